Context: an optimization exercise on an open-source flow, tuned for small area and a short achievable clock period. The choices shown serve that exercise and are no tape-out recipe. RTL that was checked went through simulation tests only; none was proved equivalent to the original. The runs stand in the order in which they began. Some may have run side by side, so a run need not build on the results above it, and the first need not be the original design. Not every run is shown, and edits may drop behaviour that the tests do not exercise. For runs 5 to 8, 14, 15, 21 and 23, only the layout was checked, not whether the RTL still works.

<file path="flow/config.mk">
export PLATFORM = sky130hd
export DESIGN_NAME = param_stack
export DESIGN_NICKNAME = param_stack
export VERILOG_FILES = /design/flow/design.v
export SDC_FILE = /design/flow/constraint.sdc
export NUM_CORES = 4
export LEC_CHECK = 0
export CAP_MARGIN = 20
export CORE_MARGIN = 2
export CORE_UTILIZATION = 45
export SLEW_MARGIN = 20
</file>
<file path="flow/constraint.sdc">
create_clock -name core_clock -period 4.5 [get_ports {clk}]
set_input_delay 0.9000 -clock core_clock [delete_from_list [all_inputs] [get_ports {clk}]]
set_output_delay 0.9000 -clock core_clock [all_outputs]
set_load 0.01 [all_outputs]
</file>
<file path="flow/design.v">
package stack_pkg;
  localparam int DATA_W_DEF = 8;
  localparam int DEPTH_DEF  = 256;
  typedef enum logic [2:0] {
    OP_NONE,
    OP_PUSH,
    OP_POP,
    OP_REPL,
    OP_TOS
  } stack_op_e;
  function automatic int clog2(input int value);
    int r;
    r = 0;
    for (int i = 0; i < 31; i++) begin
      if ((1 << i) < value) r = i + 1;
    end
    clog2 = r;
  endfunction
endpackage
module stack_ram #(
  parameter int DATA_W = 8,
  parameter int DEPTH  = 256,
  parameter int ADDR_W = 8
) (
  input  logic              clk,
  input  logic              we_i,
  input  logic [ADDR_W-1:0] waddr_i,
  input  logic [DATA_W-1:0] wdata_i,
  input  logic [ADDR_W-1:0] raddr_i,
  output logic [DATA_W-1:0] rdata_o
);
  logic [DATA_W-1:0] mem_q [DEPTH];
  always_ff @(posedge clk) begin
    if (we_i) mem_q[waddr_i] <= wdata_i;
  end
  assign rdata_o = mem_q[raddr_i];
endmodule
module param_stack #(
  parameter int DATA_W = stack_pkg::DATA_W_DEF,
  parameter int DEPTH  = stack_pkg::DEPTH_DEF,
  parameter int PTR_W  = stack_pkg::clog2(DEPTH)
) (
  input  logic              clk,
  input  logic              rst,
  input  logic              push,
  input  logic              pop,
  input  logic              tos,
  input  logic              clr_err,
  input  logic [DATA_W-1:0] d_in,
  output logic [DATA_W-1:0] d_out,
  output logic              d_out_vld,
  output logic [PTR_W:0]    count,
  output logic              empty,
  output logic              full,
  output logic              overflow,
  output logic              underflow
);
  localparam logic [PTR_W:0]   FULL_CNT = (PTR_W + 1)'(DEPTH);
  localparam logic [PTR_W:0]   CNT_ONE  = (PTR_W + 1)'(1);
  localparam logic [PTR_W-1:0] PTR_ONE  = PTR_W'(1);
  stack_pkg::stack_op_e op;
  logic [PTR_W:0]    count_q, count_d;
  logic [DATA_W-1:0] dout_q, dout_d;
  logic              vld_q, vld_d;
  logic              ovf_q, ovf_d;
  logic              unf_q, unf_d;
  logic              ovf_set, unf_set;
  logic              is_empty, is_full;
  logic              we;
  logic [PTR_W-1:0]  top_addr, wr_addr;
  logic [DATA_W-1:0] rd_data;
  assign is_empty = (count_q == '0);
  assign is_full  = (count_q == FULL_CNT);
  assign top_addr = count_q[PTR_W-1:0] - PTR_ONE;
  assign wr_addr  = (op == stack_pkg::OP_REPL && !is_empty) ? top_addr : count_q[PTR_W-1:0];
  always_comb begin
    op = stack_pkg::OP_NONE;
    if (push && pop) op = stack_pkg::OP_REPL;
    else if (push)       op = stack_pkg::OP_PUSH;
    else if (pop)        op = stack_pkg::OP_POP;
    else if (tos)        op = stack_pkg::OP_TOS;
  end
  always_comb begin
    count_d = count_q;
    dout_d  = dout_q;
    vld_d   = 1'b0;
    ovf_set = 1'b0;
    unf_set = 1'b0;
    we      = 1'b0;
    case (op)
      stack_pkg::OP_REPL: begin
        we = 1'b1;
        if (!is_empty) begin
          dout_d = rd_data;
          vld_d  = 1'b1;
        end else begin
          count_d = count_q + CNT_ONE;
          unf_set = 1'b1;
        end
      end
      stack_pkg::OP_PUSH: begin
        if (!is_full) begin
          we      = 1'b1;
          count_d = count_q + CNT_ONE;
        end else begin
          ovf_set = 1'b1;
        end
      end
      stack_pkg::OP_POP: begin
        if (!is_empty) begin
          dout_d  = rd_data;
          vld_d   = 1'b1;
          count_d = count_q - CNT_ONE;
        end else begin
          unf_set = 1'b1;
        end
      end
      stack_pkg::OP_TOS: begin
        if (!is_empty) begin
          dout_d = rd_data;
          vld_d  = 1'b1;
        end else begin
          unf_set = 1'b1;
        end
      end
      default: ;
    endcase
    ovf_d = (ovf_q && !clr_err) || ovf_set;
    unf_d = (unf_q && !clr_err) || unf_set;
  end
  always_ff @(posedge clk) begin
    if (rst) begin
      count_q <= '0;
      dout_q  <= '0;
      vld_q   <= 1'b0;
      ovf_q   <= 1'b0;
      unf_q   <= 1'b0;
    end else begin
      count_q <= count_d;
      dout_q  <= dout_d;
      vld_q   <= vld_d;
      ovf_q   <= ovf_d;
      unf_q   <= unf_d;
    end
  end
  stack_ram #(
    .DATA_W (DATA_W),
    .DEPTH  (DEPTH),
    .ADDR_W (PTR_W)
  ) u_ram (
    .clk     (clk),
    .we_i    (we && !rst),
    .waddr_i (wr_addr),
    .wdata_i (d_in),
    .raddr_i (top_addr),
    .rdata_o (rd_data)
  );
  assign count     = count_q;
  assign empty     = is_empty;
  assign full      = is_full;
  assign d_out     = dout_q;
  assign d_out_vld = vld_q;
  assign overflow  = ovf_q;
  assign underflow = unf_q;
endmodule
</file>
<file path="flow/run.sh">
#!/bin/bash
# synth_recipe.tcl (not shown) runs the flow's synth.tcl, then flattens the netlist and writes it again
# the make line also repeats each setting of config.mk as NAME=value (left out here)
make -C /OpenROAD-flow-scripts/flow DESIGN_CONFIG=/design/flow/config.mk WORK_HOME=/design/flow/orfs CLKGATE_MAP_FILE= SYNTH_SCRIPT=/design/flow/synth_recipe.tcl finish
</file>
==> results of run 1 <==
==> layout make-up <==
class                      instances  area, um^2  area share (%)
inverter                          10       37.54         0.03966
sequential                      2068       61900           65.41
tap                             2370        2965           3.133
clock buffer                     245        5394           5.699
timing repair buffer             426        3846           4.064
clock inverter                   144        1978           2.090
antenna                            3       7.507        0.007932
multi-input combinational       1739       18510           19.56
==> cells in the final DEF (no fill, tap or decap), drive strengths merged, types with 9 or more instances in the layout <==
cell	n
inv	12
nor4	11
nor2	295
bufinv	38
a31oi	18
nand2b	9
a211oi	31
xnor2	14
clkbuf	245
mux4	520
clkinvlp	11
dfxtp	20
edfxtp	2048
nand2	385
mux2i	92
clkdlybuf4s50	27
o221ai	15
nor3	36
ha	9
a21oi	23
o22ai	12
a2111oi	9
nand3	142
and3	9
clkinv	93
buf	399
==> sequential cells by signal, summed over array words and instances, names as in the netlist <==
signal / cells
unf_q: 1
vld_q: 1
ovf_q: 1
count_q: 9
dout_q: 8
u_ram.mem_q: 2048
==> kinds of logic after synthesis <==
group	share of synthesized area [%]
flip-flops	75.96
AND/OR/NAND/NOR	4.995
multiplexers	15.52
buffers and inverters	1.453
AO/OA/AOI/OAI	1.720
XOR/XNOR	0.1935
adder cells (fa/ha/maj)	0.1628
==> worst max-delay path, stage by stage, from the launching register on <==
cell and delay (ns):
sky130_fd_sc_hd__dfxtp_4 0.36, sky130_fd_sc_hd__inv_1 0.22, sky130_fd_sc_hd__ha_4 0.19, sky130_fd_sc_hd__nor4b_2 0.63
sky130_fd_sc_hd__a31oi_1 0.24, sky130_fd_sc_hd__buf_4 0.23, sky130_fd_sc_hd__a21oi_1 0.16, sky130_fd_sc_hd__a31oi_1 0.06
sky130_fd_sc_hd__o21ai_0 0.57, sky130_fd_sc_hd__nand2_2 0.17, sky130_fd_sc_hd__buf_4 0.25, sky130_fd_sc_hd__nor2_1 0.74
==> layer usage <==
layer / vias up / part of all wire (%) / track usage [%]
li1: 17350 / - / -
met1: 21770 / 41 / 31.42
met2: 1606 / 49 / 35.82
met3: 300 / 6.7 / 3.474
met4: 0 / 3.0 / 6.921
met5: - / 0 / 0
==> stage by stage <==
step | instances | hold WS (ns)
2_1_floorplan | 4056 | 0.5288
6_report | 7005 | 0.5005
5_1_grt | 7003 | 0.4898
3_5_place_dp | 6612 | 0.4857
3_3_place_gp | 6612 | 0.4762
4_1_cts | 7001 | 0.4993
==> worst paths after layout <==
path / from / to / slack, ns / cells past startpoint
min: unf_q / unf_q / 0.50 / 2
max: count_q[0] / u_ram.mem_q[35][5] / 0.25 / 11
min reg2reg: unf_q / unf_q / 0.50 / 2
max reg2reg: count_q[0] / u_ram.mem_q[35][5] / 0.25 / 11
==> results.txt, run 1 <==
data required time of the worst path: 4.92 ns
mean area per synthesized cell: 20.09 um^2
Routed WL per cell: 29.24 um
Hold Violations, Final: 0
number of buffers inserted by post-CTS setup repair: 0
number of antenna-violating nets in the routed design: 0
reported max-cap violation count: 0
proportion of synthesized flip-flops having asynchronous set or reset: 0%
final number of max-transition violations: 0
clock tree from TritonCTS: built
Mapped Nets: 4080
number of port buffers: 35
Netlist Area Pre-Place: 81490 um^2
Final setup violation count: 0
flops & latches, synth: 2068
Vert. Die Dim: 429.5 um
number of rows created at floorplan: 156
clock edge transition at the registers on the reported setup and hold paths: 0.06 ns
area of the placeable core: 180400 um^2
drc violations: 0
proportion of netlist area held by the largest area contributor: 75.47%
number of buffers inserted during clock tree synthesis: 208
clk sink count: 2068
top_reg_cell synth: sky130_fd_sc_hd__edfxtp_1
final cycle utilization of the critical path: 94.42%
cell with the most instances after synthesis: sky130_fd_sc_hd__edfxtp_1
initial antenna violation count: 3
post-DP HPWL: 124.3 mm
number of distinct library cells after synthesis: 80
status: finished clean
layout overhead on the synthesized area: 16.14%
highest attainable clock frequency: 0.2353 GHz
number of placed I/O pins: 36
largest net degree at the start of global routing: 148
number of filler cells placed in the layout: 14140
cell accounting for the most synthesized area: sky130_fd_sc_hd__edfxtp_1
net total in the final layout: 4477
number of flops mapped to enable cells by yosys: 2048
Routability Congestion: 0.8417
Worst Setup Slack post-DPL: 0.07231 ns
detail-routed via count per cell: 5.856
buffer levels on the longest clock path: 3
worst min path class: reg2reg
global-route wire length before repair: 297.7 mm
area of all placed cells without fillers: 94640 um^2
instance count of the mapped netlist: 4056
maximum fanout along the worst path: 10
clock root buffer: sky130_fd_sc_hd__clkbuf_16
category of the worst setup path capture point: register
Starting DRT DRC Count: 4829
final setup slack of the worst path: 0.2510 ns
DIE WIDTH: 429.5 um
Warnings, synthesis: 2
number of iterations in the first detailed-routing pass: 6
worst relative slew slack: 29.09%
count of cells resized by post-cts repair: 0
Total Wirelength: 204.9 mm
vias after detailed routing: 41020
clock latency on the worst-skew pair: 0.86 ns
number of global-route vias before repair: 41740
largest cells by area after synthesis: sky130_fd_sc_hd__edfxtp_1 (75%), sky130_fd_sc_hd__mux4_2 (14%), sky130_fd_sc_hd__nand2_1 (1.8%)
most common library cells after synthesis: sky130_fd_sc_hd__edfxtp_1 (2048), sky130_fd_sc_hd__mux4_2 (520), sky130_fd_sc_hd__nand2_1 (381)
time the final worst path needs with I/O delays and setup: 4.249 ns
CTS Hold Bufs: 0
setup repair after global routing missed its margin: no
proportion of layout cells with a drive suffix above 1: 28.48%
Worst Setup Path Type: reg2reg
worst-case clock skew: 0.07675 ns
setup TNS: 0 ns
Congestion Overflow GR: 0
post-layout utilization of the core: 52.48%
GR Util All Layers: 22.23%
overall die area: 184500 um^2
worst-margin pin slew: 1.064 ns
H-tree depth: 4
sequential fraction of the synthesis area: 75.96%
Initial Utilization: 45.18%
critical path data arrival time: 4.67 ns
startpoint class of the critical path: register
Area after DPL: 87230 um^2
Power of run 1 is not shown: the default activity estimate is doubtful for this run.
==> inputs of run 2 (changes only) <==
==> flow/design.v (replaced) <==
package stack_pkg;
  localparam int DATA_W_DEF = 8;
  localparam int DEPTH_DEF  = 256;
endpackage
module stack_ram (
  input  logic       clk,
  input  logic [1:0] wb_en_i,
  input  logic [3:0] wb_row0_i,
  input  logic [3:0] wb_row1_i,
  input  logic [7:0] wb_data0_i,
  input  logic [7:0] wb_data1_i,
  input  logic [3:0] rd_row0_i,
  input  logic [3:0] rd_row1_i,
  output logic [7:0] rd_data0_o,
  output logic [7:0] rd_data1_o
);
  logic [31:0][7:0][7:0] ring_q;
  logic [15:0][7:0]      tail0, tail1;
  always_ff @(posedge clk) begin
    for (int g = 0; g < 32; g++) begin
      ring_q[g][0] <= ring_q[g][7];
      if (g % 2 == 0) begin
        if (wb_en_i[0] && wb_row0_i == 4'(g / 2)) ring_q[g][1] <= wb_data0_i;
        else                                      ring_q[g][1] <= ring_q[g][0];
      end else begin
        if (wb_en_i[1] && wb_row1_i == 4'(g / 2)) ring_q[g][1] <= wb_data1_i;
        else                                      ring_q[g][1] <= ring_q[g][0];
      end
      for (int j = 2; j < 8; j++) ring_q[g][j] <= ring_q[g][j-1];
    end
  end
  always_comb begin
    for (int h = 0; h < 16; h++) begin
      tail0[h] = ring_q[2*h][7];
      tail1[h] = ring_q[2*h+1][7];
    end
  end
  assign rd_data0_o = tail0[rd_row0_i];
  assign rd_data1_o = tail1[rd_row1_i];
endmodule
module param_stack #(
  parameter int DATA_W = stack_pkg::DATA_W_DEF,
  parameter int DEPTH  = stack_pkg::DEPTH_DEF,
  parameter int PTR_W  = 8
) (
  input  logic              clk,
  input  logic              rst,
  input  logic              push,
  input  logic              pop,
  input  logic              tos,
  input  logic              clr_err,
  input  logic [DATA_W-1:0] d_in,
  output logic [DATA_W-1:0] d_out,
  output logic              d_out_vld,
  output logic [PTR_W:0]    count,
  output logic              empty,
  output logic              full,
  output logic              overflow,
  output logic              underflow
);
  logic [8:0]       cnt_q;
  logic             empty_q, full_q;
  logic [7:0]       dout_q;
  logic             vld_q, ovf_q, unf_q;
  logic [15:0][7:0] cache_q;
  logic [15:0]      sv_q;       
  logic [15:0]      sd_q;       
  logic [2:0]       ph_q;       
  logic [1:0]       evt_q;      
  logic [1:0][3:0]  hi_q;       
  logic [1:0]       wb_en_q, ld_en_q;
  logic [1:0][3:0]  wb_row_q;
  logic [1:0][7:0]  wb_data_q, ld_data_q;
  logic [2:0]       ld_off_q;
  logic [7:0]       rd_data0, rd_data1;
  logic       inc, dec, repl, rd;
  logic [3:0] sa, sb;
  assign sa   = cnt_q[3:0];
  assign sb   = cnt_q[3:0] - 4'd1;
  assign inc  = push && !full_q && (!pop || empty_q);
  assign dec  = pop && !push && !empty_q;
  assign repl = push && pop && !empty_q;
  assign rd   = !empty_q && (pop || (tos && !push));
  logic [2:0] ph_n;
  assign ph_n = ph_q + 3'd1;
  logic [1:0][3:0] hi_d;
  logic [1:0]      evt_d;
  always_comb begin
    for (int p = 0; p < 2; p++) begin
      logic [3:0] s;
      s = {p[0], ph_n};
      hi_d[p]  = (s < cnt_q[3:0]) ? cnt_q[7:4] : cnt_q[7:4] - 4'd1;
      evt_d[p] = (inc && sa == s) || ((dec || repl) && sb == s);
    end
  end
  logic [1:0] wb_go, ld_go;
  always_comb begin
    for (int p = 0; p < 2; p++) begin
      wb_go[p] = sd_q[{p[0], ph_q}] && !evt_q[p];
      ld_go[p] = !sv_q[{p[0], ph_q}] && !evt_q[p];
    end
  end
  always_ff @(posedge clk) begin
    ld_data_q[0] <= rd_data0;
    ld_data_q[1] <= rd_data1;
    for (int p = 0; p < 2; p++) begin
      wb_data_q[p] <= cache_q[{p[0], ph_q}];
      wb_row_q[p]  <= hi_q[p];
    end
    hi_q     <= hi_d;
    evt_q    <= evt_d;
    ld_off_q <= ph_q;
  end
  always_ff @(posedge clk) begin
    if (rst) begin
      cnt_q   <= '0;
      empty_q <= 1'b1;
      full_q  <= 1'b0;
      dout_q  <= '0;
      vld_q   <= 1'b0;
      ovf_q   <= 1'b0;
      unf_q   <= 1'b0;
      sv_q    <= '1;
      sd_q    <= '0;
      ph_q    <= '0;
      wb_en_q <= '0;
      ld_en_q <= '0;
    end else begin
      ph_q    <= ph_n;
      wb_en_q <= wb_go;
      ld_en_q <= ld_go;
      if (inc) begin
        cnt_q   <= cnt_q + 9'd1;
        empty_q <= 1'b0;
        full_q  <= (cnt_q == 9'd255);
      end else if (dec) begin
        cnt_q   <= cnt_q - 9'd1;
        empty_q <= (cnt_q == 9'd1);
        full_q  <= 1'b0;
      end
      vld_q <= rd;
      if (rd) dout_q <= cache_q[sb];
      ovf_q <= (ovf_q && !clr_err) || (push && !pop && full_q);
      unf_q <= (unf_q && !clr_err) || (empty_q && (pop || (tos && !push)));
      for (int s = 0; s < 16; s++) begin
        if ((inc && sa == 4'(s)) || (repl && sb == 4'(s))) begin
          cache_q[s] <= d_in;
          sv_q[s]    <= 1'b1;
          sd_q[s]    <= 1'b1;
        end else if (dec && sb == 4'(s)) begin
          sv_q[s] <= (cnt_q <= 9'd16);
          sd_q[s] <= 1'b0;
        end else begin
          if (ld_en_q[s / 8] && ld_off_q == 3'(s % 8) && !sv_q[s]) begin
            cache_q[s] <= ld_data_q[s / 8];
            sv_q[s]    <= 1'b1;
          end
          if (ph_q == 3'(s % 8) && wb_go[s / 8]) sd_q[s] <= 1'b0;
        end
      end
    end
  end
  stack_ram u_ram (
    .clk        (clk),
    .wb_en_i    (wb_en_q),
    .wb_row0_i  (wb_row_q[0]),
    .wb_row1_i  (wb_row_q[1]),
    .wb_data0_i (wb_data_q[0]),
    .wb_data1_i (wb_data_q[1]),
    .rd_row0_i  (hi_q[0]),
    .rd_row1_i  (hi_q[1]),
    .rd_data0_o (rd_data0),
    .rd_data1_o (rd_data1)
  );
  assign count     = cnt_q;
  assign empty     = empty_q;
  assign full      = full_q;
  assign d_out     = dout_q;
  assign d_out_vld = vld_q;
  assign overflow  = ovf_q;
  assign underflow = unf_q;
endmodule
==> results.txt, run 2 <==
cell accounting for the most synthesized area: sky130_fd_sc_hd__dfxtp_1
number of buffers inserted by post-CTS setup repair: 0 (unchanged)
CTS Hold Bufs: 0 (unchanged)
category of the worst setup path capture point: register
post-DP HPWL: 65.86 mm (-47%)
DIE WIDTH: 365.2 um (-15%)
largest net degree at the start of global routing: 43 (-71%)
count of cells resized by post-cts repair: 0 (unchanged)
most common library cells after synthesis: sky130_fd_sc_hd__dfxtp_1 (2162), sky130_fd_sc_hd__mux2_2 (337), sky130_fd_sc_hd__mux4_2 (148)
layout overhead on the synthesized area: 15.44%
Mapped Nets: 3501 (-14%)
startpoint of the lowest-slack hold path: u_ram.ring_q[1500]
detail-routed via count per cell: 4.641 (-21%)
top flop regs: u_ram.ring_q x2048, cache_q x128
flops & latches, synth: 2290 (+11%)
proportion of netlist area held by the largest area contributor: 73.72% (-1.8 points)
vias after detailed routing: 25660 (-37%)
Hold Violations, Final: 0 (unchanged)
worst min path class: reg2reg
Final setup violation count: 0 (unchanged)
clock edge transition at the registers on the reported setup and hold paths: 0.06 ns (about the same)
R2R Path Start: cnt_q[1]
drc violations: 0 (unchanged)
Initial Utilization: 45.34% (+0.16 points)
overall die area: 133400 um^2 (-28%)
number of flip-flops under the largest register name: 2048 (unchanged)
Vert. Die Dim: 365.2 um (-15%)
setup TNS: 0 ns (unchanged)
mean area per synthesized cell: 16.92 um^2 (-16%)
number of antenna-violating nets in the routed design: 0 (unchanged)
Area after DPL: 60910 um^2 (-30%)
proportion of synthesized flip-flops having asynchronous set or reset: 0% (unchanged)
critical path data arrival time: 4.30 ns (-0.37 ns)
commonest non-fill, non-tap cell in the layout: sky130_fd_sc_hd__dfxtp_1
worst-case clock skew: 0.03970 ns (-0.03705 ns)
cell with the most instances after synthesis: sky130_fd_sc_hd__dfxtp_1
final number of max-transition violations: 0 (unchanged)
number of placed I/O pins: 36 (unchanged)
most frequent cells in the layout: sky130_fd_sc_hd__dfxtp_1 (2155), sky130_fd_sc_hd__mux2_2 (337), sky130_fd_sc_hd__clkbuf_16 (203)
number of filler cells placed in the layout: 10500 (-26%)
highest attainable clock frequency: 0.2567 GHz (+9.1%)
Worst Setup Slack post-DPL: 0.5857 ns (+0.5134 ns)
net total in the final layout: 3651 (-18%)
Starting DRT DRC Count: 1750 (-64%)
Total Wirelength: 105.7 mm (-48%)
GR Util All Layers: 15.97% (-6.3 points)
global-route wire length before repair: 159.4 mm (-46%)
Congestion Overflow GR: 0 (unchanged)
clock latency on the worst-skew pair: 0.81 ns (-0.05 ns)
number of port buffers: 35 (unchanged)
worst-margin pin slew: 1.211 ns (+0.1469 ns)
Worst Setup Path Type: reg2reg
sequential fraction of the synthesis area: 80.27% (+4.3 points)
initial antenna violation count: 4 (+1)
area of all placed cells without fillers: 67780 um^2 (-28%)
number of rows created at floorplan: 132 (-15%)
number of flops mapped to enable cells by yosys: 128 (-94%)
area of the placeable core: 129500 um^2 (-28%)
time the final worst path needs with I/O delays and setup: 3.896 ns (-0.3535 ns)
final cycle utilization of the critical path: 86.57% (-7.9 points)
setup repair after global routing missed its margin: no
number of iterations in the first detailed-routing pass: 5 (-1)
worst relative slew slack: 19.04% (-10 points)
number of distinct library cells after synthesis: 68 (-15%)
buffer levels on the longest clock path: 3 (unchanged)
post-layout utilization of the core: 52.34% (-0.13 points)
number of buffers inserted during clock tree synthesis: 200 (-3.8%)
Routed WL per cell: 19.11 um (-35%)
clock root buffer: sky130_fd_sc_hd__clkbuf_16
number of global-route vias before repair: 25730 (-38%)
startpoint class of the critical path: register
data required time of the worst path: 4.91 ns (about the same)
Warnings, synthesis: 2 (unchanged)
crit path from: cnt_q[1]
clk sink count: 2290 (+11%)
top_reg_cell synth: sky130_fd_sc_hd__dfxtp_1
final setup slack of the worst path: 0.6044 ns (+0.3535 ns)
clock tree from TritonCTS: built
Routability Congestion: 0.8867 (+5.3%)
H-tree depth: 4 (unchanged)
proportion of layout cells with a drive suffix above 1: 23.35% (-5.1 points)
instance count of the mapped netlist: 3469 (-14%)
status: finished clean
largest cells by area after synthesis: sky130_fd_sc_hd__dfxtp_1 (74%), sky130_fd_sc_hd__edfxtp_1 (6.5%), sky130_fd_sc_hd__mux2_2 (6.5%)
Biggest register: u_ram.ring_q
reported max-cap violation count: 0 (unchanged)
Netlist Area Pre-Place: 58710 um^2 (-28%)
maximum fanout along the worst path: 12 (+2)
==> run 2: cell count changes after synthesis, moves of 26 or more <==
cell | before | now
sky130_fd_sc_hd__nand3_1 | 141 | 17
sky130_fd_sc_hd__nor2_1 | 284 | 83
sky130_fd_sc_hd__a21oi_1 | 23 | 58
sky130_fd_sc_hd__mux4_2 | 520 | 148
sky130_fd_sc_hd__buf_1 | 31 | 5
sky130_fd_sc_hd__edfxtp_1 | 2048 | 128
sky130_fd_sc_hd__mux2i_1 | 92 | 18
sky130_fd_sc_hd__dfxtp_1 | 20 | 2162
sky130_fd_sc_hd__buf_2 | 106 | 26
sky130_fd_sc_hd__mux2_1 | 0 | 43
sky130_fd_sc_hd__nand2_1 | 381 | 89
sky130_fd_sc_hd__mux2_2 | 1 | 337
==> run 2: cell families (layout without fill, tap and decap cells) <==
group                      count (synthesis)  after routing  synth area share (%)
AOI/OAI and AO/OA                        150            150                 1.833
xor gates and xnor gates                  17             17                0.2856
adders and majority gates                 18             18                0.3836
buffers and inverters                    146            463                 1.206
DFF                                     2290           2290                 80.27
muxes                                    556            556                 13.59
other                                      0              2                     0
and+or+nand+nor                          292            292                 2.440
==> run 2: metrics by stage <==
stage                     hold slack, ns  instances
final                             0.2951       5530
after global routing              0.2951       5528
after floorplan                   0.3096       3469
after CTS                         0.2948       5527
after detailed placement          0.3121       5158
after global placement            0.3096       5157
==> run 2: per-layer routing <==
metal  global-route usage, %  vias up  part of all wire [%]
li1                        -    12160                     -
met1                   22.52    12710                    48
met2                   24.48      593                    45
met5                       0        -                 0.011
met4                   5.358        2                   2.4
met3                   3.439      199                   4.5
==> run 2: final cells by class <==
type                    instances  area [um^2]  share of cell area [%]
flip-flops and latches       2290        47130                   69.54
diodes                          2        5.005                0.007384
inverters                      21        78.83                  0.1163
clock buffers                 290         5837                   8.612
multi-input cells            1033        10890                   16.07
clock inverters                79         1005                   1.482
repair buffers                 73        643.1                  0.9489
well taps                    1742         2180                   3.216
==> run 2: final timing paths <==
kind	end	cells past startpoint	slack, ns
worst max-delay path	cache_q[33]	7	0.60
worst min-delay path	u_ram.ring_q[1508]	0	0.30
worst max register to register	cache_q[33]	7	0.60
worst min register to register	u_ram.ring_q[1508]	0	0.30
==> run 2: critical path: stages, from the launching register on <==
cell and delay [ns]:
sky130_fd_sc_hd__dfxtp_1 0.44, sky130_fd_sc_hd__inv_1 0.20, sky130_fd_sc_hd__ha_1 0.62, sky130_fd_sc_hd__nand2b_1 0.21, sky130_fd_sc_hd__o32ai_2 0.75, sky130_fd_sc_hd__a32o_1 0.62, sky130_fd_sc_hd__a41oi_1 0.08, sky130_fd_sc_hd__nor2_1 0.59
Power of run 2 is not shown: the default activity estimate is doubtful for this run.
==> inputs of run 3 (changes only) <==
--- a/flow/config.mk
+++ b/flow/config.mk
@@ -8,4 +8,5 @@
 export CAP_MARGIN = 20
 export CORE_MARGIN = 2
-export CORE_UTILIZATION = 45
+export CORE_UTILIZATION = 60
+export SETUP_SLACK_MARGIN = 2.0
 export SLEW_MARGIN = 20
==> results.txt, run 3 <==
status: finished clean
Initial Utilization: 60.62% (+15 points)
number of filler cells placed in the layout: 6318 (-40%)
top flop regs: u_ram.ring_q x2048, cache_q x128
largest net degree at the start of global routing: 37 (-14%)
Warnings, synthesis: 2 (unchanged)
Worst Setup Slack post-DPL: 0.5569 ns (-0.02888 ns)
number of placed I/O pins: 36 (unchanged)
worst-margin pin slew: 1.216 ns (+0.005027 ns)
startpoint of the lowest-slack hold path: u_ram.ring_q[1522]
sequential fraction of the synthesis area: 80.27% (unchanged)
Final setup violation count: 0 (unchanged)
Vert. Die Dim: 316.8 um (-13%)
DIE WIDTH: 316.8 um (-13%)
setup TNS: 0 ns (unchanged)
startpoint class of the critical path: register
number of distinct library cells after synthesis: 68 (unchanged)
Starting DRT DRC Count: 1714 (-2.1%)
number of port buffers: 35 (unchanged)
Worst Setup Path Type: reg2reg
drc violations: 0 (unchanged)
highest attainable clock frequency: 0.4022 GHz (+57%)
worst-case clock skew: 0.02035 ns (-0.01935 ns)
final number of max-transition violations: 0 (unchanged)
top_reg_cell synth: sky130_fd_sc_hd__dfxtp_1
Mapped Nets: 3501 (unchanged)
slowest stage cell, crit path: sky130_fd_sc_hd__mux2i_1
clock latency on the worst-skew pair: 0.78 ns (-0.03 ns)
cell with the most instances after synthesis: sky130_fd_sc_hd__dfxtp_1
buffer levels on the longest clock path: 3 (unchanged)
overall die area: 100400 um^2 (-25%)
setup repair after global routing missed its margin: yes
R2R Path Start: cnt_q[1]
most frequent cells in the layout: sky130_fd_sc_hd__dfxtp_1 (2144), sky130_fd_sc_hd__mux2_2 (336), sky130_fd_sc_hd__clkbuf_16 (201)
mean area per synthesized cell: 16.92 um^2 (unchanged)
area of all placed cells without fillers: 67750 um^2 (about the same)
H-tree depth: 4 (unchanged)
Hold Violations, Final: 0 (unchanged)
cell accounting for the most synthesized area: sky130_fd_sc_hd__dfxtp_1
instance count of the mapped netlist: 3469 (unchanged)
largest cells by area after synthesis: sky130_fd_sc_hd__dfxtp_1 (74%), sky130_fd_sc_hd__edfxtp_1 (6.5%), sky130_fd_sc_hd__mux2_2 (6.5%)
worst relative slew slack: 18.70% (-0.34 points)
time the final worst path needs with I/O delays and setup: 2.487 ns (-1.409 ns)
global-route wire length before repair: 172.4 mm (+8.2%)
maximum cell stage delay along the critical path: 0.39 ns (-0.36 ns)
final cycle utilization of the critical path: 55.26% (-31 points)
final setup slack of the worst path: 2.013 ns (+1.409 ns)
worst min path class: reg2reg
clock tree from TritonCTS: built
clock edge transition at the registers on the reported setup and hold paths: 0.06 ns (about the same)
number of antenna-violating nets in the routed design: 0 (unchanged)
area of the placeable core: 96850 um^2 (-25%)
cells along the critical path: clkinvlp_4 -> ha_4 -> buf_6 -> mux4_2 -> mux2i_1 -> nor2_1 -> a21oi_1 -> a211oi_1
GR Util All Layers: 23.11% (+7.1 points)
category of the worst setup path capture point: register
maximum fanout along the worst path: 10 (-2)
post-layout utilization of the core: 69.95% (+18 points)
flops & latches, synth: 2290 (unchanged)
number of flip-flops under the largest register name: 2048 (unchanged)
proportion of layout cells with a drive suffix above 1: 25.29% (+1.9 points)
commonest non-fill, non-tap cell in the layout: sky130_fd_sc_hd__dfxtp_1
crit path from: cnt_q[1]
post-DP HPWL: 69.30 mm (+5.2%)
Routability Congestion: 0.8898 (+0.35%)
Routed WL per cell: 22.40 um (+17%)
number of rows created at floorplan: 114 (-14%)
number of buffers inserted during clock tree synthesis: 196 (-2.0%)
initial antenna violation count: 1 (-3)
proportion of netlist area held by the largest area contributor: 73.72% (unchanged)
number of global-route vias before repair: 27530 (+7.0%)
layout overhead on the synthesized area: 15.39% (about the same)
clock root buffer: sky130_fd_sc_hd__clkbuf_16
Total Wirelength: 113.8 mm (+7.7%)
reported max-cap violation count: 0 (unchanged)
proportion of synthesized flip-flops having asynchronous set or reset: 0% (unchanged)
area of the multi-input gates: 11300 um^2 (+3.8%)
net total in the final layout: 3683 (+0.88%)
vias after detailed routing: 26340 (+2.6%)
number of flops mapped to enable cells by yosys: 128 (unchanged)
data required time of the worst path: 5.12 ns (+0.21 ns)
most common library cells after synthesis: sky130_fd_sc_hd__dfxtp_1 (2162), sky130_fd_sc_hd__mux2_2 (337), sky130_fd_sc_hd__mux4_2 (148)
Biggest register: u_ram.ring_q
Area after DPL: 60350 um^2 (-0.93%)
Netlist Area Pre-Place: 58710 um^2 (unchanged)
clk sink count: 2290 (unchanged)
critical path data arrival time: 3.10 ns (-1.20 ns)
Storage cell area: 47170 um^2 (about the same)
number of iterations in the first detailed-routing pass: 5 (unchanged)
Congestion Overflow GR: 0 (unchanged)
detail-routed via count per cell: 5.183 (+12%)
==> run 3: cell types whose count changed in the layout (fill, tap and decap cells not counted), moves of 9 or more <==
cell,change
sky130_fd_sc_hd__a21oi_1,-10
sky130_fd_sc_hd__clkdlybuf4s50_1,-26
sky130_fd_sc_hd__buf_6,+9
sky130_fd_sc_hd__clkbuf_1,+12
sky130_fd_sc_hd__dfxtp_1,-11
sky130_fd_sc_hd__buf_12,+13
sky130_fd_sc_hd__buf_4,+11
sky130_fd_sc_hd__clkbuf_8,-11
sky130_fd_sc_hd__dlygate4sd2_1,+23
sky130_fd_sc_hd__clkinv_2,-19
==> run 3: layout make-up <==
type | instances | area share (%)
Clock inverter | 62 | 1.236
Sequential cell | 2290 | 69.62
Inverter | 21 | 0.1293
Multi-Input combinational cell | 1036 | 16.68
Timing Repair Buffer | 106 | 1.577
Tap cell | 1276 | 2.357
Antenna cell | 2 | 0.007388
Clock buffer | 289 | 8.385
==> run 3: cell families after synthesis <==
logic type,synth area share [%]
AOI/OAI and AO/OA,1.833
buffers and inverters,1.206
xor gates and xnor gates,0.2856
DFF,80.27
and+or+nand+nor,2.440
adders and majority gates,0.3836
muxes,13.59
==> run 3: final timing paths <==
| path | endpoint | slack (ns) | depth (start not counted) |
|---|---|---|---|
| worst max-delay path | dout_q[6] | 2.01 | 8 |
| worst min-delay path | u_ram.ring_q[1530] | 0.31 | 0 |
| worst max register to register | dout_q[6] | 2.01 | 8 |
| worst min register to register | u_ram.ring_q[1530] | 0.31 | 0 |
==> run 3: per-layer routing <==
metal  vias up  share of wire [%]  global-route usage (%)
met3       198                4.6                   3.965
met4         2                2.3                   7.290
met2       688                 48                   37.59
met5         -             0.0097                       0
met1     13200                 45                   31.89
li1      12250                  -                       -
==> run 3: critical path, delay by kind of cell (launching register included) <==
| family | cells | cell delay (ns) |
|---|---|---|
| muxes | 2 | 0.75 |
| adders and majority gates | 1 | 0.37 |
| AOI/OAI and AO/OA | 2 | 0.27 |
| buffers and inverters | 2 | 0.34 |
| and+or+nand+nor | 1 | 0.21 |
| DFF | 1 | 0.38 |
==> run 3: what timing repair did <==
item                                    in CTS  in global routing
gates resized for setup                     98                 22
setup buffers                               42                  6
hold buffers                                 0                  0
pin swaps                                   14                  6
endpoints found under the setup margin     323                119
gates cloned                                 2                  1
==> run 3: through the flow <==
stage,hold slack [ns],instances
after floorplan,0.3096,3469
final,0.3133,5082
after CTS,0.3096,5073
after detailed placement,0.3121,4678
after global routing,0.3133,5080
after global placement,0.3099,4678
Power of run 3 is not shown: the default activity estimate is doubtful for this run.
==> inputs of run 4 (changes only) <==
--- a/flow/config.mk
+++ b/flow/config.mk
@@ -9,4 +9,4 @@
 export CORE_MARGIN = 2
 export CORE_UTILIZATION = 60
-export SETUP_SLACK_MARGIN = 2.0
+export SETUP_SLACK_MARGIN = 2.5
 export SLEW_MARGIN = 20
==> results.txt, run 4 <==
proportion of layout cells with a drive suffix above 1: 33.00% (+7.7 points)
most frequent cells in the layout: sky130_fd_sc_hd__dfxtp_1 (2134), sky130_fd_sc_hd__mux2_2 (259), sky130_fd_sc_hd__clkbuf_16 (200)
top_reg_cell synth: sky130_fd_sc_hd__dfxtp_1
Storage cell area: 47200 um^2 (about the same)
worst-case clock skew: 0.03618 ns (+0.01582 ns)
GR Util All Layers: 23.71% (+0.59 points)
largest net degree at the start of global routing: 27 (-27%)
clock latency on the worst-skew pair: 0.78 ns (about the same)
critical path data arrival time: 2.93 ns (-0.17 ns)
commonest non-fill, non-tap cell in the layout: sky130_fd_sc_hd__dfxtp_1
time the final worst path needs with I/O delays and setup: 2.501 ns (+0.01420 ns)
final number of max-transition violations: 0 (unchanged)
startpoint class of the critical path: register
number of iterations in the first detailed-routing pass: 5 (unchanged)
mux cell area share after synthesis: 13.59% (unchanged)
Starting DRT DRC Count: 1925 (+12%)
highest attainable clock frequency: 0.3999 GHz (-0.57%)
top flop regs: u_ram.ring_q x2048, cache_q x128
Mapped Nets: 3501 (unchanged)
initial antenna violation count: 4 (+3)
Compound-Gate Fraction of Synth Area: 1.833% (unchanged)
flops & latches, synth: 2290 (unchanged)
detail-routed via count per cell: 5.176 (-0.12%)
number of port buffers: 35 (unchanged)
proportion of netlist area held by the largest area contributor: 73.72% (unchanged)
DIE WIDTH: 316.8 um (unchanged)
number of filler cells placed in the layout: 5928 (-6.2%)
final cycle utilization of the critical path: 55.57% (+0.32 points)
status: finished clean
sequential fraction of the synthesis area: 80.27% (unchanged)
Hold Violations, Final: 0 (unchanged)
Biggest register: u_ram.ring_q
mean area per synthesized cell: 16.92 um^2 (unchanged)
post-DP HPWL: 69.53 mm (+0.32%)
startpoint of the lowest-slack hold path: u_ram.ring_q[2003]
R2R Path Start: cnt_q[1]
setup TNS: 0 ns (unchanged)
drc violations: 0 (unchanged)
area of the placeable core: 96850 um^2 (unchanged)
H-tree depth: 4 (unchanged)
number of flops mapped to enable cells by yosys: 128 (unchanged)
crit path from: cnt_q[1]
area of the multi-input gates: 12670 um^2 (+12%)
Routed WL per cell: 22.46 um (+0.29%)
reported max-cap violation count: 0 (unchanged)
category of the worst setup path capture point: register
setup repair after global routing missed its margin: yes
Vert. Die Dim: 316.8 um (unchanged)
vias after detailed routing: 27160 (+3.1%)
number of flip-flops under the largest register name: 2048 (unchanged)
layout overhead on the synthesized area: 21.25%
buffer levels on the longest clock path: 3 (unchanged)
xor and xnor fraction of the mapped netlist area: 0.2856% (unchanged)
Netlist Area Pre-Place: 58710 um^2 (unchanged)
net total in the final layout: 3830 (+4.0%)
proportion of synthesized flip-flops having asynchronous set or reset: 0% (unchanged)
maximum fanout along the worst path: 8 (-2)
data required time of the worst path: 4.93 ns (-0.19 ns)
Worst Setup Path Type: reg2reg
Worst R2R Setup Slack: 2.00 ns (about the same)
largest cells by area after synthesis: sky130_fd_sc_hd__dfxtp_1 (74%), sky130_fd_sc_hd__edfxtp_1 (6.5%), sky130_fd_sc_hd__mux2_2 (6.5%)
global-route wire length before repair: 176.6 mm (+2.4%)
worst-margin pin slew: 1.239 ns (+0.02358 ns)
Warnings, synthesis: 2 (unchanged)
clock tree from TritonCTS: built
last element of the critical path: cache_q[26]
Final setup violation count: 0 (unchanged)
Routability Congestion: 0.8927 (+0.33%)
simple-gate area share of the yosys netlist: 2.440% (unchanged)
combinational family with the most area after synthesis: multiplexers
post-layout utilization of the core: 73.50% (+3.6 points)
Total Wirelength: 117.9 mm (+3.5%)
worst flop-to-flop path endpoint: cache_q[26]
worst relative slew slack: 17.13% (-1.6 points)
number of placed I/O pins: 36 (unchanged)
number of antenna-violating nets in the routed design: 0 (unchanged)
instance count of the mapped netlist: 3469 (unchanged)
worst min path class: reg2reg
Congestion Overflow GR: 0 (unchanged)
cell with the most instances after synthesis: sky130_fd_sc_hd__dfxtp_1
clock root buffer: sky130_fd_sc_hd__clkbuf_16
clock edge transition at the registers on the reported setup and hold paths: 0.06 ns (about the same)
number of cells on the worst reg-to-reg path: 8 (unchanged)
Initial Utilization: 60.62% (unchanged)
cell accounting for the most synthesized area: sky130_fd_sc_hd__dfxtp_1
most common library cells after synthesis: sky130_fd_sc_hd__dfxtp_1 (2162), sky130_fd_sc_hd__mux2_2 (337), sky130_fd_sc_hd__mux4_2 (148)
number of distinct library cells after synthesis: 68 (unchanged)
number of buffers inserted during clock tree synthesis: 198 (+1.0%)
number of rows created at floorplan: 114 (unchanged)
overall die area: 100400 um^2 (unchanged)
clk sink count: 2290 (unchanged)
adder-cell area share of the yosys netlist: 0.3836% (unchanged)
number of global-route vias before repair: 28550 (+3.7%)
## run 4: area by class of cell
| cell class | count | share of cell area (%) |
|---|---|---|
| clock buffer | 284 | 8.050 |
| tap | 1276 | 2.243 |
| antenna | 1 | 0.003515 |
| multi-input combinational | 1039 | 17.80 |
| timing repair buffer | 248 | 3.754 |
| clock inverter | 88 | 1.712 |
| sequential | 2290 | 66.31 |
| inverter | 21 | 0.1353 |
## run 4: timing repair
| item | CTS | global route |
|---|---|---|
| setup buffers | 133 | 38 |
| gates cloned | 11 | 1 |
| hold buffers | 0 | 0 |
| setup endpoints to repair | 376 | 390 |
| pin swaps | 47 | 59 |
| gates resized for setup | 358 | 152 |
## run 4: worst min-delay path by stage
| stage | depth (start not counted) | slack, ns | to |
|---|---|---|---|
| after CTS | 0 | 0.31 | u_ram.ring_q[2011] |
| after detailed placement | 0 | 0.31 | u_ram.ring_q[1148] |
| after global routing | 0 | 0.32 | u_ram.ring_q[244] |
| final | 0 | 0.31 | u_ram.ring_q[2011] |
| after floorplan | 0 | 0.31 | u_ram.ring_q[1000] |
| after global placement | 0 | 0.31 | u_ram.ring_q[814] |
## run 4: cells by family after synthesis
family | after synthesis
buf+inv | 146
simple gates | 292
flops | 2290
mux | 556
compound gates | 150
fa+ha+maj | 18
xor+xnor | 17
## run 4: through the flow
stage               instances  area [um^2]  hold slack, ns  setup slack, ns
CTS                      5207        70230          0.3101            2.030
finish                   5247        71190          0.3077            1.999
detailed placement       4691        60860          0.3121           0.7701
floorplan                3469        59420          0.3096            1.904
global placement         4690        60840          0.3095           0.8613
global route             5246        71190          0.3165            1.955
## run 4: worst max-delay path: stages (launching register included)
cell	delay [ns]
sky130_fd_sc_hd__dfxtp_4	0.38
sky130_fd_sc_hd__clkinvlp_4	0.14
sky130_fd_sc_hd__ha_4	0.23
sky130_fd_sc_hd__nand3b_1	0.16
sky130_fd_sc_hd__o41ai_4	0.15
sky130_fd_sc_hd__buf_4	0.17
sky130_fd_sc_hd__and2_4	0.14
sky130_fd_sc_hd__or4b_4	0.52
sky130_fd_sc_hd__a21oi_4	0.28
## run 4: metal layers
layer | vias to the layer above | share of wire, % | global-route usage [%]
li1 | 12570 | - | -
met1 | 13570 | 45 | 32.67
met2 | 779 | 46 | 37.31
met3 | 241 | 5.3 | 4.708
met4 | 4 | 3.1 | 9.230
met5 | - | 0.021 | 0
Power of run 4 is not shown: the default activity estimate is doubtful for this run.
==> inputs of run 5 (changes only) <==
--- a/flow/design.v
+++ b/flow/design.v
@@ -75,7 +75,15 @@
   logic [7:0]       rd_data0, rd_data1;
   logic       inc, dec, repl, rd;
-  logic [3:0] sa, sb;
-  assign sa   = cnt_q[3:0];
-  assign sb   = cnt_q[3:0] - 4'd1;
+  logic [3:0]       sa;
+  logic [15:0]      oh_a, oh_b;    
+  logic [15:0][7:0] cache_top;     
+  assign sa = cnt_q[3:0];
+  always_comb begin
+    for (int s = 0; s < 16; s++) begin
+      oh_a[s]      = (sa == 4'(s));
+      oh_b[s]      = (sa == 4'(s + 1));
+      cache_top[s] = cache_q[(s + 15) % 16];
+    end
+  end
   assign inc  = push && !full_q && (!pop || empty_q);
   assign dec  = pop && !push && !empty_q;
@@ -91,5 +99,5 @@
       s = {p[0], ph_n};
       hi_d[p]  = (s < cnt_q[3:0]) ? cnt_q[7:4] : cnt_q[7:4] - 4'd1;
-      evt_d[p] = (inc && sa == s) || ((dec || repl) && sb == s);
+      evt_d[p] = (inc && oh_a[s]) || ((dec || repl) && oh_b[s]);
     end
   end
@@ -140,13 +148,13 @@
       end
       vld_q <= rd;
-      if (rd) dout_q <= cache_q[sb];
+      if (rd) dout_q <= cache_top[sa];
       ovf_q <= (ovf_q && !clr_err) || (push && !pop && full_q);
       unf_q <= (unf_q && !clr_err) || (empty_q && (pop || (tos && !push)));
       for (int s = 0; s < 16; s++) begin
-        if ((inc && sa == 4'(s)) || (repl && sb == 4'(s))) begin
+        if ((inc && oh_a[s]) || (repl && oh_b[s])) begin
           cache_q[s] <= d_in;
           sv_q[s]    <= 1'b1;
           sd_q[s]    <= 1'b1;
-        end else if (dec && sb == 4'(s)) begin
+        end else if (dec && oh_b[s]) begin
           sv_q[s] <= (cnt_q <= 9'd16);
           sd_q[s] <= 1'b0;
--- a/flow/config.mk
+++ b/flow/config.mk
@@ -8,5 +8,6 @@
 export CAP_MARGIN = 20
 export CORE_MARGIN = 2
-export CORE_UTILIZATION = 60
-export SETUP_SLACK_MARGIN = 2.5
+export CORE_UTILIZATION = 70
+export CTS_BUF_LIST = sky130_fd_sc_hd__clkbuf_8 sky130_fd_sc_hd__clkbuf_4
+export SETUP_SLACK_MARGIN = 2.3
 export SLEW_MARGIN = 20
==> results.txt, run 5 <==
status: finished clean
startpoint class of the critical path: register
H-tree depth: 5 (+1)
category of the worst setup path capture point: register
post-DP HPWL: 71.43 mm (+2.7%)
number of iterations in the first detailed-routing pass: 6 (+1)
cell accounting for the most synthesized area: sky130_fd_sc_hd__dfxtp_1
R2R Path Start: cnt_q[1]
commonest non-fill, non-tap cell in the layout: sky130_fd_sc_hd__dfxtp_1
net total in the final layout: 3908 (+2.0%)
vias after detailed routing: 28710 (+5.7%)
hold depth: 0 (unchanged)
mean area per synthesized cell: 16.94 um^2 (about the same)
crit path from: cnt_q[1]
maximum fanout along the worst path: 8 (unchanged)
setup repair after global routing missed its margin: yes
most common library cells after synthesis: sky130_fd_sc_hd__dfxtp_1 (2162), sky130_fd_sc_hd__mux2_2 (348), sky130_fd_sc_hd__edfxtp_1 (128)
clk sink count: 2290 (unchanged)
global-route wire length before repair: 193.2 mm (+9.4%)
clock latency on the worst-skew pair: 1.00 ns (+0.22 ns)
time the final worst path needs with I/O delays and setup: 2.435 ns (-0.06591 ns)
worst-case clock skew: 0.1017 ns (+0.06552 ns)
worst min path class: reg2reg
proportion of synthesized flip-flops having asynchronous set or reset: 0% (unchanged)
number of cells on the worst reg-to-reg path: 10 (+2)
final cycle utilization of the critical path: 54.11% (-1.5 points)
GR Util All Layers: 30.33% (+6.6 points)
Congestion Overflow GR: 0 (unchanged)
clock root buffer: sky130_fd_sc_hd__clkbuf_8
number of rows created at floorplan: 106 (-7.0%)
Worst R2R Setup Slack: 2.07 ns (+0.07 ns)
end point of the worst hold path: u_ram.ring_q[554]
reported max-cap violation count: 0 (unchanged)
sequential fraction of the synthesis area: 79.73% (-0.54 points)
worst relative slew slack: 19.22% (+2.1 points)
area of the placeable core: 83690 um^2 (-14%)
most frequent cells in the layout: sky130_fd_sc_hd__dfxtp_1 (2135), sky130_fd_sc_hd__clkbuf_8 (402), sky130_fd_sc_hd__mux2_2 (292)
Warnings, synthesis: 2 (unchanged)
startpoint of the lowest-slack hold path: u_ram.ring_q[546]
top_reg_cell synth: sky130_fd_sc_hd__dfxtp_1
number of distinct library cells after synthesis: 80 (+18%)
flops & latches, synth: 2290 (unchanged)
number of placed I/O pins: 36 (unchanged)
worst-margin pin slew: 1.208 ns (-0.03137 ns)
Routed WL per cell: 24.86 um (+11%)
final number of max-transition violations: 0 (unchanged)
proportion of netlist area held by the largest area contributor: 73.22% (-0.50 points)
largest net degree at the start of global routing: 61 (+130%)
number of buffers inserted during clock tree synthesis: 329 (+66%)
Biggest register: u_ram.ring_q
Mapped Nets: 3522 (+0.60%)
number of flops mapped to enable cells by yosys: 128 (unchanged)
highest attainable clock frequency: 0.4107 GHz (+2.7%)
instance count of the mapped netlist: 3490 (+0.61%)
layout overhead on the synthesized area: 17.53%
Routability Congestion: 0.9465 (+6.0%)
number of port buffers: 35 (unchanged)
Starting DRT DRC Count: 2277 (+18%)
top flop regs: u_ram.ring_q x2048, cache_q x128
data required time of the worst path: 5.07 ns (+0.14 ns)
worst flop-to-flop path endpoint: cache_q[93]
Netlist Area Pre-Place: 59110 um^2 (+0.68%)
Worst Setup Path Type: reg2reg
cell with the most instances after synthesis: sky130_fd_sc_hd__dfxtp_1
number of antenna-violating nets in the routed design: 0 (unchanged)
Hold Violations, Final: 0 (unchanged)
initial antenna violation count: 4 (unchanged)
number of flip-flops under the largest register name: 2048 (unchanged)
detail-routed via count per cell: 5.480 (+5.9%)
number of global-route vias before repair: 30990 (+8.5%)
clock edge transition at the registers on the reported setup and hold paths: 0.07 ns (about the same)
DIE WIDTH: 294.6 um (-7.0%)
clock tree from TritonCTS: built
buffer levels on the longest clock path: 4 (+1)
proportion of layout cells with a drive suffix above 1: 32.27% (-0.73 points)
Vert. Die Dim: 294.6 um (-7.0%)
Final setup violation count: 0 (unchanged)
setup TNS: 0 ns (unchanged)
Total Wirelength: 130.2 mm (+11%)
critical path data arrival time: 3.00 ns (+0.07 ns)
largest cells by area after synthesis: sky130_fd_sc_hd__dfxtp_1 (73%), sky130_fd_sc_hd__mux2_2 (6.6%), sky130_fd_sc_hd__edfxtp_1 (6.5%)
Initial Utilization: 70.63% (+10 points)
drc violations: 0 (unchanged)
number of filler cells placed in the layout: 3736 (-37%)
overall die area: 86780 um^2 (-14%)
[run 5: cell count changes in the layout (fill, tap and decap cells not counted), sizes merged, moves of 21 or more]
cell | before | now
clkbuf | 285 | 510
mux2i | 18 | 39
nor2 | 83 | 58
buf | 236 | 155
nand3 | 17 | 64
[run 5: worst max path at each step]
stage,endpoint,depth (start not counted)
after detailed placement,cache_q[56],5
after global placement,cache_q[57],5
after global routing,cache_q[92],10
after CTS,count[1],2
final,cache_q[93],10
after floorplan,cache_q[24],9
[run 5: area by class of cell]
cell class	instances	area, um^2	area share [%]
flip-flops and latches	2290	47200	67.94
multi-input cells	1063	12130	17.46
clock buffers	508	6329	9.110
repair buffers	171	1873	2.696
well taps	1134	1419	2.042
clock inverters	50	425.4	0.6123
inverters	21	86.33	0.1243
diodes	2	5.005	0.007204
[run 5: cell families (layout without fill, tap and decap cells)]
logic type / after synthesis / after routing / share of synthesized area, %
adders and majority gates: 18 / 18 / 0.3810
xor gates and xnor gates: 9 / 9 / 0.1333
other: 0 / 2 / 0
DFF: 2290 / 2290 / 79.73
AOI/OAI and AO/OA: 143 / 144 / 1.615
and+or+nand+nor: 302 / 312 / 2.775
muxes: 580 / 580 / 13.98
buffers and inverters: 148 / 750 / 1.391
[run 5: per-layer routing]
metal,wire (um),share of wire (%),track usage (%),vias to the layer above
met5,34,0.026,0,-
met4,4147,3.2,11.77,6
met3,8058,6.2,6.153,303
met2,63140,48,49.65,1131
met1,54860,42,40.14,14410
li1,-,-,-,12860
[run 5: worst max-delay path, stage by stage, from the launching register on]
cell                         delay, ns
sky130_fd_sc_hd__dfxtp_4          0.36
sky130_fd_sc_hd__buf_4            0.14
sky130_fd_sc_hd__buf_12           0.13
sky130_fd_sc_hd__clkinvlp_4       0.12
sky130_fd_sc_hd__ha_4             0.19
sky130_fd_sc_hd__and4b_2          0.27
sky130_fd_sc_hd__and2_4           0.19
sky130_fd_sc_hd__o21ai_4          0.09
sky130_fd_sc_hd__clkbuf_16        0.19
sky130_fd_sc_hd__buf_6            0.12
sky130_fd_sc_hd__a21oi_4          0.28
[run 5: repair_timing]
| item | in CTS | in global routing |
|---|---|---|
| pin swaps | 15 | 30 |
| endpoints found under the setup margin | 354 | 302 |
| cloned | 12 | 4 |
| setup buffers | 58 | 44 |
| hold buffers | 0 | 0 |
| resized for setup | 215 | 56 |
[run 5: stage by stage]
step / setup slack (ns) / cell area [um^2] / cells / utilization, % / hold WS, ns
floorplan: 2.248 / 59620 / 3490 / - / 0.3096
detailed placement: 1.076 / 60800 / 4561 / 72.65 / 0.3121
global placement: 1.112 / 60800 / 4561 / 72.65 / 0.3097
global route: 2.041 / 69470 / 5239 / 83.01 / 0.2629
finish: 2.065 / 69470 / 5239 / 83.01 / 0.2537
CTS: 2.039 / 68770 / 5189 / 82.18 / 0.2474
Power of run 5 is not shown: the default activity estimate is doubtful for this run.
==> inputs of run 6 (changes only) <==
--- a/flow/config.mk
+++ b/flow/config.mk
@@ -9,5 +9,4 @@
 export CORE_MARGIN = 2
 export CORE_UTILIZATION = 70
-export CTS_BUF_LIST = sky130_fd_sc_hd__clkbuf_8 sky130_fd_sc_hd__clkbuf_4
 export SETUP_SLACK_MARGIN = 2.3
 export SLEW_MARGIN = 20
==> results.txt, run 6 <==
overall die area: 86780 um^2 (unchanged)
startpoint of the lowest-slack hold path: u_ram.ring_q[476]
startpoint class of the critical path: register
number of iterations in the first detailed-routing pass: 6 (unchanged)
number of antenna-violating nets in the routed design: 0 (unchanged)
status: finished clean
time the final worst path needs with I/O delays and setup: 2.336 ns (-0.09850 ns)
cell with the most instances after synthesis: sky130_fd_sc_hd__dfxtp_1
setup repair after global routing missed its margin: yes
mean area per synthesized cell: 16.94 um^2 (unchanged)
most common library cells after synthesis: sky130_fd_sc_hd__dfxtp_1 (2162), sky130_fd_sc_hd__mux2_2 (348), sky130_fd_sc_hd__edfxtp_1 (128)
Routability Congestion: 0.9465 (unchanged)
Congestion Overflow GR: 0 (unchanged)
number of global-route vias before repair: 31130 (+0.47%)
clock latency on the worst-skew pair: 0.81 ns (-0.19 ns)
worst min path class: reg2reg
GR Util All Layers: 33.56% (+3.2 points)
maximum cell stage delay along the critical path: 0.69 ns (+0.33 ns)
Warnings, synthesis: 2 (unchanged)
highest attainable clock frequency: 0.4280 GHz (+4.2%)
crit path from: wb_en_q[1]
sequential fraction of the synthesis area: 79.73% (unchanged)
most frequent cells in the layout: sky130_fd_sc_hd__dfxtp_1 (2136), sky130_fd_sc_hd__mux2_2 (291), sky130_fd_sc_hd__clkbuf_16 (192)
setup TNS: 0 ns (unchanged)
Mapped Nets: 3522 (unchanged)
worst-margin pin slew: 1.190 ns (-0.01738 ns)
category of the worst setup path capture point: register
slowest stage cell, crit path: sky130_fd_sc_hd__nand2b_1
final instance count without filler cells: 5013 (-4.3%)
data required time of the worst path: 5.18 ns (+0.11 ns)
instance count of the mapped netlist: 3490 (unchanged)
number of flip-flops under the largest register name: 2048 (unchanged)
commonest non-fill, non-tap cell in the layout: sky130_fd_sc_hd__dfxtp_1
proportion of synthesized flip-flops having asynchronous set or reset: 0% (unchanged)
number of buffers inserted during clock tree synthesis: 191 (-42%)
clock edge transition at the registers on the reported setup and hold paths: 0.07 ns (about the same)
Biggest register: u_ram.ring_q
Hold Violations, Final: 0 (unchanged)
clock root buffer: sky130_fd_sc_hd__clkbuf_16
post-DP HPWL: 71.43 mm (unchanged)
Netlist Area Pre-Place: 59110 um^2 (unchanged)
DIE WIDTH: 294.6 um (unchanged)
number of placed I/O pins: 36 (unchanged)
buffer levels on the longest clock path: 3 (-1)
largest net degree at the start of global routing: 61 (unchanged)
final cycle utilization of the critical path: 51.92% (-2.2 points)
H-tree depth: 4 (-1)
worst-case clock skew: 0.05370 ns (-0.04800 ns)
number of flops mapped to enable cells by yosys: 128 (unchanged)
Total Wirelength: 142.6 mm (+9.5%)
drc violations: 0 (unchanged)
number of rows created at floorplan: 106 (unchanged)
clock tree from TritonCTS: built
clk sink count: 2290 (unchanged)
placed cell count: 4561 (unchanged)
initial antenna violation count: 8 (+4)
# diodes: 0 (-2)
flops & latches, synth: 2290 (unchanged)
global-route wire length before repair: 210.4 mm (+8.9%)
proportion of netlist area held by the largest area contributor: 73.22% (unchanged)
last element of the critical path: u_ram.ring_q[328]
number of cells on the worst reg-to-reg path: 3 (-7)
number of port buffers: 35 (unchanged)
proportion of layout cells with a drive suffix above 1: 26.97% (-5.3 points)
area of the placeable core: 83690 um^2 (unchanged)
R2R Path Start: wb_en_q[1]
top_reg_cell synth: sky130_fd_sc_hd__dfxtp_1
Worst R2R Setup Slack: 2.16 ns (+0.10 ns)
net total in the final layout: 3748 (-4.1%)
vias after detailed routing: 28530 (-0.63%)
cell accounting for the most synthesized area: sky130_fd_sc_hd__dfxtp_1
final setup slack of the worst path: 2.164 ns (+0.09850 ns)
Starting DRT DRC Count: 2386 (+4.8%)
Final setup violation count: 0 (unchanged)
cells along the critical path: nor3b_1 -> nand2b_1 -> mux2_2
worst flop-to-flop path endpoint: u_ram.ring_q[328]
layout overhead on the synthesized area: 16.62%
Worst Setup Slack post-DPL: 1.076 ns (unchanged)
Worst Setup Path Type: reg2reg
top flop regs: u_ram.ring_q x2048, cache_q x128
Routed WL per cell: 28.45 um (+14%)
reported max-cap violation count: 0 (unchanged)
critical path data arrival time: 3.02 ns (+0.02 ns)
maximum fanout along the worst path: 8 (unchanged)
largest cells by area after synthesis: sky130_fd_sc_hd__dfxtp_1 (73%), sky130_fd_sc_hd__mux2_2 (6.6%), sky130_fd_sc_hd__edfxtp_1 (6.5%)
final number of max-transition violations: 0 (unchanged)
detail-routed via count per cell: 5.691 (+3.8%)
worst relative slew slack: 20.34% (+1.1 points)
number of distinct library cells after synthesis: 80 (unchanged)
Initial Utilization: 70.63% (unchanged)
Vert. Die Dim: 294.6 um (unchanged)
-- run 6: worst min path at each step --
stage                         end  slack [ns]  depth (start not counted)
5_1_grt         u_ram.ring_q[376]        0.32                          0
3_5_place_dp   u_ram.ring_q[1020]        0.31                          0
6_report        u_ram.ring_q[484]        0.31                          0
3_3_place_gp    u_ram.ring_q[248]        0.31                          0
2_1_floorplan  u_ram.ring_q[1000]        0.31                          0
4_1_cts         u_ram.ring_q[484]        0.31                          0
-- run 6: cell families (layout without fill, tap and decap cells) --
kind of cell	Yosys count	after routing	share of synthesized area [%]
xor+xnor	9	9	0.1333
fa+ha+maj	18	18	0.3810
compound gates	143	144	1.615
simple gates	302	310	2.775
buf+inv	148	528	1.391
mux	580	580	13.98
flops	2290	2290	79.73
-- run 6: through the flow --
step / util, % / hold WS (ns) / cell area (um^2)
3_3_place_gp: 72.65 / 0.3097 / 60800
3_5_place_dp: 72.65 / 0.3121 / 60800
6_report: 82.37 / 0.3136 / 68930
5_1_grt: 82.37 / 0.3242 / 68930
4_1_cts: 82.02 / 0.3084 / 68640
2_1_floorplan: - / 0.3096 / 59620
-- run 6: what timing repair did --
item,CTS,global route
hold buffers,0,0
hold endpoints to repair,0,0
pin swaps,25,22
setup buffers,72,11
gates resized for setup,185,43
setup endpoints to repair,355,254
cloned,10,3
-- run 6: per-layer routing --
metal / track usage (%) / wire, um / vias to the layer above
met5: 0 / 86 / -
met4: 14.31 / 5958 / 14
met3: 6.576 / 8374 / 359
met2: 56.53 / 70850 / 1116
met1: 42.61 / 57340 / 14540
li1: - / - / 12500
-- run 6: cell type report --
cell class              instances  area [um^2]
repair buffers                151         1585
multi-input cells            1061        12020
flip-flops and latches       2290        47200
inverters                      21        88.84
clock buffers                 278         5548
clock inverters                78         1069
well taps                    1134         1419
fillers                      3687        14750
-- run 6: critical path: cells and delay by family (launching register included) --
family / cells / cell delay, ns
flops: 1 / 0.41
simple gates: 2 / 1.29
mux: 1 / 0.52
Power of run 6 is not shown: the default activity estimate is doubtful for this run.
==> inputs of run 7 (changes only) <==
--- a/flow/design.v
+++ b/flow/design.v
@@ -5,9 +5,8 @@
 module stack_ram (
   input  logic       clk,
-  input  logic [1:0] wb_en_i,
-  input  logic [3:0] wb_row0_i,
-  input  logic [3:0] wb_row1_i,
-  input  logic [7:0] wb_data0_i,
-  input  logic [7:0] wb_data1_i,
+  input  logic [15:0] wb_we0_i,   
+  input  logic [15:0] wb_we1_i,   
+  input  logic [7:0]  wb_data0_i,
+  input  logic [7:0]  wb_data1_i,
   input  logic [3:0] rd_row0_i,
   input  logic [3:0] rd_row1_i,
@@ -21,8 +20,8 @@
       ring_q[g][0] <= ring_q[g][7];
       if (g % 2 == 0) begin
-        if (wb_en_i[0] && wb_row0_i == 4'(g / 2)) ring_q[g][1] <= wb_data0_i;
+        if (wb_we0_i[g / 2]) ring_q[g][1] <= wb_data0_i;
         else                                      ring_q[g][1] <= ring_q[g][0];
       end else begin
-        if (wb_en_i[1] && wb_row1_i == 4'(g / 2)) ring_q[g][1] <= wb_data1_i;
+        if (wb_we1_i[g / 2]) ring_q[g][1] <= wb_data1_i;
         else                                      ring_q[g][1] <= ring_q[g][0];
       end
@@ -69,6 +68,6 @@
   logic [1:0]       evt_q;      
   logic [1:0][3:0]  hi_q;       
-  logic [1:0]       wb_en_q, ld_en_q;
-  logic [1:0][3:0]  wb_row_q;
+  logic [1:0]       ld_en_q;
+  logic [1:0][15:0] wb_we_q;    
   logic [1:0][7:0]  wb_data_q, ld_data_q;
   logic [2:0]       ld_off_q;
@@ -114,5 +113,5 @@
     for (int p = 0; p < 2; p++) begin
       wb_data_q[p] <= cache_q[{p[0], ph_q}];
-      wb_row_q[p]  <= hi_q[p];
+      for (int h = 0; h < 16; h++) wb_we_q[p][h] <= wb_go[p] && hi_q[p] == 4'(h);
     end
     hi_q     <= hi_d;
@@ -132,9 +131,7 @@
       sd_q    <= '0;
       ph_q    <= '0;
-      wb_en_q <= '0;
       ld_en_q <= '0;
     end else begin
       ph_q    <= ph_n;
-      wb_en_q <= wb_go;
       ld_en_q <= ld_go;
       if (inc) begin
@@ -171,7 +168,6 @@
   stack_ram u_ram (
     .clk        (clk),
-    .wb_en_i    (wb_en_q),
-    .wb_row0_i  (wb_row_q[0]),
-    .wb_row1_i  (wb_row_q[1]),
+    .wb_we0_i   (wb_we_q[0]),
+    .wb_we1_i   (wb_we_q[1]),
     .wb_data0_i (wb_data_q[0]),
     .wb_data1_i (wb_data_q[1]),
==> results.txt, run 7 <==
area of the placeable core: 83690 um^2 (unchanged)
post-DP HPWL: 76.21 mm (+6.7%)
vias after detailed routing: 28990 (+1.6%)
final setup slack of the worst path: 2.220 ns (+0.05599 ns)
number of port buffers: 35 (unchanged)
R2R Path Start: cnt_q[1]
clock latency on the worst-skew pair: 0.82 ns (about the same)
time the final worst path needs with I/O delays and setup: 2.280 ns (-0.05599 ns)
clock edge transition at the registers on the reported setup and hold paths: 0.07 ns (about the same)
number of placed I/O pins: 36 (unchanged)
Mapped Nets: 3563 (+1.2%)
net total in the final layout: 3747 (-0.027%)
number of antenna-violating nets in the routed design: 0 (unchanged)
Final setup violation count: 0 (unchanged)
worst-margin pin slew: 1.223 ns (+0.03275 ns)
Worst Setup Path Type: reg2reg
Routed WL per cell: 30.02 um (+5.5%)
reported max-cap violation count: 0 (unchanged)
worst-case clock skew: 0.05964 ns (+0.005938 ns)
maximum cell stage delay along the critical path: 0.41 ns (-0.28 ns)
setup TNS: 0 ns (unchanged)
detail-routed via count per cell: 5.786 (+1.7%)
highest attainable clock frequency: 0.4385 GHz (+2.5%)
commonest non-fill, non-tap cell in the layout: sky130_fd_sc_hd__dfxtp_1
final number of max-transition violations: 0 (unchanged)
maximum fanout along the worst path: 8 (unchanged)
number of global-route vias before repair: 31090 (-0.13%)
Total Wirelength: 150.4 mm (+5.5%)
number of distinct library cells after synthesis: 63 (-21%)
buffer levels on the longest clock path: 3 (unchanged)
mean area per synthesized cell: 16.78 um^2 (-0.91%)
Vert. Die Dim: 295.0 um (+0.12%)
H-tree depth: 4 (unchanged)
Starting DRT DRC Count: 2817 (+18%)
number of filler cells placed in the layout: 3506 (-4.9%)
critical path data arrival time: 2.79 ns (-0.23 ns)
worst relative slew slack: 18.20% (-2.1 points)
final cycle utilization of the critical path: 50.68% (-1.2 points)
clock tree from TritonCTS: built
Netlist Area Pre-Place: 59260 um^2 (+0.25%)
number of iterations in the first detailed-routing pass: 7 (+1)
sequential fraction of the synthesis area: 80.27% (+0.54 points)
slowest stage cell, crit path: sky130_fd_sc_hd__mux2_4
GR Util All Layers: 35.00% (+1.4 points)
layout overhead on the synthesized area: 16.10%
global-route wire length before repair: 218.0 mm (+3.6%)
cell with the most instances after synthesis: sky130_fd_sc_hd__dfxtp_1
number of flops mapped to enable cells by yosys: 128 (unchanged)
number of flip-flops under the largest register name: 2048 (unchanged)
clock root buffer: sky130_fd_sc_hd__clkbuf_16
proportion of synthesized flip-flops having asynchronous set or reset: 0% (unchanged)
largest net degree at the start of global routing: 40 (-34%)
Worst Setup Slack post-DPL: 1.041 ns (-0.03518 ns)
top_reg_cell synth: sky130_fd_sc_hd__dfxtp_1
data required time of the worst path: 5.01 ns (-0.17 ns)
cells along the critical path: buf_6 -> clkinvlp_4 -> buf_12 -> ha_4 -> buf_6 -> mux2_4 -> nand3_4 -> mux2_2
most frequent cell on the critical path: sky130_fd_sc_hd__buf_6
Worst R2R Setup Slack: 2.22 ns (+0.06 ns)
Largest delay share family, worst path: multiplexers
startpoint class of the critical path: register
proportion of netlist area held by the largest area contributor: 73.78% (+0.56 points)
most frequent cells in the layout: sky130_fd_sc_hd__dfxtp_1 (2163), sky130_fd_sc_hd__mux2_2 (371), sky130_fd_sc_hd__clkbuf_16 (193)
worst min path class: reg2reg
category of the worst setup path capture point: register
Routability Congestion: 0.9312 (-1.6%)
most common library cells after synthesis: sky130_fd_sc_hd__dfxtp_1 (2184), sky130_fd_sc_hd__mux2_2 (409), sky130_fd_sc_hd__mux4_2 (142)
CTS Hold Bufs: 0 (unchanged)
number of buffers inserted during clock tree synthesis: 191 (unchanged)
flops & latches, synth: 2312 (+0.96%)
Warnings, synthesis: 2 (unchanged)
largest cells by area after synthesis: sky130_fd_sc_hd__dfxtp_1 (74%), sky130_fd_sc_hd__mux2_2 (7.8%), sky130_fd_sc_hd__edfxtp_1 (6.5%)
drc violations: 0 (unchanged)
Buf+Inv Stages, Crit Path: 4 (+4)
status: finished clean
Congestion Overflow GR: 0 (unchanged)
Biggest register: u_ram.ring_q
setup repair after global routing missed its margin: yes
startpoint of the lowest-slack hold path: u_ram.ring_q[51]
top flop regs: u_ram.ring_q x2048, cache_q x128, wb_we_q x32
Hold Violations, Final: 0 (unchanged)
hold depth: 0 (unchanged)
Initial Utilization: 70.81% (+0.18 points)
cell accounting for the most synthesized area: sky130_fd_sc_hd__dfxtp_1
number of rows created at floorplan: 106 (unchanged)
proportion of layout cells with a drive suffix above 1: 28.66% (+1.7 points)
end point of the worst hold path: u_ram.ring_q[59]
DIE WIDTH: 295.0 um (+0.12%)
number of cells on the worst reg-to-reg path: 8 (+5)
instance count of the mapped netlist: 3531 (+1.2%)
overall die area: 87000 um^2 (+0.25%)
clk sink count: 2312 (+0.96%)
worst flop-to-flop path endpoint: cache_q[35]
initial antenna violation count: 5 (-3)
run 7: cell count changes in the layout (fill, tap and decap cells not counted), moves of 27 or more:
cell,previous run,this run
sky130_fd_sc_hd__mux4_1,36,4
sky130_fd_sc_hd__dfxtp_1,2136,2163
sky130_fd_sc_hd__mux2_4,101,38
sky130_fd_sc_hd__nor2_1,55,22
sky130_fd_sc_hd__mux2_2,291,371
sky130_fd_sc_hd__nor3_1,13,42
sky130_fd_sc_hd__mux4_2,99,142
run 7: worst register-to-register path, stage by stage (launching register included):
cell and delay, ns:
sky130_fd_sc_hd__dfxtp_4 0.37, sky130_fd_sc_hd__buf_6 0.11, sky130_fd_sc_hd__clkinvlp_4 0.11, sky130_fd_sc_hd__buf_12 0.15, sky130_fd_sc_hd__ha_4 0.16, sky130_fd_sc_hd__buf_6 0.12, sky130_fd_sc_hd__mux2_4 0.42, sky130_fd_sc_hd__nand3_4 0.23
sky130_fd_sc_hd__mux2_2 0.36
run 7: logic make-up (layout without fill, tap and decap cells):
family | count (synthesis) | in the layout | synth area share (%)
AOI/OAI and AO/OA | 134 | 134 | 1.446
xor gates and xnor gates | 9 | 9 | 0.1330
adders and majority gates | 18 | 18 | 0.3801
buffers and inverters | 179 | 517 | 1.368
DFF | 2312 | 2312 | 80.27
muxes | 581 | 581 | 13.79
other | 0 | 1 | 0
and+or+nand+nor | 298 | 305 | 2.618
run 7: stage by stage:
stage / cell area, um^2 / util (%) / instances / hold slack (ns)
after floorplan: 59720 / - / 3531 / 0.3096
after global placement: 60810 / 72.66 / 4568 / 0.3102
after detailed placement: 60810 / 72.66 / 4568 / 0.3121
after CTS: 68220 / 81.52 / 4973 / 0.2907
after global routing: 68800 / 82.21 / 5010 / 0.3069
final: 68800 / 82.21 / 5011 / 0.2978
run 7: worst max path at each step:
stage	from	to	slack, ns	cells past startpoint
after floorplan	pop	cache_q[80]	2.08	5
after global placement	push	cache_q[80]	1.15	6
after detailed placement	pop	cache_q[47]	1.04	5
after CTS	cnt_q[0]	count[0]	2.16	1
after global routing	cnt_q[1]	count[1]	2.22	2
final	cnt_q[1]	cache_q[35]	2.22	8
run 7: cell type report:
type | instances | area (um^2) | share of cell area [%]
flip-flops and latches | 2312 | 47630 | 69.24
multi-input cells | 1047 | 11730 | 17.05
clock buffers | 269 | 5515 | 8.016
well taps | 1134 | 1419 | 2.062
repair buffers | 138 | 1320 | 1.919
clock inverters | 85 | 1075 | 1.562
inverters | 25 | 105.1 | 0.1528
diodes | 1 | 2.502 | 0.003637
run 7: per-layer routing:
metal  track usage (%)  part of all wire (%)  wire, um
met5                 0                 0.015        23
met2             57.64                    49     73670
met4             13.19                   3.6      5446
met1             46.62                    41     61980
met3             6.668                   6.2      9318
run 7: what timing repair did:
action / in CTS / in global routing
pin swaps: 12 / 12
setup buffers: 47 / 32
cloned: 4 / 5
resized for setup: 190 / 65
endpoints found under the setup margin: 395 / 211
Power of run 7 is not shown: the default activity estimate is doubtful for this run.
==> inputs of run 8 (changes only) <==
--- a/flow/config.mk
+++ b/flow/config.mk
@@ -9,4 +9,6 @@
 export CORE_MARGIN = 2
 export CORE_UTILIZATION = 70
-export SETUP_SLACK_MARGIN = 2.3
+export CTS_CLUSTER_DIAMETER = 100
+export CTS_CLUSTER_SIZE = 25
+export SETUP_SLACK_MARGIN = 2.35
 export SLEW_MARGIN = 20
==> results.txt, run 8 <==
startpoint class of the critical path: register
mean area per synthesized cell: 16.78 um^2 (unchanged)
number of port buffers: 35 (unchanged)
overall die area: 87000 um^2 (unchanged)
hold depth: 0 (unchanged)
worst relative slew slack: 15.41% (-2.8 points)
setup repair after global routing missed its margin: yes
Congestion Overflow GR: 0 (unchanged)
clock tree from TritonCTS: built
Biggest register: u_ram.ring_q
clock latency on the worst-skew pair: 0.72 ns (-0.10 ns)
CTS Hold Bufs: 0 (unchanged)
reported max-cap violation count: 0 (unchanged)
proportion of layout cells with a drive suffix above 1: 26.50% (-2.2 points)
final cycle utilization of the critical path: 50.27% (-0.41 points)
highest attainable clock frequency: 0.4421 GHz (+0.81%)
H-tree depth: 3 (-1)
maximum fanout along the worst path: 5 (-3)
cell with the most instances after synthesis: sky130_fd_sc_hd__dfxtp_1
setup TNS: 0 ns (unchanged)
final number of max-transition violations: 0 (unchanged)
Largest delay share family, worst path: simple AND/OR/NAND/NOR gates
vias after detailed routing: 27610 (-4.8%)
post-DP HPWL: 72.49 mm (-4.9%)
area of the placeable core: 83690 um^2 (unchanged)
number of rows created at floorplan: 106 (unchanged)
adder-cell area share of the yosys netlist: 0.3801% (unchanged)
instance count of the mapped netlist: 3531 (unchanged)
global-route wire length before repair: 185.7 mm (-15%)
hold slack final: 0.2912 ns (-0.006592 ns)
proportion of synthesized flip-flops having asynchronous set or reset: 0% (unchanged)
number of flip-flops under the largest register name: 2048 (unchanged)
Hold Violations, Final: 0 (unchanged)
number of global-route vias before repair: 28480 (-8.4%)
clock edge transition at the registers on the reported setup and hold paths: 0.11 ns (+0.04 ns)
proportion of netlist area held by the largest area contributor: 73.78% (unchanged)
Vert. Die Dim: 295.0 um (unchanged)
Starting DRT DRC Count: 2730 (-3.1%)
Final setup violation count: 0 (unchanged)
most common library cells after synthesis: sky130_fd_sc_hd__dfxtp_1 (2184), sky130_fd_sc_hd__mux2_2 (409), sky130_fd_sc_hd__mux4_2 (142)
xor and xnor fraction of the mapped netlist area: 0.1330% (unchanged)
Worst Setup Slack post-DPL: 1.100 ns (+0.05888 ns)
data required time of the worst path: 5.03 ns (+0.02 ns)
status: finished clean
top_reg_cell synth: sky130_fd_sc_hd__dfxtp_1
layout overhead on the synthesized area: 11.37%
time the final worst path needs with I/O delays and setup: 2.262 ns (-0.01836 ns)
cell accounting for the most synthesized area: sky130_fd_sc_hd__dfxtp_1
number of flops mapped to enable cells by yosys: 128 (unchanged)
post-layout utilization of the core: 78.86% (-3.4 points)
Netlist Area Pre-Place: 59260 um^2 (unchanged)
Worst Setup Path Type: reg2reg
Buf+Inv Stages, Crit Path: 3 (-1)
number of cells on the worst reg-to-reg path: 8 (unchanged)
sequential fraction of the synthesis area: 80.27% (unchanged)
mux cell area share after synthesis: 13.79% (unchanged)
top flop regs: u_ram.ring_q x2048, cache_q x128, wb_we_q x32
Mapped Nets: 3563 (unchanged)
worst-case clock skew: 0.07126 ns (+0.01163 ns)
net total in the final layout: 3717 (-0.80%)
drc violations: 0 (unchanged)
Routability Congestion: 0.9535 (+2.4%)
number of antenna-violating nets in the routed design: 0 (unchanged)
maximum cell stage delay along the critical path: 0.39 ns (-0.02 ns)
most frequent cell on the critical path: sky130_fd_sc_hd__buf_6
cells along the critical path: buf_6 -> clkinvlp_4 -> ha_4 -> buf_6 -> mux2i_1 -> nor4_1 -> nor3_1 -> o221ai_1
Compound-Gate Fraction of Synth Area: 1.446% (unchanged)
worst min path class: reg2reg
Total Wirelength: 127.5 mm (-15%)
commonest non-fill, non-tap cell in the layout: sky130_fd_sc_hd__dfxtp_1
combinational family with the most area after synthesis: multiplexers
most frequent cells in the layout: sky130_fd_sc_hd__dfxtp_1 (2155), sky130_fd_sc_hd__mux2_2 (325), sky130_fd_sc_hd__mux4_2 (142)
DIE WIDTH: 295.0 um (unchanged)
number of iterations in the first detailed-routing pass: 9 (+2)
Routed WL per cell: 26.33 um (-12%)
clk sink count: 2312 (unchanged)
slowest stage cell, crit path: sky130_fd_sc_hd__mux2i_1
worst-margin pin slew: 1.265 ns (+0.04166 ns)
flops & latches, synth: 2312 (unchanged)
number of distinct library cells after synthesis: 63 (unchanged)
largest net degree at the start of global routing: 57 (+43%)
clock root buffer: sky130_fd_sc_hd__clkbuf_16
final setup slack of the worst path: 2.238 ns (+0.01836 ns)
initial antenna violation count: 7 (+2)
Warnings, synthesis: 2 (unchanged)
GR Util All Layers: 29.07% (-5.9 points)
detail-routed via count per cell: 5.704 (-1.4%)
buffer levels on the longest clock path: 3 (unchanged)
largest cells by area after synthesis: sky130_fd_sc_hd__dfxtp_1 (74%), sky130_fd_sc_hd__mux2_2 (7.8%), sky130_fd_sc_hd__edfxtp_1 (6.5%)
Initial Utilization: 70.81% (unchanged)
number of buffers inserted during clock tree synthesis: 102 (-47%)
number of placed I/O pins: 36 (unchanged)
critical path data arrival time: 2.79 ns (about the same)
simple-gate area share of the yosys netlist: 2.618% (unchanged)
logic depth of the worst setup path including buffers: 8 (unchanged)
category of the worst setup path capture point: register
## run 8: cell counts after synthesis
No cell type changed its count.
## run 8: timing repair
item | 4_1_cts | 5_1_grt
setup endpoints to repair | 397 | 255
setup buffers | 96 | 33
gates resized for setup | 260 | 94
gates cloned | 11 | 7
pin swaps | 37 | 38
## run 8: metal layers
metal	wire, um	vias up	track usage (%)	share of wire (%)
li1	-	12270	-	-
met1	54760	13810	41.48	43
met2	57710	1162	45.56	45
met3	8773	361	4.263	6.9
met4	6159	6	11.56	4.8
met5	46	-	0	0.036
## run 8: final cells by class
type | count | area, um^2
Antenna cell | 2 | 5.005
Clock buffer | 116 | 2648
Clock inverter | 8 | 181.4
Fill cell | 4248 | 17690
Inverter | 25 | 115.1
Multi-Input combinational cell | 1054 | 12090
Sequential cell | 2312 | 47640
Tap cell | 1134 | 1419
Timing Repair Buffer | 190 | 1897
## run 8: stage by stage
stage	std cells	cell area, um^2
finish	4841	66000
global route	4839	65990
CTS	4799	65270
detailed placement	4568	60800
global placement	4568	60800
floorplan	3531	59720
## run 8: final timing paths
check                    startpoint                end  slack [ns]
setup / recovery           cnt_q[1]           evt_q[1]        2.24
hold / removal    u_ram.ring_q[949]  u_ram.ring_q[957]        0.29
setup reg to reg           cnt_q[1]           evt_q[1]        2.24
hold reg to reg   u_ram.ring_q[949]  u_ram.ring_q[957]        0.29
## run 8: kinds of logic (layout without fill, tap and decap cells)
kind of cell    count (synthesis)  after routing
compound gates                134            134
xor+xnor                        9              9
fa+ha+maj                      18             18
buf+inv                       179            339
flops                        2312           2312
mux                           581            581
other cells                     0              2
simple gates                  298            312
Power of run 8 is not shown: the default activity estimate is doubtful for this run.
==> inputs of run 9 (changes only) <==
--- a/flow/design.v
+++ b/flow/design.v
@@ -66,5 +66,6 @@
   logic [15:0]      sd_q;       
   logic [2:0]       ph_q;       
-  logic [1:0]       evt_q;      
+  logic [1:0]       wbg_q;      
+  logic [1:0]       ldg_q;      
   logic [1:0][3:0]  hi_q;       
   logic [1:0]       ld_en_q;
@@ -101,11 +102,13 @@
     end
   end
-  logic [1:0] wb_go, ld_go;
+  logic [1:0] wb_go, ld_go, wbg_d, ldg_d;
   always_comb begin
     for (int p = 0; p < 2; p++) begin
-      wb_go[p] = sd_q[{p[0], ph_q}] && !evt_q[p];
-      ld_go[p] = !sv_q[{p[0], ph_q}] && !evt_q[p];
+      wbg_d[p] = sd_q[{p[0], ph_n}] && !evt_d[p];
+      ldg_d[p] = !sv_q[{p[0], ph_n}] && !evt_d[p];
     end
   end
+  assign wb_go = wbg_q;
+  assign ld_go = ldg_q;
   always_ff @(posedge clk) begin
     ld_data_q[0] <= rd_data0;
@@ -116,5 +119,4 @@
     end
     hi_q     <= hi_d;
-    evt_q    <= evt_d;
     ld_off_q <= ph_q;
   end
@@ -132,7 +134,11 @@
       ph_q    <= '0;
       ld_en_q <= '0;
+      wbg_q   <= '0;
+      ldg_q   <= '0;
     end else begin
       ph_q    <= ph_n;
       ld_en_q <= ld_go;
+      wbg_q   <= wbg_d;
+      ldg_q   <= ldg_d;
       if (inc) begin
         cnt_q   <= cnt_q + 9'd1;
==> results.txt, run 9 <==
Initial Utilization: 70.68% (-0.13 points)
setup repair after global routing missed its margin: yes
number of flops mapped to enable cells by yosys: 128 (unchanged)
worst relative slew slack: 31.44% (+16 points)
drc violations: 0 (unchanged)
Mapped Nets: 3549 (-0.39%)
net total in the final layout: 3655 (-1.7%)
initial antenna violation count: 6 (-1)
number of placed I/O pins: 36 (unchanged)
largest cells by area after synthesis: sky130_fd_sc_hd__dfxtp_1 (74%), sky130_fd_sc_hd__edfxtp_1 (6.5%), sky130_fd_sc_hd__mux4_2 (5.8%)
sequential fraction of the synthesis area: 80.61% (+0.34 points)
number of buffers inserted during clock tree synthesis: 102 (unchanged)
Vert. Die Dim: 294.5 um (-0.17%)
clock root buffer: sky130_fd_sc_hd__clkbuf_16
global-route wire length before repair: 184.7 mm (-0.51%)
post-layout utilization of the core: 77.66% (-1.2 points)
post-DP HPWL: 71.34 mm (-1.6%)
worst-margin pin slew: 1.027 ns (-0.2379 ns)
number of flip-flops under the largest register name: 2048 (unchanged)
mean area per synthesized cell: 16.79 um^2 (about the same)
number of iterations in the first detailed-routing pass: 5 (-4)
overall die area: 86710 um^2 (-0.34%)
maximum cell stage delay along the critical path: 0.37 ns (-0.02 ns)
vias after detailed routing: 26810 (-2.9%)
critical path data arrival time: 1.30 ns (-1.49 ns)
top flop regs: u_ram.ring_q x2048, cache_q x128, wb_we_q x32
grt peak-use layer: met2
startpoint class of the critical path: register
area of the placeable core: 83560 um^2 (-0.16%)
number of global-route vias before repair: 28220 (-0.90%)
Starting DRT DRC Count: 2285 (-16%)
most frequent cells in the layout: sky130_fd_sc_hd__dfxtp_1 (2157), sky130_fd_sc_hd__mux2_2 (270), sky130_fd_sc_hd__mux4_2 (153)
GR Util All Layers: 28.90% (-0.17 points)
# diodes: 0 (-2)
commonest non-fill, non-tap cell in the layout: sky130_fd_sc_hd__dfxtp_1
number of port buffers: 35 (unchanged)
time the final worst path needs with I/O delays and setup: 2.201 ns (-0.06064 ns)
category of the worst setup path capture point: primary output
final number of max-transition violations: 0 (unchanged)
GRT met1 Usage: 41.41% (-0.066 points)
largest net degree at the start of global routing: 55 (-3.5%)
area of all placed cells without fillers: 64890 um^2 (-1.7%)
data required time of the worst path: 3.60 ns (-1.43 ns)
final cycle utilization of the critical path: 48.92% (-1.3 points)
setup TNS: 0 ns (unchanged)
clock latency on the worst-skew pair: 0.71 ns (about the same)
cell with the most instances after synthesis: sky130_fd_sc_hd__dfxtp_1
worst min path class: reg2reg
number of antenna-violating nets in the routed design: 0 (unchanged)
H-tree depth: 3 (unchanged)
CTS Hold Bufs: 0 (unchanged)
Congestion Overflow GR: 0 (unchanged)
Worst Setup Slack post-DPL: 1.094 ns (-0.006150 ns)
most common library cells after synthesis: sky130_fd_sc_hd__dfxtp_1 (2186), sky130_fd_sc_hd__mux2_2 (274), sky130_fd_sc_hd__mux4_2 (153)
Routed WL per cell: 26.35 um (+0.10%)
Biggest register: u_ram.ring_q
Final setup violation count: 0 (unchanged)
reported max-cap violation count: 0 (unchanged)
proportion of netlist area held by the largest area contributor: 74.10% (+0.32 points)
proportion of layout cells with a drive suffix above 1: 21.99% (-4.5 points)
cell accounting for the most synthesized area: sky130_fd_sc_hd__dfxtp_1
Warnings, synthesis: 2 (unchanged)
number of distinct library cells after synthesis: 63 (unchanged)
clock edge transition at the registers on the reported setup and hold paths: 0.11 ns (about the same)
slowest stage cell, crit path: sky130_fd_sc_hd__dfxtp_4
proportion of synthesized flip-flops having asynchronous set or reset: 0% (unchanged)
Area after DPL: 60540 um^2 (-0.44%)
instance count of the mapped netlist: 3518 (-0.37%)
buffer levels on the longest clock path: 3 (unchanged)
Netlist Area Pre-Place: 59060 um^2 (-0.34%)
Total Wirelength: 124.5 mm (-2.3%)
maximum fanout along the worst path: 2 (-3)
Routability Congestion: 0.9215 (-3.4%)
clock tree from TritonCTS: built
highest attainable clock frequency: 0.4542 GHz (+2.8%)
met3 GRT Util: 4.148% (-0.12 points)
clk sink count: 2314 (+0.087%)
status: finished clean
met2 Track Usage GR: 46.42% (+0.86 points)
top_reg_cell synth: sky130_fd_sc_hd__dfxtp_1
Hold Violations, Final: 0 (unchanged)
layout overhead on the synthesized area: 9.879%
Worst Setup Path Type: reg2out
number of rows created at floorplan: 106 (unchanged)
worst-case clock skew: 0.05661 ns (-0.01465 ns)
DIE WIDTH: 294.5 um (-0.17%)
cells along the critical path: buf_12 -> buf_6
flops & latches, synth: 2314 (+0.087%)
final setup slack of the worst path: 2.299 ns (+0.06064 ns)
detail-routed via count per cell: 5.676 (-0.49%)
-- run 9: cell count changes after synthesis, moves of 21 or more --
| cell | before | now |
|---|---|---|
| sky130_fd_sc_hd__mux2_1 | 0 | 131 |
| sky130_fd_sc_hd__mux2_2 | 409 | 274 |
| sky130_fd_sc_hd__mux2i_1 | 26 | 5 |
| sky130_fd_sc_hd__nand3_1 | 49 | 78 |
| sky130_fd_sc_hd__nor2_1 | 23 | 74 |
| sky130_fd_sc_hd__nor3_1 | 44 | 21 |
-- run 9: timing repair --
| action | CTS | global route |
|---|---|---|
| endpoints found under the setup margin | 349 | 239 |
| gates cloned | 9 | 6 |
| resized for setup | 193 | 44 |
| pin swaps | 21 | 24 |
| setup buffers | 52 | 31 |
-- run 9: cell families (layout without fill, tap and decap cells) --
| logic type | count (synthesis) | after routing | synth area share, % |
|---|---|---|---|
| adder cells (fa/ha/maj) | 17 | 17 | 0.3602 |
| flip-flops | 2314 | 2314 | 80.61 |
| buffers and inverters | 163 | 277 | 1.303 |
| AND/OR/NAND/NOR | 347 | 357 | 2.850 |
| multiplexers | 563 | 563 | 13.64 |
| AO/OA/AOI/OAI | 107 | 108 | 1.131 |
| XOR/XNOR | 7 | 7 | 0.1038 |
-- run 9: worst paths after layout --
path | start | to | slack (ns) | cells after the start
max | cnt_q[2] | count[2] | 2.30 | 2
min | u_ram.ring_q[117] | u_ram.ring_q[125] | 0.28 | 0
max reg2reg | cnt_q[0] | cache_q[68] | 2.36 | 7
min reg2reg | u_ram.ring_q[117] | u_ram.ring_q[125] | 0.28 | 0
-- run 9: metal layers --
| layer | part of all wire [%] | routed length (um) | up-vias |
|---|---|---|---|
| li1 | - | - | 12070 |
| met1 | 44 | 55350 | 13630 |
| met2 | 47 | 58870 | 866 |
| met3 | 5.1 | 6387 | 237 |
| met4 | 3.1 | 3855 | 2 |
| met5 | 0.010 | 13 | - |
-- run 9: worst max-delay path, delay by kind of cell (launching register included) --
| family | cells | cell delay (ns) |
|---|---|---|
| flops | 1 | 0.37 |
| buf+inv | 2 | 0.23 |
-- run 9: metrics by stage --
step / std cells / hold slack [ns]
finish: 4723 / 0.2827
CTS: 4686 / 0.2858
floorplan: 3518 / 0.3096
global placement: 4502 / 0.3098
global route: 4723 / 0.3002
detailed placement: 4502 / 0.3121
-- run 9: cell type report --
class | count | area (um^2)
clock buffer | 116 | 2636
clock inverter | 7 | 156.4
fill | 4206 | 18660
inverter | 14 | 80.08
multi-input combinational | 1052 | 11480
sequential | 2314 | 47680
tap | 1080 | 1351
timing repair buffer | 140 | 1511
Power of run 9 is not shown: the default activity estimate is doubtful for this run.
==> inputs of run 10 (changes only) <==
--- a/flow/config.mk
+++ b/flow/config.mk
@@ -9,6 +9,6 @@
 export CORE_MARGIN = 2
 export CORE_UTILIZATION = 70
-export CTS_CLUSTER_DIAMETER = 100
-export CTS_CLUSTER_SIZE = 25
+export CTS_CLUSTER_DIAMETER = 50
+export CTS_CLUSTER_SIZE = 30
 export SETUP_SLACK_MARGIN = 2.35
 export SLEW_MARGIN = 20
==> results.txt, run 10 <==
startpoint class of the critical path: register
CTS Hold Bufs: 0 (unchanged)
largest cells by area after synthesis: sky130_fd_sc_hd__dfxtp_1 (74%), sky130_fd_sc_hd__edfxtp_1 (6.5%), sky130_fd_sc_hd__mux4_2 (5.8%)
top_reg_cell synth: sky130_fd_sc_hd__dfxtp_1
overall die area: 86710 um^2 (unchanged)
H-tree depth: 4 (+1)
Hold Violations, Final: 0 (unchanged)
most common library cells after synthesis: sky130_fd_sc_hd__dfxtp_1 (2186), sky130_fd_sc_hd__mux2_2 (274), sky130_fd_sc_hd__mux4_2 (153)
final cycle utilization of the critical path: 49.25% (+0.33 points)
top flop regs: u_ram.ring_q x2048, cache_q x128, wb_we_q x32
proportion of synthesized flip-flops having asynchronous set or reset: 0% (unchanged)
number of buffers inserted during clock tree synthesis: 135 (+32%)
mean area per synthesized cell: 16.79 um^2 (unchanged)
Worst Setup Path Type: reg2out
most frequent cells in the layout: sky130_fd_sc_hd__dfxtp_1 (2160), sky130_fd_sc_hd__mux2_2 (271), sky130_fd_sc_hd__mux4_2 (153)
flops & latches, synth: 2314 (unchanged)
Congestion Overflow GR: 0 (unchanged)
number of cells on the worst reg-to-reg path: 9 (+2)
initial antenna violation count: 3 (-3)
clk sink count: 2314 (unchanged)
post-DP HPWL: 71.34 mm (unchanged)
number of flip-flops under the largest register name: 2048 (unchanged)
vias after detailed routing: 27060 (+0.96%)
number of iterations in the first detailed-routing pass: 7 (+2)
number of port buffers: 35 (unchanged)
Total Wirelength: 127.4 mm (+2.4%)
buffer levels on the longest clock path: 3 (unchanged)
mux cell area share after synthesis: 13.64% (unchanged)
clock latency on the worst-skew pair: 0.77 ns (+0.06 ns)
last element of the critical path: count[2]
critical path data arrival time: 1.32 ns (+0.02 ns)
number of global-route vias before repair: 28590 (+1.3%)
setup repair after global routing missed its margin: yes
Final setup violation count: 0 (unchanged)
Vert. Die Dim: 294.5 um (unchanged)
worst flop-to-flop path endpoint: hi_q[0]
global-route wire length before repair: 189.2 mm (+2.4%)
detail-routed via count per cell: 5.608 (-1.2%)
worst min path class: reg2reg
drc violations: 0 (unchanged)
Compound-Gate Fraction of Synth Area: 1.131% (unchanged)
number of antenna-violating nets in the routed design: 0 (unchanged)
Initial Utilization: 70.68% (unchanged)
number of flops mapped to enable cells by yosys: 128 (unchanged)
largest net degree at the start of global routing: 55 (unchanged)
cell with the most instances after synthesis: sky130_fd_sc_hd__dfxtp_1
adder-cell area share of the yosys netlist: 0.3602% (unchanged)
proportion of layout cells with a drive suffix above 1: 24.00% (+2.0 points)
data required time of the worst path: 3.60 ns (about the same)
DIE WIDTH: 294.5 um (unchanged)
Biggest register: u_ram.ring_q
category of the worst setup path capture point: primary output
status: finished clean
# diodes: 0 (unchanged)
clock root buffer: sky130_fd_sc_hd__clkbuf_16
clock tree from TritonCTS: built
maximum fanout along the worst path: 2 (unchanged)
simple-gate area share of the yosys netlist: 2.850% (unchanged)
proportion of netlist area held by the largest area contributor: 74.10% (unchanged)
Warnings, synthesis: 2 (unchanged)
number of placed I/O pins: 36 (unchanged)
time the final worst path needs with I/O delays and setup: 2.216 ns (+0.01487 ns)
number of distinct library cells after synthesis: 63 (unchanged)
worst relative slew slack: 31.45% (about the same)
final number of max-transition violations: 0 (unchanged)
Netlist Area Pre-Place: 59060 um^2 (unchanged)
reported max-cap violation count: 0 (unchanged)
area of the placeable core: 83560 um^2 (unchanged)
GR Util All Layers: 29.86% (+0.96 points)
instance count of the mapped netlist: 3518 (unchanged)
Routability Congestion: 0.9215 (unchanged)
worst-margin pin slew: 1.027 ns (-0.0001802 ns)
Mapped Nets: 3549 (unchanged)
layout overhead on the synthesized area: 12.92%
worst-case clock skew: 0.04454 ns (-0.01207 ns)
commonest non-fill, non-tap cell in the layout: sky130_fd_sc_hd__dfxtp_1
crit path from: cnt_q[2]
highest attainable clock frequency: 0.4512 GHz (-0.67%)
Routed WL per cell: 26.40 um (+0.17%)
xor and xnor fraction of the mapped netlist area: 0.1038% (unchanged)
net total in the final layout: 3664 (+0.25%)
clock edge transition at the registers on the reported setup and hold paths: 0.10 ns (about the same)
combinational family with the most area after synthesis: multiplexers
Starting DRT DRC Count: 2072 (-9.3%)
R2R Path Start: cnt_q[1]
sequential fraction of the synthesis area: 80.61% (unchanged)
setup TNS: 0 ns (unchanged)
cell accounting for the most synthesized area: sky130_fd_sc_hd__dfxtp_1
Worst R2R Setup Slack: 2.36 ns (about the same)
number of rows created at floorplan: 106 (unchanged)
run 10: cell count changes in the layout (fill, tap and decap cells not counted), moves of 5 or more:
cell,before,now
sky130_fd_sc_hd__clkinv_4,0,9
sky130_fd_sc_hd__bufinv_16,0,13
sky130_fd_sc_hd__clkbuf_16,103,136
sky130_fd_sc_hd__clkinv_2,1,12
sky130_fd_sc_hd__buf_4,68,50
sky130_fd_sc_hd__inv_8,1,10
sky130_fd_sc_hd__buf_6,15,20
sky130_fd_sc_hd__inv_6,1,22
sky130_fd_sc_hd__mux2_4,18,13
sky130_fd_sc_hd__clkinvlp_4,3,13
sky130_fd_sc_hd__clkinv_8,1,10
sky130_fd_sc_hd__clkbuf_8,1,12
sky130_fd_sc_hd__dfxtp_2,14,8
run 10: per-stage QoR:
stage	utilization, %	instance area (um^2)	setup WS [ns]	hold WS [ns]	std cells
2_1_floorplan	-	59550	2.171	0.3096	3518
3_3_place_gp	72.45	60540	1.156	0.3098	4502
3_5_place_dp	72.45	60540	1.094	0.3121	4502
4_1_cts	79.52	66450	2.146	0.3038	4814
5_1_grt	79.81	66690	2.256	0.3065	4826
6_report	79.81	66690	2.284	0.3067	4826
run 10: metal layers:
| metal | vias to the layer above | global-route usage [%] | part of all wire (%) |
|---|---|---|---|
| met5 | - | 0.2836 | 0 |
| met4 | 0 | 8.624 | 2.8 |
| met3 | 223 | 5.475 | 5.9 |
| met2 | 943 | 47.88 | 48 |
| met1 | 13690 | 42.16 | 44 |
| li1 | 12210 | - | - |
run 10: worst min-delay path by stage:
stage / slack [ns] / to / startpoint / depth (start not counted)
floorplan: 0.31 / u_ram.ring_q[1000] / u_ram.ring_q[992] / 0
global placement: 0.31 / u_ram.ring_q[1469] / u_ram.ring_q[1461] / 0
detailed placement: 0.31 / u_ram.ring_q[1143] / u_ram.ring_q[1135] / 0
CTS: 0.30 / u_ram.ring_q[551] / u_ram.ring_q[543] / 0
global route: 0.31 / u_ram.ring_q[234] / u_ram.ring_q[226] / 0
finish: 0.31 / u_ram.ring_q[551] / u_ram.ring_q[543] / 0
run 10: area by class of cell:
class	instances	area [um^2]
flip-flops and latches	2314	47680
fillers	3886	16870
multi-input cells	1048	11400
clock buffers	156	3598
well taps	1080	1351
repair buffers	120	1336
clock inverters	94	1242
inverters	14	75.07
run 10: worst max-delay path, cell delays in order, from the launching register on:
cell,delay [ns]
sky130_fd_sc_hd__dfxtp_4,0.35
sky130_fd_sc_hd__buf_12,0.12
sky130_fd_sc_hd__buf_6,0.11
run 10: what timing repair did:
| action | 4_1_cts | 5_1_grt |
|---|---|---|
| pin swaps | 20 | 18 |
| gates resized for setup | 189 | 41 |
| setup endpoints to repair | 349 | 212 |
| gates cloned | 9 | 2 |
| setup buffers | 53 | 10 |
run 10: logic make-up after synthesis:
| kind of cell | after synthesis |
|---|---|
| flip-flops | 2314 |
| multiplexers | 563 |
| XOR/XNOR | 7 |
| buffers and inverters | 163 |
| AO/OA/AOI/OAI | 107 |
| adder cells (fa/ha/maj) | 17 |
| AND/OR/NAND/NOR | 347 |
Power of run 10 is not shown: the default activity estimate is doubtful for this run.
==> inputs of run 11 (changes only) <==
--- a/flow/config.mk
+++ b/flow/config.mk
@@ -8,7 +8,7 @@
 export CAP_MARGIN = 20
 export CORE_MARGIN = 2
-export CORE_UTILIZATION = 70
-export CTS_CLUSTER_DIAMETER = 50
-export CTS_CLUSTER_SIZE = 30
+export CORE_UTILIZATION = 80
+export CTS_CLUSTER_DIAMETER = 100
+export CTS_CLUSTER_SIZE = 25
 export SETUP_SLACK_MARGIN = 2.35
 export SLEW_MARGIN = 20
==> results.txt, run 11 <==
mux cell area share after synthesis: 13.64% (unchanged)
cell accounting for the most synthesized area: sky130_fd_sc_hd__dfxtp_1
CTS Hold Bufs: 0 (unchanged)
mean area per synthesized cell: 16.79 um^2 (unchanged)
simple-gate area share of the yosys netlist: 2.850% (unchanged)
post-DP HPWL: 84.28 mm (+18%)
Routability Congestion: 0.9397 (+2.0%)
number of buffers inserted during clock tree synthesis: 102 (-24%)
stage at which the run stopped: clock tree synthesis (4_1_cts)
proportion of synthesized flip-flops having asynchronous set or reset: 0% (unchanged)
Mapped Nets: 3549 (unchanged)
Compound-Gate Fraction of Synth Area: 1.131% (unchanged)
largest cells by area after synthesis: sky130_fd_sc_hd__dfxtp_1 (74%), sky130_fd_sc_hd__edfxtp_1 (6.5%), sky130_fd_sc_hd__mux4_2 (5.8%)
sequential fraction of the synthesis area: 80.61% (unchanged)
Netlist Area Pre-Place: 59060 um^2 (unchanged)
Vert. Die Dim: 275.7 um (-6.4%)
buffer levels on the longest clock path: 3 (unchanged)
xor and xnor fraction of the mapped netlist area: 0.1038% (unchanged)
number of port buffers: 35 (unchanged)
number of distinct library cells after synthesis: 63 (unchanged)
adder-cell area share of the yosys netlist: 0.3602% (unchanged)
flops & latches, synth: 2314 (unchanged)
clk sink count: 2314 (unchanged)
Initial Utilization: 80.81% (+10 points)
error that halted the flow: [ERROR DPL-0033] detailed placement checks failed during check placement.
most common library cells after synthesis: sky130_fd_sc_hd__dfxtp_1 (2186), sky130_fd_sc_hd__mux2_2 (274), sky130_fd_sc_hd__mux4_2 (153)
cell with the most instances after synthesis: sky130_fd_sc_hd__dfxtp_1
number of placed I/O pins: 36 (unchanged)
number of rows created at floorplan: 99 (-6.6%)
combinational family with the most area after synthesis: multiplexers
count of cells resized by post-cts repair: 219 (+16%)
number of buffers inserted by post-CTS setup repair: 79 (+49%)
number of flops mapped to enable cells by yosys: 128 (unchanged)
DIE WIDTH: 275.7 um (-6.4%)
status: stopped before the end
Warnings, synthesis: 2 (unchanged)
H-tree depth: 3 (-1)
clock root buffer: sky130_fd_sc_hd__clkbuf_16
instance count of the mapped netlist: 3518 (unchanged)
top_reg_cell synth: sky130_fd_sc_hd__dfxtp_1
proportion of netlist area held by the largest area contributor: 74.10% (unchanged)
[run 11: cell counts after synthesis]
No cell type changed its count.
[run 11: kinds of logic after synthesis]
kind of cell    Yosys count
fa+ha+maj                17
flops                  2314
compound gates          107
simple gates            347
buf+inv                 163
xor+xnor                  7
mux                     563
[run 11: worst max path at each step]
stage	to	slack, ns	cells past startpoint
floorplan	cache_q[10]	2.17	11
global placement	cache_q[127]	0.77	5
detailed placement	cache_q[6]	1.03	5
[run 11: through the flow]
| stage | cell area (um^2) | util, % | setup slack (ns) | cells | hold slack, ns |
|---|---|---|---|---|---|
| 3_5_place_dp | 60380 | 82.61 | 1.029 | 4381 | 0.3121 |
| 3_3_place_gp | 60370 | 82.61 | 0.7711 | 4381 | 0.3099 |
| 2_1_floorplan | 59550 | - | 2.171 | 3518 | 0.3096 |
==> inputs of run 12 (changes only) <==
--- a/flow/config.mk
+++ b/flow/config.mk
@@ -6,7 +6,8 @@
 export NUM_CORES = 4
 export LEC_CHECK = 0
+export ABC_CLOCK_PERIOD_IN_PS = 2200
 export CAP_MARGIN = 20
 export CORE_MARGIN = 2
-export CORE_UTILIZATION = 80
+export CORE_UTILIZATION = 70
 export CTS_CLUSTER_DIAMETER = 100
 export CTS_CLUSTER_SIZE = 25
==> results.txt, run 12 <==
clock tree from TritonCTS: built
Mapped Nets: 3549 (unchanged)
commonest non-fill, non-tap cell in the layout: sky130_fd_sc_hd__dfxtp_1
worst-case clock skew: 0.05661 ns
area of the placeable core: 83560 um^2
H-tree depth: 3 (unchanged)
number of flops mapped to enable cells by yosys: 128 (unchanged)
number of filler cells placed in the layout: 4206
Congestion Overflow GR: 0
proportion of layout cells with a drive suffix above 1: 21.99%
buffer levels on the longest clock path: 3 (unchanged)
Largest delay share family, worst path: flip-flops
reported max-cap violation count: 0
maximum fanout along the worst path: 2
critical path data arrival time: 1.30 ns
number of rows created at floorplan: 106 (+7.1%)
Worst Setup Path Type: reg2out
CTS Hold Bufs: 0 (unchanged)
largest net degree at the start of global routing: 55
global-route wire length before repair: 184.7 mm
clock edge transition at the registers on the reported setup and hold paths: 0.11 ns
highest attainable clock frequency: 0.4542 GHz
number of distinct library cells after synthesis: 63 (unchanged)
layout overhead on the synthesized area: 9.879%
worst relative slew slack: 31.44%
vias after detailed routing: 26810
cell with the most instances after synthesis: sky130_fd_sc_hd__dfxtp_1
post-DP HPWL: 71.34 mm (-15%)
Starting DRT DRC Count: 2285
final number of max-transition violations: 0
clock root buffer: sky130_fd_sc_hd__clkbuf_16
number of antenna-violating nets in the routed design: 0
initial antenna violation count: 6
Routed WL per cell: 26.35 um
most frequent cells in the layout: sky130_fd_sc_hd__dfxtp_1 (2157), sky130_fd_sc_hd__mux2_2 (270), sky130_fd_sc_hd__mux4_2 (153)
top flop regs: u_ram.ring_q x2048, cache_q x128, wb_we_q x32
number of flip-flops under the largest register name: 2048
net total in the final layout: 3655
Routability Congestion: 0.9215 (-1.9%)
slowest stage cell, crit path: sky130_fd_sc_hd__dfxtp_4
data required time of the worst path: 3.60 ns
cells along the critical path: buf_12 -> buf_6
worst-margin pin slew: 1.027 ns
number of global-route vias before repair: 28220
proportion of netlist area held by the largest area contributor: 74.10% (unchanged)
sequential fraction of the synthesis area: 80.61% (unchanged)
clock latency on the worst-skew pair: 0.71 ns
number of port buffers: 35 (unchanged)
Biggest register: u_ram.ring_q
clk sink count: 2314 (unchanged)
number of buffers inserted during clock tree synthesis: 102 (unchanged)
maximum cell stage delay along the critical path: 0.37 ns
top_reg_cell synth: sky130_fd_sc_hd__dfxtp_1
Initial Utilization: 70.68% (-10 points)
Buf+Inv Stages, Crit Path: 2
flops & latches, synth: 2314 (unchanged)
drc violations: 0
GR Util All Layers: 28.90%
number of placed I/O pins: 36 (unchanged)
Total Wirelength: 124.5 mm
# diodes: 0
overall die area: 86710 um^2
DIE WIDTH: 294.5 um (+6.8%)
most common library cells after synthesis: sky130_fd_sc_hd__dfxtp_1 (2186), sky130_fd_sc_hd__mux2_2 (274), sky130_fd_sc_hd__mux4_2 (153)
number of iterations in the first detailed-routing pass: 5
Vert. Die Dim: 294.5 um (+6.8%)
startpoint class of the critical path: register
setup repair after global routing missed its margin: yes
final cycle utilization of the critical path: 48.92%
cell accounting for the most synthesized area: sky130_fd_sc_hd__dfxtp_1
instance count of the mapped netlist: 3518 (unchanged)
Warnings, synthesis: 2 (unchanged)
detail-routed via count per cell: 5.676
Hold Violations, Final: 0
setup TNS: 0 ns
largest cells by area after synthesis: sky130_fd_sc_hd__dfxtp_1 (74%), sky130_fd_sc_hd__edfxtp_1 (6.5%), sky130_fd_sc_hd__mux4_2 (5.8%)
Netlist Area Pre-Place: 59060 um^2 (unchanged)
proportion of synthesized flip-flops having asynchronous set or reset: 0% (unchanged)
mean area per synthesized cell: 16.79 um^2 (unchanged)
category of the worst setup path capture point: primary output
Final setup violation count: 0
status: finished clean
time the final worst path needs with I/O delays and setup: 2.201 ns
worst min path class: reg2reg
run 12: cell counts after synthesis:
Identical to the previous run, type by type.
run 12: per-stage QoR:
stage | util, % | cells | area [um^2] | setup slack [ns] | hold slack (ns)
floorplan | - | 3518 | 59550 | 2.171 | 0.3096
global placement | 72.45 | 4502 | 60540 | 1.156 | 0.3098
detailed placement | 72.45 | 4502 | 60540 | 1.094 | 0.3121
CTS | 77.10 | 4686 | 64420 | 2.160 | 0.2858
global route | 77.66 | 4723 | 64890 | 2.277 | 0.3002
finish | 77.66 | 4723 | 64890 | 2.299 | 0.2827
run 12: logic make-up (layout without fill, tap and decap cells):
logic type	count (synthesis)	after routing	share of synthesized area, %
AO/OA/AOI/OAI	107	108	1.131
buffers and inverters	163	277	1.303
multiplexers	563	563	13.64
flip-flops	2314	2314	80.61
adder cells (fa/ha/maj)	17	17	0.3602
AND/OR/NAND/NOR	347	357	2.850
XOR/XNOR	7	7	0.1038
run 12: final timing paths:
check,start,to,slack [ns],cells after the start
worst max-delay path,cnt_q[2],count[2],2.30,2
worst min-delay path,u_ram.ring_q[117],u_ram.ring_q[125],0.28,0
worst max register to register,cnt_q[0],cache_q[68],2.36,7
worst min register to register,u_ram.ring_q[117],u_ram.ring_q[125],0.28,0
run 12: cell type report:
cell class	count	area, um^2	share of cell area, %
Sequential cell	2314	47680	73.48
Multi-Input combinational cell	1052	11480	17.69
Clock buffer	116	2636	4.063
Timing Repair Buffer	140	1511	2.329
Tap cell	1080	1351	2.082
Clock inverter	7	156.4	0.2410
Inverter	14	80.08	0.1234
run 12: layer usage:
layer / vias to the layer above / global-route usage (%) / part of all wire [%]
met1: 13630 / 41.41 / 44
met4: 2 / 8.611 / 3.1
met2: 866 / 46.42 / 47
li1: 12070 / - / -
met3: 237 / 4.148 / 5.1
met5: - / 0.2836 / 0.010
run 12: timing repair:
| item | CTS | global route |
|---|---|---|
| setup buffers | 52 | 31 |
| cloned | 9 | 6 |
| resized for setup | 193 | 44 |
| endpoints found under the setup margin | 349 | 239 |
| pin swaps | 21 | 24 |
Power of run 12 is not shown: the default activity estimate is doubtful for this run.
==> inputs of run 13 (changes only) <==
--- a/flow/design.v
+++ b/flow/design.v
@@ -5,10 +5,9 @@
 module stack_ram (
   input  logic       clk,
-  input  logic [15:0] wb_we0_i,   
-  input  logic [15:0] wb_we1_i,   
-  input  logic [7:0]  wb_data0_i,
-  input  logic [7:0]  wb_data1_i,
-  input  logic [3:0] rd_row0_i,
-  input  logic [3:0] rd_row1_i,
+  input  logic [1:0] wb_en_i,
+  input  logic [3:0] row0_i,
+  input  logic [3:0] row1_i,
+  input  logic [7:0] wb_data0_i,
+  input  logic [7:0] wb_data1_i,
   output logic [7:0] rd_data0_o,
   output logic [7:0] rd_data1_o
@@ -18,13 +17,12 @@
   always_ff @(posedge clk) begin
     for (int g = 0; g < 32; g++) begin
-      ring_q[g][0] <= ring_q[g][7];
       if (g % 2 == 0) begin
-        if (wb_we0_i[g / 2]) ring_q[g][1] <= wb_data0_i;
-        else                                      ring_q[g][1] <= ring_q[g][0];
+        if (wb_en_i[0] && row0_i == 4'(g / 2)) ring_q[g][0] <= wb_data0_i;
+        else                                   ring_q[g][0] <= ring_q[g][7];
       end else begin
-        if (wb_we1_i[g / 2]) ring_q[g][1] <= wb_data1_i;
-        else                                      ring_q[g][1] <= ring_q[g][0];
+        if (wb_en_i[1] && row1_i == 4'(g / 2)) ring_q[g][0] <= wb_data1_i;
+        else                                   ring_q[g][0] <= ring_q[g][7];
       end
-      for (int j = 2; j < 8; j++) ring_q[g][j] <= ring_q[g][j-1];
+      for (int j = 1; j < 8; j++) ring_q[g][j] <= ring_q[g][j-1];
     end
   end
@@ -35,6 +33,6 @@
     end
   end
-  assign rd_data0_o = tail0[rd_row0_i];
-  assign rd_data1_o = tail1[rd_row1_i];
+  assign rd_data0_o = tail0[row0_i];
+  assign rd_data1_o = tail1[row1_i];
 endmodule
 module param_stack #(
@@ -69,8 +67,5 @@
   logic [1:0]       ldg_q;      
   logic [1:0][3:0]  hi_q;       
-  logic [1:0]       ld_en_q;
-  logic [1:0][15:0] wb_we_q;    
-  logic [1:0][7:0]  wb_data_q, ld_data_q;
-  logic [2:0]       ld_off_q;
+  logic [1:0][7:0]  wb_data;
   logic [7:0]       rd_data0, rd_data1;
   logic       inc, dec, repl, rd;
@@ -111,14 +106,8 @@
   assign wb_go = wbg_q;
   assign ld_go = ldg_q;
-  always_ff @(posedge clk) begin
-    ld_data_q[0] <= rd_data0;
-    ld_data_q[1] <= rd_data1;
-    for (int p = 0; p < 2; p++) begin
-      wb_data_q[p] <= cache_q[{p[0], ph_q}];
-      for (int h = 0; h < 16; h++) wb_we_q[p][h] <= wb_go[p] && hi_q[p] == 4'(h);
-    end
-    hi_q     <= hi_d;
-    ld_off_q <= ph_q;
+  always_comb begin
+    for (int p = 0; p < 2; p++) wb_data[p] = cache_q[{p[0], ph_q}];
   end
+  always_ff @(posedge clk) hi_q <= hi_d;
   always_ff @(posedge clk) begin
     if (rst) begin
@@ -133,10 +122,8 @@
       sd_q    <= '0;
       ph_q    <= '0;
-      ld_en_q <= '0;
       wbg_q   <= '0;
       ldg_q   <= '0;
     end else begin
       ph_q    <= ph_n;
-      ld_en_q <= ld_go;
       wbg_q   <= wbg_d;
       ldg_q   <= ldg_d;
@@ -163,6 +150,6 @@
           sd_q[s] <= 1'b0;
         end else begin
-          if (ld_en_q[s / 8] && ld_off_q == 3'(s % 8) && !sv_q[s]) begin
-            cache_q[s] <= ld_data_q[s / 8];
+          if (ph_q == 3'(s % 8) && ld_go[s / 8]) begin
+            cache_q[s] <= (s < 8) ? rd_data0 : rd_data1;
             sv_q[s]    <= 1'b1;
           end
@@ -174,10 +161,9 @@
   stack_ram u_ram (
     .clk        (clk),
-    .wb_we0_i   (wb_we_q[0]),
-    .wb_we1_i   (wb_we_q[1]),
-    .wb_data0_i (wb_data_q[0]),
-    .wb_data1_i (wb_data_q[1]),
-    .rd_row0_i  (hi_q[0]),
-    .rd_row1_i  (hi_q[1]),
+    .wb_en_i    (wb_go),
+    .row0_i     (hi_q[0]),
+    .row1_i     (hi_q[1]),
+    .wb_data0_i (wb_data[0]),
+    .wb_data1_i (wb_data[1]),
     .rd_data0_o (rd_data0),
     .rd_data1_o (rd_data1)
--- a/flow/config.mk
+++ b/flow/config.mk
@@ -6,5 +6,4 @@
 export NUM_CORES = 4
 export LEC_CHECK = 0
-export ABC_CLOCK_PERIOD_IN_PS = 2200
 export CAP_MARGIN = 20
 export CORE_MARGIN = 2
==> results.txt, run 13 <==
commonest non-fill, non-tap cell in the layout: sky130_fd_sc_hd__dfxtp_1
number of distinct library cells after synthesis: 68 (+7.9%)
cells along the critical path: buf_12 -> buf_16 -> mux4_2 -> mux2i_4 -> mux2i_4 -> mux2_4
clk sink count: 2245 (-3.0%)
crit path from: hi_q[2]
number of filler cells placed in the layout: 4076 (-3.1%)
Routed WL per cell: 24.64 um (-6.5%)
critical path data arrival time: 2.78 ns (+1.48 ns)
startpoint class of the critical path: register
number of rows created at floorplan: 105 (-0.94%)
reported max-cap violation count: 0 (unchanged)
Hold Violations, Final: 0 (unchanged)
area of all placed cells without fillers: 65240 um^2 (+0.54%)
number of port buffers: 35 (unchanged)
data required time of the worst path: 4.94 ns (+1.34 ns)
Biggest register: u_ram.ring_q
R2R Path Start: hi_q[2]
time the final worst path needs with I/O delays and setup: 2.340 ns (+0.1381 ns)
flops & latches, synth: 2245 (-3.0%)
largest cells by area after synthesis: sky130_fd_sc_hd__dfxtp_1 (73%), sky130_fd_sc_hd__edfxtp_1 (6.6%), sky130_fd_sc_hd__mux4_2 (5.3%)
largest net degree at the start of global routing: 43 (-22%)
cell accounting for the most synthesized area: sky130_fd_sc_hd__dfxtp_1
Mapped Nets: 3720 (+4.8%)
proportion of netlist area held by the largest area contributor: 73.06% (-1.0 points)
Starting DRT DRC Count: 1970 (-14%)
vias after detailed routing: 27870 (+4.0%)
most frequent cells in the layout: sky130_fd_sc_hd__dfxtp_1 (2086), sky130_fd_sc_hd__nor2_1 (244), sky130_fd_sc_hd__a21oi_1 (229)
worst-margin pin slew: 1.070 ns (+0.04292 ns)
top flop regs: u_ram.ring_q x2048, cache_q x128
startpoint of the lowest-slack hold path: u_ram.ring_q[308]
H-tree depth: 3 (unchanged)
number of global-route vias before repair: 29360 (+4.0%)
mean area per synthesized cell: 15.72 um^2 (-6.3%)
cell with the most instances after synthesis: sky130_fd_sc_hd__dfxtp_1
most common library cells after synthesis: sky130_fd_sc_hd__dfxtp_1 (2117), sky130_fd_sc_hd__nor2_1 (247), sky130_fd_sc_hd__a21oi_1 (245)
DIE WIDTH: 291.9 um (-0.88%)
net total in the final layout: 3891 (+6.5%)
Area after DPL: 59810 um^2 (-1.2%)
highest attainable clock frequency: 0.4274 GHz (-5.9%)
clock edge transition at the registers on the reported setup and hold paths: 0.10 ns (about the same)
Netlist Area Pre-Place: 58010 um^2 (-1.8%)
buffer levels on the longest clock path: 3 (unchanged)
sequential fraction of the synthesis area: 79.69% (-0.92 points)
setup TNS: 0 ns (unchanged)
setup repair after global routing missed its margin: yes
drc violations: 0 (unchanged)
most frequent cell on the critical path: sky130_fd_sc_hd__mux2i_4
global-route wire length before repair: 182.7 mm (-1.1%)
number of iterations in the first detailed-routing pass: 6 (+1)
Routability Congestion: 0.9359 (+1.6%)
detail-routed via count per cell: 5.631 (-0.78%)
worst-case clock skew: 0.03550 ns (-0.02111 ns)
post-layout utilization of the core: 79.45% (+1.8 points)
GR Util All Layers: 28.61% (-0.29 points)
number of antenna-violating nets in the routed design: 0 (unchanged)
Vert. Die Dim: 291.9 um (-0.88%)
number of buffers inserted during clock tree synthesis: 99 (-2.9%)
Total Wirelength: 121.9 mm (-2.0%)
layout overhead on the synthesized area: 12.47%
Warnings, synthesis: 2 (unchanged)
Worst Setup Path Type: reg2reg
final number of max-transition violations: 0 (unchanged)
maximum fanout along the worst path: 8 (+6)
number of flops mapped to enable cells by yosys: 128 (unchanged)
area of the placeable core: 82110 um^2 (-1.7%)
Final setup violation count: 0 (unchanged)
worst relative slew slack: 28.45% (-3.0 points)
clock root buffer: sky130_fd_sc_hd__clkbuf_16
CTS Hold Bufs: 0 (unchanged)
proportion of layout cells with a drive suffix above 1: 20.87% (-1.1 points)
final cycle utilization of the critical path: 51.99% (+3.1 points)
top_reg_cell synth: sky130_fd_sc_hd__dfxtp_1
final setup slack of the worst path: 2.160 ns (-0.1381 ns)
slowest stage cell, crit path: sky130_fd_sc_hd__mux4_2
proportion of synthesized flip-flops having asynchronous set or reset: 0% (unchanged)
Congestion Overflow GR: 0 (unchanged)
post-DP HPWL: 69.47 mm (-2.6%)
clock latency on the worst-skew pair: 0.71 ns (about the same)
Worst Setup Slack post-DPL: 0.6841 ns (-0.4096 ns)
instance count of the mapped netlist: 3689 (+4.9%)
worst min path class: reg2reg
number of placed I/O pins: 36 (unchanged)
area of the multi-input gates: 12250 um^2 (+6.8%)
initial antenna violation count: 9 (+3)
Initial Utilization: 70.65% (about the same)
Storage cell area: 46320 um^2 (-2.9%)
status: finished clean
clock tree from TritonCTS: built
maximum cell stage delay along the critical path: 0.55 ns (+0.18 ns)
number of flip-flops under the largest register name: 2048 (unchanged)
category of the worst setup path capture point: register
overall die area: 85190 um^2 (-1.8%)
## run 13: cell count changes after synthesis, moves of 24 or more
cell                       previous run  this run
sky130_fd_sc_hd__a21oi_1             58       245
sky130_fd_sc_hd__buf_2               27        69
sky130_fd_sc_hd__clkbuf_1            88        53
sky130_fd_sc_hd__dfxtp_1           2186      2117
sky130_fd_sc_hd__mux2_1             131         0
sky130_fd_sc_hd__mux2_2             274        88
sky130_fd_sc_hd__mux2_4               0        62
sky130_fd_sc_hd__mux2i_1              5        29
sky130_fd_sc_hd__mux2i_4              0        40
sky130_fd_sc_hd__nor2_1              74       247
sky130_fd_sc_hd__o21ai_0              5        67
## run 13: per-stage QoR
stage / hold slack (ns) / cells
after floorplan: 0.3096 / 3689
after global placement: 0.3098 / 4692
after detailed placement: 0.3121 / 4692
after CTS: 0.3096 / 4919
after global routing: 0.3233 / 4948
final: 0.3061 / 4949
## run 13: routing by layer
layer / track usage [%] / vias up / part of all wire [%]
met4: 10.85 / 12 / 3.6
met5: 0 / - / 0.071
met1: 38.92 / 14010 / 43
met2: 47.22 / 879 / 48
li1: - / 12730 / -
met3: 4.049 / 238 / 5.3
## run 13: final timing paths
| kind | to | slack [ns] | cells after the start |
|---|---|---|---|
| worst max-delay path | cache_q[57] | 2.16 | 6 |
| worst min-delay path | u_ram.ring_q[316] | 0.31 | 0 |
| worst max register to register | cache_q[57] | 2.16 | 6 |
| worst min register to register | u_ram.ring_q[316] | 0.31 | 0 |
## run 13: layout make-up
class	instances	area share (%)
clock buffer	112	3.937
timing repair buffer	218	3.832
inverter	30	0.2206
sequential	2245	71.00
clock inverter	5	0.1669
antenna	3	0.01151
tap	1070	2.052
multi-input combinational	1266	18.78
## run 13: kinds of logic after synthesis
logic type,synth area share (%)
flops,79.69
simple gates,4.092
compound gates,3.386
mux,10.71
buf+inv,1.624
fa+ha+maj,0.3667
xor+xnor,0.1359
## run 13: what timing repair did
action,4_1_cts,5_1_grt
setup buffers,100,20
gates cloned,10,7
gates resized for setup,297,53
endpoints found under the hold margin,0,0
setup endpoints to repair,593,324
pin swaps,17,17
## run 13: critical path: cells and delay by family (launching register included)
kind / cells / cell delay, ns
multiplexers: 4 / 1.33
buffers and inverters: 2 / 0.29
flip-flops: 1 / 0.45
Power of run 13 is not shown: the default activity estimate is doubtful for this run.
==> inputs of run 14 (changes only) <==
==> flow/design.v (replaced) <==
package stack_pkg;
  localparam int DATA_W_DEF = 8;
  localparam int DEPTH_DEF  = 256;
endpackage
module stack_ram (
  input  logic       clk,
  input  logic [15:0] wb_we0_i,   
  input  logic [15:0] wb_we1_i,   
  input  logic [7:0]  wb_data0_i,
  input  logic [7:0]  wb_data1_i,
  input  logic [3:0] rd_row0_i,
  input  logic [3:0] rd_row1_i,
  output logic [7:0] rd_data0_o,
  output logic [7:0] rd_data1_o
);
  logic [31:0][7:0][7:0] ring_q;
  logic [15:0][7:0]      tail0, tail1;
  always_ff @(posedge clk) begin
    for (int g = 0; g < 32; g++) begin
      ring_q[g][0] <= ring_q[g][7];
      if (g % 2 == 0) begin
        if (wb_we0_i[g / 2]) ring_q[g][1] <= wb_data0_i;
        else                                      ring_q[g][1] <= ring_q[g][0];
      end else begin
        if (wb_we1_i[g / 2]) ring_q[g][1] <= wb_data1_i;
        else                                      ring_q[g][1] <= ring_q[g][0];
      end
      for (int j = 2; j < 8; j++) ring_q[g][j] <= ring_q[g][j-1];
    end
  end
  always_comb begin
    for (int h = 0; h < 16; h++) begin
      tail0[h] = ring_q[2*h][7];
      tail1[h] = ring_q[2*h+1][7];
    end
  end
  assign rd_data0_o = tail0[rd_row0_i];
  assign rd_data1_o = tail1[rd_row1_i];
endmodule
module param_stack #(
  parameter int DATA_W = stack_pkg::DATA_W_DEF,
  parameter int DEPTH  = stack_pkg::DEPTH_DEF,
  parameter int PTR_W  = 8
) (
  input  logic              clk,
  input  logic              rst,
  input  logic              push,
  input  logic              pop,
  input  logic              tos,
  input  logic              clr_err,
  input  logic [DATA_W-1:0] d_in,
  output logic [DATA_W-1:0] d_out,
  output logic              d_out_vld,
  output logic [PTR_W:0]    count,
  output logic              empty,
  output logic              full,
  output logic              overflow,
  output logic              underflow
);
  logic [8:0]       cnt_q;
  logic             empty_q, full_q;
  logic [7:0]       dout_q;
  logic             vld_q, ovf_q, unf_q;
  logic [8:0]       top_q;      
  logic             ne_q, nf_q;  
  logic [15:0][7:0] cache_q;
  logic [15:0]      sv_q;       
  logic [15:0]      sd_q;       
  logic [2:0]       ph_q;       
  logic [1:0]       wbg_q;      
  logic [1:0]       ldg_q;      
  logic [1:0][3:0]  hi_q;       
  logic [1:0]       ld_en_q;    
  logic [2:0]       ld_off_q;   
  logic [1:0][15:0] wb_we_q;    
  logic [1:0][7:0]  wb_data_q, ld_data_q;
  logic [7:0]       rd_data0, rd_data1;
  logic inc, dec, rd;
  assign inc = push && nf_q && (!pop || !ne_q);
  assign dec = pop && !push && ne_q;
  assign rd  = ne_q && (pop || (tos && !push));
  logic [15:0] oh_a, oh_b, a0, a1, wr, pd;
  always_comb begin
    for (int s = 0; s < 16; s++) begin
      oh_b[s] = (top_q[3:0] == 4'(s));           
      oh_a[s] = (top_q[3:0] == 4'((s + 15) % 16));  
      a0[s]   = nf_q && oh_a[s];                  
      a1[s]   = ne_q ? oh_b[s] : oh_a[s];         
      wr[s]   = push && (pop ? a1[s] : a0[s]);
      pd[s]   = pop && !push && ne_q && oh_b[s];
    end
  end
  logic [2:0]      ph_n;
  logic [1:0][3:0] hi_d;
  logic [1:0]      evt_d;
  assign ph_n = ph_q + 3'd1;
  always_comb begin
    for (int p = 0; p < 2; p++) begin
      logic [3:0] s;
      s = {p[0], ph_n};
      hi_d[p]  = (s <= top_q[3:0]) ? top_q[7:4] : top_q[7:4] - 4'd1;
      evt_d[p] = wr[s] || pd[s];
    end
  end
  logic [1:0] wbg_d, ldg_d;
  always_comb begin
    for (int p = 0; p < 2; p++) begin
      wbg_d[p]   = sd_q[{p[0], ph_n}] && !evt_d[p];
      ldg_d[p]   = !sv_q[{p[0], ph_n}] && !evt_d[p];
    end
  end
  always_ff @(posedge clk) begin
    ld_data_q[0] <= rd_data0;
    ld_data_q[1] <= rd_data1;
    for (int p = 0; p < 2; p++) begin
      wb_data_q[p] <= cache_q[{p[0], ph_q}];
      for (int h = 0; h < 16; h++) wb_we_q[p][h] <= wbg_q[p] && hi_q[p] == 4'(h);
    end
    hi_q     <= hi_d;
    ld_off_q <= ph_q;
  end
  always_ff @(posedge clk) begin
    if (rst) begin
      cnt_q   <= '0;
      empty_q <= 1'b1;
      full_q  <= 1'b0;
      dout_q  <= '0;
      vld_q   <= 1'b0;
      ovf_q   <= 1'b0;
      unf_q   <= 1'b0;
      top_q   <= '1;
      ne_q    <= 1'b0;
      nf_q    <= 1'b1;
      sv_q    <= '1;
      sd_q    <= '0;
      ph_q    <= '0;
      wbg_q   <= '0;
      ldg_q   <= '0;
      ld_en_q <= '0;
    end else begin
      ph_q  <= ph_n;
      wbg_q <= wbg_d;
      ldg_q <= ldg_d;
      ld_en_q <= ldg_q;
      if (inc) begin
        top_q   <= top_q + 9'd1;
        cnt_q   <= top_q + 9'd2;
        ne_q    <= 1'b1;
        empty_q <= 1'b0;
        nf_q    <= (top_q != 9'd254);
        full_q  <= (top_q == 9'd254);
      end else if (dec) begin
        top_q   <= top_q - 9'd1;
        cnt_q   <= top_q;
        ne_q    <= (top_q != 9'd0);
        empty_q <= (top_q == 9'd0);
        nf_q    <= 1'b1;
        full_q  <= 1'b0;
      end
      vld_q <= rd;
      if (rd) dout_q <= cache_q[top_q[3:0]];
      ovf_q <= (ovf_q && !clr_err) || (push && !pop && !nf_q);
      unf_q <= (unf_q && !clr_err) || (!ne_q && (pop || (tos && !push)));
      for (int s = 0; s < 16; s++) begin
        if (wr[s]) begin
          cache_q[s] <= d_in;
          sv_q[s]    <= 1'b1;
          sd_q[s]    <= 1'b1;
        end else if (pd[s]) begin
          sv_q[s] <= (top_q[8:4] == 5'd0);
          sd_q[s] <= 1'b0;
        end else begin
          if (ld_en_q[s / 8] && ld_off_q == 3'(s % 8) && !sv_q[s]) begin
            cache_q[s] <= ld_data_q[s / 8];
            sv_q[s]    <= 1'b1;
          end
          if (ph_q == 3'(s % 8) && wbg_q[s / 8]) sd_q[s] <= 1'b0;
        end
      end
    end
  end
  stack_ram u_ram (
    .clk        (clk),
    .wb_we0_i   (wb_we_q[0]),
    .wb_we1_i   (wb_we_q[1]),
    .wb_data0_i (wb_data_q[0]),
    .wb_data1_i (wb_data_q[1]),
    .rd_row0_i  (hi_q[0]),
    .rd_row1_i  (hi_q[1]),
    .rd_data0_o (rd_data0),
    .rd_data1_o (rd_data1)
  );
  assign count     = cnt_q;
  assign empty     = empty_q;
  assign full      = full_q;
  assign d_out     = dout_q;
  assign d_out_vld = vld_q;
  assign overflow  = ovf_q;
  assign underflow = unf_q;
endmodule
==> results.txt, run 14 <==
cell with the most instances after synthesis: sky130_fd_sc_hd__dfxtp_1
Routed WL per cell: 24.39 um (-1.0%)
adder-cell area share of the yosys netlist: 0.4535% (+0.087 points)
worst-case clock skew: 0.05078 ns (+0.01527 ns)
net total in the final layout: 3756 (-3.5%)
Final setup violation count: 0 (unchanged)
clock edge transition at the registers on the reported setup and hold paths: 0.09 ns (about the same)
Biggest register: u_ram.ring_q
number of rows created at floorplan: 107 (+1.9%)
Routability Congestion: 0.9080 (-3.0%)
number of flops mapped to enable cells by yosys: 128 (unchanged)
reported max-cap violation count: 0 (unchanged)
most common library cells after synthesis: sky130_fd_sc_hd__dfxtp_1 (2197), sky130_fd_sc_hd__mux2_2 (378), sky130_fd_sc_hd__mux4_2 (160)
combinational family with the most area after synthesis: multiplexers
worst min path class: reg2reg
mean area per synthesized cell: 16.68 um^2 (+6.1%)
clock latency on the worst-skew pair: 0.72 ns (about the same)
global-route wire length before repair: 178.2 mm (-2.4%)
commonest non-fill, non-tap cell in the layout: sky130_fd_sc_hd__dfxtp_1
setup repair after global routing missed its margin: yes
number of antenna-violating nets in the routed design: 0 (unchanged)
proportion of layout cells with a drive suffix above 1: 26.47% (+5.6 points)
instance count of the mapped netlist: 3572 (-3.2%)
clock tree from TritonCTS: built
DIE WIDTH: 295.8 um (+1.3%)
worst-margin pin slew: 1.134 ns (+0.06376 ns)
highest attainable clock frequency: 0.4316 GHz (+0.97%)
top flop regs: u_ram.ring_q x2048, cache_q x128, wb_we_q x32
maximum fanout along the worst path: 8 (unchanged)
flops & latches, synth: 2325 (+3.6%)
final number of max-transition violations: 0 (unchanged)
Starting DRT DRC Count: 1831 (-7.1%)
data required time of the worst path: 4.91 ns (-0.03 ns)
sequential fraction of the synthesis area: 80.26% (+0.57 points)
overall die area: 87480 um^2 (+2.7%)
number of global-route vias before repair: 28100 (-4.3%)
buffer levels on the longest clock path: 3 (unchanged)
number of distinct library cells after synthesis: 69 (+1.5%)
simple-gate area share of the yosys netlist: 2.885% (-1.2 points)
Total Wirelength: 119.2 mm (-2.3%)
drc violations: 0 (unchanged)
GR Util All Layers: 27.47% (-1.1 points)
setup TNS: 0 ns (unchanged)
number of cells on the worst reg-to-reg path: 9 (+3)
final cycle utilization of the critical path: 51.49% (-0.50 points)
Mapped Nets: 3607 (-3.0%)
vias after detailed routing: 27040 (-3.0%)
Compound-Gate Fraction of Synth Area: 1.627% (-1.8 points)
number of placed I/O pins: 36 (unchanged)
detail-routed via count per cell: 5.535 (-1.7%)
area of the placeable core: 84750 um^2 (+3.2%)
Netlist Area Pre-Place: 59590 um^2 (+2.7%)
xor and xnor fraction of the mapped netlist area: 0.2352% (+0.099 points)
Congestion Overflow GR: 0 (unchanged)
status: finished clean
number of port buffers: 35 (unchanged)
number of iterations in the first detailed-routing pass: 5 (-1)
top_reg_cell synth: sky130_fd_sc_hd__dfxtp_1
layout overhead on the synthesized area: 11.62%
R2R Path Start: ne_q
startpoint of the lowest-slack hold path: u_ram.ring_q[170]
startpoint class of the critical path: input port
H-tree depth: 3 (unchanged)
initial antenna violation count: 6 (-3)
proportion of synthesized flip-flops having asynchronous set or reset: 0% (unchanged)
largest net degree at the start of global routing: 51 (+19%)
time the final worst path needs with I/O delays and setup: 2.317 ns (-0.02250 ns)
critical path data arrival time: 2.72 ns (-0.06 ns)
CTS Hold Bufs: 0 (unchanged)
crit path from: pop
Warnings, synthesis: 2 (unchanged)
most frequent cells in the layout: sky130_fd_sc_hd__dfxtp_1 (2162), sky130_fd_sc_hd__mux2_2 (354), sky130_fd_sc_hd__mux4_2 (160)
Hold Violations, Final: 0 (unchanged)
proportion of netlist area held by the largest area contributor: 73.81% (+0.75 points)
Worst Setup Path Type: in2reg
Vert. Die Dim: 295.8 um (+1.3%)
category of the worst setup path capture point: register
number of buffers inserted during clock tree synthesis: 103 (+4.0%)
largest cells by area after synthesis: sky130_fd_sc_hd__dfxtp_1 (74%), sky130_fd_sc_hd__mux2_2 (7.1%), sky130_fd_sc_hd__edfxtp_1 (6.5%)
number of flip-flops under the largest register name: 2048 (unchanged)
Initial Utilization: 70.31% (-0.33 points)
worst relative slew slack: 24.18% (-4.3 points)
cell accounting for the most synthesized area: sky130_fd_sc_hd__dfxtp_1
clk sink count: 2325 (+3.6%)
post-DP HPWL: 70.30 mm (+1.2%)
clock root buffer: sky130_fd_sc_hd__clkbuf_16
hold depth: 0 (unchanged)
mux cell area share after synthesis: 13.44% (+2.7 points)
## run 14: cell count changes after synthesis, sizes merged, moves of 15 or more
| cell | previous run | this run |
|---|---|---|
| dfxtp | 2117 | 2197 |
| a21oi | 245 | 46 |
| nand3 | 71 | 24 |
| mux2 | 150 | 386 |
| clkbuf | 53 | 111 |
| nand2 | 85 | 117 |
| nor2 | 248 | 94 |
| buf | 104 | 33 |
| inv | 30 | 15 |
| mux4 | 137 | 160 |
| mux2i | 70 | 3 |
| o21ai | 69 | 17 |
| nor3 | 18 | 45 |
## run 14: final cells by class
class                   instances  area [um^2]
diodes                          2        5.005
clock buffers                 115         2644
clock inverters                 9        190.2
fillers                      4334        18240
inverters                      18        100.1
multi-input cells            1085        12100
flip-flops and latches       2325        47900
well taps                    1144         1431
repair buffers                188         2145
## run 14: routing by layer
metal  vias up  global-route usage [%]  share of wire, %
met1     13700                   40.27                45
met4         8                   8.444               3.0
met5         -                       0             0.049
li1      12350                       -                 -
met2       791                   43.15                46
met3       191                   3.830               5.3
## run 14: worst max-delay path, stage by stage
cell and delay, ns:
sky130_fd_sc_hd__buf_4 0.16, sky130_fd_sc_hd__and2_4 0.16, sky130_fd_sc_hd__or3_4 0.42, sky130_fd_sc_hd__a211oi_4 0.27, sky130_fd_sc_hd__buf_6 0.19, sky130_fd_sc_hd__buf_12 0.13, sky130_fd_sc_hd__nand2_8 0.04, sky130_fd_sc_hd__o31a_1 0.12
sky130_fd_sc_hd__nor3_4 0.17, sky130_fd_sc_hd__buf_12 0.16
## run 14: logic make-up after synthesis
kind of cell	Yosys count
compound gates	140
simple gates	359
fa+ha+maj	21
xor+xnor	16
buf+inv	162
mux	549
flops	2325
## run 14: metrics by stage
stage	cells	util (%)	instance area [um^2]	setup WS, ns	hold slack, ns
after global routing	4884	78.48	66510	2.167	0.3012
final	4886	78.48	66510	2.183	0.2957
after CTS	4856	77.85	65970	2.154	0.2892
after detailed placement	4635	72.54	61470	0.5729	0.3121
after floorplan	3572	-	60170	1.643	0.3096
after global placement	4635	72.54	61470	0.5736	0.3097
## run 14: worst paths after layout
check                 endpoint  slack (ns)
min reg2reg  u_ram.ring_q[178]        0.30
min          u_ram.ring_q[178]        0.30
max                cache_q[59]        2.18
max reg2reg        cache_q[59]        2.20
## run 14: repair_timing
action,CTS,global route
gates cloned,7,3
setup buffers,90,25
pin swaps,42,47
endpoints found under the setup margin,383,261
resized for setup,258,61
endpoints found under the hold margin,0,0
Power of run 14 is not shown: the default activity estimate is doubtful for this run.
==> inputs of run 15 (changes only) <==
--- a/flow/config.mk
+++ b/flow/config.mk
@@ -6,4 +6,5 @@
 export NUM_CORES = 4
 export LEC_CHECK = 0
+export ABC_AREA = 1
 export CAP_MARGIN = 20
 export CORE_MARGIN = 2
==> results.txt, run 15 <==
sequential fraction of the synthesis area: 80.72% (+0.46 points)
proportion of netlist area held by the largest area contributor: 74.23% (+0.42 points)
status: finished clean
Largest delay share family, worst path: buffers and inverters
global-route wire length before repair: 177.0 mm (-0.70%)
Starting DRT DRC Count: 2965 (+62%)
Final setup violation count: 0 (unchanged)
clk sink count: 2325 (unchanged)
proportion of synthesized flip-flops having asynchronous set or reset: 0% (unchanged)
Netlist Area Pre-Place: 59250 um^2 (-0.57%)
clock root buffer: sky130_fd_sc_hd__clkbuf_16
number of flops mapped to enable cells by yosys: 128 (unchanged)
flops & latches, synth: 2325 (unchanged)
number of iterations in the first detailed-routing pass: 6 (+1)
final cycle utilization of the critical path: 48.23% (-3.3 points)
number of buffers inserted during clock tree synthesis: 103 (unchanged)
Area after DPL: 60690 um^2 (-1.3%)
setup TNS: 0 ns (unchanged)
time the final worst path needs with I/O delays and setup: 2.170 ns (-0.1467 ns)
DIE WIDTH: 294.9 um (-0.28%)
critical path data arrival time: 2.54 ns (-0.18 ns)
clock tree from TritonCTS: built
vias after detailed routing: 30580 (+13%)
proportion of layout cells with a drive suffix above 1: 15.11% (-11 points)
cells along the critical path: clkinvlp_4 -> nor2_4 -> buf_12 -> buf_8 -> nand2_1 -> nand2_2 -> nand3_4 -> a211oi_4 -> buf_12
number of rows created at floorplan: 106 (-0.93%)
instance count of the mapped netlist: 4326 (+21%)
drc violations: 0 (unchanged)
largest cells by area after synthesis: sky130_fd_sc_hd__dfxtp_1 (74%), sky130_fd_sc_hd__edfxtp_1 (6.5%), sky130_fd_sc_hd__mux2_2 (4.9%)
overall die area: 86980 um^2 (-0.56%)
crit path from: top_q[0]
Routability Congestion: 0.9136 (+0.62%)
initial antenna violation count: 0 (-6)
maximum fanout along the worst path: 11 (+3)
Vert. Die Dim: 294.9 um (-0.28%)
post-DP HPWL: 70.20 mm (-0.13%)
clock latency on the worst-skew pair: 0.72 ns (about the same)
cell with the most instances after synthesis: sky130_fd_sc_hd__dfxtp_1
Worst Setup Path Type: reg2reg
Mapped Nets: 4361 (+21%)
area of all placed cells without fillers: 65060 um^2 (-2.2%)
startpoint of the lowest-slack hold path: u_ram.ring_q[138]
area of the placeable core: 83690 um^2 (-1.2%)
data required time of the worst path: 4.87 ns (-0.04 ns)
Routed WL per cell: 21.59 um (-11%)
Total Wirelength: 119.8 mm (+0.51%)
number of port buffers: 35 (unchanged)
number of placed I/O pins: 36 (unchanged)
hold slack final: 0.2705 ns (-0.02526 ns)
GR Util All Layers: 26.95% (-0.52 points)
maximum cell stage delay along the critical path: 0.43 ns (about the same)
largest net degree at the start of global routing: 85 (+67%)
startpoint class of the critical path: register
top_reg_cell synth: sky130_fd_sc_hd__dfxtp_1
commonest non-fill, non-tap cell in the layout: sky130_fd_sc_hd__dfxtp_1
detail-routed via count per cell: 5.511 (-0.43%)
most frequent cells in the layout: sky130_fd_sc_hd__dfxtp_1 (2170), sky130_fd_sc_hd__nand2_1 (433), sky130_fd_sc_hd__mux2_2 (256)
worst min path class: reg2reg
number of flip-flops under the largest register name: 2048 (unchanged)
highest attainable clock frequency: 0.4608 GHz (+6.8%)
most frequent cell on the critical path: sky130_fd_sc_hd__buf_12
worst-case clock skew: 0.07655 ns (+0.02577 ns)
number of antenna-violating nets in the routed design: 0 (unchanged)
top flop regs: u_ram.ring_q x2048, cache_q x128, wb_we_q x32
cell accounting for the most synthesized area: sky130_fd_sc_hd__dfxtp_1
Buf+Inv Stages, Crit Path: 4 (unchanged)
Biggest register: u_ram.ring_q
net total in the final layout: 4431 (+18%)
layout overhead on the synthesized area: 9.811%
H-tree depth: 3 (unchanged)
slowest stage cell, crit path: sky130_fd_sc_hd__dfxtp_4
Congestion Overflow GR: 0 (unchanged)
final number of max-transition violations: 0 (unchanged)
buffer levels on the longest clock path: 3 (unchanged)
reported max-cap violation count: 0 (unchanged)
mean area per synthesized cell: 13.70 um^2 (-18%)
clock edge transition at the registers on the reported setup and hold paths: 0.12 ns (+0.03 ns)
setup repair after global routing missed its margin: yes
CTS Hold Bufs: 0 (unchanged)
worst-margin pin slew: 1.093 ns (-0.04075 ns)
most common library cells after synthesis: sky130_fd_sc_hd__dfxtp_1 (2197), sky130_fd_sc_hd__nand2_1 (454), sky130_fd_sc_hd__mux2_2 (256)
Initial Utilization: 70.80% (+0.48 points)
category of the worst setup path capture point: register
number of filler cells placed in the layout: 4926 (+14%)
R2R Path Start: top_q[0]
Hold Violations, Final: 0 (unchanged)
number of distinct library cells after synthesis: 42 (-39%)
worst relative slew slack: 27.04% (+2.9 points)
number of global-route vias before repair: 29450 (+4.8%)
Warnings, synthesis: 2 (unchanged)
[run 15: changes by cell type after synthesis, moves of 21 or more]
cell,delta
sky130_fd_sc_hd__o22ai_1,+21
sky130_fd_sc_hd__o21ai_0,+235
sky130_fd_sc_hd__a22oi_1,+190
sky130_fd_sc_hd__mux2_2,-122
sky130_fd_sc_hd__nor3_1,-35
sky130_fd_sc_hd__inv_1,+86
sky130_fd_sc_hd__nor2_1,+137
sky130_fd_sc_hd__nand2_1,+343
sky130_fd_sc_hd__buf_2,+26
sky130_fd_sc_hd__nand3_1,+58
sky130_fd_sc_hd__mux4_2,-160
[run 15: area by class of cell]
class	count	area (um^2)	area share, %
clock inverters	9	198.9	0.3058
flip-flops and latches	2325	47880	73.60
diodes	1	2.502	0.003846
inverters	108	466.7	0.7173
multi-input cells	1708	11040	16.96
clock buffers	114	2619	4.025
repair buffers	149	1426	2.192
well taps	1134	1419	2.181
repair inverters	1	8.758	0.01346
[run 15: worst paths after layout]
kind,cells past startpoint,end,slack [ns]
max,9,cache_q[108],2.33
min,0,u_ram.ring_q[146],0.27
min reg2reg,0,u_ram.ring_q[146],0.27
max reg2reg,9,cache_q[108],2.33
[run 15: stage by stage]
| stage | util, % | cells | setup WS [ns] |
|---|---|---|---|
| after CTS | 77.03 | 5509 | 2.248 |
| after detailed placement | 72.52 | 5323 | 0.9060 |
| after floorplan | - | 4326 | 2.184 |
| after global routing | 77.74 | 5548 | 2.295 |
| after global placement | 72.52 | 5323 | 0.9534 |
| final | 77.74 | 5549 | 2.330 |
[run 15: metal layers]
layer	track usage [%]	routed length [um]	up-vias
met3	3.661	7995	289
met1	38.94	53770	14660
met4	9.818	4747	0
met2	42.12	53280	1234
met5	0	0	-
li1	-	-	14390
[run 15: what timing repair did]
| item | in CTS | in global routing |
|---|---|---|
| cloned | 8 | 7 |
| endpoints found under the hold margin | 0 | 0 |
| pin swaps | 29 | 25 |
| resized for setup | 213 | 64 |
| setup buffers | 55 | 32 |
| endpoints found under the setup margin | 374 | 185 |
[run 15: kinds of logic (layout without fill, tap and decap cells)]
family | Yosys count | in the layout | share of synthesized area [%]
flops | 2325 | 2325 | 80.72
mux | 256 | 256 | 4.865
compound gates | 603 | 603 | 6.259
buf+inv | 302 | 381 | 2.070
xor+xnor | 11 | 11 | 0.1626
simple gates | 808 | 817 | 5.467
other cells | 0 | 1 | 0
fa+ha+maj | 21 | 21 | 0.4561
Power of run 15 is not shown: the default activity estimate is doubtful for this run.
==> inputs of run 16 (changes only) <==
==> flow/design.v: back to that of run 9 <==
==> results.txt, run 16 <==
Initial Utilization: 70.82% (about the same)
maximum fanout along the worst path: 3 (-8)
combinational family with the most area after synthesis: compound AO/OA/AOI/OAI gates
DIE WIDTH: 295.0 um (about the same)
Routed WL per cell: 21.50 um (-0.39%)
layout overhead on the synthesized area: 8.541%
most common library cells after synthesis: sky130_fd_sc_hd__dfxtp_1 (2186), sky130_fd_sc_hd__nand2_1 (490), sky130_fd_sc_hd__o21ai_0 (295)
global-route wire length before repair: 180.3 mm (+1.9%)
net total in the final layout: 4453 (+0.50%)
clock latency on the worst-skew pair: 0.69 ns (-0.03 ns)
proportion of layout cells with a drive suffix above 1: 13.84% (-1.3 points)
worst-case clock skew: 0.03305 ns (-0.04350 ns)
CTS Hold Bufs: 0 (unchanged)
Congestion Overflow GR: 0 (unchanged)
Mapped Nets: 4405 (+1.0%)
Starting DRT DRC Count: 2912 (-1.8%)
area of the placeable core: 83690 um^2 (unchanged)
Total Wirelength: 119.8 mm (about the same)
Hold Violations, Final: 0 (unchanged)
initial antenna violation count: 3 (+3)
number of flops mapped to enable cells by yosys: 128 (unchanged)
hold slack final: 0.3063 ns (+0.03581 ns)
reported max-cap violation count: 0 (unchanged)
placed cell count: 5382 (+1.1%)
Storage cell area: 47660 um^2 (-0.46%)
clock tree from TritonCTS: built
worst-margin pin slew: 1.205 ns (+0.1123 ns)
flops & latches, synth: 2314 (-0.47%)
number of antenna-violating nets in the routed design: 0 (unchanged)
final instance count without filler cells: 5572 (+0.41%)
drc violations: 0 (unchanged)
number of placed I/O pins: 36 (unchanged)
simple-gate area share of the yosys netlist: 5.978% (+0.51 points)
commonest non-fill, non-tap cell in the layout: sky130_fd_sc_hd__dfxtp_1
worst relative slew slack: 19.40% (-7.6 points)
mux cell area share after synthesis: 4.864% (about the same)
startpoint class of the critical path: register
area of the multi-input gates: 10810 um^2 (-2.1%)
number of flip-flops under the largest register name: 2048 (unchanged)
detail-routed via count per cell: 5.445 (-1.2%)
Final setup violation count: 0 (unchanged)
Netlist Area Pre-Place: 59270 um^2 (about the same)
number of distinct library cells after synthesis: 41 (-2.4%)
buffer levels on the longest clock path: 3 (unchanged)
highest attainable clock frequency: 0.4470 GHz (-3.0%)
cell accounting for the most synthesized area: sky130_fd_sc_hd__dfxtp_1
Compound-Gate Fraction of Synth Area: 6.143% (-0.12 points)
adder-cell area share of the yosys netlist: 0.3589% (-0.097 points)
clk sink count: 2314 (-0.47%)
post-DP HPWL: 72.18 mm (+2.8%)
data required time of the worst path: 3.60 ns (-1.27 ns)
vias after detailed routing: 30340 (-0.78%)
number of filler cells placed in the layout: 5058 (+2.7%)
worst min path class: reg2reg
proportion of netlist area held by the largest area contributor: 73.83% (-0.40 points)
number of global-route vias before repair: 29850 (+1.4%)
mean area per synthesized cell: 13.55 um^2 (-1.1%)
final number of max-transition violations: 0 (unchanged)
most frequent cells in the layout: sky130_fd_sc_hd__dfxtp_1 (2164), sky130_fd_sc_hd__nand2_1 (484), sky130_fd_sc_hd__o21ai_0 (290)
Routability Congestion: 0.9249 (+1.2%)
number of port buffers: 35 (unchanged)
setup TNS: 0 ns (unchanged)
time the final worst path needs with I/O delays and setup: 2.237 ns (+0.06681 ns)
top flop regs: u_ram.ring_q x2048, cache_q x128, wb_we_q x32
final cycle utilization of the critical path: 49.71% (+1.5 points)
xor and xnor fraction of the mapped netlist area: 0.05911% (-0.10 points)
clock root buffer: sky130_fd_sc_hd__clkbuf_16
H-tree depth: 3 (unchanged)
number of buffers inserted during clock tree synthesis: 102 (-0.97%)
proportion of synthesized flip-flops having asynchronous set or reset: 0% (unchanged)
critical path data arrival time: 1.34 ns (-1.20 ns)
post-layout utilization of the core: 76.87% (-0.87 points)
Vert. Die Dim: 295.0 um (about the same)
setup repair after global routing missed its margin: yes
GR Util All Layers: 27.72% (+0.77 points)
largest net degree at the start of global routing: 100 (+18%)
instance count of the mapped netlist: 4374 (+1.1%)
top_reg_cell synth: sky130_fd_sc_hd__dfxtp_1
# diodes: 0 (-1)
Worst Setup Path Type: reg2out
cell with the most instances after synthesis: sky130_fd_sc_hd__dfxtp_1
number of iterations in the first detailed-routing pass: 6 (unchanged)
sequential fraction of the synthesis area: 80.32% (-0.40 points)
largest cells by area after synthesis: sky130_fd_sc_hd__dfxtp_1 (74%), sky130_fd_sc_hd__edfxtp_1 (6.5%), sky130_fd_sc_hd__mux2_2 (4.9%)
overall die area: 87020 um^2 (about the same)
Biggest register: u_ram.ring_q
category of the worst setup path capture point: primary output
number of rows created at floorplan: 106 (unchanged)
clock edge transition at the registers on the reported setup and hold paths: 0.11 ns (about the same)
Warnings, synthesis: 2 (unchanged)
status: finished clean
-- run 16: through the flow --
| stage | cell area [um^2] | setup slack (ns) |
|---|---|---|
| after floorplan | 59490 | 2.267 |
| after global placement | 60560 | 1.279 |
| after detailed placement | 60560 | 1.214 |
| after CTS | 64120 | 2.233 |
| after global routing | 64330 | 2.223 |
| final | 64330 | 2.263 |
-- run 16: repair_timing --
action                                  CTS  global route
pin swaps                                21             8
endpoints found under the setup margin  344           205
setup buffers                            50             7
resized for setup                       172            30
cloned                                   11             2
-- run 16: path summary, 6_finish.rpt --
check / start / endpoint / slack, ns / cells after the start
setup / recovery: cnt_q[1] / count[1] / 2.26 / 2
setup reg to reg: ph_q[1] / hi_q[4] / 2.35 / 8
hold / removal: u_ram.ring_q[1130] / u_ram.ring_q[1138] / 0.31 / 0
hold reg to reg: u_ram.ring_q[1130] / u_ram.ring_q[1138] / 0.31 / 0
-- run 16: layer usage --
metal  wire length [um]  track usage [%]  share of wire, %
met1              52310            39.18                44
met2              53660            43.27                45
met3               8750            4.834               7.3
met4               5039            10.54               4.2
met5                 49                0             0.041
-- run 16: cells by family (layout without fill, tap and decap cells) --
group / Yosys count / after routing
multiplexers: 256 / 256
AO/OA/AOI/OAI: 605 / 605
AND/OR/NAND/NOR: 867 / 871
adder cells (fa/ha/maj): 17 / 17
flip-flops: 2314 / 2314
XOR/XNOR: 4 / 4
buffers and inverters: 311 / 371
-- run 16: final cells by class --
type	count	area share (%)
clock buffer	114	4.104
clock inverter	6	0.2276
inverter	131	0.8402
multi-input combinational	1753	16.80
sequential	2314	74.09
tap	1134	2.205
timing repair buffer	117	1.704
timing repair inverter	3	0.03306
-- run 16: worst max-delay path, cell delays in order (launching register included) --
cell and delay [ns]:
sky130_fd_sc_hd__dfxtp_4 0.38, sky130_fd_sc_hd__buf_12 0.14, sky130_fd_sc_hd__buf_6 0.12
Power of run 16 is not shown: the default activity estimate is doubtful for this run.
==> inputs of run 17 (changes only) <==
==> flow/design.v: back to that of run 13 <==
--- a/flow/config.mk
+++ b/flow/config.mk
@@ -12,4 +12,4 @@
 export CTS_CLUSTER_DIAMETER = 100
 export CTS_CLUSTER_SIZE = 25
-export SETUP_SLACK_MARGIN = 2.35
+export SETUP_SLACK_MARGIN = 2.25
 export SLEW_MARGIN = 20
==> results.txt, run 17 <==
global-route wire length before repair: 198.3 mm (+10%)
Netlist Area Pre-Place: 57840 um^2 (-2.4%)
DIE WIDTH: 291.5 um (-1.2%)
H-tree depth: 3 (unchanged)
number of filler cells placed in the layout: 4898 (-3.2%)
crit path from: hi_q[4]
final number of max-transition violations: 0 (unchanged)
number of flip-flops under the largest register name: 2048 (unchanged)
most common library cells after synthesis: sky130_fd_sc_hd__dfxtp_1 (2117), sky130_fd_sc_hd__nand2_1 (983), sky130_fd_sc_hd__o21ai_0 (311)
net total in the final layout: 4842 (+8.7%)
area of the placeable core: 81980 um^2 (-2.0%)
commonest non-fill, non-tap cell in the layout: sky130_fd_sc_hd__dfxtp_1
number of distinct library cells after synthesis: 36 (-12%)
detail-routed via count per cell: 5.707 (+4.8%)
number of iterations in the first detailed-routing pass: 6 (unchanged)
Hold Violations, Final: 0 (unchanged)
final setup slack of the worst path: 2.156 ns (-0.1068 ns)
number of port buffers: 35 (unchanged)
Total Wirelength: 133.5 mm (+11%)
setup TNS: 0 ns (unchanged)
clock root buffer: sky130_fd_sc_hd__clkbuf_16
final instance count without filler cells: 5903 (+5.9%)
GR Util All Layers: 31.25% (+3.5 points)
Routability Congestion: 0.9745 (+5.4%)
Mapped Nets: 4785 (+8.6%)
post-layout utilization of the core: 77.41% (+0.53 points)
number of flops mapped to enable cells by yosys: 128 (unchanged)
reported max-cap violation count: 0 (unchanged)
clock latency on the worst-skew pair: 0.72 ns (+0.03 ns)
top_reg_cell synth: sky130_fd_sc_hd__dfxtp_1
setup repair after global routing missed its margin: yes
startpoint class of the critical path: register
overall die area: 84950 um^2 (-2.4%)
worst relative slew slack: 16.62% (-2.8 points)
number of buffers inserted during clock tree synthesis: 100 (-2.0%)
most frequent cells in the layout: sky130_fd_sc_hd__dfxtp_1 (2100), sky130_fd_sc_hd__nand2_1 (913), sky130_fd_sc_hd__o21ai_0 (280)
Worst Setup Path Type: reg2reg
Congestion Overflow GR: 0 (unchanged)
number of antenna-violating nets in the routed design: 0 (unchanged)
vias after detailed routing: 33690 (+11%)
Warnings, synthesis: 2 (unchanged)
Worst Setup Slack post-DPL: 1.075 ns (-0.1391 ns)
Biggest register: u_ram.ring_q
cell accounting for the most synthesized area: sky130_fd_sc_hd__dfxtp_1
drc violations: 0 (unchanged)
mean area per synthesized cell: 12.17 um^2 (-10%)
placed cell count: 5707 (+6.0%)
clock tree from TritonCTS: built
flops & latches, synth: 2245 (-3.0%)
status: finished clean
R2R Path Start: hi_q[4]
data required time of the worst path: 5.09 ns (+1.49 ns)
highest attainable clock frequency: 0.4266 GHz (-4.6%)
final cycle utilization of the critical path: 52.09% (+2.4 points)
post-DP HPWL: 82.03 mm (+14%)
number of global-route vias before repair: 32480 (+8.8%)
largest cells by area after synthesis: sky130_fd_sc_hd__dfxtp_1 (73%), sky130_fd_sc_hd__edfxtp_1 (6.6%), sky130_fd_sc_hd__nand2_1 (6.4%)
Routed WL per cell: 22.61 um (+5.1%)
number of placed I/O pins: 36 (unchanged)
buffer levels on the longest clock path: 3 (unchanged)
clock edge transition at the registers on the reported setup and hold paths: 0.11 ns (about the same)
proportion of netlist area held by the largest area contributor: 73.27% (-0.57 points)
Vert. Die Dim: 291.5 um (-1.2%)
proportion of layout cells with a drive suffix above 1: 9.689% (-4.1 points)
proportion of synthesized flip-flops having asynchronous set or reset: 0% (unchanged)
top flop regs: u_ram.ring_q x2048, cache_q x128
Final setup violation count: 0 (unchanged)
time the final worst path needs with I/O delays and setup: 2.344 ns (+0.1068 ns)
sequential fraction of the synthesis area: 79.91% (-0.41 points)
Initial Utilization: 70.56% (-0.26 points)
maximum fanout along the worst path: 46 (+43)
largest net degree at the start of global routing: 47 (-53%)
critical path data arrival time: 2.93 ns (+1.59 ns)
instance count of the mapped netlist: 4754 (+8.7%)
clk sink count: 2245 (-3.0%)
startpoint of the lowest-slack hold path: u_ram.ring_q[1457]
area of the multi-input gates: 11130 um^2 (+3.0%)
CTS Hold Bufs: 0 (unchanged)
Storage cell area: 46280 um^2 (-2.9%)
worst-margin pin slew: 1.247 ns (+0.04159 ns)
layout overhead on the synthesized area: 9.704%
worst-case clock skew: 0.06571 ns (+0.03266 ns)
Worst R2R Setup Slack: 2.16 ns (-0.19 ns)
cell with the most instances after synthesis: sky130_fd_sc_hd__dfxtp_1
number of rows created at floorplan: 105 (-0.94%)
Starting DRT DRC Count: 3778 (+30%)
worst min path class: reg2reg
category of the worst setup path capture point: register
initial antenna violation count: 10 (+7)
==> run 17: changes by cell type after synthesis, moves of 24 or more <==
cell                       change
sky130_fd_sc_hd__clkbuf_1     -43
sky130_fd_sc_hd__buf_1        +24
sky130_fd_sc_hd__a31oi_1      -25
sky130_fd_sc_hd__inv_1        -33
sky130_fd_sc_hd__buf_2        +30
sky130_fd_sc_hd__a22oi_1     -129
sky130_fd_sc_hd__dfxtp_1      -69
sky130_fd_sc_hd__o21ai_1     +212
sky130_fd_sc_hd__nand4_1      +48
sky130_fd_sc_hd__a21oi_1      +26
sky130_fd_sc_hd__nand3_1     +153
sky130_fd_sc_hd__nand2_1     +493
sky130_fd_sc_hd__mux2_2      -256
sky130_fd_sc_hd__nor2_1       -99
==> run 17: metal layers <==
metal  up-vias  track usage, %  part of all wire, %
met5         -               0                0.031
met4         6           16.48                  6.2
met3       515           6.734                  8.5
met2      1685           48.30                   44
met1     15900           41.76                   41
li1      15580               -                    -
==> run 17: what timing repair did <==
item	in CTS	in global routing
pin swaps	17	14
setup buffers	45	17
cloned	9	1
resized for setup	250	74
setup endpoints to repair	584	343
==> run 17: worst max-delay path: stages, from the launching register on <==
cell and delay (ns):
sky130_fd_sc_hd__dfxtp_4 0.44, sky130_fd_sc_hd__buf_8 0.24, sky130_fd_sc_hd__nor3_2 0.56, sky130_fd_sc_hd__nand2_1 0.50, sky130_fd_sc_hd__o21ai_1 0.48
==> run 17: cell type report <==
class                           instances  share of cell area, %
Multi-Input combinational cell       2208                  17.54
Clock inverter                          8                 0.2090
Clock buffer                          113                  4.054
Timing Repair Buffer                  140                  2.354
Inverter                              115                 0.7710
Timing Repair inverter                  1                0.01380
Sequential cell                      2245                  72.94
Tap cell                             1070                  2.110
Antenna cell                            3                0.01183
==> run 17: stage by stage <==
step	instance area, um^2	hold WS (ns)
floorplan	58130	0.3096
global placement	59200	0.3095
detailed placement	59210	0.3121
CTS	63140	0.2714
global route	63450	0.3011
finish	63460	0.2698
==> run 17: final timing paths <==
kind,to,depth (start not counted)
max,u_ram.ring_q[1088],4
min,u_ram.ring_q[1465],0
max reg2reg,u_ram.ring_q[1088],4
min reg2reg,u_ram.ring_q[1465],0
==> run 17: cells by family (layout without fill, tap and decap cells) <==
family	Yosys count	count (layout)	synth area share, %
flops	2245	2245	79.91
simple gates	1455	1457	10.46
compound gates	730	730	6.948
buf+inv	303	377	2.247
fa+ha+maj	17	17	0.3677
xor+xnor	4	4	0.06056
other cells	0	3	0
Power of run 17 is not shown: the default activity estimate is doubtful for this run.
==> inputs of run 18 (changes only) <==
--- a/flow/config.mk
+++ b/flow/config.mk
@@ -12,4 +12,5 @@
 export CTS_CLUSTER_DIAMETER = 100
 export CTS_CLUSTER_SIZE = 25
-export SETUP_SLACK_MARGIN = 2.25
+export PLACE_DENSITY = 0.85
+export SETUP_SLACK_MARGIN = 2.35
 export SLEW_MARGIN = 20
==> results.txt, run 18 <==
status: finished clean
Netlist Area Pre-Place: 57840 um^2 (unchanged)
Worst Setup Path Type: reg2reg
buffer levels on the longest clock path: 3 (unchanged)
final setup slack of the worst path: 2.166 ns (+0.01020 ns)
hold depth: 0 (unchanged)
Congestion Overflow GR: 0 (unchanged)
adder-cell area share of the yosys netlist: 0.3677% (unchanged)
vias after detailed routing: 36050 (+7.0%)
mean area per synthesized cell: 12.17 um^2 (unchanged)
net total in the final layout: 4875 (+0.68%)
data required time of the worst path: 5.03 ns (-0.06 ns)
H-tree depth: 3 (unchanged)
proportion of netlist area held by the largest area contributor: 73.27% (unchanged)
sequential fraction of the synthesis area: 79.91% (unchanged)
number of distinct library cells after synthesis: 36 (unchanged)
placed cell count: 5711 (+0.070%)
Hold Violations, Final: 0 (unchanged)
most frequent cells in the layout: sky130_fd_sc_hd__dfxtp_1 (2092), sky130_fd_sc_hd__nand2_1 (903), sky130_fd_sc_hd__o21ai_1 (268)
initial antenna violation count: 4 (-6)
number of rows created at floorplan: 105 (unchanged)
worst flop-to-flop path endpoint: u_ram.ring_q[68]
proportion of synthesized flip-flops having asynchronous set or reset: 0% (unchanged)
clock root buffer: sky130_fd_sc_hd__clkbuf_16
worst-margin pin slew: 1.233 ns (-0.01401 ns)
end point of the worst hold path: u_ram.ring_q[595]
area of the placeable core: 81980 um^2 (unchanged)
final instance count without filler cells: 5934 (+0.53%)
final number of max-transition violations: 0 (unchanged)
top_reg_cell synth: sky130_fd_sc_hd__dfxtp_1
cell with the most instances after synthesis: sky130_fd_sc_hd__dfxtp_1
clk sink count: 2245 (unchanged)
proportion of layout cells with a drive suffix above 1: 10.82% (+1.1 points)
top flop regs: u_ram.ring_q x2048, cache_q x128
number of port buffers: 35 (unchanged)
Starting DRT DRC Count: 5347 (+42%)
detail-routed via count per cell: 6.075 (+6.4%)
drc violations: 0 (unchanged)
most common library cells after synthesis: sky130_fd_sc_hd__dfxtp_1 (2117), sky130_fd_sc_hd__nand2_1 (983), sky130_fd_sc_hd__o21ai_0 (311)
startpoint of the lowest-slack hold path: u_ram.ring_q[587]
Routability Congestion: 1.031 (+5.8%)
layout overhead on the synthesized area: 10.59%
highest attainable clock frequency: 0.4285 GHz (+0.44%)
number of iterations in the first detailed-routing pass: 9 (+3)
time the final worst path needs with I/O delays and setup: 2.334 ns (-0.01020 ns)
category of the worst setup path capture point: register
Compound-Gate Fraction of Synth Area: 6.948% (unchanged)
clock latency on the worst-skew pair: 0.74 ns (+0.02 ns)
Warnings, synthesis: 2 (unchanged)
worst min path class: reg2reg
critical path data arrival time: 2.86 ns (-0.07 ns)
worst-case clock skew: 0.06111 ns (-0.004597 ns)
number of flops mapped to enable cells by yosys: 128 (unchanged)
startpoint class of the critical path: register
Worst Setup Slack post-DPL: 0.9300 ns (-0.1448 ns)
worst relative slew slack: 17.56% (+0.94 points)
Routed WL per cell: 25.58 um (+13%)
commonest non-fill, non-tap cell in the layout: sky130_fd_sc_hd__dfxtp_1
CTS Hold Bufs: 0 (unchanged)
setup TNS: 0 ns (unchanged)
largest cells by area after synthesis: sky130_fd_sc_hd__dfxtp_1 (73%), sky130_fd_sc_hd__edfxtp_1 (6.6%), sky130_fd_sc_hd__nand2_1 (6.4%)
Final setup violation count: 0 (unchanged)
xor and xnor fraction of the mapped netlist area: 0.06057% (unchanged)
Vert. Die Dim: 291.5 um (unchanged)
combinational family with the most area after synthesis: simple AND/OR/NAND/NOR gates
reported max-cap violation count: 0 (unchanged)
Total Wirelength: 151.8 mm (+14%)
cell accounting for the most synthesized area: sky130_fd_sc_hd__dfxtp_1
clock tree from TritonCTS: built
instance count of the mapped netlist: 4754 (unchanged)
final cycle utilization of the critical path: 51.86% (-0.23 points)
number of buffers inserted during clock tree synthesis: 100 (unchanged)
maximum fanout along the worst path: 34 (-26%)
DIE WIDTH: 291.5 um (unchanged)
number of placed I/O pins: 36 (unchanged)
number of cells on the worst reg-to-reg path: 6 (+2)
setup repair after global routing missed its margin: yes
R2R Path Start: hi_q[5]
largest net degree at the start of global routing: 70 (+49%)
overall die area: 84950 um^2 (unchanged)
mux cell area share after synthesis: 0% (unchanged)
post-DP HPWL: 81.84 mm (-0.23%)
number of global-route vias before repair: 35140 (+8.2%)
number of antenna-violating nets in the routed design: 0 (unchanged)
global-route wire length before repair: 213.6 mm (+7.7%)
simple-gate area share of the yosys netlist: 10.46% (unchanged)
GR Util All Layers: 33.52% (+2.3 points)
Worst R2R Setup Slack: 2.17 ns (about the same)
flops & latches, synth: 2245 (unchanged)
Biggest register: u_ram.ring_q
number of flip-flops under the largest register name: 2048 (unchanged)
Initial Utilization: 70.56% (unchanged)
Mapped Nets: 4785 (unchanged)
clock edge transition at the registers on the reported setup and hold paths: 0.10 ns (about the same)
run 18: metrics by stage:
step                area, um^2  hold WS [ns]  utilization, %
floorplan                58160        0.3096               -
global placement         59270        0.3095           72.30
detailed placement       59270        0.3121           72.30
CTS                      63240        0.2980           77.14
global route             63960        0.3054           78.03
finish                   63970        0.2862           78.03
run 18: kinds of logic (layout without fill, tap and decap cells):
group	Yosys count	after routing
AOI/OAI and AO/OA	730	730
xor gates and xnor gates	4	4
adders and majority gates	17	17
buffers and inverters	303	408
DFF	2245	2245
other	0	3
and+or+nand+nor	1455	1457
run 18: cell type report:
type	count	area, um^2
Antenna cell	3	7.507
Clock buffer	109	2536
Clock inverter	10	175.2
Fill cell	4304	18010
Inverter	115	471.7
Multi-Input combinational cell	2208	11320
Sequential cell	2245	46300
Tap cell	1070	1339
Timing Repair Buffer	174	1828
run 18: worst max-delay path: stages (launching register included):
cell                      delay [ns]
sky130_fd_sc_hd__dfxtp_1        0.31
sky130_fd_sc_hd__buf_4          0.18
sky130_fd_sc_hd__buf_6          0.23
sky130_fd_sc_hd__nor3_2         0.47
sky130_fd_sc_hd__nand2_1        0.52
sky130_fd_sc_hd__nand2_1        0.27
sky130_fd_sc_hd__o21ai_0        0.15
run 18: timing repair:
item                                    CTS  global route
setup buffers                            57            37
pin swaps                                24            19
endpoints found under the setup margin  594           428
resized for setup                       307           122
cloned                                    7             0
run 18: per-layer routing:
layer  up-vias  part of all wire (%)  track usage, %  routed length (um)
met4         2                   6.5           18.76                9873
met3       739                   9.8           7.200               14880
met2      2511                    47           54.59               71720
li1      15610                     -               -                   -
met5         -                 0.013               0                  19
met1     17190                    36           41.90               55290
run 18: how the worst max path moves through the flow:
stage	slack, ns	end	depth (start not counted)	startpoint
global route	2.14	u_ram.ring_q[68]	6	hi_q[5]
global placement	1.00	cache_q[24]	9	pop
floorplan	2.24	cache_q[24]	7	pop
detailed placement	0.93	cache_q[2]	9	pop
finish	2.17	u_ram.ring_q[68]	6	hi_q[5]
CTS	2.22	count[0]	2	cnt_q[0]
Power of run 18 is not shown: the default activity estimate is doubtful for this run.
==> inputs of run 19 (changes only) <==
--- a/flow/config.mk
+++ b/flow/config.mk
@@ -12,5 +12,4 @@
 export CTS_CLUSTER_DIAMETER = 100
 export CTS_CLUSTER_SIZE = 25
-export PLACE_DENSITY = 0.85
-export SETUP_SLACK_MARGIN = 2.35
+export SETUP_SLACK_MARGIN = 2.5
 export SLEW_MARGIN = 20
==> results.txt, run 19 <==
most common library cells after synthesis: sky130_fd_sc_hd__dfxtp_1 (2117), sky130_fd_sc_hd__nand2_1 (983), sky130_fd_sc_hd__o21ai_0 (311)
sequential fraction of the synthesis area: 79.91% (unchanged)
end point of the worst hold path: u_ram.ring_q[1191]
Congestion Overflow GR: 0 (unchanged)
critical path data arrival time: 1.32 ns (-1.54 ns)
worst-case clock skew: 0.05176 ns (-0.009355 ns)
number of iterations in the first detailed-routing pass: 8 (-1)
instance count of the mapped netlist: 4754 (unchanged)
worst min path class: reg2reg
clk sink count: 2245 (unchanged)
top flop regs: u_ram.ring_q x2048, cache_q x128
number of flops mapped to enable cells by yosys: 128 (unchanged)
Final setup violation count: 0 (unchanged)
largest cells by area after synthesis: sky130_fd_sc_hd__dfxtp_1 (73%), sky130_fd_sc_hd__edfxtp_1 (6.6%), sky130_fd_sc_hd__nand2_1 (6.4%)
mean area per synthesized cell: 12.17 um^2 (unchanged)
number of filler cells placed in the layout: 4612 (+7.2%)
area of the placeable core: 81980 um^2 (unchanged)
number of distinct library cells after synthesis: 36 (unchanged)
flops & latches, synth: 2245 (unchanged)
highest attainable clock frequency: 0.4499 GHz (+5.0%)
Area after DPL: 59350 um^2 (+0.13%)
Biggest register: u_ram.ring_q
Routed WL per cell: 23.28 um (-9.0%)
number of cells on the worst reg-to-reg path: 10 (+4)
initial antenna violation count: 1 (-3)
cell with the most instances after synthesis: sky130_fd_sc_hd__dfxtp_1
worst-margin pin slew: 1.319 ns (+0.08593 ns)
clock latency on the worst-skew pair: 0.70 ns (-0.04 ns)
final number of max-transition violations: 0 (unchanged)
Warnings, synthesis: 2 (unchanged)
DIE WIDTH: 291.5 um (unchanged)
commonest non-fill, non-tap cell in the layout: sky130_fd_sc_hd__dfxtp_1
maximum cell stage delay along the critical path: 0.38 ns (-0.14 ns)
buffer levels on the longest clock path: 3 (unchanged)
CTS Hold Bufs: 0 (unchanged)
number of placed I/O pins: 36 (unchanged)
reported max-cap violation count: 0 (unchanged)
data required time of the worst path: 3.60 ns (-1.43 ns)
GR Util All Layers: 31.78% (-1.7 points)
setup TNS: 0 ns (unchanged)
Hold Violations, Final: 0 (unchanged)
clock root buffer: sky130_fd_sc_hd__clkbuf_16
Mapped Nets: 4785 (unchanged)
slowest stage cell, crit path: sky130_fd_sc_hd__dfxtp_4
number of rows created at floorplan: 105 (unchanged)
most frequent cells in the layout: sky130_fd_sc_hd__dfxtp_1 (2089), sky130_fd_sc_hd__nand2_1 (878), sky130_fd_sc_hd__o21ai_1 (322)
# diodes: 0 (-3)
number of port buffers: 35 (unchanged)
Worst Setup Path Type: reg2out
Vert. Die Dim: 291.5 um (unchanged)
worst flop-to-flop path endpoint: cache_q[28]
Routability Congestion: 0.9607 (-6.8%)
R2R Path Start: cnt_q[0]
category of the worst setup path capture point: primary output
Total Wirelength: 139.3 mm (-8.2%)
Worst R2R Setup Slack: 2.29 ns (+0.12 ns)
top_reg_cell synth: sky130_fd_sc_hd__dfxtp_1
area of all placed cells without fillers: 65270 um^2 (+2.0%)
proportion of layout cells with a drive suffix above 1: 13.66% (+2.8 points)
detail-routed via count per cell: 5.730 (-5.7%)
worst relative slew slack: 11.81% (-5.7 points)
Initial Utilization: 70.56% (unchanged)
clock tree from TritonCTS: built
Netlist Area Pre-Place: 57840 um^2 (unchanged)
drc violations: 0 (unchanged)
status: finished clean
number of global-route vias before repair: 32870 (-6.5%)
time the final worst path needs with I/O delays and setup: 2.223 ns (-0.1110 ns)
final cycle utilization of the critical path: 49.39% (-2.5 points)
H-tree depth: 3 (unchanged)
vias after detailed routing: 34280 (-4.9%)
cell accounting for the most synthesized area: sky130_fd_sc_hd__dfxtp_1
crit path from: cnt_q[1]
Starting DRT DRC Count: 4106 (-23%)
net total in the final layout: 4925 (+1.0%)
startpoint of the lowest-slack hold path: u_ram.ring_q[1183]
maximum fanout along the worst path: 3 (-91%)
global-route wire length before repair: 201.9 mm (-5.5%)
layout overhead on the synthesized area: 12.84%
number of buffers inserted during clock tree synthesis: 100 (unchanged)
post-DP HPWL: 82.81 mm (+1.2%)
proportion of netlist area held by the largest area contributor: 73.27% (unchanged)
number of flip-flops under the largest register name: 2048 (unchanged)
number of antenna-violating nets in the routed design: 0 (unchanged)
hold depth: 0 (unchanged)
clock edge transition at the registers on the reported setup and hold paths: 0.11 ns (about the same)
startpoint class of the critical path: register
post-layout utilization of the core: 79.62% (+1.6 points)
overall die area: 84950 um^2 (unchanged)
largest net degree at the start of global routing: 66 (-5.7%)
proportion of synthesized flip-flops having asynchronous set or reset: 0% (unchanged)
setup repair after global routing missed its margin: yes
cells along the critical path: buf_12 -> buf_6
==> run 19: timing repair <==
action                                 CTS  global route
pin swaps                               56            67
gates resized for setup                434           208
endpoints found under the hold margin    0             0
gates cloned                             9             6
setup endpoints to repair              599           459
setup buffers                           82            50
==> run 19: logic make-up after synthesis <==
family          Yosys count  synth area share (%)
fa+ha+maj                17                0.3677
buf+inv                 303                 2.247
compound gates          730                 6.948
xor+xnor                  4               0.06056
flops                  2245                 79.91
simple gates           1455                 10.46
==> run 19: per-layer routing <==
layer,GRT usage [%],share of wire (%)
met1,43.63,41
met5,0,0
met4,14.51,5.4
met2,49.35,44
met3,6.246,9.1
==> run 19: worst max path at each step <==
stage | end | slack, ns | depth (start not counted)
2_1_floorplan | cache_q[24] | 2.24 | 7
3_3_place_gp | cache_q[122] | 1.09 | 10
3_5_place_dp | cache_q[60] | 1.01 | 8
4_1_cts | count[0] | 2.26 | 2
5_1_grt | count[1] | 2.25 | 2
6_report | count[1] | 2.28 | 2
==> run 19: metrics by stage <==
step	worst slack [ns]	cells	hold WS (ns)
after floorplan	2.245	4754	0.3096
after global placement	1.087	5715	0.3095
after detailed placement	1.013	5715	0.3121
after CTS	2.259	5926	0.2962
after global routing	2.251	5982	0.2980
final	2.277	5982	0.2951
==> run 19: final cells by class <==
| class | instances | area, um^2 | share of cell area, % |
|---|---|---|---|
| timing repair buffer | 221 | 2461 | 3.771 |
| clock buffer | 112 | 2569 | 3.936 |
| clock inverter | 8 | 173.9 | 0.2665 |
| sequential | 2245 | 46300 | 70.94 |
| multi-input combinational | 2208 | 11790 | 18.07 |
| tap | 1070 | 1339 | 2.051 |
| timing repair inverter | 3 | 27.53 | 0.04217 |
| inverter | 115 | 606.8 | 0.9297 |
==> run 19: critical path, delay by kind of cell, from the launching register on <==
kind	cells	cell delay, ns
buf+inv	2	0.24
flops	1	0.38
Power of run 19 is not shown: the default activity estimate is doubtful for this run.
==> inputs of run 20 (changes only) <==
--- a/flow/config.mk
+++ b/flow/config.mk
@@ -9,7 +9,7 @@
 export CAP_MARGIN = 20
 export CORE_MARGIN = 2
-export CORE_UTILIZATION = 70
+export CORE_UTILIZATION = 75
 export CTS_CLUSTER_DIAMETER = 100
 export CTS_CLUSTER_SIZE = 25
-export SETUP_SLACK_MARGIN = 2.5
+export SETUP_SLACK_MARGIN = 2.35
 export SLEW_MARGIN = 20
==> results.txt, run 20 <==
status: finished clean
H-tree depth: 3 (unchanged)
Initial Utilization: 75.91% (+5.3 points)
worst-margin pin slew: 1.359 ns (+0.04038 ns)
Biggest register: u_ram.ring_q
area of all placed cells without fillers: 63750 um^2 (-2.3%)
most common library cells after synthesis: sky130_fd_sc_hd__dfxtp_1 (2117), sky130_fd_sc_hd__nand2_1 (983), sky130_fd_sc_hd__o21ai_0 (311)
R2R Path Start: hi_q[4]
category of the worst setup path capture point: register
Total Wirelength: 162.0 mm (+16%)
Routability Congestion: 0.9983 (+3.9%)
layout overhead on the synthesized area: 10.21%
proportion of netlist area held by the largest area contributor: 73.27% (unchanged)
worst relative slew slack: 9.111% (-2.7 points)
topmost layer with routed signal wires: met5
Starting DRT DRC Count: 5239 (+28%)
number of buffers inserted during clock tree synthesis: 100 (unchanged)
number of rows created at floorplan: 101 (-3.8%)
number of cells on the worst reg-to-reg path: 9 (-1)
net total in the final layout: 4859 (-1.3%)
number of flip-flops under the largest register name: 2048 (unchanged)
worst flop-to-flop path endpoint: cache_q[77]
Hold Violations, Final: 0 (unchanged)
area of the placeable core: 76200 um^2 (-7.0%)
top flop regs: u_ram.ring_q x2048, cache_q x128
clock tree from TritonCTS: built
most frequent cell on the critical path: sky130_fd_sc_hd__nand2_1
clock root buffer: sky130_fd_sc_hd__clkbuf_16
largest net degree at the start of global routing: 66 (unchanged)
Mapped Nets: 4785 (unchanged)
hold depth: 0 (unchanged)
final cycle utilization of the critical path: 53.55% (+4.2 points)
maximum cell stage delay along the critical path: 0.49 ns (+0.11 ns)
flops & latches, synth: 2245 (unchanged)
worst-case clock skew: 0.06572 ns (+0.01396 ns)
vias after detailed routing: 36560 (+6.6%)
metal3 WL: 17.85 mm (+41%)
drc violations: 0 (unchanged)
Routed WL per cell: 27.54 um (+18%)
proportion of layout cells with a drive suffix above 1: 10.54% (-3.1 points)
Storage cell area: 46300 um^2 (about the same)
buffer levels on the longest clock path: 3 (unchanged)
Final setup violation count: 0 (unchanged)
wire length the detailed router placed on met1: 58.09 mm (+1.7%)
detail-routed via count per cell: 6.214 (+8.4%)
mean area per synthesized cell: 12.17 um^2 (unchanged)
slowest stage cell, crit path: sky130_fd_sc_hd__dfxtp_4
highest attainable clock frequency: 0.4150 GHz (-7.8%)
proportion of synthesized flip-flops having asynchronous set or reset: 0% (unchanged)
reported max-cap violation count: 0 (unchanged)
number of global-route vias before repair: 35230 (+7.2%)
number of antenna-violating nets in the routed design: 0 (unchanged)
cells along the critical path: buf_4 -> nor2_4 -> buf_12 -> nand2_1 -> nand4_1 -> nand2_1 -> nand2_2 -> o21ai_1 -> nand2_1
startpoint class of the critical path: register
placed cell count: 5668 (-0.82%)
end point of the worst hold path: u_ram.ring_q[1067]
final instance count without filler cells: 5883 (-1.7%)
cell accounting for the most synthesized area: sky130_fd_sc_hd__dfxtp_1
Worst Setup Path Type: reg2reg
number of distinct library cells after synthesis: 36 (unchanged)
data required time of the worst path: 4.97 ns (+1.37 ns)
Largest delay share family, worst path: simple AND/OR/NAND/NOR gates
instance count of the mapped netlist: 4754 (unchanged)
GR Util All Layers: 38.75% (+7.0 points)
Buf+Inv Stages, Crit Path: 2 (unchanged)
setup TNS: 0 ns (unchanged)
clock edge transition at the registers on the reported setup and hold paths: 0.10 ns (about the same)
amount of wire on met2 after detailed routing: 73.23 mm (+18%)
number of flops mapped to enable cells by yosys: 128 (unchanged)
worst min path class: reg2reg
setup repair after global routing missed its margin: yes
clk sink count: 2245 (unchanged)
number of iterations in the first detailed-routing pass: 11 (+3)
Area after DPL: 59200 um^2 (-0.25%)
global-route wire length before repair: 224.7 mm (+11%)
time the final worst path needs with I/O delays and setup: 2.410 ns (+0.1872 ns)
startpoint of the lowest-slack hold path: u_ram.ring_q[1059]
cell with the most instances after synthesis: sky130_fd_sc_hd__dfxtp_1
Worst R2R Setup Slack: 2.09 ns (-0.20 ns)
final number of max-transition violations: 0 (unchanged)
sequential fraction of the synthesis area: 79.91% (unchanged)
DIE WIDTH: 281.7 um (-3.3%)
area of the multi-input gates: 11260 um^2 (-4.5%)
Netlist Area Pre-Place: 57840 um^2 (unchanged)
overall die area: 79360 um^2 (-6.6%)
maximum fanout along the worst path: 14 (+11)
initial antenna violation count: 12 (+11)
largest cells by area after synthesis: sky130_fd_sc_hd__dfxtp_1 (73%), sky130_fd_sc_hd__edfxtp_1 (6.6%), sky130_fd_sc_hd__nand2_1 (6.4%)
post-layout utilization of the core: 83.65% (+4.0 points)
number of filler cells placed in the layout: 3419 (-26%)
Warnings, synthesis: 2 (unchanged)
commonest non-fill, non-tap cell in the layout: sky130_fd_sc_hd__dfxtp_1
post-DP HPWL: 85.14 mm (+2.8%)
Congestion Overflow GR: 0 (unchanged)
critical path data arrival time: 2.88 ns (+1.56 ns)
number of placed I/O pins: 36 (unchanged)
clock latency on the worst-skew pair: 0.75 ns (+0.05 ns)
most frequent cells in the layout: sky130_fd_sc_hd__dfxtp_1 (2090), sky130_fd_sc_hd__nand2_1 (904), sky130_fd_sc_hd__o21ai_0 (260), sky130_fd_sc_hd__o21ai_1 (260), sky130_fd_sc_hd__nand3_1 (250)
Vert. Die Dim: 281.7 um (-3.3%)
top_reg_cell synth: sky130_fd_sc_hd__dfxtp_1
number of port buffers: 35 (unchanged)
[run 20: routing by layer]
metal | GRT usage, % | up-vias
li1 | - | 15580
met4 | 23.43 | 8
met3 | 9.695 | 898
met1 | 48.41 | 17270
met5 | 0 | -
met2 | 61.37 | 2799
[run 20: logic make-up (layout without fill, tap and decap cells)]
group | count (synthesis) | after routing | synth area share, %
xor gates and xnor gates | 4 | 4 | 0.06056
other | 0 | 6 | 0
AOI/OAI and AO/OA | 730 | 730 | 6.948
buffers and inverters | 303 | 395 | 2.247
and+or+nand+nor | 1455 | 1456 | 10.46
adders and majority gates | 17 | 17 | 0.3677
DFF | 2245 | 2245 | 79.91
[run 20: layout make-up]
cell class / count / share of cell area, %
Timing Repair inverter: 1 / 0.01374
Timing Repair Buffer: 158 / 2.587
Clock buffer: 113 / 4.002
Clock inverter: 8 / 0.2650
Tap cell: 1030 / 2.022
Antenna cell: 6 / 0.02355
Multi-Input combinational cell: 2207 / 17.67
Inverter: 115 / 0.7851
Sequential cell: 2245 / 72.63
[run 20: how the worst max path moves through the flow]
stage	startpoint	endpoint	slack (ns)	depth (start not counted)
after floorplan	pop	cache_q[24]	2.24	7
after global placement	pop	cache_q[27]	1.05	9
after detailed placement	pop	cache_q[27]	0.99	9
after CTS	cnt_q[3]	count[3]	2.21	1
after global routing	hi_q[1]	u_ram.ring_q[1541]	2.13	6
final	hi_q[4]	cache_q[77]	2.09	9
[run 20: metrics by stage]
stage | hold WS [ns] | setup slack, ns
2_1_floorplan | 0.3096 | 2.245
3_3_place_gp | 0.3096 | 1.053
3_5_place_dp | 0.3121 | 0.9896
4_1_cts | 0.2959 | 2.214
5_1_grt | 0.3009 | 2.127
6_report | 0.3057 | 2.090
[run 20: repair_timing]
item                       CTS  global route
cloned                       6             1
pin swaps                   33            19
setup endpoints to repair  596           365
gates resized for setup    308           104
setup buffers               59            22
hold buffers                 0             0
Power of run 20 is not shown: the default activity estimate is doubtful for this run.
==> inputs of run 21 (changes only) <==
--- a/flow/design.v
+++ b/flow/design.v
@@ -60,4 +60,6 @@
   logic [7:0]       dout_q;
   logic             vld_q, ovf_q, unf_q;
+  logic [8:0]       top_q;      
+  logic             ne_q, nf_q;  
   logic [15:0][7:0] cache_q;
   logic [15:0]      sv_q;       
@@ -69,43 +71,38 @@
   logic [1:0][7:0]  wb_data;
   logic [7:0]       rd_data0, rd_data1;
-  logic       inc, dec, repl, rd;
-  logic [3:0]       sa;
-  logic [15:0]      oh_a, oh_b;    
-  logic [15:0][7:0] cache_top;     
-  assign sa = cnt_q[3:0];
+  logic inc, dec, rd;
+  assign inc = push && nf_q && (!pop || !ne_q);
+  assign dec = pop && !push && ne_q;
+  assign rd  = ne_q && (pop || (tos && !push));
+  logic [15:0] oh_a, oh_b, a0, a1, wr, pd;
   always_comb begin
     for (int s = 0; s < 16; s++) begin
-      oh_a[s]      = (sa == 4'(s));
-      oh_b[s]      = (sa == 4'(s + 1));
-      cache_top[s] = cache_q[(s + 15) % 16];
+      oh_b[s] = (top_q[3:0] == 4'(s));           
+      oh_a[s] = (top_q[3:0] == 4'((s + 15) % 16));  
+      a0[s]   = nf_q && oh_a[s];                  
+      a1[s]   = ne_q ? oh_b[s] : oh_a[s];         
+      wr[s]   = push && (pop ? a1[s] : a0[s]);
+      pd[s]   = pop && !push && ne_q && oh_b[s];
     end
   end
-  assign inc  = push && !full_q && (!pop || empty_q);
-  assign dec  = pop && !push && !empty_q;
-  assign repl = push && pop && !empty_q;
-  assign rd   = !empty_q && (pop || (tos && !push));
-  logic [2:0] ph_n;
-  assign ph_n = ph_q + 3'd1;
+  logic [2:0]      ph_n;
   logic [1:0][3:0] hi_d;
   logic [1:0]      evt_d;
+  assign ph_n = ph_q + 3'd1;
   always_comb begin
     for (int p = 0; p < 2; p++) begin
       logic [3:0] s;
       s = {p[0], ph_n};
-      hi_d[p]  = (s < cnt_q[3:0]) ? cnt_q[7:4] : cnt_q[7:4] - 4'd1;
-      evt_d[p] = (inc && oh_a[s]) || ((dec || repl) && oh_b[s]);
+      hi_d[p]  = (s <= top_q[3:0]) ? top_q[7:4] : top_q[7:4] - 4'd1;
+      evt_d[p] = wr[s] || pd[s];
     end
   end
-  logic [1:0] wb_go, ld_go, wbg_d, ldg_d;
+  logic [1:0] wbg_d, ldg_d;
   always_comb begin
     for (int p = 0; p < 2; p++) begin
-      wbg_d[p] = sd_q[{p[0], ph_n}] && !evt_d[p];
-      ldg_d[p] = !sv_q[{p[0], ph_n}] && !evt_d[p];
+      wbg_d[p]   = sd_q[{p[0], ph_n}] && !evt_d[p];
+      ldg_d[p]   = !sv_q[{p[0], ph_n}] && !evt_d[p];
+      wb_data[p] = cache_q[{p[0], ph_q}];
     end
-  end
-  assign wb_go = wbg_q;
-  assign ld_go = ldg_q;
-  always_comb begin
-    for (int p = 0; p < 2; p++) wb_data[p] = cache_q[{p[0], ph_q}];
   end
   always_ff @(posedge clk) hi_q <= hi_d;
@@ -119,4 +116,7 @@
       ovf_q   <= 1'b0;
       unf_q   <= 1'b0;
+      top_q   <= '1;
+      ne_q    <= 1'b0;
+      nf_q    <= 1'b1;
       sv_q    <= '1;
       sd_q    <= '0;
@@ -125,34 +125,40 @@
       ldg_q   <= '0;
     end else begin
-      ph_q    <= ph_n;
-      wbg_q   <= wbg_d;
-      ldg_q   <= ldg_d;
+      ph_q  <= ph_n;
+      wbg_q <= wbg_d;
+      ldg_q <= ldg_d;
       if (inc) begin
-        cnt_q   <= cnt_q + 9'd1;
+        top_q   <= top_q + 9'd1;
+        cnt_q   <= top_q + 9'd2;
+        ne_q    <= 1'b1;
         empty_q <= 1'b0;
-        full_q  <= (cnt_q == 9'd255);
+        nf_q    <= (top_q != 9'd254);
+        full_q  <= (top_q == 9'd254);
       end else if (dec) begin
-        cnt_q   <= cnt_q - 9'd1;
-        empty_q <= (cnt_q == 9'd1);
+        top_q   <= top_q - 9'd1;
+        cnt_q   <= top_q;
+        ne_q    <= (top_q != 9'd0);
+        empty_q <= (top_q == 9'd0);
+        nf_q    <= 1'b1;
         full_q  <= 1'b0;
       end
       vld_q <= rd;
-      if (rd) dout_q <= cache_top[sa];
-      ovf_q <= (ovf_q && !clr_err) || (push && !pop && full_q);
-      unf_q <= (unf_q && !clr_err) || (empty_q && (pop || (tos && !push)));
+      if (rd) dout_q <= cache_q[top_q[3:0]];
+      ovf_q <= (ovf_q && !clr_err) || (push && !pop && !nf_q);
+      unf_q <= (unf_q && !clr_err) || (!ne_q && (pop || (tos && !push)));
       for (int s = 0; s < 16; s++) begin
-        if ((inc && oh_a[s]) || (repl && oh_b[s])) begin
+        if (wr[s]) begin
           cache_q[s] <= d_in;
           sv_q[s]    <= 1'b1;
           sd_q[s]    <= 1'b1;
-        end else if (dec && oh_b[s]) begin
-          sv_q[s] <= (cnt_q <= 9'd16);
+        end else if (pd[s]) begin
+          sv_q[s] <= (top_q[8:4] == 5'd0);
           sd_q[s] <= 1'b0;
         end else begin
-          if (ph_q == 3'(s % 8) && ld_go[s / 8]) begin
+          if (ph_q == 3'(s % 8) && ldg_q[s / 8]) begin
             cache_q[s] <= (s < 8) ? rd_data0 : rd_data1;
             sv_q[s]    <= 1'b1;
           end
-          if (ph_q == 3'(s % 8) && wb_go[s / 8]) sd_q[s] <= 1'b0;
+          if (ph_q == 3'(s % 8) && wbg_q[s / 8]) sd_q[s] <= 1'b0;
         end
       end
@@ -161,5 +167,5 @@
   stack_ram u_ram (
     .clk        (clk),
-    .wb_en_i    (wb_go),
+    .wb_en_i    (wbg_q),
     .row0_i     (hi_q[0]),
     .row1_i     (hi_q[1]),
--- a/flow/config.mk
+++ b/flow/config.mk
@@ -9,5 +9,5 @@
 export CAP_MARGIN = 20
 export CORE_MARGIN = 2
-export CORE_UTILIZATION = 75
+export CORE_UTILIZATION = 70
 export CTS_CLUSTER_DIAMETER = 100
 export CTS_CLUSTER_SIZE = 25
==> results.txt, run 21 <==
number of placed I/O pins: 36 (unchanged)
clock root buffer: sky130_fd_sc_hd__clkbuf_16
overall die area: 84230 um^2 (+6.1%)
commonest non-fill, non-tap cell in the layout: sky130_fd_sc_hd__dfxtp_1
Mapped Nets: 4543 (-5.1%)
number of distinct library cells after synthesis: 44 (+22%)
proportion of synthesized flip-flops having asynchronous set or reset: 0% (unchanged)
most frequent cells in the layout: sky130_fd_sc_hd__dfxtp_1 (2095), sky130_fd_sc_hd__nand2_1 (735), sky130_fd_sc_hd__o21ai_0 (499)
number of buffers inserted during clock tree synthesis: 100 (unchanged)
# diodes: 0 (-6)
Area after DPL: 58810 um^2 (-0.66%)
proportion of netlist area held by the largest area contributor: 74.29% (+1.0 points)
area of the placeable core: 80810 um^2 (+6.0%)
instance count of the mapped netlist: 4508 (-5.2%)
Worst Setup Path Type: reg2reg
cells along the critical path: inv_1 -> nor3_2 -> nand2_1 -> nand2_1 -> o21ai_0
Routability Congestion: 0.9349 (-6.4%)
worst-margin pin slew: 0.8973 ns (-0.4618 ns)
maximum fanout along the worst path: 16 (+2)
clk sink count: 2256 (+0.49%)
worst min path class: reg2reg
Total Wirelength: 117.9 mm (-27%)
global-route wire length before repair: 176.5 mm (-21%)
Routed WL per cell: 20.83 um (-24%)
initial antenna violation count: 0 (-12)
number of flops mapped to enable cells by yosys: 128 (unchanged)
Biggest register: u_ram.ring_q
clock tree from TritonCTS: built
category of the worst setup path capture point: register
slowest stage cell, crit path: sky130_fd_sc_hd__nor3_2
area of all placed cells without fillers: 63480 um^2 (-0.42%)
sequential fraction of the synthesis area: 80.99% (+1.1 points)
most common library cells after synthesis: sky130_fd_sc_hd__dfxtp_1 (2128), sky130_fd_sc_hd__nand2_1 (795), sky130_fd_sc_hd__o21ai_0 (519)
post-layout utilization of the core: 78.55% (-5.1 points)
reported max-cap violation count: 0 (unchanged)
setup TNS: 0 ns (unchanged)
Netlist Area Pre-Place: 57350 um^2 (-0.86%)
placed cell count: 5463 (-3.6%)
final number of max-transition violations: 0 (unchanged)
net total in the final layout: 4620 (-4.9%)
top flop regs: u_ram.ring_q x2048, cache_q x128
largest net degree at the start of global routing: 50 (-24%)
GR Util All Layers: 27.31% (-11 points)
data required time of the worst path: 5.06 ns (+0.09 ns)
setup repair after global routing missed its margin: yes
post-DP HPWL: 71.25 mm (-16%)
number of antenna-violating nets in the routed design: 0 (unchanged)
maximum cell stage delay along the critical path: 0.71 ns (+0.22 ns)
top_reg_cell synth: sky130_fd_sc_hd__dfxtp_1
most frequent cell on the critical path: sky130_fd_sc_hd__nand2_1
Hold Violations, Final: 0 (unchanged)
number of iterations in the first detailed-routing pass: 6 (-5)
buffer levels on the longest clock path: 3 (unchanged)
clock latency on the worst-skew pair: 0.70 ns (-0.05 ns)
H-tree depth: 3 (unchanged)
critical path data arrival time: 2.84 ns (-0.04 ns)
mean area per synthesized cell: 12.72 um^2 (+4.6%)
Warnings, synthesis: 2 (unchanged)
worst-case clock skew: 0.04293 ns (-0.02278 ns)
number of global-route vias before repair: 30230 (-14%)
clock edge transition at the registers on the reported setup and hold paths: 0.11 ns (about the same)
number of flip-flops under the largest register name: 2048 (unchanged)
proportion of layout cells with a drive suffix above 1: 11.45% (+0.91 points)
Starting DRT DRC Count: 3353 (-36%)
time the final worst path needs with I/O delays and setup: 2.282 ns (-0.1277 ns)
vias after detailed routing: 31380 (-14%)
drc violations: 0 (unchanged)
worst relative slew slack: 40.11% (+31 points)
cell with the most instances after synthesis: sky130_fd_sc_hd__dfxtp_1
highest attainable clock frequency: 0.4382 GHz (+5.6%)
Initial Utilization: 70.97% (-4.9 points)
Vert. Die Dim: 290.2 um (+3.0%)
final cycle utilization of the critical path: 50.71% (-2.8 points)
Congestion Overflow GR: 0 (unchanged)
number of port buffers: 35 (unchanged)
final instance count without filler cells: 5662 (-3.8%)
startpoint class of the critical path: register
DIE WIDTH: 290.2 um (+3.0%)
layout overhead on the synthesized area: 10.69%
detail-routed via count per cell: 5.542 (-11%)
flops & latches, synth: 2256 (+0.49%)
largest cells by area after synthesis: sky130_fd_sc_hd__dfxtp_1 (74%), sky130_fd_sc_hd__edfxtp_1 (6.7%), sky130_fd_sc_hd__nand2_1 (5.2%)
number of rows created at floorplan: 104 (+3.0%)
cell accounting for the most synthesized area: sky130_fd_sc_hd__dfxtp_1
status: finished clean
Final setup violation count: 0 (unchanged)
-- run 21: changes by cell type in the layout (fill, tap and decap cells not counted), moves of 63 or more --
cell / before / now
sky130_fd_sc_hd__o21ai_1: 260 / 19
sky130_fd_sc_hd__o21ai_0: 260 / 499
sky130_fd_sc_hd__nand3_1: 250 / 36
sky130_fd_sc_hd__nand2_1: 904 / 735
sky130_fd_sc_hd__a22oi_1: 0 / 162
sky130_fd_sc_hd__a21oi_1: 109 / 20
sky130_fd_sc_hd__nand4_1: 66 / 3
-- run 21: worst paths after layout --
path / from / end / slack, ns / cells past startpoint
hold / removal: u_ram.ring_q[997] / u_ram.ring_q[1005] / 0.31 / 0
hold reg to reg: u_ram.ring_q[997] / u_ram.ring_q[1005] / 0.31 / 0
setup / recovery: wbg_q[0] / u_ram.ring_q[1798] / 2.22 / 5
setup reg to reg: wbg_q[0] / u_ram.ring_q[1798] / 2.22 / 5
-- run 21: layer usage --
| layer | track usage, % | vias to the layer above | wire, um |
|---|---|---|---|
| met5 | 0 | - | 0 |
| met4 | 10.34 | 0 | 4661 |
| met3 | 4.199 | 293 | 8552 |
| met2 | 42.67 | 1286 | 52520 |
| met1 | 38.98 | 14920 | 52190 |
| li1 | - | 14880 | - |
-- run 21: timing repair --
| action | 4_1_cts | 5_1_grt |
|---|---|---|
| setup buffers | 45 | 24 |
| pin swaps | 30 | 44 |
| hold endpoints to repair | 0 | 0 |
| setup endpoints to repair | 607 | 439 |
| gates resized for setup | 271 | 141 |
| cloned | 7 | 4 |
| hold buffers | 0 | 0 |
-- run 21: cell families (layout without fill, tap and decap cells) --
group / count (synthesis) / in the layout / synth area share [%]
buffers and inverters: 317 / 405 / 2.378
adders and majority gates: 21 / 21 / 0.4713
DFF: 2256 / 2256 / 80.99
and+or+nand+nor: 1041 / 1046 / 7.113
AOI/OAI and AO/OA: 862 / 863 / 8.882
xor gates and xnor gates: 11 / 11 / 0.1680
-- run 21: layout make-up --
type                            count  area (um^2)
Timing Repair inverter              3        26.28
Multi-Input combinational cell   1941        10830
Clock buffer                      113         2551
Tap cell                         1060         1326
Clock inverter                      6        125.1
Inverter                          132        575.6
Sequential cell                  2256        46510
Fill cell                        4790        17330
Timing Repair Buffer              151         1530
-- run 21: worst max-delay path: cells and delay by family, from the launching register on --
family                 cells  cell delay (ns)
buffers and inverters      1             0.29
AO/OA/AOI/OAI              1             0.10
AND/OR/NAND/NOR            3             1.41
flip-flops                 1             0.32
-- run 21: stage by stage --
step	hold WS, ns	setup slack (ns)
2_1_floorplan	0.3096	2.155
3_3_place_gp	0.3095	1.016
3_5_place_dp	0.3121	0.9033
4_1_cts	0.3023	2.333
5_1_grt	0.3115	2.152
6_report	0.3060	2.218
Power of run 21 is not shown: the default activity estimate is doubtful for this run.
==> inputs of run 22 (changes only) <==
==> flow/design.v: back to that of run 13 <==
==> results.txt, run 22 <==
Routability Congestion: 0.9636 (+3.1%)
proportion of netlist area held by the largest area contributor: 73.27% (-1.0 points)
cell accounting for the most synthesized area: sky130_fd_sc_hd__dfxtp_1
Biggest register: u_ram.ring_q
CTS Hold Bufs: 0 (unchanged)
Hold Violations, Final: 0 (unchanged)
category of the worst setup path capture point: primary output
commonest non-fill, non-tap cell in the layout: sky130_fd_sc_hd__dfxtp_1
number of buffers inserted during clock tree synthesis: 100 (unchanged)
post-DP HPWL: 79.42 mm (+11%)
most frequent cells in the layout: sky130_fd_sc_hd__dfxtp_1 (2089), sky130_fd_sc_hd__nand2_1 (915), sky130_fd_sc_hd__o21ai_0 (284)
drc violations: 0 (unchanged)
critical path data arrival time: 1.35 ns (-1.49 ns)
number of rows created at floorplan: 105 (+0.96%)
cells along the critical path: buf_12 -> clkbuf_2
overall die area: 84950 um^2 (+0.85%)
largest cells by area after synthesis: sky130_fd_sc_hd__dfxtp_1 (73%), sky130_fd_sc_hd__edfxtp_1 (6.6%), sky130_fd_sc_hd__nand2_1 (6.4%)
H-tree depth: 3 (unchanged)
number of flops mapped to enable cells by yosys: 128 (unchanged)
number of distinct library cells after synthesis: 36 (-18%)
detail-routed via count per cell: 5.650 (+1.9%)
final number of max-transition violations: 0 (unchanged)
global-route wire length before repair: 191.4 mm (+8.5%)
worst-case clock skew: 0.07312 ns (+0.03018 ns)
worst min path class: reg2reg
worst relative slew slack: 1.489% (-39 points)
number of filler cells placed in the layout: 5068 (+5.8%)
DIE WIDTH: 291.5 um (+0.43%)
Largest delay share family, worst path: flip-flops
Worst Setup Path Type: reg2out
net total in the final layout: 4851 (+5.0%)
buffer levels on the longest clock path: 3 (unchanged)
startpoint class of the critical path: register
Vert. Die Dim: 291.5 um (+0.43%)
flops & latches, synth: 2245 (-0.49%)
largest net degree at the start of global routing: 106 (+110%)
final cycle utilization of the critical path: 49.90% (-0.81 points)
clock edge transition at the registers on the reported setup and hold paths: 0.10 ns (about the same)
most common library cells after synthesis: sky130_fd_sc_hd__dfxtp_1 (2117), sky130_fd_sc_hd__nand2_1 (983), sky130_fd_sc_hd__o21ai_0 (311)
highest attainable clock frequency: 0.4453 GHz (+1.6%)
Total Wirelength: 130.5 mm (+11%)
clock root buffer: sky130_fd_sc_hd__clkbuf_16
maximum cell stage delay along the critical path: 0.38 ns (-0.33 ns)
Congestion Overflow GR: 0 (unchanged)
time the final worst path needs with I/O delays and setup: 2.246 ns (-0.03646 ns)
initial antenna violation count: 6 (+6)
top flop regs: u_ram.ring_q x2048, cache_q x128
top_reg_cell synth: sky130_fd_sc_hd__dfxtp_1
area of the placeable core: 81980 um^2 (+1.4%)
Warnings, synthesis: 2 (unchanged)
Routed WL per cell: 22.07 um (+6.0%)
slowest stage cell, crit path: sky130_fd_sc_hd__dfxtp_4
reported max-cap violation count: 0 (unchanged)
instance count of the mapped netlist: 4754 (+5.5%)
Starting DRT DRC Count: 3449 (+2.9%)
maximum fanout along the worst path: 3 (-13)
layout overhead on the synthesized area: 9.766%
worst-margin pin slew: 1.473 ns (+0.5758 ns)
crit path from: cnt_q[1]
number of global-route vias before repair: 31780 (+5.1%)
number of flip-flops under the largest register name: 2048 (unchanged)
status: finished clean
setup repair after global routing missed its margin: yes
vias after detailed routing: 33400 (+6.4%)
Netlist Area Pre-Place: 57840 um^2 (+0.86%)
R2R Path Start: hi_q[1]
mean area per synthesized cell: 12.17 um^2 (-4.4%)
Buf+Inv Stages, Crit Path: 2 (+1)
startpoint of the lowest-slack hold path: u_ram.ring_q[1687]
number of iterations in the first detailed-routing pass: 11 (+5)
GR Util All Layers: 30.09% (+2.8 points)
setup TNS: 0 ns (unchanged)
Initial Utilization: 70.56% (-0.41 points)
Worst R2R Setup Slack: 2.31 ns (+0.09 ns)
number of antenna-violating nets in the routed design: 0 (unchanged)
hold slack final: 0.2798 ns (-0.02617 ns)
proportion of layout cells with a drive suffix above 1: 10.27% (-1.2 points)
clock latency on the worst-skew pair: 0.73 ns (+0.03 ns)
clock tree from TritonCTS: built
data required time of the worst path: 3.60 ns (-1.46 ns)
Mapped Nets: 4785 (+5.3%)
number of placed I/O pins: 36 (unchanged)
clk sink count: 2245 (-0.49%)
proportion of synthesized flip-flops having asynchronous set or reset: 0% (unchanged)
sequential fraction of the synthesis area: 79.91% (-1.1 points)
Final setup violation count: 0 (unchanged)
number of port buffers: 35 (unchanged)
cell with the most instances after synthesis: sky130_fd_sc_hd__dfxtp_1
run 22: changes by cell type in the layout (fill, tap and decap cells not counted), moves of 63 or more:
cell                      previous run  this run
sky130_fd_sc_hd__o21ai_1            19       237
sky130_fd_sc_hd__o21ai_0           499       284
sky130_fd_sc_hd__nand3_1            36       249
sky130_fd_sc_hd__nand2_1           735       915
sky130_fd_sc_hd__a22oi_1           162         0
sky130_fd_sc_hd__a21oi_1            20       108
sky130_fd_sc_hd__nand4_1             3        66
run 22: through the flow:
stage	utilization (%)	instance area, um^2	setup WS [ns]	std cells
6_report	77.45	63490	2.254	5912
5_1_grt	77.44	63480	2.223	5909
4_1_cts	76.81	62970	2.058	5880
3_5_place_dp	72.32	59280	1.072	5711
3_3_place_gp	72.32	59280	1.136	5711
2_1_floorplan	-	58160	2.245	4754
run 22: cell type report:
class                   instances  area, um^2  share of cell area [%]
inverters                     115       491.7                  0.7745
repair inverters                1       8.758                 0.01379
well taps                    1070        1339                   2.109
multi-input cells            2207       11160                   17.58
repair buffers                150        1440                   2.268
clock buffers                 113        2572                   4.052
clock inverters                 8       171.4                  0.2700
flip-flops and latches       2245       46300                   72.92
diodes                          3       7.507                 0.01182
run 22: what timing repair did:
action / 4_1_cts / 5_1_grt
pin swaps: 22 / 19
endpoints found under the setup margin: 595 / 347
gates resized for setup: 276 / 81
cloned: 4 / 4
endpoints found under the hold margin: 0 / 0
setup buffers: 44 / 25
run 22: path summary, 6_finish.rpt:
path                                      endpoint  cells past startpoint
worst max-delay path                      count[1]                      2
worst min-delay path            u_ram.ring_q[1695]                      0
worst max register to register         cache_q[37]                      9
worst min register to register  u_ram.ring_q[1695]                      0
run 22: kinds of logic (layout without fill, tap and decap cells):
logic type,after synthesis,count (layout),share of synthesized area (%)
AO/OA/AOI/OAI,730,730,6.948
XOR/XNOR,4,4,0.06056
adder cells (fa/ha/maj),17,17,0.3677
buffers and inverters,303,387,2.247
flip-flops,2245,2245,79.91
other,0,3,0
AND/OR/NAND/NOR,1455,1456,10.46
run 22: layer usage:
layer	up-vias	global-route usage [%]	routed length [um]	share of wire, %
li1	15610	-	-	-
met1	15610	40.60	54170	42
met2	1641	46.45	57360	44
met3	549	6.070	11150	8.5
met4	0	15.78	7784	6.0
met5	-	0	0	0
Power of run 22 is not shown: the default activity estimate is doubtful for this run.
==> inputs of run 23 (changes only) <==
--- a/flow/design.v
+++ b/flow/design.v
@@ -6,8 +6,10 @@
   input  logic       clk,
   input  logic [1:0] wb_en_i,
-  input  logic [3:0] row0_i,
-  input  logic [3:0] row1_i,
+  input  logic [3:0] wb_row0_i,
+  input  logic [3:0] wb_row1_i,
   input  logic [7:0] wb_data0_i,
   input  logic [7:0] wb_data1_i,
+  input  logic [3:0] rd_row0_i,
+  input  logic [3:0] rd_row1_i,
   output logic [7:0] rd_data0_o,
   output logic [7:0] rd_data1_o
@@ -17,12 +19,13 @@
   always_ff @(posedge clk) begin
     for (int g = 0; g < 32; g++) begin
+      ring_q[g][0] <= ring_q[g][7];
       if (g % 2 == 0) begin
-        if (wb_en_i[0] && row0_i == 4'(g / 2)) ring_q[g][0] <= wb_data0_i;
-        else                                   ring_q[g][0] <= ring_q[g][7];
+        if (wb_en_i[0] && wb_row0_i == 4'(g / 2)) ring_q[g][1] <= wb_data0_i;
+        else                                      ring_q[g][1] <= ring_q[g][0];
       end else begin
-        if (wb_en_i[1] && row1_i == 4'(g / 2)) ring_q[g][0] <= wb_data1_i;
-        else                                   ring_q[g][0] <= ring_q[g][7];
+        if (wb_en_i[1] && wb_row1_i == 4'(g / 2)) ring_q[g][1] <= wb_data1_i;
+        else                                      ring_q[g][1] <= ring_q[g][0];
       end
-      for (int j = 1; j < 8; j++) ring_q[g][j] <= ring_q[g][j-1];
+      for (int j = 2; j < 8; j++) ring_q[g][j] <= ring_q[g][j-1];
     end
   end
@@ -33,6 +36,6 @@
     end
   end
-  assign rd_data0_o = tail0[row0_i];
-  assign rd_data1_o = tail1[row1_i];
+  assign rd_data0_o = tail0[rd_row0_i];
+  assign rd_data1_o = tail1[rd_row1_i];
 endmodule
 module param_stack #(
@@ -67,5 +70,9 @@
   logic [1:0]       ldg_q;      
   logic [1:0][3:0]  hi_q;       
-  logic [1:0][7:0]  wb_data;
+  logic [1:0]       ld_en_q;
+  logic [1:0]       wb_en_q;    
+  logic [1:0][3:0]  wb_row_q;   
+  logic [1:0][7:0]  wb_data_q, ld_data_q;
+  logic [2:0]       ld_off_q;
   logic [7:0]       rd_data0, rd_data1;
   logic       inc, dec, repl, rd;
@@ -106,8 +113,14 @@
   assign wb_go = wbg_q;
   assign ld_go = ldg_q;
-  always_comb begin
-    for (int p = 0; p < 2; p++) wb_data[p] = cache_q[{p[0], ph_q}];
+  always_ff @(posedge clk) begin
+    ld_data_q[0] <= rd_data0;
+    ld_data_q[1] <= rd_data1;
+    for (int p = 0; p < 2; p++) begin
+      wb_data_q[p] <= cache_q[{p[0], ph_q}];
+      wb_row_q[p]  <= hi_q[p];
+    end
+    hi_q     <= hi_d;
+    ld_off_q <= ph_q;
   end
-  always_ff @(posedge clk) hi_q <= hi_d;
   always_ff @(posedge clk) begin
     if (rst) begin
@@ -122,8 +135,12 @@
       sd_q    <= '0;
       ph_q    <= '0;
+      ld_en_q <= '0;
+      wb_en_q <= '0;
       wbg_q   <= '0;
       ldg_q   <= '0;
     end else begin
       ph_q    <= ph_n;
+      ld_en_q <= ld_go;
+      wb_en_q <= wb_go;
       wbg_q   <= wbg_d;
       ldg_q   <= ldg_d;
@@ -150,6 +167,6 @@
           sd_q[s] <= 1'b0;
         end else begin
-          if (ph_q == 3'(s % 8) && ld_go[s / 8]) begin
-            cache_q[s] <= (s < 8) ? rd_data0 : rd_data1;
+          if (ld_en_q[s / 8] && ld_off_q == 3'(s % 8) && !sv_q[s]) begin
+            cache_q[s] <= ld_data_q[s / 8];
             sv_q[s]    <= 1'b1;
           end
@@ -161,9 +178,11 @@
   stack_ram u_ram (
     .clk        (clk),
-    .wb_en_i    (wb_go),
-    .row0_i     (hi_q[0]),
-    .row1_i     (hi_q[1]),
-    .wb_data0_i (wb_data[0]),
-    .wb_data1_i (wb_data[1]),
+    .wb_en_i    (wb_en_q),
+    .wb_row0_i  (wb_row_q[0]),
+    .wb_row1_i  (wb_row_q[1]),
+    .wb_data0_i (wb_data_q[0]),
+    .wb_data1_i (wb_data_q[1]),
+    .rd_row0_i  (hi_q[0]),
+    .rd_row1_i  (hi_q[1]),
     .rd_data0_o (rd_data0),
     .rd_data1_o (rd_data1)
==> results.txt, run 23 <==
top flop regs: u_ram.ring_q x2048, cache_q x128
clock tree from TritonCTS: built
Storage cell area: 47230 um^2 (+2.0%)
Starting DRT DRC Count: 2861 (-17%)
net total in the final layout: 4886 (+0.72%)
proportion of netlist area held by the largest area contributor: 73.37% (+0.10 points)
initial antenna violation count: 4 (-2)
largest net degree at the start of global routing: 76 (-28%)
topmost layer with routed signal wires: met4
maximum fanout along the worst path: 3 (unchanged)
overall die area: 86690 um^2 (+2.0%)
cell with the most instances after synthesis: sky130_fd_sc_hd__dfxtp_1
time the final worst path needs with I/O delays and setup: 2.245 ns (-0.0008200 ns)
number of buffers inserted during clock tree synthesis: 101 (+1.0%)
commonest non-fill, non-tap cell in the layout: sky130_fd_sc_hd__dfxtp_1
area of the placeable core: 83560 um^2 (+1.9%)
post-DP HPWL: 73.75 mm (-7.1%)
cell accounting for the most synthesized area: sky130_fd_sc_hd__dfxtp_1
data required time of the worst path: 3.60 ns (about the same)
worst-case clock skew: 0.05565 ns (-0.01747 ns)
Largest delay share family, worst path: flip-flops
amount of wire on met2 after detailed routing: 52.96 mm (-7.7%)
Buf+Inv Stages, Crit Path: 2 (unchanged)
Hold Violations, Final: 0 (unchanged)
drc violations: 0 (unchanged)
detail-routed via count per cell: 5.462 (-3.3%)
Initial Utilization: 70.66% (+0.11 points)
startpoint class of the critical path: register
worst-margin pin slew: 1.173 ns (-0.3005 ns)
critical path data arrival time: 1.34 ns (about the same)
metal3 WL: 7.625 mm (-32%)
number of global-route vias before repair: 30870 (-2.9%)
layout overhead on the synthesized area: 8.309%
setup repair after global routing missed its margin: yes
Warnings, synthesis: 2 (unchanged)
setup TNS: 0 ns (unchanged)
number of flip-flops under the largest register name: 2048 (unchanged)
most frequent cells in the layout: sky130_fd_sc_hd__dfxtp_1 (2137), sky130_fd_sc_hd__o21ai_0 (636), sky130_fd_sc_hd__nand2_1 (611)
flops & latches, synth: 2292 (+2.1%)
status: finished clean
number of placed I/O pins: 36 (unchanged)
final cycle utilization of the critical path: 49.89% (about the same)
highest attainable clock frequency: 0.4455 GHz (about the same)
wire length the detailed router placed on met1: 55.55 mm (+2.6%)
maximum cell stage delay along the critical path: 0.38 ns (about the same)
clock latency on the worst-skew pair: 0.72 ns (about the same)
number of port buffers: 35 (unchanged)
clock edge transition at the registers on the reported setup and hold paths: 0.10 ns (about the same)
Netlist Area Pre-Place: 59040 um^2 (+2.1%)
final number of max-transition violations: 0 (unchanged)
Worst Setup Path Type: reg2out
proportion of layout cells with a drive suffix above 1: 7.367% (-2.9 points)
number of flops mapped to enable cells by yosys: 128 (unchanged)
number of antenna-violating nets in the routed design: 0 (unchanged)
DIE WIDTH: 294.4 um (+1.0%)
sequential fraction of the synthesis area: 79.88% (about the same)
worst min path class: reg2reg
instance count of the mapped netlist: 4826 (+1.5%)
largest cells by area after synthesis: sky130_fd_sc_hd__dfxtp_1 (73%), sky130_fd_sc_hd__edfxtp_1 (6.5%), sky130_fd_sc_hd__o21ai_0 (5.4%)
top_reg_cell synth: sky130_fd_sc_hd__dfxtp_1
Routed WL per cell: 20.41 um (-7.5%)
GR Util All Layers: 27.73% (-2.4 points)
worst relative slew slack: 21.58% (+20 points)
H-tree depth: 3 (unchanged)
slowest stage cell, crit path: sky130_fd_sc_hd__dfxtp_4
number of distinct library cells after synthesis: 43 (+19%)
Final setup violation count: 0 (unchanged)
Biggest register: u_ram.ring_q
reported max-cap violation count: 0 (unchanged)
proportion of synthesized flip-flops having asynchronous set or reset: 0% (unchanged)
buffer levels on the longest clock path: 3 (unchanged)
number of iterations in the first detailed-routing pass: 7 (-4)
number of rows created at floorplan: 106 (+0.95%)
number of filler cells placed in the layout: 5202 (+2.6%)
cells along the critical path: buf_16 -> buf_6
clk sink count: 2292 (+2.1%)
clock root buffer: sky130_fd_sc_hd__clkbuf_16
# diodes: 0 (-3)
Mapped Nets: 4857 (+1.5%)
area of the multi-input gates: 10730 um^2 (-3.9%)
post-layout utilization of the core: 76.54% (-0.91 points)
most common library cells after synthesis: sky130_fd_sc_hd__dfxtp_1 (2164), sky130_fd_sc_hd__o21ai_0 (637), sky130_fd_sc_hd__nand2_1 (615)
category of the worst setup path capture point: primary output
Total Wirelength: 121.5 mm (-6.9%)
Congestion Overflow GR: 0 (unchanged)
Vert. Die Dim: 294.4 um (+1.0%)
global-route wire length before repair: 181.3 mm (-5.3%)
Routability Congestion: 0.9487 (-1.5%)
vias after detailed routing: 32520 (-2.7%)
mean area per synthesized cell: 12.23 um^2 (+0.55%)
==> run 23: layer usage <==
metal | up-vias | track usage [%]
met1 | 15310 | 40.67
met4 | 0 | 11.65
met2 | 1204 | 42.04
met3 | 345 | 3.507
li1 | 15650 | -
met5 | - | 0
==> run 23: final timing paths <==
path	from	to	slack, ns	depth (start not counted)
max	cnt_q[0]	count[0]	2.26	2
min	u_ram.ring_q[1968]	u_ram.ring_q[1976]	0.30	0
max reg2reg	cnt_q[0]	cache_q[37]	2.32	11
min reg2reg	u_ram.ring_q[1968]	u_ram.ring_q[1976]	0.30	0
==> run 23: metrics by stage <==
step	hold WS [ns]	setup WS, ns	instance area [um^2]	instances
2_1_floorplan	0.3096	2.353	59280	4826
6_report	0.2972	2.255	63950	5953
3_3_place_gp	0.3095	1.143	60190	5764
4_1_cts	0.3079	2.179	63570	5936
3_5_place_dp	0.3121	1.090	60190	5764
5_1_grt	0.3113	2.229	63950	5953
==> run 23: cell families (layout without fill, tap and decap cells) <==
| kind of cell | Yosys count | in the layout | synth area share, % |
|---|---|---|---|
| AO/OA/AOI/OAI | 931 | 931 | 8.682 |
| buffers and inverters | 368 | 413 | 2.691 |
| XOR/XNOR | 4 | 4 | 0.05933 |
| AND/OR/NAND/NOR | 1214 | 1216 | 8.326 |
| flip-flops | 2292 | 2292 | 79.88 |
| adder cells (fa/ha/maj) | 17 | 17 | 0.3602 |
==> run 23: final cells by class <==
type                       count  area share [%]
clock buffer                 116           4.107
clock inverter                 5          0.1643
inverter                     163           1.039
multi-input combinational   2168           16.78
sequential                  2292           73.86
tap                         1080           2.113
timing repair buffer         128           1.927
timing repair inverter         1         0.01370
==> run 23: timing repair <==
action	in CTS	in global routing
gates cloned	5	3
resized for setup	167	50
setup buffers	46	14
setup endpoints to repair	341	210
hold buffers	0	0
pin swaps	23	16
Power of run 23 is not shown: the default activity estimate is doubtful for this run.
==> inputs of run 24 (changes only) <==
==> flow/design.v: back to that of run 13 <==
--- a/flow/config.mk
+++ b/flow/config.mk
@@ -14,2 +14,3 @@
 export SETUP_SLACK_MARGIN = 2.35
 export SLEW_MARGIN = 20
+export TNS_END_PERCENT = 5
==> results.txt, run 24 <==
status: finished clean
DIE WIDTH: 291.5 um (-1.0%)
number of placed I/O pins: 36 (unchanged)
maximum fanout along the worst path: 46 (+43)
worst-margin pin slew: 1.309 ns (+0.1365 ns)
number of distinct library cells after synthesis: 36 (-16%)
area of the placeable core: 81980 um^2 (-1.9%)
layout overhead on the synthesized area: 10.03%
largest cells by area after synthesis: sky130_fd_sc_hd__dfxtp_1 (73%), sky130_fd_sc_hd__edfxtp_1 (6.6%), sky130_fd_sc_hd__nand2_1 (6.4%)
Routed WL per cell: 22.67 um (+11%)
mean area per synthesized cell: 12.17 um^2 (-0.55%)
net total in the final layout: 4855 (-0.63%)
clock edge transition at the registers on the reported setup and hold paths: 0.11 ns (about the same)
flops & latches, synth: 2245 (-2.1%)
commonest non-fill, non-tap cell in the layout: sky130_fd_sc_hd__dfxtp_1
Starting DRT DRC Count: 3789 (+32%)
number of global-route vias before repair: 32400 (+4.9%)
instance count of the mapped netlist: 4754 (-1.5%)
highest attainable clock frequency: 0.4347 GHz (-2.4%)
number of buffers inserted during clock tree synthesis: 100 (-0.99%)
drc violations: 0 (unchanged)
Congestion Overflow GR: 0 (unchanged)
Warnings, synthesis: 2 (unchanged)
reported max-cap violation count: 0 (unchanged)
area of all placed cells without fillers: 63650 um^2 (-0.47%)
proportion of netlist area held by the largest area contributor: 73.27% (-0.10 points)
post-DP HPWL: 82.03 mm (+11%)
Area after DPL: 59210 um^2 (-1.6%)
global-route wire length before repair: 197.1 mm (+8.7%)
cell accounting for the most synthesized area: sky130_fd_sc_hd__dfxtp_1
cell with the most instances after synthesis: sky130_fd_sc_hd__dfxtp_1
clk sink count: 2245 (-2.1%)
final cycle utilization of the critical path: 51.12% (+1.2 points)
Mapped Nets: 4785 (-1.5%)
largest net degree at the start of global routing: 47 (-38%)
Initial Utilization: 70.56% (-0.11 points)
setup TNS: 0 ns (unchanged)
setup repair after global routing missed its margin: yes
critical path data arrival time: 2.85 ns (+1.51 ns)
final number of max-transition violations: 0 (unchanged)
Hold Violations, Final: 0 (unchanged)
category of the worst setup path capture point: register
top_reg_cell synth: sky130_fd_sc_hd__dfxtp_1
proportion of layout cells with a drive suffix above 1: 9.911% (+2.5 points)
startpoint class of the critical path: register
Biggest register: u_ram.ring_q
clock tree from TritonCTS: built
Netlist Area Pre-Place: 57840 um^2 (-2.0%)
Vert. Die Dim: 291.5 um (-1.0%)
number of flip-flops under the largest register name: 2048 (unchanged)
sequential fraction of the synthesis area: 79.91% (about the same)
most common library cells after synthesis: sky130_fd_sc_hd__dfxtp_1 (2117), sky130_fd_sc_hd__nand2_1 (983), sky130_fd_sc_hd__o21ai_0 (311)
number of antenna-violating nets in the routed design: 0 (unchanged)
Routability Congestion: 0.9745 (+2.7%)
proportion of synthesized flip-flops having asynchronous set or reset: 0% (unchanged)
GR Util All Layers: 31.03% (+3.3 points)
Worst Setup Path Type: reg2reg
vias after detailed routing: 33540 (+3.2%)
time the final worst path needs with I/O delays and setup: 2.301 ns (+0.05570 ns)
worst min path class: reg2reg
top flop regs: u_ram.ring_q x2048, cache_q x128
clock latency on the worst-skew pair: 0.72 ns (about the same)
Final setup violation count: 0 (unchanged)
most frequent cells in the layout: sky130_fd_sc_hd__dfxtp_1 (2100), sky130_fd_sc_hd__nand2_1 (908), sky130_fd_sc_hd__o21ai_0 (277)
worst-case clock skew: 0.07241 ns (+0.01676 ns)
number of flops mapped to enable cells by yosys: 128 (unchanged)
buffer levels on the longest clock path: 3 (unchanged)
H-tree depth: 3 (unchanged)
worst relative slew slack: 12.45% (-9.1 points)
overall die area: 84950 um^2 (-2.0%)
initial antenna violation count: 9 (+5)
data required time of the worst path: 5.05 ns (+1.45 ns)
CTS Hold Bufs: 0 (unchanged)
Total Wirelength: 134.2 mm (+10%)
number of iterations in the first detailed-routing pass: 9 (+2)
detail-routed via count per cell: 5.669 (+3.8%)
number of rows created at floorplan: 105 (-0.94%)
clock root buffer: sky130_fd_sc_hd__clkbuf_16
number of filler cells placed in the layout: 4869 (-6.4%)
number of port buffers: 35 (unchanged)
## run 24: changes by cell type in the layout (fill, tap and decap cells not counted), sizes merged, moves of 26 or more
cell	change
nand2	+367
o21ai	-122
nand3	+140
nand4	+63
inv	-44
dfxtp	-47
nor2	-316
o211ai	-54
a31oi	-26
## run 24: logic make-up (layout without fill, tap and decap cells)
family,count (synthesis),after routing,synth area share [%]
other,0,4,0
buffers and inverters,303,390,2.247
AND/OR/NAND/NOR,1455,1457,10.46
adder cells (fa/ha/maj),17,17,0.3677
flip-flops,2245,2245,79.91
AO/OA/AOI/OAI,730,730,6.948
XOR/XNOR,4,4,0.06056
## run 24: metrics by stage
stage	util [%]	std cells	setup slack, ns	hold slack (ns)
detailed placement	72.22	5707	1.075	0.3121
global route	77.63	5913	2.208	0.2989
floorplan	-	4754	2.245	0.3096
global placement	72.21	5707	1.146	0.3095
finish	77.64	5917	2.199	0.2697
CTS	76.81	5874	2.085	0.2714
## run 24: cell type report
type,count,area (um^2),share of cell area (%)
sequential,2245,46280,72.72
multi-input combinational,2208,11160,17.53
clock buffer,113,2572,4.042
timing repair buffer,152,1642,2.579
tap,1070,1339,2.103
inverter,115,494.2,0.7765
clock inverter,8,132.6,0.2084
timing repair inverter,2,17.52,0.02752
antenna,4,10.01,0.01573
## run 24: worst max-delay path, cell delays in order, from the launching register on
cell and delay [ns]:
sky130_fd_sc_hd__dfxtp_4 0.45, sky130_fd_sc_hd__buf_8 0.25, sky130_fd_sc_hd__nor3_2 0.60, sky130_fd_sc_hd__nand2_2 0.40
sky130_fd_sc_hd__o21ai_0 0.45
## run 24: what timing repair did
action,4_1_cts,5_1_grt
pin swaps,16,21
gates resized for setup,188,145
gates cloned,8,5
setup buffers,38,34
endpoints found under the setup margin,595,568
## run 24: final timing paths
path / startpoint / end / slack, ns / cells after the start
worst max-delay path: hi_q[4] / u_ram.ring_q[67] / 2.20 / 4
worst min-delay path: u_ram.ring_q[1457] / u_ram.ring_q[1465] / 0.27 / 0
worst max register to register: hi_q[4] / u_ram.ring_q[67] / 2.20 / 4
worst min register to register: u_ram.ring_q[1457] / u_ram.ring_q[1465] / 0.27 / 0
## run 24: layer usage
metal	wire, um	vias to the layer above	GRT usage [%]
li1	-	15590	-
met1	55020	15790	41.56
met2	59520	1640	48.02
met3	11450	519	6.589
met4	8133	6	16.18
met5	45	-	0
Power of run 24 is not shown: the default activity estimate is doubtful for this run.
==> inputs of run 25 (changes only) <==
==> flow/design.v: back to that of run 9 <==
--- a/flow/config.mk
+++ b/flow/config.mk
@@ -6,5 +6,4 @@
 export NUM_CORES = 4
 export LEC_CHECK = 0
-export ABC_AREA = 1
 export CAP_MARGIN = 20
 export CORE_MARGIN = 2
==> results.txt, run 25 <==
status: finished clean
most frequent cells in the layout: sky130_fd_sc_hd__dfxtp_1 (2167), sky130_fd_sc_hd__mux2_2 (271), sky130_fd_sc_hd__mux4_2 (153)
Hold Violations, Final: 0 (unchanged)
number of iterations in the first detailed-routing pass: 6 (-3)
initial antenna violation count: 5 (-4)
global-route wire length before repair: 180.7 mm (-8.3%)
overall die area: 86710 um^2 (+2.1%)
clock latency on the worst-skew pair: 0.72 ns (about the same)
highest attainable clock frequency: 0.4356 GHz (+0.21%)
final number of max-transition violations: 0 (unchanged)
proportion of netlist area held by the largest area contributor: 74.10% (+0.83 points)
number of global-route vias before repair: 28050 (-13%)
category of the worst setup path capture point: register
cell with the most instances after synthesis: sky130_fd_sc_hd__dfxtp_1
number of distinct library cells after synthesis: 63 (+75%)
slowest stage cell, crit path: sky130_fd_sc_hd__xnor2_2
setup repair after global routing missed its margin: yes
buffer levels on the longest clock path: 3 (unchanged)
H-tree depth: 3 (unchanged)
time the final worst path needs with I/O delays and setup: 2.296 ns (-0.004730 ns)
proportion of synthesized flip-flops having asynchronous set or reset: 0% (unchanged)
instance count of the mapped netlist: 3518 (-26%)
final setup slack of the worst path: 2.204 ns (+0.004730 ns)
top flop regs: u_ram.ring_q x2048, cache_q x128, wb_we_q x32
maximum cell stage delay along the critical path: 0.40 ns (-0.20 ns)
worst relative slew slack: 33.69% (+21 points)
maximum fanout along the worst path: 18 (-61%)
proportion of layout cells with a drive suffix above 1: 20.12% (+10 points)
worst flop-to-flop path endpoint: hi_q[0]
number of cells on the worst reg-to-reg path: 8 (+4)
post-DP HPWL: 70.98 mm (-13%)
number of rows created at floorplan: 106 (+0.95%)
worst-margin pin slew: 0.9916 ns (-0.3175 ns)
number of placed I/O pins: 36 (unchanged)
clock root buffer: sky130_fd_sc_hd__clkbuf_16
final cycle utilization of the critical path: 51.02% (-0.11 points)
number of buffers inserted during clock tree synthesis: 102 (+2.0%)
detail-routed via count per cell: 5.693 (+0.44%)
flops & latches, synth: 2314 (+3.1%)
final instance count without filler cells: 4694 (-21%)
Routability Congestion: 0.9326 (-4.3%)
Routed WL per cell: 25.89 um (+14%)
Vert. Die Dim: 294.5 um (+1.0%)
area of the placeable core: 83560 um^2 (+1.9%)
Congestion Overflow GR: 0 (unchanged)
number of flops mapped to enable cells by yosys: 128 (unchanged)
startpoint of the lowest-slack hold path: u_ram.ring_q[799]
clock edge transition at the registers on the reported setup and hold paths: 0.11 ns (about the same)
worst-case clock skew: 0.06197 ns (-0.01044 ns)
clk sink count: 2314 (+3.1%)
number of antenna-violating nets in the routed design: 0 (unchanged)
largest cells by area after synthesis: sky130_fd_sc_hd__dfxtp_1 (74%), sky130_fd_sc_hd__edfxtp_1 (6.5%), sky130_fd_sc_hd__mux4_2 (5.8%)
number of port buffers: 35 (unchanged)
layout overhead on the synthesized area: 9.002%
post-layout utilization of the core: 77.04% (-0.60 points)
vias after detailed routing: 26730 (-20%)
Worst Setup Path Type: reg2reg
Buf+Inv Stages, Crit Path: 2 (+1)
Biggest register: u_ram.ring_q
end point of the worst hold path: u_ram.ring_q[807]
most common library cells after synthesis: sky130_fd_sc_hd__dfxtp_1 (2186), sky130_fd_sc_hd__mux2_2 (274), sky130_fd_sc_hd__mux4_2 (153)
Worst Setup Slack post-DPL: 1.022 ns (-0.05322 ns)
Initial Utilization: 70.68% (+0.12 points)
reported max-cap violation count: 0 (unchanged)
drc violations: 0 (unchanged)
critical path data arrival time: 2.83 ns (-0.02 ns)
setup TNS: 0 ns (unchanged)
Starting DRT DRC Count: 2191 (-42%)
Total Wirelength: 121.5 mm (-9.4%)
Warnings, synthesis: 2 (unchanged)
number of flip-flops under the largest register name: 2048 (unchanged)
Mapped Nets: 3549 (-26%)
Largest delay share family, worst path: adder cells
Netlist Area Pre-Place: 59060 um^2 (+2.1%)
CTS Hold Bufs: 0 (unchanged)
cell accounting for the most synthesized area: sky130_fd_sc_hd__dfxtp_1
data required time of the worst path: 5.04 ns (about the same)
startpoint class of the critical path: register
mean area per synthesized cell: 16.79 um^2 (+38%)
worst min path class: reg2reg
DIE WIDTH: 294.5 um (+1.0%)
clock tree from TritonCTS: built
net total in the final layout: 3625 (-25%)
largest net degree at the start of global routing: 55 (+17%)
sequential fraction of the synthesis area: 80.61% (+0.70 points)
R2R Path Start: ph_q[1]
top_reg_cell synth: sky130_fd_sc_hd__dfxtp_1
Final setup violation count: 0 (unchanged)
GR Util All Layers: 28.25% (-2.8 points)
Worst R2R Setup Slack: 2.20 ns (about the same)
placed cell count: 4502 (-21%)
commonest non-fill, non-tap cell in the layout: sky130_fd_sc_hd__dfxtp_1
cells along the critical path: buf_12 -> ha_2 -> ha_4 -> clkinv_1 -> ha_1 -> o21ai_4 -> a21oi_4 -> xnor2_2
hold depth: 0 (unchanged)
==> run 25: cell count changes after synthesis, moves of 62 or more <==
cell,previous run,this run
sky130_fd_sc_hd__nand2_1,983,96
sky130_fd_sc_hd__o21ai_0,311,5
sky130_fd_sc_hd__mux2_2,0,274
sky130_fd_sc_hd__o21ai_1,215,2
sky130_fd_sc_hd__nand3_1,256,78
sky130_fd_sc_hd__mux4_2,0,153
sky130_fd_sc_hd__mux2_1,0,131
sky130_fd_sc_hd__inv_1,86,9
sky130_fd_sc_hd__dfxtp_1,2117,2186
sky130_fd_sc_hd__a21oi_1,120,58
==> run 25: worst register-to-register path, delay by kind of cell, from the launching register on <==
| kind | cells | cell delay (ns) |
|---|---|---|
| AO/OA/AOI/OAI | 2 | 0.25 |
| XOR/XNOR | 1 | 0.40 |
| adder cells (fa/ha/maj) | 3 | 0.82 |
| buffers and inverters | 2 | 0.27 |
| flip-flops | 1 | 0.39 |
==> run 25: cell type report <==
class | count | area (um^2)
flip-flops and latches | 2314 | 47660
fillers | 4429 | 19180
multi-input cells | 1045 | 11300
clock buffers | 116 | 2606
well taps | 1080 | 1351
repair buffers | 117 | 1229
clock inverters | 7 | 156.4
inverters | 14 | 65.06
diodes | 1 | 2.502
==> run 25: worst max path at each step <==
| stage | from | depth (start not counted) | slack, ns | to |
|---|---|---|---|---|
| 2_1_floorplan | cnt_q[1] | 11 | 2.17 | cache_q[10] |
| 3_3_place_gp | pop | 5 | 1.13 | cache_q[20] |
| 3_5_place_dp | pop | 5 | 1.02 | cache_q[69] |
| 4_1_cts | cnt_q[3] | 2 | 2.24 | count[3] |
| 5_1_grt | cnt_q[1] | 9 | 2.21 | cache_q[104] |
| 6_report | ph_q[1] | 8 | 2.20 | hi_q[0] |
==> run 25: per-layer routing <==
| layer | part of all wire (%) | track usage [%] |
|---|---|---|
| met3 | 6.0 | 4.200 |
| met2 | 46 | 44.28 |
| met5 | 0.022 | 0 |
| met1 | 44 | 40.90 |
| met4 | 3.6 | 9.607 |
==> run 25: per-stage QoR <==
| stage | hold slack [ns] | cell area (um^2) |
|---|---|---|
| floorplan | 0.3096 | 59350 |
| detailed placement | 0.3121 | 60400 |
| CTS | 0.2830 | 64030 |
| finish | 0.2846 | 64370 |
| global placement | 0.3096 | 60400 |
| global route | 0.2807 | 64370 |
==> run 25: kinds of logic after synthesis <==
kind of cell / Yosys count / synth area share, %
AO/OA/AOI/OAI: 107 / 1.131
XOR/XNOR: 7 / 0.1038
adder cells (fa/ha/maj): 17 / 0.3602
buffers and inverters: 163 / 1.303
flip-flops: 2314 / 80.61
multiplexers: 563 / 13.64
AND/OR/NAND/NOR: 347 / 2.850
==> run 25: what timing repair did <==
item | CTS | global route
setup buffers | 30 | 31
gates cloned | 3 | 4
pin swaps | 19 | 10
gates resized for setup | 136 | 25
endpoints found under the hold margin | 0 | 0
setup endpoints to repair | 351 | 288
Power of run 25 is not shown: the default activity estimate is doubtful for this run.
==> inputs of run 26 (changes only) <==
==> flow/design.v: back to that of run 13 <==
--- a/flow/config.mk
+++ b/flow/config.mk
@@ -6,4 +6,5 @@
 export NUM_CORES = 4
 export LEC_CHECK = 0
+export ABC_AREA = 1
 export CAP_MARGIN = 20
 export CORE_MARGIN = 2
@@ -11,5 +12,4 @@
 export CTS_CLUSTER_DIAMETER = 100
 export CTS_CLUSTER_SIZE = 25
-export SETUP_SLACK_MARGIN = 2.35
+export SETUP_SLACK_MARGIN = 2.4
 export SLEW_MARGIN = 20
-export TNS_END_PERCENT = 5
==> results.txt, run 26 <==
proportion of netlist area held by the largest area contributor: 73.27% (-0.83 points)
number of buffers inserted during clock tree synthesis: 100 (-2.0%)
Storage cell area: 46300 um^2 (-2.9%)
final number of max-transition violations: 0 (unchanged)
area of the multi-input gates: 11350 um^2 (+0.42%)
post-DP HPWL: 80.85 mm (+14%)
number of flip-flops under the largest register name: 2048 (unchanged)
clock edge transition at the registers on the reported setup and hold paths: 0.10 ns (about the same)
worst relative slew slack: 19.16% (-15 points)
largest net degree at the start of global routing: 69 (+25%)
reported max-cap violation count: 0 (unchanged)
Mapped Nets: 4785 (+35%)
number of placed I/O pins: 36 (unchanged)
Routability Congestion: 0.9230 (-1.0%)
instance count of the mapped netlist: 4754 (+35%)
Hold Violations, Final: 0 (unchanged)
highest attainable clock frequency: 0.4485 GHz (+3.0%)
commonest non-fill, non-tap cell in the layout: sky130_fd_sc_hd__dfxtp_1
H-tree depth: 3 (unchanged)
critical path data arrival time: 1.33 ns (-1.50 ns)
Congestion Overflow GR: 0 (unchanged)
flops & latches, synth: 2245 (-3.0%)
Starting DRT DRC Count: 4005 (+83%)
final instance count without filler cells: 5944 (+27%)
Total Wirelength: 135.4 mm (+11%)
clock tree from TritonCTS: built
clock root buffer: sky130_fd_sc_hd__clkbuf_16
Vert. Die Dim: 291.5 um (-1.0%)
number of distinct library cells after synthesis: 36 (-43%)
most frequent cells in the layout: sky130_fd_sc_hd__dfxtp_1 (2089), sky130_fd_sc_hd__nand2_1 (902), sky130_fd_sc_hd__o21ai_1 (308)
net total in the final layout: 4888 (+35%)
R2R Path Start: empty_q
setup repair after global routing missed its margin: yes
clk sink count: 2245 (-3.0%)
Biggest register: u_ram.ring_q
top_reg_cell synth: sky130_fd_sc_hd__dfxtp_1
worst-margin pin slew: 1.209 ns (+0.2172 ns)
layout overhead on the synthesized area: 10.97%
largest cells by area after synthesis: sky130_fd_sc_hd__dfxtp_1 (73%), sky130_fd_sc_hd__edfxtp_1 (6.6%), sky130_fd_sc_hd__nand2_1 (6.4%)
# diodes: 0 (-1)
sequential fraction of the synthesis area: 79.91% (-0.70 points)
buffer levels on the longest clock path: 3 (unchanged)
Warnings, synthesis: 2 (unchanged)
top flop regs: u_ram.ring_q x2048, cache_q x128
mean area per synthesized cell: 12.17 um^2 (-28%)
number of rows created at floorplan: 105 (-0.94%)
worst-case clock skew: 0.05521 ns (-0.006762 ns)
detail-routed via count per cell: 5.704 (+0.18%)
time the final worst path needs with I/O delays and setup: 2.230 ns (-0.06619 ns)
global-route wire length before repair: 201.7 mm (+12%)
number of global-route vias before repair: 33240 (+18%)
GR Util All Layers: 31.65% (+3.4 points)
startpoint of the lowest-slack hold path: u_ram.ring_q[1298]
final cycle utilization of the critical path: 49.55% (-1.5 points)
crit path from: cnt_q[0]
maximum fanout along the worst path: 4 (-14)
startpoint class of the critical path: register
placed cell count: 5714 (+27%)
drc violations: 0 (unchanged)
setup TNS: 0 ns (unchanged)
overall die area: 84950 um^2 (-2.0%)
clock latency on the worst-skew pair: 0.71 ns (about the same)
area of the placeable core: 81980 um^2 (-1.9%)
status: finished clean
proportion of synthesized flip-flops having asynchronous set or reset: 0% (unchanged)
proportion of layout cells with a drive suffix above 1: 11.28% (-8.8 points)
Initial Utilization: 70.56% (-0.12 points)
Worst Setup Path Type: reg2out
initial antenna violation count: 2 (-3)
number of antenna-violating nets in the routed design: 0 (unchanged)
worst min path class: reg2reg
category of the worst setup path capture point: primary output
number of port buffers: 35 (unchanged)
Final setup violation count: 0 (unchanged)
number of iterations in the first detailed-routing pass: 6 (unchanged)
cell with the most instances after synthesis: sky130_fd_sc_hd__dfxtp_1
cell accounting for the most synthesized area: sky130_fd_sc_hd__dfxtp_1
most common library cells after synthesis: sky130_fd_sc_hd__dfxtp_1 (2117), sky130_fd_sc_hd__nand2_1 (983), sky130_fd_sc_hd__o21ai_0 (311)
number of filler cells placed in the layout: 4734 (+6.9%)
data required time of the worst path: 3.60 ns (-1.44 ns)
Routed WL per cell: 22.77 um (-12%)
number of flops mapped to enable cells by yosys: 128 (unchanged)
DIE WIDTH: 291.5 um (-1.0%)
vias after detailed routing: 33900 (+27%)
Netlist Area Pre-Place: 57840 um^2 (-2.1%)
[run 26: cell types whose count changed after synthesis, moves of 153 or more]
cell | previous run | this run
sky130_fd_sc_hd__nand3_1 | 78 | 256
sky130_fd_sc_hd__mux2_2 | 274 | 0
sky130_fd_sc_hd__nand2_1 | 96 | 983
sky130_fd_sc_hd__o21ai_1 | 2 | 215
sky130_fd_sc_hd__mux4_2 | 153 | 0
sky130_fd_sc_hd__o21ai_0 | 5 | 311
[run 26: routing by layer]
layer  wire, um  track usage, %  share of wire (%)  up-vias
li1           -               -                  -    15670
met1      56460           43.27                 42    16170
met2      61580           49.92                 45     1629
met3      10740           5.536                7.9      435
met4       6573           14.38                4.9        2
met5         16               0              0.012        -
[run 26: per-stage QoR]
| step | hold slack [ns] | utilization, % | setup slack [ns] | cell area [um^2] |
|---|---|---|---|---|
| after floorplan | 0.3096 | - | 2.245 | 58170 |
| after global placement | 0.3096 | 72.34 | 1.126 | 59310 |
| after detailed placement | 0.3121 | 72.34 | 1.064 | 59310 |
| after CTS | 0.2897 | 77.67 | 2.230 | 63670 |
| after global routing | 0.3025 | 78.30 | 2.240 | 64190 |
| final | 0.2904 | 78.30 | 2.270 | 64190 |
[run 26: worst paths after layout]
| kind | end | depth (start not counted) | slack (ns) |
|---|---|---|---|
| worst max-delay path | count[0] | 2 | 2.27 |
| worst min-delay path | u_ram.ring_q[1306] | 0 | 0.29 |
| worst max register to register | cache_q[126] | 8 | 2.34 |
| worst min register to register | u_ram.ring_q[1306] | 0 | 0.29 |
[run 26: repair_timing]
item / in CTS / in global routing
pin swaps: 32 / 24
setup endpoints to repair: 596 / 351
resized for setup: 330 / 87
setup buffers: 77 / 23
hold buffers: 0 / 0
cloned: 8 / 2
[run 26: logic make-up (layout without fill, tap and decap cells)]
group,Yosys count,count (layout),synth area share (%)
buffers and inverters,303,422,2.247
adders and majority gates,17,17,0.3677
DFF,2245,2245,79.91
and+or+nand+nor,1455,1456,10.46
AOI/OAI and AO/OA,730,730,6.948
xor gates and xnor gates,4,4,0.06056
[run 26: critical path: stages (launching register included)]
cell and delay, ns:
sky130_fd_sc_hd__dfxtp_4 0.39, sky130_fd_sc_hd__buf_16 0.13, sky130_fd_sc_hd__buf_6 0.11
[run 26: area by class of cell]
cell class / count / share of cell area (%)
tap: 1070 / 2.086
timing repair inverter: 1 / 0.01364
clock inverter: 7 / 0.2787
clock buffer: 112 / 4.017
multi-input combinational: 2207 / 17.68
inverter: 115 / 0.7875
timing repair buffer: 187 / 3.008
sequential: 2245 / 72.13
Power of run 26 is not shown: the default activity estimate is doubtful for this run.
==> inputs of run 27 (changes only) <==
--- a/flow/config.mk
+++ b/flow/config.mk
@@ -10,6 +10,6 @@
 export CORE_MARGIN = 2
 export CORE_UTILIZATION = 70
-export CTS_CLUSTER_DIAMETER = 100
+export CTS_CLUSTER_DIAMETER = 60
 export CTS_CLUSTER_SIZE = 25
-export SETUP_SLACK_MARGIN = 2.4
+export SETUP_SLACK_MARGIN = 2.35
 export SLEW_MARGIN = 20
==> results.txt, run 27 <==
status: finished clean
number of flip-flops under the largest register name: 2048 (unchanged)
Total Wirelength: 131.2 mm (-3.1%)
drc violations: 0 (unchanged)
worst-case clock skew: 0.06248 ns (+0.007269 ns)
worst min path class: reg2reg
Final setup violation count: 0 (unchanged)
detail-routed via count per cell: 5.637 (-1.2%)
vias after detailed routing: 33470 (-1.3%)
post-layout utilization of the core: 77.97% (-0.33 points)
number of global-route vias before repair: 32170 (-3.2%)
number of iterations in the first detailed-routing pass: 8 (+2)
top_reg_cell synth: sky130_fd_sc_hd__dfxtp_1
number of port buffers: 35 (unchanged)
flops & latches, synth: 2245 (unchanged)
Netlist Area Pre-Place: 57840 um^2 (unchanged)
cell accounting for the most synthesized area: sky130_fd_sc_hd__dfxtp_1
last element of the critical path: cnt_q[8]
number of flops mapped to enable cells by yosys: 128 (unchanged)
Mapped Nets: 4785 (unchanged)
Congestion Overflow GR: 0 (unchanged)
most common library cells after synthesis: sky130_fd_sc_hd__dfxtp_1 (2117), sky130_fd_sc_hd__nand2_1 (983), sky130_fd_sc_hd__o21ai_0 (311)
startpoint class of the critical path: register
Routability Congestion: 0.9636 (+4.4%)
worst relative slew slack: 12.35% (-6.8 points)
initial antenna violation count: 6 (+4)
number of cells on the worst reg-to-reg path: 9 (+1)
most frequent cells in the layout: sky130_fd_sc_hd__dfxtp_1 (2091), sky130_fd_sc_hd__nand2_1 (910), sky130_fd_sc_hd__o21ai_0 (282)
number of rows created at floorplan: 105 (unchanged)
post-DP HPWL: 79.42 mm (-1.8%)
number of antenna-violating nets in the routed design: 0 (unchanged)
mean area per synthesized cell: 12.17 um^2 (unchanged)
final setup slack of the worst path: 2.290 ns (+0.01966 ns)
Worst Setup Path Type: reg2reg
number of buffers inserted during clock tree synthesis: 111 (+11%)
instance count of the mapped netlist: 4754 (unchanged)
top flop regs: u_ram.ring_q x2048, cache_q x128
number of distinct library cells after synthesis: 36 (unchanged)
xor and xnor fraction of the mapped netlist area: 0.06057% (unchanged)
final cycle utilization of the critical path: 49.11% (-0.44 points)
sequential fraction of the synthesis area: 79.91% (unchanged)
setup TNS: 0 ns (unchanged)
crit path from: cnt_q[1]
Routed WL per cell: 22.09 um (-3.0%)
DIE WIDTH: 291.5 um (unchanged)
final number of max-transition violations: 0 (unchanged)
amount of wire on met2 after detailed routing: 58.20 mm (-5.5%)
clk sink count: 2245 (unchanged)
area of the placeable core: 81980 um^2 (unchanged)
Worst Setup Slack post-DPL: 1.072 ns (+0.007990 ns)
setup repair after global routing missed its margin: yes
topmost layer with routed signal wires: met4
proportion of layout cells with a drive suffix above 1: 10.86% (-0.43 points)
commonest non-fill, non-tap cell in the layout: sky130_fd_sc_hd__dfxtp_1
category of the worst setup path capture point: register
buffer levels on the longest clock path: 3 (unchanged)
H-tree depth: 3 (unchanged)
time the final worst path needs with I/O delays and setup: 2.210 ns (-0.01966 ns)
worst flop-to-flop path endpoint: cnt_q[8]
data required time of the worst path: 5.09 ns (+1.49 ns)
clock latency on the worst-skew pair: 0.72 ns (about the same)
Biggest register: u_ram.ring_q
proportion of synthesized flip-flops having asynchronous set or reset: 0% (unchanged)
Vert. Die Dim: 291.5 um (unchanged)
Area after DPL: 59280 um^2 (about the same)
clock tree from TritonCTS: built
number of filler cells placed in the layout: 4962 (+4.8%)
worst-margin pin slew: 1.311 ns (+0.1019 ns)
combinational family with the most area after synthesis: simple AND/OR/NAND/NOR gates
area of all placed cells without fillers: 63920 um^2 (-0.42%)
wire length the detailed router placed on met1: 54.56 mm (-3.4%)
largest cells by area after synthesis: sky130_fd_sc_hd__dfxtp_1 (73%), sky130_fd_sc_hd__edfxtp_1 (6.6%), sky130_fd_sc_hd__nand2_1 (6.4%)
CTS Hold Bufs: 0 (unchanged)
largest net degree at the start of global routing: 106 (+54%)
Initial Utilization: 70.56% (unchanged)
global-route wire length before repair: 194.0 mm (-3.8%)
critical path data arrival time: 2.80 ns (+1.47 ns)
clock edge transition at the registers on the reported setup and hold paths: 0.10 ns (about the same)
mux cell area share after synthesis: 0% (unchanged)
Hold Violations, Final: 0 (unchanged)
maximum fanout along the worst path: 5 (+1)
simple-gate area share of the yosys netlist: 10.46% (unchanged)
number of placed I/O pins: 36 (unchanged)
reported max-cap violation count: 0 (unchanged)
Warnings, synthesis: 2 (unchanged)
Compound-Gate Fraction of Synth Area: 6.948% (unchanged)
net total in the final layout: 4854 (-0.70%)
clock root buffer: sky130_fd_sc_hd__clkbuf_16
R2R Path Start: cnt_q[1]
metal3 WL: 11.16 mm (+3.9%)
highest attainable clock frequency: 0.4525 GHz (+0.89%)
GR Util All Layers: 30.55% (-1.1 points)
adder-cell area share of the yosys netlist: 0.3677% (unchanged)
overall die area: 84950 um^2 (unchanged)
Starting DRT DRC Count: 3899 (-2.6%)
cell with the most instances after synthesis: sky130_fd_sc_hd__dfxtp_1
layout overhead on the synthesized area: 10.51%
proportion of netlist area held by the largest area contributor: 73.27% (unchanged)
Worst R2R Setup Slack: 2.29 ns (-0.05 ns)
[run 27: kinds of logic (layout without fill, tap and decap cells)]
logic type,Yosys count,after routing
other cells,0,4
fa+ha+maj,17,17
buf+inv,303,411
simple gates,1455,1456
xor+xnor,4,4
compound gates,730,730
flops,2245,2245
[run 27: metrics by stage]
step / cells / hold slack, ns
global placement: 5711 / 0.3095
CTS: 5919 / 0.2788
detailed placement: 5711 / 0.3121
floorplan: 4754 / 0.3096
finish: 5937 / 0.2772
global route: 5934 / 0.2834
[run 27: how the worst min path moves through the flow]
| stage | from | endpoint | slack (ns) | depth (start not counted) |
|---|---|---|---|---|
| 2_1_floorplan | u_ram.ring_q[992] | u_ram.ring_q[1000] | 0.31 | 0 |
| 3_3_place_gp | u_ram.ring_q[79] | u_ram.ring_q[87] | 0.31 | 0 |
| 3_5_place_dp | u_ram.ring_q[181] | u_ram.ring_q[189] | 0.31 | 0 |
| 4_1_cts | u_ram.ring_q[1702] | u_ram.ring_q[1710] | 0.28 | 0 |
| 5_1_grt | u_ram.ring_q[1711] | u_ram.ring_q[1719] | 0.28 | 0 |
| 6_report | u_ram.ring_q[1711] | u_ram.ring_q[1719] | 0.28 | 0 |
[run 27: critical path: stages (launching register included)]
cell                      delay [ns]
sky130_fd_sc_hd__dfxtp_4        0.38
sky130_fd_sc_hd__buf_4          0.14
sky130_fd_sc_hd__ha_4           0.20
sky130_fd_sc_hd__nand3_4        0.20
sky130_fd_sc_hd__inv_2          0.18
sky130_fd_sc_hd__nand2_1        0.11
sky130_fd_sc_hd__nor3_1         0.20
sky130_fd_sc_hd__ha_1           0.27
sky130_fd_sc_hd__or2_2          0.29
sky130_fd_sc_hd__a31oi_1        0.16
[run 27: timing repair]
action	in CTS	in global routing
setup buffers	51	11
cloned	4	2
setup endpoints to repair	595	269
endpoints found under the hold margin	0	0
resized for setup	276	59
pin swaps	20	12
[run 27: area by class of cell]
| class | count | area, um^2 | share of cell area [%] |
|---|---|---|---|
| Sequential cell | 2245 | 46290 | 72.42 |
| Multi-Input combinational cell | 2207 | 11080 | 17.33 |
| Clock buffer | 122 | 2913 | 4.557 |
| Timing Repair Buffer | 143 | 1354 | 2.118 |
| Tap cell | 1070 | 1339 | 2.094 |
| Inverter | 115 | 481.7 | 0.7536 |
| Clock inverter | 31 | 451.7 | 0.7066 |
| Antenna cell | 4 | 10.01 | 0.01566 |
[run 27: per-layer routing]
metal / vias up / global-route usage (%)
met4: 0 / 14.86
met3: 523 / 6.040
met5: - / 0
met1: 15650 / 41.24
met2: 1652 / 47.76
li1: 15640 / -
Power of run 27 is not shown: the default activity estimate is doubtful for this run.
==> inputs of run 28 (changes only) <==
--- a/flow/config.mk
+++ b/flow/config.mk
@@ -11,5 +11,5 @@
 export CORE_UTILIZATION = 70
 export CTS_CLUSTER_DIAMETER = 60
-export CTS_CLUSTER_SIZE = 25
+export CTS_CLUSTER_SIZE = 35
 export SETUP_SLACK_MARGIN = 2.35
 export SLEW_MARGIN = 20
==> results.txt, run 28 <==
instance count of the mapped netlist: 4754 (unchanged)
worst relative slew slack: 11.92% (-0.42 points)
highest attainable clock frequency: 0.4497 GHz (-0.63%)
setup repair after global routing missed its margin: yes
number of port buffers: 35 (unchanged)
end point of the worst hold path: u_ram.ring_q[147]
simple-gate area share of the yosys netlist: 10.46% (unchanged)
clk sink count: 2245 (unchanged)
Routability Congestion: 0.9636 (unchanged)
Worst R2R Setup Slack: 2.28 ns (about the same)
area of all placed cells without fillers: 64390 um^2 (+0.73%)
number of global-route vias before repair: 32020 (-0.45%)
number of filler cells placed in the layout: 4889 (-1.5%)
final number of max-transition violations: 0 (unchanged)
overall die area: 84950 um^2 (unchanged)
Hold Violations, Final: 0 (unchanged)
mean area per synthesized cell: 12.17 um^2 (unchanged)
sequential fraction of the synthesis area: 79.91% (unchanged)
setup TNS: 0 ns (unchanged)
layout overhead on the synthesized area: 11.32%
post-DP HPWL: 79.42 mm (unchanged)
flops & latches, synth: 2245 (unchanged)
top_reg_cell synth: sky130_fd_sc_hd__dfxtp_1
area of the placeable core: 81980 um^2 (unchanged)
number of rows created at floorplan: 105 (unchanged)
clock tree from TritonCTS: built
Vert. Die Dim: 291.5 um (unchanged)
clock latency on the worst-skew pair: 0.71 ns (about the same)
Area after DPL: 59280 um^2 (unchanged)
drc violations: 0 (unchanged)
number of flip-flops under the largest register name: 2048 (unchanged)
status: finished clean
proportion of netlist area held by the largest area contributor: 73.27% (unchanged)
number of buffers inserted during clock tree synthesis: 99 (-11%)
number of antenna-violating nets in the routed design: 0 (unchanged)
data required time of the worst path: 5.11 ns (+0.02 ns)
number of iterations in the first detailed-routing pass: 8 (unchanged)
hold depth: 0 (unchanged)
combinational family with the most area after synthesis: simple AND/OR/NAND/NOR gates
largest cells by area after synthesis: sky130_fd_sc_hd__dfxtp_1 (73%), sky130_fd_sc_hd__edfxtp_1 (6.6%), sky130_fd_sc_hd__nand2_1 (6.4%)
Compound-Gate Fraction of Synth Area: 6.948% (unchanged)
most frequent cells in the layout: sky130_fd_sc_hd__dfxtp_1 (2090), sky130_fd_sc_hd__nand2_1 (903), sky130_fd_sc_hd__o21ai_0 (277)
clock edge transition at the registers on the reported setup and hold paths: 0.12 ns (+0.02 ns)
worst-case clock skew: 0.03281 ns (-0.02967 ns)
Initial Utilization: 70.56% (unchanged)
largest net degree at the start of global routing: 106 (unchanged)
most common library cells after synthesis: sky130_fd_sc_hd__dfxtp_1 (2117), sky130_fd_sc_hd__nand2_1 (983), sky130_fd_sc_hd__o21ai_0 (311)
Worst Setup Path Type: reg2reg
worst-margin pin slew: 1.317 ns (+0.006320 ns)
buffer levels on the longest clock path: 3 (unchanged)
detail-routed via count per cell: 5.621 (-0.29%)
proportion of synthesized flip-flops having asynchronous set or reset: 0% (unchanged)
Final setup violation count: 0 (unchanged)
worst min path class: reg2reg
startpoint class of the critical path: register
maximum fanout along the worst path: 11 (+6)
Biggest register: u_ram.ring_q
H-tree depth: 3 (unchanged)
Total Wirelength: 131.5 mm (+0.24%)
Starting DRT DRC Count: 3718 (-4.6%)
vias after detailed routing: 33510 (+0.13%)
mux cell area share after synthesis: 0% (unchanged)
global-route wire length before repair: 193.9 mm (about the same)
critical path data arrival time: 2.84 ns (+0.04 ns)
number of placed I/O pins: 36 (unchanged)
initial antenna violation count: 5 (-1)
startpoint of the lowest-slack hold path: u_ram.ring_q[139]
Mapped Nets: 4785 (unchanged)
final cycle utilization of the critical path: 49.42% (+0.31 points)
net total in the final layout: 4852 (-0.041%)
cell with the most instances after synthesis: sky130_fd_sc_hd__dfxtp_1
proportion of layout cells with a drive suffix above 1: 11.60% (+0.74 points)
xor and xnor fraction of the mapped netlist area: 0.06057% (unchanged)
top flop regs: u_ram.ring_q x2048, cache_q x128
cell accounting for the most synthesized area: sky130_fd_sc_hd__dfxtp_1
Warnings, synthesis: 2 (unchanged)
worst flop-to-flop path endpoint: hi_q[7]
number of flops mapped to enable cells by yosys: 128 (unchanged)
adder-cell area share of the yosys netlist: 0.3677% (unchanged)
Congestion Overflow GR: 0 (unchanged)
number of distinct library cells after synthesis: 36 (unchanged)
DIE WIDTH: 291.5 um (unchanged)
time the final worst path needs with I/O delays and setup: 2.224 ns (+0.01395 ns)
Netlist Area Pre-Place: 57840 um^2 (unchanged)
reported max-cap violation count: 0 (unchanged)
number of cells on the worst reg-to-reg path: 8 (-1)
clock root buffer: sky130_fd_sc_hd__clkbuf_16
Routed WL per cell: 22.05 um (-0.18%)
R2R Path Start: ph_q[1]
GR Util All Layers: 30.47% (-0.079 points)
commonest non-fill, non-tap cell in the layout: sky130_fd_sc_hd__dfxtp_1
category of the worst setup path capture point: register
-- run 28: cell count changes in the layout (fill, tap and decap cells not counted), sizes merged --
cell | previous run | this run
buf | 130 | 136
diode | 4 | 3
clkdlybuf4s50 | 6 | 7
inv | 127 | 148
clkinvlp | 3 | 2
clkbuf | 124 | 107
clkinv | 15 | 29
bufinv | 1 | 3
-- run 28: cell type report --
type	instances	area, um^2	area share [%]
Antenna cell	3	7.507	0.01166
Clock buffer	103	2534	3.935
Clock inverter	66	1056	1.640
Inverter	115	486.7	0.7559
Multi-Input combinational cell	2207	11210	17.41
Sequential cell	2245	46300	71.90
Tap cell	1070	1339	2.079
Timing Repair Buffer	152	1454	2.258
Timing Repair inverter	1	8.758	0.01360
-- run 28: worst max path at each step --
stage	startpoint	to	slack, ns	depth (start not counted)
global route	cnt_q[0]	cnt_q[8]	2.22	9
detailed placement	pop	cache_q[56]	1.07	9
finish	ph_q[1]	hi_q[7]	2.28	8
floorplan	pop	cache_q[24]	2.24	7
CTS	cnt_q[1]	cache_q[52]	2.17	6
global placement	pop	cache_q[26]	1.14	9
-- run 28: cell families (layout without fill, tap and decap cells) --
kind of cell    count (synthesis)  count (layout)
fa+ha+maj                      17              17
other cells                     0               3
xor+xnor                        4               4
simple gates                 1455            1456
buf+inv                       303             437
flops                        2245            2245
compound gates                730             730
-- run 28: per-stage QoR --
step	hold WS [ns]	util [%]	setup slack, ns	cells
3_3_place_gp	0.3095	72.32	1.136	5711
6_report	0.3099	78.54	2.276	5962
3_5_place_dp	0.3121	72.32	1.072	5711
4_1_cts	0.3200	77.88	2.166	5931
2_1_floorplan	0.3096	-	2.245	4754
5_1_grt	0.3174	78.53	2.222	5959
-- run 28: timing repair --
action	in CTS	in global routing
setup buffers	47	24
gates cloned	4	4
resized for setup	279	92
setup endpoints to repair	595	377
hold buffers	0	0
pin swaps	19	16
-- run 28: layer usage --
layer | GRT usage (%) | vias up | wire length, um
met2 | 46.86 | 1627 | 58020
met1 | 41.46 | 15730 | 55350
met3 | 6.124 | 471 | 10790
met4 | 15.54 | 4 | 7276
li1 | - | 15680 | -
met5 | 0 | - | 31
-- run 28: critical path: stages, from the launching register on --
cell and delay (ns):
sky130_fd_sc_hd__dfxtp_2 0.47, sky130_fd_sc_hd__buf_12 0.19, sky130_fd_sc_hd__ha_2 0.22, sky130_fd_sc_hd__ha_4 0.24, sky130_fd_sc_hd__inv_2 0.17, sky130_fd_sc_hd__ha_1 0.29, sky130_fd_sc_hd__a21oi_4 0.20, sky130_fd_sc_hd__nand2_4 0.12
sky130_fd_sc_hd__o21ai_2 0.24
Power of run 28 is not shown: the default activity estimate is doubtful for this run.
==> inputs of run 29 (changes only) <==
--- a/flow/config.mk
+++ b/flow/config.mk
@@ -10,6 +10,6 @@
 export CORE_MARGIN = 2
 export CORE_UTILIZATION = 70
-export CTS_CLUSTER_DIAMETER = 60
-export CTS_CLUSTER_SIZE = 35
+export CTS_CLUSTER_DIAMETER = 50
+export CTS_CLUSTER_SIZE = 40
 export SETUP_SLACK_MARGIN = 2.35
 export SLEW_MARGIN = 20
==> results.txt, run 29 <==
maximum cell stage delay along the critical path: 0.36 ns (-0.11 ns)
cell with the most instances after synthesis: sky130_fd_sc_hd__dfxtp_1
drc violations: 0 (unchanged)
Hold Violations, Final: 0 (unchanged)
top_reg_cell synth: sky130_fd_sc_hd__dfxtp_1
final cycle utilization of the critical path: 48.64% (-0.78 points)
proportion of layout cells with a drive suffix above 1: 12.68% (+1.1 points)
commonest non-fill, non-tap cell in the layout: sky130_fd_sc_hd__dfxtp_1
number of flip-flops under the largest register name: 2048 (unchanged)
number of port buffers: 35 (unchanged)
net total in the final layout: 4889 (+0.76%)
buffer levels on the longest clock path: 3 (unchanged)
sequential fraction of the synthesis area: 79.91% (unchanged)
reported max-cap violation count: 0 (unchanged)
Initial Utilization: 70.56% (unchanged)
overall die area: 84950 um^2 (unchanged)
worst relative slew slack: 12.28% (+0.35 points)
DIE WIDTH: 291.5 um (unchanged)
Biggest register: u_ram.ring_q
clock root buffer: sky130_fd_sc_hd__clkbuf_16
clock edge transition at the registers on the reported setup and hold paths: 0.12 ns (about the same)
final number of max-transition violations: 0 (unchanged)
setup repair after global routing missed its margin: yes
Vert. Die Dim: 291.5 um (unchanged)
status: finished clean
proportion of synthesized flip-flops having asynchronous set or reset: 0% (unchanged)
Warnings, synthesis: 2 (unchanged)
GR Util All Layers: 31.15% (+0.68 points)
Starting DRT DRC Count: 3628 (-2.4%)
proportion of netlist area held by the largest area contributor: 73.27% (unchanged)
worst min path class: reg2reg
Final setup violation count: 0 (unchanged)
global-route wire length before repair: 198.2 mm (+2.2%)
number of antenna-violating nets in the routed design: 0 (unchanged)
number of iterations in the first detailed-routing pass: 9 (+1)
top flop regs: u_ram.ring_q x2048, cache_q x128
number of buffers inserted during clock tree synthesis: 134 (+35%)
final instance count without filler cells: 6041 (+1.3%)
maximum fanout along the worst path: 3 (-8)
cell accounting for the most synthesized area: sky130_fd_sc_hd__dfxtp_1
largest net degree at the start of global routing: 106 (unchanged)
detail-routed via count per cell: 5.636 (+0.26%)
worst-margin pin slew: 1.312 ns (-0.005254 ns)
number of global-route vias before repair: 33000 (+3.0%)
mean area per synthesized cell: 12.17 um^2 (unchanged)
startpoint class of the critical path: register
initial antenna violation count: 5 (unchanged)
clk sink count: 2245 (unchanged)
instance count of the mapped netlist: 4754 (unchanged)
clock latency on the worst-skew pair: 0.76 ns (+0.05 ns)
layout overhead on the synthesized area: 13.25%
Worst Setup Path Type: reg2out
placed cell count: 5711 (unchanged)
worst-case clock skew: 0.05903 ns (+0.02622 ns)
number of rows created at floorplan: 105 (unchanged)
Netlist Area Pre-Place: 57840 um^2 (unchanged)
setup TNS: 0 ns (unchanged)
highest attainable clock frequency: 0.4568 GHz (+1.6%)
area of the placeable core: 81980 um^2 (unchanged)
Mapped Nets: 4785 (unchanged)
Total Wirelength: 133.2 mm (+1.3%)
slowest stage cell, crit path: sky130_fd_sc_hd__dfxtp_4
H-tree depth: 4 (+1)
largest cells by area after synthesis: sky130_fd_sc_hd__dfxtp_1 (73%), sky130_fd_sc_hd__edfxtp_1 (6.6%), sky130_fd_sc_hd__nand2_1 (6.4%)
time the final worst path needs with I/O delays and setup: 2.189 ns (-0.03498 ns)
clock tree from TritonCTS: built
post-DP HPWL: 79.42 mm (unchanged)
vias after detailed routing: 34050 (+1.6%)
category of the worst setup path capture point: primary output
Routability Congestion: 0.9636 (unchanged)
flops & latches, synth: 2245 (unchanged)
most common library cells after synthesis: sky130_fd_sc_hd__dfxtp_1 (2117), sky130_fd_sc_hd__nand2_1 (983), sky130_fd_sc_hd__o21ai_0 (311)
most frequent cells in the layout: sky130_fd_sc_hd__dfxtp_1 (2098), sky130_fd_sc_hd__nand2_1 (907), sky130_fd_sc_hd__o21ai_0 (279)
Routed WL per cell: 22.04 um (about the same)
cells along the critical path: buf_12 -> buf_6
critical path data arrival time: 1.29 ns (-1.55 ns)
number of distinct library cells after synthesis: 36 (unchanged)
data required time of the worst path: 3.60 ns (-1.51 ns)
number of placed I/O pins: 36 (unchanged)
number of flops mapped to enable cells by yosys: 128 (unchanged)
number of filler cells placed in the layout: 4707 (-3.7%)
Congestion Overflow GR: 0 (unchanged)
==> run 29: cell count changes in the layout (fill, tap and decap cells not counted), moves of 5 or more <==
cell / previous run / this run
sky130_fd_sc_hd__buf_4: 91 / 96
sky130_fd_sc_hd__clkbuf_1: 1 / 6
sky130_fd_sc_hd__clkbuf_16: 102 / 137
sky130_fd_sc_hd__clkinv_2: 2 / 13
sky130_fd_sc_hd__dfxtp_1: 2090 / 2098
sky130_fd_sc_hd__dfxtp_2: 12 / 3
sky130_fd_sc_hd__inv_12: 15 / 7
sky130_fd_sc_hd__inv_16: 10 / 4
sky130_fd_sc_hd__inv_4: 1 / 6
sky130_fd_sc_hd__inv_6: 11 / 25
sky130_fd_sc_hd__inv_8: 5 / 14
==> run 29: final timing paths <==
kind	from	endpoint	slack, ns	depth (start not counted)
worst max-delay path	cnt_q[1]	count[1]	2.31	2
worst min-delay path	u_ram.ring_q[1126]	u_ram.ring_q[1134]	0.31	0
worst max register to register	hi_q[1]	cache_q[61]	2.33	9
worst min register to register	u_ram.ring_q[1126]	u_ram.ring_q[1134]	0.31	0
==> run 29: cell families (layout without fill, tap and decap cells) <==
family	Yosys count	count (layout)	share of synthesized area, %
AO/OA/AOI/OAI	730	730	6.948
other	0	3	0
flip-flops	2245	2245	79.91
adder cells (fa/ha/maj)	17	17	0.3677
AND/OR/NAND/NOR	1455	1456	10.46
buffers and inverters	303	516	2.247
XOR/XNOR	4	4	0.06056
==> run 29: routing by layer <==
layer / track usage, % / share of wire [%] / wire, um / vias up
li1: - / - / - / 15790
met1: 41.87 / 41 / 54770 / 16000
met2: 48.38 / 44 / 59020 / 1686
met3: 6.208 / 8.6 / 11410 / 577
met4: 16.21 / 6.0 / 7936 / 2
met5: 0 / 0.011 / 14 / -
==> run 29: critical path, delay by kind of cell (launching register included) <==
kind	cells	cell delay (ns)
buf+inv	2	0.23
flops	1	0.36
==> run 29: cell type report <==
class,instances,area (um^2),area share [%]
clock inverter,99,1239,1.891
multi-input combinational,2207,11170,17.05
tap,1070,1339,2.044
sequential,2245,46290,70.66
inverter,115,486.7,0.7430
clock buffer,147,3483,5.317
timing repair buffer,155,1499,2.288
antenna,3,7.507,0.01146
==> run 29: metrics by stage <==
step / hold slack (ns) / utilization, % / setup slack (ns) / area (um^2)
after global routing: 0.3091 / 79.90 / 2.238 / 65500
after global placement: 0.3095 / 72.32 / 1.136 / 59280
after detailed placement: 0.3121 / 72.32 / 1.072 / 59280
after CTS: 0.3022 / 79.40 / 2.268 / 65090
final: 0.3111 / 79.91 / 2.311 / 65510
after floorplan: 0.3096 / - / 2.245 / 58160
==> run 29: repair_timing <==
action                     CTS  global route
setup endpoints to repair  595           308
cloned                       4             3
setup buffers               57            17
gates resized for setup    282            72
pin swaps                   25            13
hold buffers                 0             0
Power of run 29 is not shown: the default activity estimate is doubtful for this run.

==> afterwards: timing with drivers on the ports <==
In the flow no input, the clock included, has a driving cell. The finished layouts below were timed again as built, in two steps.
Step 1 (the two cells are an assumption about what drives the block):
set clk [get_ports {clk}]
set_driving_cell -lib_cell sky130_fd_sc_hd__clkbuf_16 $clk
set_driving_cell -lib_cell sky130_fd_sc_hd__buf_2 [delete_from_list [all_inputs] $clk]
Step 2, shift: input delay + t, output delay - t, t = (earliest + latest rising clock arrival at the registers) / 2. This alone moves slack from input paths to output paths.
a / b / c = no drivers / after step 1 / after step 2; a / b = the first two.
run | t (ns) | setup slack, ns | pins driven straight from the clock port
run 1 | 0.907 | 0.251 / 0.251 / -0.013 | 1
run 2 | 0.855 | 0.604 / 0.604 / 0.566 | 1
run 3 | 0.829 | 2.013 / 1.993 / 1.275 | 1
run 4 | 0.833 | 1.999 / 1.999 / 1.322 | 1
run 5 | 1.010 | 2.065 / 2.032 / 1.468 | 1
run 6 | 0.852 | 2.164 / 2.161 / 1.584 | 1
run 7 | 0.856 | 2.220 / 2.171 / 1.468 | 1
run 8 | 0.745 | 2.238 / 2.202 / 1.603 | 1
run 9 | 0.753 | 2.299 / 2.232 / 1.663 | 1
run 10 | 0.812 | 2.284 / 2.215 / 1.633 | 1
run 12 | 0.753 | 2.299 / 2.232 / 1.663 | 1
run 13 | 0.758 | 2.160 / 2.160 / 1.650 | 1
run 14 | 0.760 | 2.183 / 2.198 / 1.463 | 1
run 15 | 0.740 | 2.330 / 2.316 / 1.578 | 1
run 16 | 0.749 | 2.263 / 2.195 / 1.685 | 1
run 17 | 0.749 | 2.156 / 2.112 / 1.485 | 1
run 18 | 0.768 | 2.166 / 2.166 / 1.582 | 1
run 19 | 0.739 | 2.277 / 2.213 / 1.665 | 1
run 20 | 0.782 | 2.090 / 2.090 / 1.640 | 1
run 21 | 0.752 | 2.218 / 2.218 / 1.742 | 1
run 22 | 0.762 | 2.254 / 2.188 / 1.639 | 1
run 23 | 0.755 | 2.255 / 2.192 / 1.648 | 1
run 24 | 0.756 | 2.199 / 2.172 / 1.513 | 1
run 25 | 0.751 | 2.204 / 2.183 / 1.701 | 1
run 26 | 0.746 | 2.270 / 2.202 / 1.571 | 1
run 27 | 0.760 | 2.290 / 2.249 / 1.630 | 1
run 28 | 0.762 | 2.276 / 2.243 / 1.635 | 1
run 29 | 0.791 | 2.311 / 2.243 / 1.600 | 1
Met with ideal ports but missed after step 2: setup timing in run 1.
